This design comes from an exercise in tuning for small area on the open sky130 flow, not from production work. RTL that was checked went through simulation tests only; none was proved equivalent to the original. The runs stand in the order in which they began. Some may have run side by side, so a run need not build on the results above it, and the first need not be the original design. Some runs may be left out. An edit can pass the tests and still lose a function that they never use. The RTL of runs 1 to 4, 14 to 17 and 35 was laid out without a check of its function. No activity file was given, so power comes from the tool's default toggle rates. No driver is modelled on the clock port, so clocking that relies on it looks cheaper here than on a real chip.

`flow/constraint.sdc`:
```
create_clock -name core_clock -period 5.0 [get_ports {clk}]
set_input_delay 1.0000 -clock core_clock [delete_from_list [all_inputs] [get_ports {clk}]]
set_output_delay 1.0000 -clock core_clock [all_outputs]
set_load 0.01 [all_outputs]
```
`flow/config.mk`:
```
export PLATFORM = sky130hd
export DESIGN_NAME = tpu_io_ctrl
export DESIGN_NICKNAME = tpu_io_ctrl
export VERILOG_FILES = /design/flow/design.v
export SDC_FILE = /design/flow/constraint.sdc
export NUM_CORES = 4
export LEC_CHECK = 0
export CAP_MARGIN = 20
export CORE_AREA = 10 10 450 450
export DIE_AREA = 0 0 460 460
export SLEW_MARGIN = 20
```
`flow/standard.sh`:
```
#!/bin/bash
# synth_recipe.tcl (not shown) runs the flow's synth.tcl, then flattens the netlist and writes it again
# the make line also repeats each setting of config.mk as NAME=value (left out here)
make -C /OpenROAD-flow-scripts/flow DESIGN_CONFIG=/design/flow/config.mk WORK_HOME=/design/flow/orfs CLKGATE_MAP_FILE= SYNTH_SCRIPT=/design/flow/synth_recipe.tcl "${@:-finish}"
```
`flow/flow/run.sh`:
```
#!/bin/bash
# Layout flow: the standard ORFS flow (standard.sh), with port
# buffers of the smallest buffer cell and a clock tree of small buffers
# without dummy loads.
export BUFFER_PORTS_ARGS="-buffer_cell sky130_fd_sc_hd__buf_1"
export CTS_ARGS="-sink_clustering_enable -repair_clock_nets -dont_use_dummy_load -buf_list {sky130_fd_sc_hd__clkbuf_4 sky130_fd_sc_hd__clkbuf_8}"
bash standard.sh > standard.log 2>&1
```
`flow/design.v`:
```
module tpu_io_ctrl #(
  parameter int WORD_SIZE = 256,
  parameter int ROWS      = 32,
  localparam int ADDR_W   = (ROWS > 1) ? $clog2(ROWS) : 1
) (
  input  logic                 clk,
  input  logic                 rst,
  input  logic                 in_valid,
  input  logic [WORD_SIZE-1:0] gbuff_a,
  input  logic [WORD_SIZE-1:0] gbuff_b,
  input  logic [4:0]           m,
  input  logic [4:0]           n,
  input  logic [4:0]           k,
  output logic                 wr_en,
  output logic [ADDR_W-1:0]    wr_addr,
  output logic [WORD_SIZE-1:0] wr_data_a,
  output logic [WORD_SIZE-1:0] wr_data_b,
  output logic                 start,
  output logic [4:0]           m_o,
  output logic [4:0]           n_o,
  output logic [4:0]           k_o,
  input  logic                 done,
  output logic                 rd_en,
  output logic [ADDR_W-1:0]    rd_addr,
  input  logic [WORD_SIZE-1:0] rd_data,
  output logic                 out_valid,
  output logic [WORD_SIZE-1:0] gbuff_out,
  output logic                 busy,
  output logic                 proto_err
);
  localparam logic [ADDR_W-1:0] LAST_ROW = ADDR_W'(ROWS - 1);
  logic                 load_q;       
  logic                 run_q;        
  logic                 rd_valid_q;   
  logic [WORD_SIZE-1:0] rdata_q;      
  logic read_ph;    
  logic accept;     
  logic last;       
  logic done_ok;    
  assign read_ph = rd_en | out_valid;
  assign busy    = load_q | run_q | read_ph;
  assign accept  = in_valid & ~run_q & ~read_ph;
  assign last    = accept & load_q & (wr_addr == ADDR_W'(ROWS - 2));
  assign start   = run_q & (wr_addr == LAST_ROW);
  assign done_ok = done & run_q & ~start;
  assign gbuff_out = rdata_q & {WORD_SIZE{out_valid}};
  always_ff @(posedge clk or posedge rst) begin
    if (rst) begin
      load_q    <= 1'b0;
      run_q     <= 1'b0;
      wr_en     <= 1'b0;
      rd_en     <= 1'b0;
      out_valid <= 1'b0;
      proto_err <= 1'b0;
    end else begin
      load_q    <= (load_q | accept) & ~last;
      run_q     <= last | (run_q & ~done_ok);
      wr_en     <= accept;
      rd_en     <= done_ok | (rd_en & (rd_addr != LAST_ROW));
      out_valid <= rd_valid_q;
      if ((done & ~run_q) | (in_valid & (run_q | read_ph))) proto_err <= 1'b1;
    end
  end
  always_ff @(posedge clk) begin
    wr_data_a  <= gbuff_a;
    wr_data_b  <= gbuff_b;
    rdata_q    <= rd_data;
    rd_valid_q <= rd_en;
    wr_addr    <= load_q ? wr_addr + ADDR_W'(accept) : '0;
    rd_addr    <= rd_en ? rd_addr + 1'b1 : '0;
    if (!busy) begin
      m_o <= m;
      n_o <= n;
      k_o <= k;
    end
  end
endmodule
```
==> impl_results.md, run 1 <==
- First-pass GRT wire length: 264000 um
- WS Path Type: register to primary output
- Power Internal: 0.00986 W
- Initial core utilization: 9.46%
- Crit path max-delay family: buffers and inverters
- Mean Syn Cell Area: 16.2 sq um
- Status: finished clean
- Wirelength per Cell: 42.1 um
- Routability cong.: 1.19
- Leakage power: 10.7 nW
- Syn nets: 1915
- Slew Limit Fails: 0
- Switching power: 0.00400 W
- Most frequent cells in the layout: buf_1, dfxtp_1, and2_1
- Layout Utilization: 15.4%
- Antenna viol nets, final: 0
- Worst IR Drop VDD: 0.195 mV
- Post-Layout Cell Count: 5453
- CP startpoint kind: register
- Die Wd: 460 um
- Drt drc: 0
- Reg-to-Reg End: wr_addr[4]
- Area delta synth->final: 62.4%
- Final hold violations: 0
- Reg2reg start: out_valid
- Total CTS buffers: 151
- Clock Power Share: 38.0%
- Cells after synthesis: 1124
- WP buf/inv: 2
- Unrepaired setup endpoints after global routing: no
- Setup TNS: 0 ps
- Hold-fix buffers, CTS: 1
- HPWL after DPL: 211000 um
- Sink Count: 800
- Hold EP: wr_data_b[115]
- Crit. End Element: primary output
- Asr flop ratio synth: 0.750%
- Largest buffer count on any clock path: 3
- Fmax: 258 MHz
- CTS resizes: 0
- Crit path DAT: 2880 ps
- Cell Area, Synth: 0.0182 sq mm
- Chip height: 460 um
- Worst slew margin: 24.1%
- Layout Nets: 3630
- Period minus WS final: 3880 ps
- Main flop type after synthesis: dfxtp_1
- Placed insts: 5210
- Initial antenna violation count: 362
- Most common cell after layout, fill and taps aside: buf_1
- Slowest stage delay, CP: 850 ps
- Worst Skew: 55.5 ps
- WHS Path Cells: 1
- Total global-route track usage: 20.7%
- GRT Residual Overflow: 0
- Rows: 161
- Drt initial violations: 1275
- Combinational fraction of design power: 11.6%
- Final WL: 230000 um
- Max Cap Viol: 0
- Reg power frac: 50.4%
- Sequential share of the synthesized area: 88.9%
- Largest net degree at the start of global routing: 134
- R2R depth: 7
- Tightest Pin Transition: 1140 ps
- Port Buffers: 1585
- Reg2Reg Setup Slack: 2380 ps
- CTS root buffer: clkbuf_8
- Ports: 1586
- Required time worst endpoint: 4000 ps
- TritonCTS clock tree: done
- Slowest stage cell, crit path: buf_1
- Switch share: 28.9%
- Synth cell types: 24
- Cell area power density: 468 mW/mm^2
- Worst skew pair latency: 900 ps
- DR pass1 iterations: 5
- Number of synthesized flops with an enable pin: 15
- Total core area: 0.193 sq mm
- Finish-stage setup viols: 0
- Worst-path clk slew: 50 ps
- Worst hold path class: input port to register
- Vias: 17377
- Finished layout cell area: 0.0296 sq mm
- Post-CTS setup buffer count: 0
- Share of cells above drive strength 1: 5.57%
- Vias in the first global route: 17446
- Seq cells post-synth: 800
- Yosys warns: 1
- Final period util: 77.6%
- Die area: 0.212 sq mm
- DR vias/cell: 3.19
- Min-Delay Startpoint: gbuff_b[115]
- H-tree depth: 4
- Crit path cell chain: and4_1 > nand3_1 > inv_1 > buf_1
- Dpl cell area: 0.0272 sq mm
- Worst hold slack: 184 ps
- CP max FO: 5
==> cell families after synthesis <==
| kind of cell | synth area share (%) |
|---|---|
| compound gates | 0.185 |
| xor+xnor | 0.240 |
| fa+ha+maj | 0.275 |
| buf+inv | 0.851 |
| flops | 88.9 |
| simple gates | 9.57 |
==> power by group through the flow <==
stage	Combinational (W)	Sequential [W]	Clock, W
2_1_floorplan	0.000360	0.00714	0
3_3_place_gp	0.00160	0.00713	0
3_5_place_dp	0.00162	0.00715	0
4_1_cts	0.00163	0.00702	0.00557
5_1_grt	0.00169	0.00701	0.00581
6_report	0.00161	0.00698	0.00527
==> final cells by class <==
class                      count  area, sq um
timing repair buffer        1590         6020
tap                         2526         3160
sequential                   800        16200
clock buffer                 151         2080
multi-input combinational    291         1880
fill                       21793       163000
inverter                       5         18.8
antenna                       90          225
==> worst max-delay path by stage <==
stage | from | endpoint | slack, ps | depth (start not counted)
after floorplan | out_valid | busy | 2090 | 3
after global placement | out_valid | gbuff_out[81] | 1970 | 3
after detailed placement | out_valid | gbuff_out[177] | 1890 | 3
after CTS | out_valid | gbuff_out[177] | 870 | 3
after global routing | wr_addr[2] | start | 890 | 4
final | wr_addr[2] | start | 1120 | 4
==> flip-flops by register name (all words and copies together), names as in the netlist <==
name / cells
k_o: 5
load_q: 1
m_o: 5
n_o: 5
out_valid: 1
proto_err: 1
rd_addr: 5
rd_en: 1
rd_valid_q: 1
rdata_q: 256
run_q: 1
wr_addr: 5
wr_data_a: 256
wr_data_b: 256
wr_en: 1
==> synthesized netlist by cell type (2+ instances only) <==
cell        n  area share [%]
nand2_1     2           0.041
xor2_1      2           0.096
inv_1       5            0.10
and2_1    263             9.0
nor2_1      3           0.062
ha_1        4            0.27
edfxtp_1   15             2.5
dfrtp_1     6            0.82
nand3_1     4            0.11
clkbuf_2   22            0.60
xnor2_1     3            0.14
dfxtp_1   779              86
clkbuf_1    3           0.062
buf_2       3           0.082
==> layer usage <==
| metal | global-route usage, % | wire length (um) | vias up |
|---|---|---|---|
| met5 | 0 | 1770 | - |
| met4 | 7.72 | 8990 | 266 |
| met3 | 19.1 | 43500 | 720 |
| met2 | 34.2 | 108000 | 1689 |
| met1 | 17.4 | 66900 | 7740 |
| li1 | - | - | 6962 |
==> worst register-to-register path, delay by kind of cell (launching register included) <==
family / cells / cell delay, ps
buffers and inverters: 1 / 270
and+or+nand+nor: 3 / 680
xor gates and xnor gates: 1 / 150
adders and majority gates: 2 / 750
DFF: 1 / 680
==> metrics by stage <==
stage	total power, W	setup WS (ps)
floorplan	0.00750	2090
global placement	0.00873	1970
detailed placement	0.00877	1890
CTS	0.0142	867
global route	0.0145	893
finish	0.0139	1120
==> run 2, diff against run 1 <==
==> flow/flow/run.sh (replaced) <==
#!/bin/bash
# Layout flow: the standard ORFS flow (standard.sh), with port
# buffers of the smallest buffer cell.
export BUFFER_PORTS_ARGS="-buffer_cell sky130_fd_sc_hd__buf_1"
bash standard.sh > standard.log 2>&1
==> impl_results.md, run 2 <==
- Status: finished clean
- Fillers: 21669
- Worst slew margin: 42.5%
- Cell Area, Synth: 0.0182 sq mm
- Setup TNS: 0 ps
- CTS resizes: 0
- Share of cells above drive strength 1: 5.97%
- Regs by FF count: rdata_q (256), wr_data_a (256), wr_data_b (256)
- Worst hold slack: 146 ps
- Largest cells by area after synthesis: dfxtp_1, and2_1, edfxtp_1
- Die area: 0.212 sq mm
- Antenna viol nets, final: 0
- CP max FO: 67
- Sink Count: 800
- Worst setup path end: busy
- Number of synthesized flops with an enable pin: 15
- Worst IR Drop VDD: 0.249 mV
- Mean Syn Cell Area: 16.2 sq um
- Top-count cell post-synth: dfxtp_1
- Synth cell types: 24
- Vias in the first global route: 17022
- Period minus WS final: 3570 ps
- WS Path Type: register to primary output
- Cell area power density: 521 mW/mm^2
- Tightest Pin Transition: 865 ps
- Syn nets: 1915
- Final period util: 71.3%
- Wirelength per Cell: 41.9 um
- Leakage power: 11.2 nW
- CP startpoint kind: register
- Worst setup startpoint: out_valid
- Crit. End Element: primary output
- Final hold violations: 0
- First-pass GRT wire length: 264000 um
- Ports: 1586
- Synth top area share: 85.6%
- Max Cap Viol: 0
- Largest net degree at the start of global routing: 134
- Slowest stage cell, crit path: dfrtp_4
- Fmax: 280 MHz
- Slowest stage delay, CP: 670 ps
- Required time worst endpoint: 4000 ps
- Final worst slack: 1430 ps
- R2R depth: 7
- Reg2Reg Setup Slack: 2410 ps
- DR pass1 iterations: 5
- Drt initial violations: 1332
- Vias: 17215
- Drt drc: 0
- Worst skew pair latency: 760 ps
- Seq cells post-synth: 800
- Chip height: 460 um
- GRT Residual Overflow: 0
- HPWL after DPL: 211000 um
- H-tree depth: 3
- Finish-stage setup viols: 0
- Most common cell after layout, fill and taps aside: buf_1
- Register area: 0.0162 sq mm
- Post-CTS setup buffer count: 0
- Layout Nets: 3575
- Main flop type after synthesis: dfxtp_1
- Reg-to-Reg End: wr_addr[4]
- DR vias/cell: 3.15
- Area delta synth->final: 69.3%
- Initial core utilization: 9.46%
- Rows: 161
- Initial antenna violation count: 365
- Worst Skew: 38.9 ps
- Port Buffers: 1585
- Final WL: 229000 um
- Total core area: 0.193 sq mm
- Routability cong.: 1.19
- Largest buffer count on any clock path: 3
- Die Wd: 460 um
- Reg2reg start: out_valid
- Worst slack, placed: 1890 ps
- Worst hold path class: input port to asynchronous set/reset pin
- Total global-route track usage: 20.7%
- Multi-input gate area: 0.00188 sq mm
- Crit path cell chain: buf_16 > nor4_4 > buf_4 > inv_1 > buf_1
- Asr flop ratio synth: 0.750%
- Cells after synthesis: 1124
- Sequential share of the synthesized area: 88.9%
- Total CTS buffers: 97
- CTS root buffer: clkbuf_16
- Most frequent cells in the layout: buf_1, dfxtp_1, and2_1
- TritonCTS clock tree: done
- Yosys warns: 1
- Most frequent cells after synthesis: dfxtp_1, and2_1, clkbuf_2, edfxtp_1, dfrtp_1
- Pwr Total: 0.0161 W
- Worst-path clk slew: 60 ps
- Slew Limit Fails: 0
- Unrepaired setup endpoints after global routing: no
- Crit path DAT: 2570 ps
- Hold-fix buffers, CTS: 0
- Post-synth top area cell: dfxtp_1
run 2: cell types whose count changed in the layout (fill, tap and decap cells not counted), sizes merged:
cell	before	now
dlygate4sd3	1	0
bufinv	0	10
inv	5	17
clkinvlp	0	11
clkbuf	151	119
clkinv	0	27
diode	90	80
run 2: cell type report:
cell class | instances | area share [%]
tap | 2526 | 10.2
antenna | 80 | 0.649
sequential | 800 | 52.5
clock buffer | 119 | 8.53
clock inverter | 60 | 2.42
timing repair buffer | 1589 | 19.5
multi-input combinational | 291 | 6.10
inverter | 5 | 0.0608
run 2: cell families after synthesis:
| kind of cell | share of synthesized area, % |
|---|---|
| xor gates and xnor gates | 0.240 |
| buffers and inverters | 0.851 |
| AOI/OAI and AO/OA | 0.185 |
| DFF | 88.9 |
| and+or+nand+nor | 9.57 |
| adders and majority gates | 0.275 |
run 2: power breakdown:
part | total, W | internal (W) | switching (W)
sequential | 0.00697 | 0.00677 | 0.000201
clock | 0.00749 | 0.00433 | 0.00317
combinational | 0.00160 | 0.000442 | 0.00115
run 2: how the worst min path moves through the flow:
stage	startpoint	endpoint	cells past startpoint
after global routing	rst	rd_en	2
after floorplan	rd_valid_q	out_valid	0
after CTS	rst	rd_en	2
after detailed placement	rd_valid_q	out_valid	0
final	rst	rd_en	2
after global placement	rd_valid_q	out_valid	0
run 2: per-stage QoR:
step | cells | cell area (sq um) | utilization (%)
6_report | 5470 | 30800 | 16.0
5_1_grt | 5418 | 30700 | 16.0
4_1_cts | 5389 | 30600 | 15.9
3_5_place_dp | 5210 | 27200 | 14.1
3_3_place_gp | 5210 | 27200 | 14.1
2_1_floorplan | 1124 | 18200 | -
run 2: worst max-delay path, delay by kind of cell, from the launching register on:
kind,cells,cell delay [ps]
DFF,1,670
and+or+nand+nor,1,300
buffers and inverters,4,850
run 2: metal layers:
layer | GRT usage (%) | routed length (um) | vias to the layer above
li1 | - | - | 6953
met1 | 17.3 | 64600 | 7666
met2 | 34.9 | 110000 | 1661
met3 | 19.0 | 45200 | 661
met4 | 6.27 | 7520 | 274
met5 | 0 | 1800 | -
==> run 3, diff against run 2 <==
==> flow/flow/run.sh (replaced) <==
#!/bin/bash
# Layout flow: the standard ORFS flow (standard.sh) with
#  - port buffers of the smallest buffer cell,
#  - each data input pin placed next to the output pin it feeds (io.tcl),
#  - a clock tree of small buffers without dummy loads.
export IO_CONSTRAINTS="$PWD/flow/io.tcl"
export BUFFER_PORTS_ARGS="-buffer_cell sky130_fd_sc_hd__buf_1"
export CTS_ARGS="-sink_clustering_enable -repair_clock_nets -dont_use_dummy_load -buf_list {sky130_fd_sc_hd__clkbuf_4 sky130_fd_sc_hd__clkbuf_8}"
bash standard.sh > standard.log 2>&1
==> flow/flow/io.tcl (new file) <==
# Keep each data input pin next to the output pin of the register it feeds,
# so every data bit's buffer-register-buffer chain stays at the die edge.
for {set i 0} {$i < 256} {incr i} {
  set_io_pin_constraint -group -order -pin_names [list "gbuff_a\[$i\]" "wr_data_a\[$i\]"]
  set_io_pin_constraint -group -order -pin_names [list "gbuff_b\[$i\]" "wr_data_b\[$i\]"]
  set_io_pin_constraint -group -order -pin_names [list "rd_data\[$i\]" "gbuff_out\[$i\]"]
}
==> impl_results.md, run 3 <==
- Period minus WS final: 3470 ps
- Syn nets: 1915
- Pwr Total: 0.0122 W
- Most common cell after layout, fill and taps aside: buf_1
- DR vias/cell: 2.54
- GRT Residual Overflow: 0
- Seq cells post-synth: 800
- Asr flop ratio synth: 0.750%
- Die Wd: 460 um
- Worst slew margin: 31.9%
- Final WL: 59900 um
- Slowest stage delay, CP: 470 ps
- Ports: 1586
- H-tree depth: 3
- Required time worst endpoint: 4000 ps
- Wirelength per Cell: 11.2 um
- Layout Nets: 3597
- Synth cell types: 24
- Largest buffer count on any clock path: 3
- Reg power frac: 56.4%
- R2R depth: 7
- Fillers: 21710
- Finished layout cell area: 0.0289 sq mm
- Largest net degree at the start of global routing: 261
- Dpl cell area: 0.0272 sq mm
- TritonCTS clock tree: done
- CTS root buffer: clkbuf_8
- Vias: 13575
- HPWL after DPL: 48100 um
- Main flop type after synthesis: dfxtp_1
- Cells after synthesis: 1124
- Drt initial violations: 361
- Most frequent cells in the layout: buf_1, dfxtp_1, and2_1
- Status: finished clean
- Chip height: 460 um
- Tightest Pin Transition: 1020 ps
- Worst hold slack: 276 ps
- Final hold violations: 0
- WS Path Type: register to primary output
- Switch share: 23.8%
- Mean Syn Cell Area: 16.2 sq um
- Number of synthesized flops with an enable pin: 15
- Initial antenna violation count: 3
- First-pass GRT wire length: 84800 um
- Share of cells above drive strength 1: 4.46%
- Crit path cell chain: buf_12 > and2_1 > buf_1
- Worst skew pair latency: 800 ps
- DR pass1 iterations: 4
- Vias in the first global route: 15149
- Total CTS buffers: 120
- Initial core utilization: 9.46%
- Leakage power: 10.4 nW
- Reg2reg start: out_valid
- Hold EP: wr_data_a[125]
- Top-count cell post-synth: dfxtp_1
- Cell area power density: 422 mW/mm^2
- Total global-route track usage: 5.08%
- Sequential share of the synthesized area: 88.9%
- Unrepaired setup endpoints after global routing: no
- Most frequent cells after synthesis: dfxtp_1, and2_1, clkbuf_2, edfxtp_1, dfrtp_1
- Clock Power Share: 34.6%
- Worst IR Drop VDD: 0.250 mV
- Port Buffers: 1585
- Reg-to-Reg End: wr_addr[4]
- Setup TNS: 0 ps
- Fmax: 288 MHz
- Power Internal: 0.00930 W
- Worst hold path class: input port to register
- Min-Delay Startpoint: gbuff_a[125]
- WHS Path Cells: 1
- Switching power: 0.00291 W
- Area delta synth->final: 58.7%
- Regs by FF count: rdata_q (256), wr_data_a (256), wr_data_b (256)
- Rows: 161
- Largest cells by area after synthesis: dfxtp_1, and2_1, edfxtp_1
- Finish-stage setup viols: 0
- CP max FO: 260
- Crit. End Element: primary output
- Drt drc: 0
- Sink Count: 800
- Worst Skew: 16.0 ps
- Antenna viol nets, final: 0
- Combinational fraction of design power: 9.1%
- CP startpoint kind: register
- Slew Limit Fails: 0
- Yosys warns: 1
- Final period util: 69.4%
- Routability cong.: 0.713
- Slowest stage cell, crit path: buf_12
- Post-synth top area cell: dfxtp_1
- Reg2Reg Setup Slack: 2670 ps
- Total core area: 0.193 sq mm
- Die area: 0.212 sq mm
- Cell Area, Synth: 0.0182 sq mm
- Max Cap Viol: 0
- Worst-path clk slew: 60 ps
- Crit path DAT: 2470 ps
- Synth top area share: 85.6%
[run 3: cell counts after synthesis]
No cell type changed its count.
[run 3: logic make-up after synthesis]
group                      after synthesis  share of synthesized area (%)
xor gates and xnor gates                 5                          0.240
DFF                                    800                           88.9
AOI/OAI and AO/OA                        5                          0.185
buffers and inverters                   33                          0.851
and+or+nand+nor                        277                           9.57
adders and majority gates                4                          0.275
[run 3: metrics by stage]
stage               util [%]  std cells  setup WS (ps)
floorplan                  -       1124           2090
global placement        14.1       5209           2170
detailed placement      14.1       5209           2200
CTS                     15.0       5330           1290
global route            15.0       5336           1240
finish                  15.0       5336           1530
[run 3: critical path, delay by kind of cell (launching register included)]
family        cells  cell delay [ps]
flops             1              410
buf+inv           2              680
simple gates      1              250
[run 3: area by class of cell]
cell class                 count  area [sq um]  area share [%]
antenna                        6          15.0          0.0519
sequential                   800         16200            56.0
tap                         2526          3160            10.9
clock buffer                 120          1650            5.71
multi-input combinational    291          1880            6.50
timing repair buffer        1588          5990            20.7
inverter                       5          18.8          0.0649
[run 3: worst max-delay path by stage]
stage,startpoint,end,cells past startpoint,slack (ps)
after CTS,out_valid,busy,5,1290
after floorplan,out_valid,busy,3,2090
after detailed placement,in_valid,wr_addr[4],7,2200
after global routing,out_valid,busy,5,1240
final,out_valid,gbuff_out[243],3,1530
after global placement,in_valid,wr_addr[4],7,2170
[run 3: what timing repair did]
item	4_1_cts	5_1_grt
hold buffers	1	0
endpoints found under the hold margin	6	0
gates resized for setup	0	0
setup buffers	0	0
[run 3: per-layer routing]
| layer | track usage, % | wire (um) | vias up |
|---|---|---|---|
| met2 | 9.31 | 31500 | 863 |
| li1 | - | - | 6752 |
| met1 | 4.10 | 17500 | 5822 |
| met4 | 2.61 | 2260 | 0 |
| met5 | 0 | 0 | - |
| met3 | 3.30 | 8550 | 138 |
[run 3: power groups by stage]
stage | combinational [W] | clock, W | sequential [W]
6_report | 0.00111 | 0.00422 | 0.00688
5_1_grt | 0.00123 | 0.00479 | 0.00692
4_1_cts | 0.00115 | 0.00451 | 0.00689
3_5_place_dp | 0.00114 | 0 | 0.00702
3_3_place_gp | 0.00114 | 0 | 0.00701
2_1_floorplan | 0.000360 | 0 | 0.00714
==> run 4, diff against run 3 <==
--- a/flow/flow/run.sh
+++ b/flow/flow/run.sh
@@ -4,6 +4,7 @@
 #  - each data input pin placed next to the output pin it feeds (io.tcl),
 #  - a clock tree of small buffers without dummy loads.
 export IO_CONSTRAINTS="$PWD/flow/io.tcl"
+export PLACE_PINS_ARGS="-min_distance 1 -min_distance_in_tracks"
 export BUFFER_PORTS_ARGS="-buffer_cell sky130_fd_sc_hd__buf_1"
 export CTS_ARGS="-sink_clustering_enable -repair_clock_nets -dont_use_dummy_load -buf_list {sky130_fd_sc_hd__clkbuf_4 sky130_fd_sc_hd__clkbuf_8}"
 bash standard.sh > standard.log 2>&1
--- a/flow/config.mk
+++ b/flow/config.mk
@@ -6,6 +6,6 @@
 export NUM_CORES = 4
 export LEC_CHECK = 0
 export CAP_MARGIN = 20
-export CORE_AREA = 10 10 450 450
-export DIE_AREA = 0 0 460 460
+export CORE_AREA = 10 10 330 330
+export DIE_AREA = 0 0 340 340
 export SLEW_MARGIN = 20
==> impl_results.md, run 4 <==
- HPWL after DPL: 61900 um
- Required time worst endpoint: 4000 ps
- CP max FO: 146
- Initial antenna violation count: 34
- Cell Area, Synth: 0.0182 sq mm
- Share of cells above drive strength 1: 4.83%
- Initial core utilization: 17.9%
- Number of synthesized flops with an enable pin: 15
- Wirelength per Cell: 19.0 um
- Vias: 15356
- Most common cell after layout, fill and taps aside: buf_1
- TritonCTS clock tree: done
- Post-CTS setup buffer count: 0
- Register area: 0.0162 sq mm
- Cells after synthesis: 1124
- CTS resizes: 0
- Seq cells post-synth: 800
- Crit. End Element: primary output
- Mean Syn Cell Area: 16.2 sq um
- Chip height: 340 um
- Ports: 1586
- Asr flop ratio synth: 0.750%
- WP buf/inv: 2
- Slowest stage delay, CP: 970 ps
- Unrepaired setup endpoints after global routing: no
- Crit path cell chain: buf_12 > and2_1 > buf_1
- H-tree depth: 4
- Total core area: 0.102 sq mm
- Top-count cell post-synth: dfxtp_1
- Multi-input gate area: 0.00188 sq mm
- Hold-fix buffers, CTS: 0
- Area delta synth->final: 51.9%
- Fmax: 269 MHz
- Setup TNS: 0 ps
- Final hold violations: 0
- Synth cell types: 24
- Rows: 117
- DR pass1 iterations: 5
- Drt initial violations: 504
- Antenna viol nets, final: 0
- Sink Count: 800
- Tightest Pin Transition: 911 ps
- Final WL: 80100 um
- Vias in the first global route: 16582
- Routability cong.: 0.883
- Regs by FF count: rdata_q (256), wr_data_a (256), wr_data_b (256)
- Layout Utilization: 27.2%
- CP startpoint kind: register
- Worst IR Drop VDD: 0.247 mV
- Final period util: 74.5%
- Slew Limit Fails: 0
- Post-synth top area cell: dfxtp_1
- Largest net degree at the start of global routing: 146
- Main flop type after synthesis: dfxtp_1
- Cell area power density: 453 mW/mm^2
- Worst skew pair latency: 720 ps
- Max Cap Viol: 0
- Total CTS buffers: 130
- Drt drc: 0
- Slowest stage cell, crit path: dfrtp_4
- Port Buffers: 1585
- Layout Nets: 3607
- Crit path DAT: 2720 ps
- Synth top area share: 85.6%
- Fillers: 10820
- Status: finished clean
- CTS root buffer: clkbuf_8
- Most frequent cells after synthesis: dfxtp_1, and2_1, clkbuf_2, edfxtp_1, dfrtp_1
- Worst slew margin: 39.3%
- Largest cells by area after synthesis: dfxtp_1, and2_1, edfxtp_1
- Yosys warns: 1
- Sequential share of the synthesized area: 88.9%
- Leakage power: 10.5 nW
- Period minus WS final: 3720 ps
- Largest buffer count on any clock path: 3
- Crit path max-delay family: flip-flops
- Syn nets: 1915
- Worst hold path class: input port to asynchronous set/reset pin
- Finish-stage setup viols: 0
- Worst-path clk slew: 50 ps
- DR vias/cell: 3.64
- WS Path Type: register to primary output
- Worst Skew: 18.1 ps
- Die area: 0.116 sq mm
- Die Wd: 340 um
- First-pass GRT wire length: 110000 um
- Total global-route track usage: 13.0%
- Most frequent cells in the layout: buf_1, dfxtp_1, and2_1
- GRT Residual Overflow: 0
==> run 4: cell count changes in the layout (fill, tap and decap cells not counted) <==
cell and change:
buf_4 +1, diode_2 +30, clkbuf_8 +10, dlygate4sd3_1 -1
==> run 4: final timing paths <==
check | start | end | slack [ps] | depth (start not counted)
max | out_valid | gbuff_out[241] | 1280 | 3
min | rst | wr_en | 170 | 2
max reg2reg | out_valid | wr_addr[4] | 2570 | 7
min reg2reg | rd_valid_q | out_valid | 330 | 0
max in group asynchronous | rst | out_valid | 4610 | 2
min in group core_clock | gbuff_b[170] | wr_data_b[170] | 300 | 1
==> run 4: cell type report <==
cell class	instances	area share, %
well taps	1368	6.19
clock buffers	130	6.47
diodes	36	0.326
repair buffers	1588	21.6
multi-input cells	291	6.80
flip-flops and latches	800	58.5
inverters	5	0.0678
==> run 4: power by group <==
group	total, W	leakage (nW)	internal, W	switching [W]
clock network	0.00447	0.935	0.00228	0.00219
logic	0.00116	2.79	0.000435	0.000724
registers	0.00692	6.78	0.00677	0.000145
==> run 4: cell families after synthesis <==
logic type	count (synthesis)	synth area share, %
flops	800	88.9
buf+inv	33	0.851
simple gates	277	9.57
xor+xnor	5	0.240
fa+ha+maj	4	0.275
compound gates	5	0.185
==> run 4: metrics by stage <==
step | hold slack (ps) | cells | cell area, sq um | worst slack (ps) | total power, W
global route | 86.7 | 4207 | 27600 | 940 | 0.0131
floorplan | 316 | 1124 | 18200 | 2090 | 0.00750
global placement | 316 | 4052 | 25800 | 1990 | 0.00817
CTS | 25.8 | 4182 | 27600 | 1080 | 0.0127
finish | 166 | 4218 | 27700 | 1280 | 0.0125
detailed placement | 318 | 4052 | 25800 | 1970 | 0.00819
==> run 4: metal layers <==
metal	GRT usage [%]	part of all wire (%)	wire, um
met2	16.5	40	31800
met4	16.5	12	9790
met3	10.2	16	12800
met1	11.6	32	25600
met5	0.0416	0.10	82
==> run 5, diff against run 4 <==
--- a/flow/design.v
+++ b/flow/design.v
@@ -32,16 +32,19 @@
   logic                 load_q;       
   logic                 run_q;        
   logic                 rd_valid_q;   
+  logic [ADDR_W-1:0]    cnt_q;        
   logic [WORD_SIZE-1:0] rdata_q;      
   logic read_ph;    
   logic accept;     
   logic last;       
   logic done_ok;    
+  assign wr_addr = cnt_q;
+  assign rd_addr = cnt_q;
   assign read_ph = rd_en | out_valid;
   assign busy    = load_q | run_q | read_ph;
   assign accept  = in_valid & ~run_q & ~read_ph;
-  assign last    = accept & load_q & (wr_addr == ADDR_W'(ROWS - 2));
-  assign start   = run_q & (wr_addr == LAST_ROW);
+  assign last    = accept & load_q & (cnt_q == ADDR_W'(ROWS - 2));
+  assign start   = run_q & (cnt_q == LAST_ROW);
   assign done_ok = done & run_q & ~start;
   assign gbuff_out = rdata_q & {WORD_SIZE{out_valid}};
   always_ff @(posedge clk or posedge rst) begin
@@ -56,7 +59,7 @@
       load_q    <= (load_q | accept) & ~last;
       run_q     <= last | (run_q & ~done_ok);
       wr_en     <= accept;
-      rd_en     <= done_ok | (rd_en & (rd_addr != LAST_ROW));
+      rd_en     <= done_ok | (rd_en & (cnt_q != LAST_ROW));
       out_valid <= rd_valid_q;
       if ((done & ~run_q) | (in_valid & (run_q | read_ph))) proto_err <= 1'b1;
     end
@@ -66,8 +69,9 @@
     wr_data_b  <= gbuff_b;
     rdata_q    <= rd_data;
     rd_valid_q <= rd_en;
-    wr_addr    <= load_q ? wr_addr + ADDR_W'(accept) : '0;
-    rd_addr    <= rd_en ? rd_addr + 1'b1 : '0;
+    if (load_q)     cnt_q <= cnt_q + ADDR_W'(in_valid);
+    else if (rd_en) cnt_q <= cnt_q + 1'b1;
+    else            cnt_q <= '0;
     if (!busy) begin
       m_o <= m;
       n_o <= n;
==> flow/flow/run.sh (replaced) <==
#!/bin/bash
# Layout flow: the standard ORFS flow (standard.sh) with
#  - port buffers of the smallest buffer cell,
#  - each data input pin placed next to the output pin it feeds (io.tcl),
#  - a clock tree of small buffers without dummy loads.
export IO_CONSTRAINTS="$PWD/flow/io.tcl"
export BUFFER_PORTS_ARGS="-buffer_cell sky130_fd_sc_hd__buf_1"
export CTS_ARGS="-sink_clustering_enable -repair_clock_nets -dont_use_dummy_load -buf_list {sky130_fd_sc_hd__clkbuf_8} -sink_clustering_size 20 -sink_clustering_max_diameter 60"

bash standard.sh > standard.log 2>&1
--- a/flow/config.mk
+++ b/flow/config.mk
@@ -6,6 +6,6 @@
 export NUM_CORES = 4
 export LEC_CHECK = 0
 export CAP_MARGIN = 20
-export CORE_AREA = 10 10 330 330
-export DIE_AREA = 0 0 340 340
+export CORE_AREA = 10 10 450 450
+export DIE_AREA = 0 0 460 460
 export SLEW_MARGIN = 20
==> impl_results.md, run 5 <==
- Cell Area, Synth: 0.0182 sq mm
- Synth cell types: 29
- Antenna viol nets, final: 0
- Rows: 161
- Reg2Reg Setup Slack: 3300 ps
- Register area: 0.0161 sq mm
- Setup TNS: 0 ps
- Worst setup startpoint: out_valid
- Wirelength per Cell: 11.4 um
- Drt initial violations: 475
- Finish-stage setup viols: 0
- CTS resizes: 0
- Most common cell after layout, fill and taps aside: buf_1
- Area delta synth->final: 53.4%
- CTS root buffer: clkbuf_8
- Slowest stage delay, CP: 640 ps
- First-pass GRT wire length: 84200 um
- R2R depth: 3
- Status: finished clean
- Synth top area share: 85.2%
- Multi-input gate area: 0.00188 sq mm
- Pwr Total: 0.0113 W
- Largest buffer count on any clock path: 3
- Leakage power: 9.92 nW
- Total core area: 0.193 sq mm
- Worst hold path class: register to register
- Drt drc: 0
- Reg2reg start: out_valid
- Total global-route track usage: 5.02%
- Fillers: 21824
- Yosys warns: 1
- CP startpoint kind: register
- Top-count cell post-synth: dfxtp_1
- Regs by FF count: rdata_q (256), wr_data_a (256), wr_data_b (256)
- Crit. End Element: primary output
- Worst skew pair latency: 750 ps
- Min-Delay Startpoint: rd_valid_q
- Final hold violations: 0
- Final WL: 60200 um
- Required time worst endpoint: 4000 ps
- Hold EP: out_valid
- Worst slew margin: 51.8%
- Sink Count: 795
- Slowest stage cell, crit path: dfrtp_4
- Crit path cell chain: buf_12 > nor4_2 > buf_4 > inv_1 > buf_1
- Vias in the first global route: 14575
- TritonCTS clock tree: done
- Cell area power density: 407 mW/mm^2
- Chip height: 460 um
- WHS Path Cells: 0
- Main flop type after synthesis: dfxtp_1
- Syn nets: 1921
- Tightest Pin Transition: 726 ps
- Max Cap Viol: 0
- Share of cells above drive strength 1: 2.12%
- Period minus WS final: 3350 ps
- GRT Residual Overflow: 0
- Port Buffers: 1585
- Crit path DAT: 2350 ps
- Sequential share of the synthesized area: 88.5%
- DR pass1 iterations: 4
- Reg-to-Reg End: k_o[4]
- Seq cells post-synth: 795
- Post-synth top area cell: dfxtp_1
- Worst-path clk slew: 50 ps
- Cells after synthesis: 1129
- Die area: 0.212 sq mm
- Final period util: 67.0%
- HPWL after DPL: 50500 um
- CP max FO: 117
- Initial antenna violation count: 2
- Routability cong.: 0.780
- Total CTS buffers: 51
- H-tree depth: 2
- WS Path Type: register to primary output
- Most frequent cells after synthesis: dfxtp_1, and2_1, clkbuf_2, edfxtp_1, inv_1
- Number of synthesized flops with an enable pin: 15
- Worst IR Drop VDD: 0.265 mV
- Worst Skew: 54.0 ps
- Slew Limit Fails: 0
- Die Wd: 460 um
- Largest cells by area after synthesis: dfxtp_1, and2_1, edfxtp_1
- Initial core utilization: 9.44%
- Largest net degree at the start of global routing: 145
- Fmax: 299 MHz
- Vias: 13151
- Layout Nets: 3528
- DR vias/cell: 2.50
- Most frequent cells in the layout: buf_1, dfxtp_1, and2_1
- Unrepaired setup endpoints after global routing: no
- Asr flop ratio synth: 0.755%
- Mean Syn Cell Area: 16.1 sq um
- Ports: 1586
-- run 5: through the flow --
step	hold WS [ps]	setup WS, ps	cell area [sq um]	utilization (%)	cells
3_3_place_gp	321	1980	27100	14.1	5207
5_1_grt	194	1400	27900	14.5	5262
3_5_place_dp	320	1880	27100	14.1	5207
4_1_cts	160	990	27900	14.5	5259
2_1_floorplan	316	1470	18200	-	1129
6_report	324	1650	27900	14.5	5264
-- run 5: repair_timing --
item	CTS	global route
endpoints found under the hold margin	3	0
hold buffers	1	0
setup endpoints to repair	0	0
setup buffers	0	0
-- run 5: metal layers --
metal | global-route usage (%) | vias to the layer above | wire length, um
met2 | 9.49 | 809 | 31800
met1 | 4.34 | 5611 | 18300
met5 | 0 | - | 0
met4 | 2.49 | 0 | 2310
met3 | 2.46 | 107 | 7730
li1 | - | 6624 | -
-- run 5: cells by family (layout without fill, tap and decap cells) --
group	Yosys count	count (layout)	share of synthesized area, %
AO/OA/AOI/OAI	13	13	0.468
XOR/XNOR	3	3	0.145
buffers and inverters	42	1647	1.16
AND/OR/NAND/NOR	271	271	9.35
adder cells (fa/ha/maj)	5	5	0.344
other	0	4	0
flip-flops	795	795	88.5
-- run 5: worst max path at each step --
stage,depth (start not counted),slack [ps],end
3_3_place_gp,5,1980,busy
5_1_grt,5,1400,busy
3_5_place_dp,5,1880,busy
6_report,5,1650,busy
2_1_floorplan,3,1470,busy
4_1_cts,5,990,busy
-- run 5: cell type report --
cell class	count	area share, %
antenna	4	0.0359
clock buffer	51	2.52
inverter	7	0.0942
multi-input combinational	292	6.74
sequential	795	57.7
tap	2526	11.3
timing repair buffer	1589	21.6
-- run 5: worst max-delay path: cells and delay by family, from the launching register on --
family	cells	cell delay, ps
buffers and inverters	4	740
and+or+nand+nor	1	230
DFF	1	640
-- run 5: where the power goes --
part	leakage (nW)	switching [W]	internal [W]	total [W]
clock	0.367	0.00181	0.000911	0.00272
combinational	2.82	0.00106	0.000663	0.00172
sequential	6.73	0.000184	0.00672	0.00690
==> run 6, diff against run 5 <==
--- a/flow/design.v
+++ b/flow/design.v
@@ -47,6 +47,15 @@
   assign start   = run_q & (cnt_q == LAST_ROW);
   assign done_ok = done & run_q & ~start;
   assign gbuff_out = rdata_q & {WORD_SIZE{out_valid}};
+  logic              cnt_keep;
+  logic [ADDR_W:0]   cnt_cy;
+  logic [ADDR_W-1:0] cnt_nxt;
+  assign cnt_keep  = load_q | rd_en;
+  assign cnt_cy[0] = in_valid | rd_en;
+  for (genvar i = 0; i < ADDR_W; i++) begin : g_cnt
+    assign cnt_nxt[i]  = cnt_keep & (cnt_q[i] ^ cnt_cy[i]);
+    assign cnt_cy[i+1] = cnt_cy[i] & cnt_q[i];
+  end
   always_ff @(posedge clk or posedge rst) begin
     if (rst) begin
       load_q    <= 1'b0;
@@ -69,9 +78,7 @@
     wr_data_b  <= gbuff_b;
     rdata_q    <= rd_data;
     rd_valid_q <= rd_en;
-    if (load_q)     cnt_q <= cnt_q + ADDR_W'(in_valid);
-    else if (rd_en) cnt_q <= cnt_q + 1'b1;
-    else            cnt_q <= '0;
+    cnt_q      <= cnt_nxt;
     if (!busy) begin
       m_o <= m;
       n_o <= n;
==> flow/flow/run.sh (replaced) <==
#!/bin/bash
# Layout flow: the standard ORFS flow (standard.sh) with
#  - port buffers of the smallest buffer cell,
#  - each data input pin placed next to the output pin it feeds (io.tcl),
#  - a clock tree of small buffers without dummy loads.
export IO_CONSTRAINTS="$PWD/flow/io.tcl"
export BUFFER_PORTS_ARGS="-buffer_cell sky130_fd_sc_hd__buf_1"
export CTS_ARGS="-sink_clustering_enable -repair_clock_nets -dont_use_dummy_load -buf_list {sky130_fd_sc_hd__clkbuf_16} -sink_clustering_size 32 -sink_clustering_max_diameter 50"
export RECOVER_POWER=100
bash standard.sh > standard.log 2>&1
==> impl_results.md, run 6 <==
- Status: finished clean
- Reg2Reg Setup Slack: 2510 ps
- Switch share: 26.0%
- Switching power: 0.00329 W
- Wirelength per Cell: 11.0 um
- Post-synth top area cell: dfxtp_1
- CP startpoint kind: register
- Die area: 0.212 sq mm
- H-tree depth: 2
- HPWL after DPL: 48200 um
- CTS root buffer: clkbuf_16
- Combinational fraction of design power: 14.7%
- R2R depth: 3
- Largest buffer count on any clock path: 3
- Final WL: 57900 um
- Total global-route track usage: 4.84%
- Post-CTS setup buffer count: 0
- Period minus WS final: 4010 ps
- Leakage power: 10.0 nW
- Cells after synthesis: 1112
- Mean Syn Cell Area: 16.3 sq um
- Setup TNS: 0 ps
- Seq cells post-synth: 795
- Synth cell types: 25
- Tightest Pin Transition: 975 ps
- Most common cell after layout, fill and taps aside: buf_1
- Slew Limit Fails: 0
- Rows: 161
- Fmax: 249 MHz
- WS Path Type: register to primary output
- Sink Count: 795
- Reg2reg start: out_valid
- Worst skew pair latency: 640 ps
- Drt drc: 0
- Ports: 1586
- Crit path DAT: 3010 ps
- Final hold violations: 0
- CP max FO: 129
- Total CTS buffers: 55
- Required time worst endpoint: 4000 ps
- Final period util: 80.2%
- Share of cells above drive strength 1: 2.17%
- Largest cells by area after synthesis: dfxtp_1, and2_1, edfxtp_1
- Unrepaired setup endpoints after global routing: no
- Synth top area share: 85.6%
- Syn nets: 1903
- Chip height: 460 um
- Regs by FF count: rdata_q (256), wr_data_a (256), wr_data_b (256)
- Sequential share of the synthesized area: 88.9%
- Worst slew margin: 35.0%
- Vias in the first global route: 14645
- Reg-to-Reg End: k_o[1]
- Yosys warns: 1
- Main flop type after synthesis: dfxtp_1
- Largest net degree at the start of global routing: 130
- Vias: 13042
- Worst IR Drop VDD: 0.297 mV
- Cell Area, Synth: 0.0181 sq mm
- Worst hold slack: 256 ps
- Die Wd: 460 um
- Initial antenna violation count: 2
- TritonCTS clock tree: done
- Hold-fix buffers, CTS: 0
- Reg power frac: 54.8%
- Antenna viol nets, final: 0
- Max Cap Viol: 0
- CTS resizes: 0
- Most frequent cells after synthesis: dfxtp_1, and2_1, clkbuf_2, edfxtp_1, dfrtp_1
- Number of synthesized flops with an enable pin: 15
- Drt initial violations: 429
- Total core area: 0.193 sq mm
- Clock Power Share: 30.5%
- Worst Skew: 14.4 ps
- First-pass GRT wire length: 81800 um
- GRT Residual Overflow: 0
- Finish-stage setup viols: 0
- Power Internal: 0.00938 W
- DR vias/cell: 2.48
- Area delta synth->final: 57.1%
- Initial core utilization: 9.40%
- DR pass1 iterations: 4
- Port Buffers: 1585
- Asr flop ratio synth: 0.755%
- Layout Nets: 3515
- Worst hold path class: input port to asynchronous set/reset pin
- Top-count cell post-synth: dfxtp_1
- Most frequent cells in the layout: buf_1, dfxtp_1, and2_1
- Routability cong.: 0.776
- Cell area power density: 446 mW/mm^2
- Crit. End Element: primary output
- Worst-path clk slew: 60 ps
[run 6: cell count changes in the layout (fill, tap and decap cells not counted), sizes merged, moves of 2 or more]
cell    previous run  this run
diode              4         1
nand4              2         0
buf             1588      1586
clkbuf            51        57
o21ai              4         1
inv                7         3
nor2b              0         4
nand2              4         1
o211ai             2         0
[run 6: worst max-delay path: stages (launching register included)]
cell and delay (ps):
dfrtp_4 750, buf_12 360, nor4_4 290, clkbuf_1 680, inv_1 90, buf_1 170
[run 6: power by group through the flow]
stage / registers [W] / clock network, W / logic (W)
2_1_floorplan: 0.00712 / 0 / 0.000972
5_1_grt: 0.00702 / 0.00432 / 0.00207
3_5_place_dp: 0.00711 / 0 / 0.00193
6_report: 0.00695 / 0.00386 / 0.00186
4_1_cts: 0.00696 / 0.00409 / 0.00194
3_3_place_gp: 0.00709 / 0 / 0.00191
[run 6: area by class of cell]
| type | count | area [sq um] |
|---|---|---|
| well taps | 2526 | 3160 |
| multi-input cells | 281 | 1800 |
| diodes | 1 | 2.50 |
| repair buffers | 1588 | 5980 |
| flip-flops and latches | 795 | 16100 |
| inverters | 3 | 11.3 |
| fillers | 21778 | 164000 |
| clock buffers | 55 | 1380 |
[run 6: worst max path at each step]
stage          startpoint        endpoint  slack (ps)  cells after the start
2_1_floorplan   out_valid            busy        2450                      3
3_3_place_gp    out_valid            busy        2080                      5
3_5_place_dp    out_valid            busy        2010                      5
4_1_cts         out_valid            busy        1250                      5
5_1_grt         out_valid  gbuff_out[145]         630                      3
6_report        out_valid            busy         990                      5
[run 6: per-layer routing]
metal	vias to the layer above	track usage, %	part of all wire [%]
met5	-	0	0
met2	824	8.96	52
met3	95	2.54	14
met1	5548	4.27	31
met4	0	2.29	3.5
li1	6575	-	-
[run 6: through the flow]
stage	total power, W	std cells	worst slack (ps)	util, %	area [sq um]
after global routing	0.0134	5249	627	14.8	28400
after detailed placement	0.00904	5193	2010	14.1	27100
final	0.0127	5249	990	14.8	28400
after global placement	0.00900	5193	2080	14.1	27100
after floorplan	0.00809	1112	2450	-	18100
after CTS	0.0130	5248	1250	14.8	28400
[run 6: kinds of logic (layout without fill, tap and decap cells)]
group                      count (synthesis)  in the layout  share of synthesized area [%]
AOI/OAI and AO/OA                          7              7                          0.235
xor gates and xnor gates                   1              1                         0.0484
adders and majority gates                  4              4                          0.277
buffers and inverters                     36           1646                           1.03
DFF                                      795            795                           88.9
other                                      0              1                              0
and+or+nand+nor                          269            269                           9.47
==> run 7, diff against run 6 <==
==> flow/flow/run.sh (replaced) <==
#!/bin/bash
# Layout flow: the standard ORFS flow (standard.sh) with
#  - port buffers of the smallest buffer cell,
#  - each data input pin placed next to the output pin it feeds (io.tcl),
#  - a clock tree of small buffers without dummy loads.
export IO_CONSTRAINTS="$PWD/flow/io.tcl"
export BUFFER_PORTS_ARGS="-buffer_cell sky130_fd_sc_hd__buf_1"
export CTS_ARGS="-sink_clustering_enable -repair_clock_nets -dont_use_dummy_load -buf_list {sky130_fd_sc_hd__clkbuf_8 sky130_fd_sc_hd__clkbuf_16} -sink_clustering_size 26 -sink_clustering_max_diameter 45"
export RECOVER_POWER=100
bash standard.sh > standard.log 2>&1
==> impl_results.md, run 7 <==
- Status: finished clean
- Crit path DAT: 3030 ps
- Largest buffer count on any clock path: 3
- Most frequent cells in the layout: buf_1, dfxtp_1, and2_1
- Asr flop ratio synth: 0.755%
- Tightest Pin Transition: 985 ps
- CTS resizes: 0
- Worst-path clk slew: 60 ps
- R2R depth: 3
- Crit path max-delay family: buffers and inverters
- Final WL: 58600 um
- Slew Limit Fails: 0
- Reg2reg start: out_valid
- Drt initial violations: 439
- Worst Skew: 28.6 ps
- Sink Count: 795
- Largest net degree at the start of global routing: 130
- Syn nets: 1903
- Synth top area share: 85.6%
- Required time worst endpoint: 4000 ps
- Top-count cell post-synth: dfxtp_1
- Worst skew pair latency: 650 ps
- CP max FO: 129
- Cells after synthesis: 1112
- H-tree depth: 3
- First-pass GRT wire length: 83000 um
- Yosys warns: 1
- Post-synth top area cell: dfxtp_1
- Total core area: 0.193 sq mm
- Initial antenna violation count: 3
- Area delta synth->final: 59.7%
- Worst setup path end: busy
- Seq cells post-synth: 795
- Rows: 161
- Ports: 1586
- Share of cells above drive strength 1: 2.85%
- Slowest stage cell, crit path: dfrtp_4
- Unrepaired setup endpoints after global routing: no
- Port Buffers: 1585
- Synth cell types: 25
- Die Wd: 460 um
- CTS root buffer: clkbuf_16
- Vias: 13195
- Cell area power density: 467 mW/mm^2
- CP startpoint kind: register
- Period minus WS final: 4030 ps
- Total CTS buffers: 74
- Crit. End Element: primary output
- HPWL after DPL: 48200 um
- Final hold violations: 0
- Routability cong.: 0.776
- Finish-stage setup viols: 0
- Final period util: 80.6%
- Crit path cell chain: buf_12 > nor4_4 > clkbuf_1 > inv_1 > buf_1
- WS Path Type: register to primary output
- Worst setup startpoint: out_valid
- Leakage power: 10.2 nW
- Sequential share of the synthesized area: 88.9%
- Slowest stage delay, CP: 750 ps
- DR pass1 iterations: 4
- Post-CTS setup buffer count: 0
- Main flop type after synthesis: dfxtp_1
- Antenna viol nets, final: 0
- Hold-fix buffers, CTS: 0
- Number of synthesized flops with an enable pin: 15
- Finished layout cell area: 0.0289 sq mm
- TritonCTS clock tree: done
- GRT Residual Overflow: 0
- Regs by FF count: rdata_q (256), wr_data_a (256), wr_data_b (256)
- WP depth: 5
- Wirelength per Cell: 11.1 um
- Total global-route track usage: 4.97%
- Most frequent cells after synthesis: dfxtp_1, and2_1, clkbuf_2, edfxtp_1, dfrtp_1
- Max Cap Viol: 0
- Reg2Reg Setup Slack: 2500 ps
- Most common cell after layout, fill and taps aside: buf_1
- Cell Area, Synth: 0.0181 sq mm
- Chip height: 460 um
- Die area: 0.212 sq mm
- WP buf/inv: 4
- Initial core utilization: 9.40%
- Vias in the first global route: 14827
- Drt drc: 0
- Layout Nets: 3534
- DR vias/cell: 2.50
- Reg-to-Reg End: k_o[1]
- Mean Syn Cell Area: 16.3 sq um
- Worst IR Drop VDD: 0.316 mV
- Worst slew margin: 34.3%
- Setup TNS: 0 ps
- Dpl cell area: 0.0271 sq mm
- Fmax: 248 MHz
- Largest cells by area after synthesis: dfxtp_1, and2_1, edfxtp_1
- Worst hold path class: input port to asynchronous set/reset pin
run 7: cell counts after synthesis:
Identical to the previous run, type by type.
run 7: layout make-up:
type	instances	area, sq um
Tap cell	2526	3160
Fill cell	21741	164000
Clock buffer	74	1850
Inverter	3	11.3
Timing Repair Buffer	1588	5980
Antenna cell	3	7.51
Multi-Input combinational cell	281	1800
Sequential cell	795	16100
run 7: worst reg2reg max path: stages, from the launching register on:
cell and delay (ps):
dfrtp_4 750, buf_12 370, nor4_4 310, clkbuf_1 680
run 7: how the worst min path moves through the flow:
stage,from,end,slack [ps],cells past startpoint
after floorplan,rd_valid_q,out_valid,320,0
after global placement,rd_valid_q,out_valid,320,0
after detailed placement,rd_valid_q,out_valid,320,0
final,rst,proto_err,250,2
after CTS,rst,proto_err,150,2
after global routing,rst,proto_err,180,2
run 7: where the power goes:
group / leakage (nW) / internal (W) / switching [W]
registers: 6.73 / 0.00673 / 0.000225
clock network: 0.912 / 0.00259 / 0.00208
logic: 2.58 / 0.000729 / 0.00113
total: 10.2 / 0.0100 / 0.00344
run 7: cell families (layout without fill, tap and decap cells):
group	Yosys count	count (layout)	synth area share [%]
flip-flops	795	795	88.9
other	0	3	0
AO/OA/AOI/OAI	7	7	0.235
buffers and inverters	36	1665	1.03
AND/OR/NAND/NOR	269	269	9.47
adder cells (fa/ha/maj)	4	4	0.277
XOR/XNOR	1	1	0.0484
run 7: through the flow:
step	hold slack (ps)	setup slack, ps	cells	power, W	utilization, %
after floorplan	316	2450	1112	0.00809	-
after global placement	317	2080	5193	0.00900	14.1
after detailed placement	316	2010	5193	0.00904	14.1
after CTS	148	1230	5267	0.0138	15.0
after global routing	180	596	5269	0.0142	15.0
final	247	970	5270	0.0135	15.0
run 7: metal layers:
layer	vias to the layer above	part of all wire (%)	track usage, %
li1	6624	-	-
met1	5633	31	4.28
met2	822	52	9.07
met3	116	14	2.95
met4	0	3.6	2.38
met5	-	0	0
==> run 8, diff against run 7 <==
==> flow/flow/run.sh (replaced) <==
#!/bin/bash
# Layout flow: the standard ORFS flow (standard.sh) with
#  - port buffers of the smallest buffer cell,
#  - each data input pin placed next to the output pin it feeds (io.tcl),
#  - a clock tree of small buffers without dummy loads.
export IO_CONSTRAINTS="$PWD/flow/io.tcl"
export BUFFER_PORTS_ARGS="-buffer_cell sky130_fd_sc_hd__buf_1"
export CTS_ARGS="-sink_clustering_enable -repair_clock_nets -dont_use_dummy_load -buf_list {sky130_fd_sc_hd__clkbuf_8} -sink_clustering_size 22 -sink_clustering_max_diameter 55"
export RECOVER_POWER=100
bash standard.sh > standard.log 2>&1
==> impl_results.md, run 8 <==
- WS Path Type: register to primary output
- Slew Limit Fails: 0
- Power Internal: 0.00837 W
- Crit path cell chain: clkbuf_1 > and2_0 > buf_1
- Crit. End Element: primary output
- Switch share: 27.4%
- Total global-route track usage: 4.82%
- Number of synthesized flops with an enable pin: 15
- Synth top area share: 85.6%
- Worst skew pair latency: 740 ps
- Asr flop ratio synth: 0.755%
- Cell area power density: 415 mW/mm^2
- Cell Area, Synth: 0.0181 sq mm
- Worst Skew: 13.0 ps
- Most frequent cells in the layout: buf_1, dfxtp_1, and2_1
- Slowest stage cell, crit path: dfrtp_4
- Crit path DAT: 3110 ps
- DR vias/cell: 2.48
- Worst hold path class: input port to register
- Reg2reg start: out_valid
- Initial core utilization: 9.40%
- Area delta synth->final: 53.4%
- Worst IR Drop VDD: 0.329 mV
- Die Wd: 460 um
- Reg-to-Reg End: load_q
- Combinational fraction of design power: 16.1%
- Antenna viol nets, final: 0
- Mean Syn Cell Area: 16.3 sq um
- Share of cells above drive strength 1: 2.02%
- Required time worst endpoint: 4000 ps
- Clock Power Share: 23.6%
- Worst setup startpoint: out_valid
- Cells after synthesis: 1112
- CP startpoint kind: register
- Total core area: 0.193 sq mm
- CTS root buffer: clkbuf_8
- CP max FO: 129
- H-tree depth: 2
- Worst-path clk slew: 120 ps
- HPWL after DPL: 48200 um
- Vias: 12990
- Most frequent cells after synthesis: dfxtp_1, and2_1, clkbuf_2, edfxtp_1, dfrtp_1
- Yosys warns: 1
- Routability cong.: 0.776
- Wirelength per Cell: 11.0 um
- Main flop type after synthesis: dfxtp_1
- Unrepaired setup endpoints after global routing: no
- Sequential share of the synthesized area: 88.9%
- Worst setup path end: gbuff_out[149]
- Drt initial violations: 434
- Layout Nets: 3512
- Finished layout cell area: 0.0278 sq mm
- Pwr Total: 0.0115 W
- Setup TNS: 0 ps
- Post-synth top area cell: dfxtp_1
- Total CTS buffers: 51
- Vias in the first global route: 14527
- Ports: 1586
- Worst slew margin: 35.6%
- Final WL: 57800 um
- Seq cells post-synth: 795
- Tightest Pin Transition: 966 ps
- TritonCTS clock tree: done
- First-pass GRT wire length: 81400 um
- Largest cells by area after synthesis: dfxtp_1, and2_1, edfxtp_1
- R2R depth: 4
- Top-count cell post-synth: dfxtp_1
- DR pass1 iterations: 4
- Max Cap Viol: 0
- GRT Residual Overflow: 0
- Layout Utilization: 14.4%
- Finish-stage setup viols: 0
- Final hold violations: 0
- Slowest stage delay, CP: 970 ps
- Synth cell types: 25
- Chip height: 460 um
- Switching power: 0.00316 W
- Most common cell after layout, fill and taps aside: buf_1
- Syn nets: 1903
- Rows: 161
- Largest buffer count on any clock path: 3
- Dpl cell area: 0.0271 sq mm
- Reg power frac: 60.2%
- Regs by FF count: rdata_q (256), wr_data_a (256), wr_data_b (256)
- Status: finished clean
- Final period util: 82.1%
- Leakage power: 9.70 nW
- Post-CTS setup buffer count: 0
- Initial antenna violation count: 2
- Reg2Reg Setup Slack: 2890 ps
- Sink Count: 795
- Period minus WS final: 4110 ps
- Die area: 0.212 sq mm
- Fmax: 244 MHz
- Largest net degree at the start of global routing: 130
- Drt drc: 0
- Port Buffers: 1585
run 8: changes by cell type in the layout (fill, tap and decap cells not counted), sizes merged:
cell and delta:
buf +1, diode -2, dlygate4sd3 +1, clkbuf -24
run 8: cell type report:
class	instances	area, sq um
fill	21844	165000
sequential	795	16100
timing repair buffer	1589	5990
tap	2526	3160
multi-input combinational	281	1780
clock buffer	51	702
inverter	3	11.3
antenna	1	2.50
run 8: repair_timing:
| action | CTS | global route |
|---|---|---|
| hold buffers | 1 | 0 |
| resized for setup | 0 | 0 |
| endpoints found under the hold margin | 6 | 0 |
run 8: power groups by stage:
stage / clock network, W / registers [W] / logic (W)
6_report: 0.00273 / 0.00694 / 0.00186
3_5_place_dp: 0 / 0.00711 / 0.00193
5_1_grt: 0.00315 / 0.00701 / 0.00207
2_1_floorplan: 0 / 0.00712 / 0.000972
3_3_place_gp: 0 / 0.00709 / 0.00191
4_1_cts: 0.00291 / 0.00696 / 0.00194
run 8: stage by stage:
stage,hold WS (ps),instances,worst slack [ps]
2_1_floorplan,316,1112,2450
3_3_place_gp,317,5193,2080
3_5_place_dp,316,5193,2010
4_1_cts,169,5245,1050
5_1_grt,185,5246,445
6_report,325,5246,895
run 8: worst min path at each step:
stage / from / to / cells past startpoint
2_1_floorplan: rd_valid_q / out_valid / 0
3_3_place_gp: rd_valid_q / out_valid / 0
3_5_place_dp: rd_valid_q / out_valid / 0
4_1_cts: rd_data[244] / rdata_q[244] / 1
5_1_grt: gbuff_b[195] / wr_data_b[195] / 1
6_report: gbuff_b[186] / wr_data_b[186] / 1
run 8: cell families after synthesis:
logic type	after synthesis	synth area share (%)
XOR/XNOR	1	0.0484
AND/OR/NAND/NOR	269	9.47
flip-flops	795	88.9
AO/OA/AOI/OAI	7	0.235
adder cells (fa/ha/maj)	4	0.277
buffers and inverters	36	1.03
run 8: critical path: cells and delay by family, from the launching register on:
family,cells,cell delay (ps)
buffers and inverters,2,1000
and+or+nand+nor,1,230
DFF,1,970
run 8: metal layers:
layer | share of wire, % | up-vias | track usage (%)
met5 | 0 | - | 0
met4 | 3.8 | 0 | 2.42
li1 | - | 6562 | -
met1 | 31 | 5517 | 4.27
met2 | 51 | 818 | 8.86
met3 | 14 | 93 | 2.53
==> run 9, diff against run 8 <==
==> flow/flow/run.sh (replaced) <==
#!/bin/bash
# Layout flow: the standard ORFS flow (standard.sh) with
#  - port buffers of the smallest buffer cell,
#  - each data input pin placed next to the output pin it feeds (io.tcl),
#  - a clock tree of small buffers without dummy loads.
export IO_CONSTRAINTS="$PWD/flow/io.tcl"
export BUFFER_PORTS_ARGS="-buffer_cell sky130_fd_sc_hd__buf_1"
export CTS_ARGS="-sink_clustering_enable -repair_clock_nets -dont_use_dummy_load -buf_list {sky130_fd_sc_hd__clkbuf_8} -sink_clustering_size 20 -sink_clustering_max_diameter 60"
export RECOVER_POWER=100
bash standard.sh > standard.log 2>&1
==> impl_results.md, run 9 <==
- Status: finished clean
- Regs by FF count: rdata_q (256), wr_data_a (256), wr_data_b (256)
- Placed insts: 5193
- Die Wd: 460 um
- CTS resizes: 0
- CP startpoint kind: register
- Max Cap Viol: 0
- Seq cells post-synth: 795
- Crit. End Element: primary output
- Worst hold path class: input port to asynchronous set/reset pin
- Post-CTS setup buffer count: 0
- Vias: 12960
- Drt initial violations: 460
- Main flop type after synthesis: dfxtp_1
- Final period util: 82.2%
- Layout Nets: 3510
- H-tree depth: 2
- GRT Residual Overflow: 0
- Post-synth top area cell: dfxtp_1
- Cell Area, Synth: 0.0181 sq mm
- Largest buffer count on any clock path: 3
- Chip height: 460 um
- Initial core utilization: 9.40%
- Worst skew pair latency: 720 ps
- Yosys warns: 1
- CP max FO: 129
- Rows: 161
- Cells after synthesis: 1112
- Reg-to-Reg End: k_o[0]
- R2R depth: 3
- Leakage power: 9.70 nW
- Setup TNS: 0 ps
- Largest net degree at the start of global routing: 130
- Hold-fix buffers, CTS: 0
- Syn nets: 1903
- Drt drc: 0
- Post-Layout Cell Count: 5244
- Synth top area share: 85.6%
- Most common cell after layout, fill and taps aside: buf_1
- Share of cells above drive strength 1: 1.99%
- Total CTS buffers: 50
- Period minus WS final: 4110 ps
- Most frequent cells after synthesis: dfxtp_1, and2_1, clkbuf_2, edfxtp_1, dfrtp_1
- Mean Syn Cell Area: 16.3 sq um
- Worst setup path end: busy
- Sink Count: 795
- Worst-path clk slew: 110 ps
- DR vias/cell: 2.47
- Crit path DAT: 3110 ps
- Largest cells by area after synthesis: dfxtp_1, and2_1, edfxtp_1
- Antenna viol nets, final: 0
- Reg2reg start: out_valid
- CTS root buffer: clkbuf_8
- Tightest Pin Transition: 971 ps
- TritonCTS clock tree: done
- Total core area: 0.193 sq mm
- Initial antenna violation count: 2
- Worst Skew: 63.2 ps
- Worst slew margin: 35.2%
- Slew Limit Fails: 0
- First-pass GRT wire length: 81500 um
- Area delta synth->final: 53.3%
- Worst IR Drop VDD: 0.410 mV
- Finish-stage setup viols: 0
- Ports: 1586
- Routability cong.: 0.776
- Top-count cell post-synth: dfxtp_1
- Cell area power density: 415 mW/mm^2
- Die area: 0.212 sq mm
- Port Buffers: 1585
- WS Path Type: register to primary output
- Worst setup startpoint: out_valid
- Reg2Reg Setup Slack: 2510 ps
- Synth cell types: 25
- Final WL: 57700 um
- Most frequent cells in the layout: buf_1, dfxtp_1, and2_1
- Unrepaired setup endpoints after global routing: no
- Fmax: 243 MHz
- Number of synthesized flops with an enable pin: 15
- DR pass1 iterations: 4
- HPWL after DPL: 48200 um
- Total global-route track usage: 4.82%
- Asr flop ratio synth: 0.755%
- Sequential share of the synthesized area: 88.9%
- Wirelength per Cell: 11.0 um
- Required time worst endpoint: 4000 ps
- Final hold violations: 0
- Vias in the first global route: 14526
run 9: cell counts after synthesis:
No cell type changed its count.
run 9: cell families (layout without fill, tap and decap cells):
kind of cell               Yosys count  count (layout)  share of synthesized area, %
xor gates and xnor gates             1               1                        0.0484
buffers and inverters               36            1641                          1.03
other                                0               1                             0
and+or+nand+nor                    269             269                          9.47
DFF                                795             795                          88.9
AOI/OAI and AO/OA                    7               7                         0.235
adders and majority gates            4               4                         0.277
run 9: worst min-delay path by stage:
stage                          start         to  slack, ps  cells after the start
after detailed placement  rd_valid_q  out_valid        320                      0
after global placement    rd_valid_q  out_valid        320                      0
after CTS                        rst  out_valid         10                      2
after global routing             rst  out_valid         60                      2
after floorplan           rd_valid_q  out_valid        320                      0
final                            rst  proto_err        160                      2
run 9: cell type report:
cell class	count	area [sq um]
Inverter	3	11.3
Timing Repair Buffer	1588	5980
Fill cell	21852	165000
Clock buffer	50	688
Sequential cell	795	16100
Tap cell	2526	3160
Antenna cell	1	2.50
Multi-Input combinational cell	281	1800
run 9: critical path, cell delays in order, from the launching register on:
cell	delay, ps
dfrtp_4	770
buf_12	360
nor4_4	290
clkbuf_1	670
inv_1	90
buf_1	170
run 9: report_power, final:
part | switching (W) | internal [W] | leakage (nW)
clock | 0.00180 | 0.000896 | 0.360
combinational | 0.00113 | 0.000734 | 2.61
sequential | 0.000223 | 0.00672 | 6.73
run 9: layer usage:
layer	vias up	GRT usage, %	wire length, um
li1	6558	-	-
met1	5508	4.28	18000
met2	809	8.91	29900
met3	85	2.55	7930
met4	0	2.24	1920
met5	-	0	0
run 9: metrics by stage:
step | hold slack (ps) | power, W | cell area [sq um] | setup slack (ps) | utilization (%)
floorplan | 316 | 0.00809 | 18100 | 2450 | -
global placement | 317 | 0.00900 | 27100 | 2080 | 14.1
detailed placement | 316 | 0.00904 | 27100 | 2010 | 14.1
CTS | 10.1 | 0.0118 | 27800 | 1080 | 14.4
global route | 59.4 | 0.0122 | 27700 | 463 | 14.4
finish | 156 | 0.0115 | 27700 | 892 | 14.4
==> run 10, diff against run 9 <==
==> flow/flow/run.sh (replaced) <==
#!/bin/bash
# Layout flow: the standard ORFS flow (standard.sh) with
#  - port buffers of the smallest buffer cell,
#  - each data input pin placed next to the output pin it feeds (io.tcl),
#  - a clock tree of small buffers without dummy loads.
export IO_CONSTRAINTS="$PWD/flow/io.tcl"
export BUFFER_PORTS_ARGS="-buffer_cell sky130_fd_sc_hd__buf_1"
export CTS_ARGS="-sink_clustering_enable -repair_clock_nets -dont_use_dummy_load -buf_list {sky130_fd_sc_hd__clkbuf_16} -sink_clustering_size 36 -sink_clustering_max_diameter 100"
export RECOVER_POWER=100
bash standard.sh > standard.log 2>&1
==> impl_results.md, run 10 <==
- First-pass GRT wire length: 80600 um
- Share of cells above drive strength 1: 1.11%
- Multi-input gate area: 0.00180 sq mm
- Asr flop ratio synth: 0.755%
- Largest buffer count on any clock path: 3
- Drt initial violations: 497
- Worst hold path class: input port to asynchronous set/reset pin
- Seq cells post-synth: 795
- Cells after synthesis: 1112
- Die Wd: 460 um
- GRT Residual Overflow: 0
- Crit path cell chain: buf_12 > nor4_4 > clkbuf_1 > inv_1 > buf_1
- Finish-stage setup viols: 0
- Slew Limit Fails: 0
- Worst Skew: 5.17 ps
- Crit path DAT: 3070 ps
- WS Path Type: register to primary output
- Mean Syn Cell Area: 16.3 sq um
- Initial antenna violation count: 2
- Port Buffers: 1585
- Final period util: 81.4%
- Cell Area, Synth: 0.0181 sq mm
- Worst slew margin: 34.0%
- Fmax: 246 MHz
- Largest cells by area after synthesis: dfxtp_1, and2_1, edfxtp_1
- Finished layout cell area: 0.0277 sq mm
- Post-synth top area cell: dfxtp_1
- Worst-path clk slew: 120 ps
- Syn nets: 1903
- Post-CTS setup buffer count: 0
- Most frequent cells in the layout: buf_1, dfxtp_1, and2_1
- Worst skew pair latency: 660 ps
- GRT Max-Usage Layer: met2
- Vias: 12904
- CP max FO: 129
- Register area: 0.0161 sq mm
- Crit. End Element: primary output
- Tightest Pin Transition: 990 ps
- Max Cap Viol: 0
- Ports: 1586
- CTS root buffer: clkbuf_16
- Regs by FF count: rdata_q (256), wr_data_a (256), wr_data_b (256)
- H-tree depth: 1
- CTS resizes: 0
- Dpl cell area: 0.0271 sq mm
- Layout Nets: 3486
- Antenna viol nets, final: 0
- Synth cell types: 25
- Chip height: 460 um
- Leakage power: 9.64 nW
- Total global-route track usage: 4.68%
- Vias in the first global route: 14351
- Fillers: 21848
- Slowest stage delay, CP: 780 ps
- Worst IR Drop VDD: 0.352 mV
- Cell area power density: 415 mW/mm^2
- Slowest stage cell, crit path: dfrtp_4
- Sequential share of the synthesized area: 88.9%
- Area delta synth->final: 53.1%
- Status: finished clean
- Total CTS buffers: 26
- Yosys warns: 1
- Final hold violations: 0
- Largest net degree at the start of global routing: 130
- Routability cong.: 0.776
- Period minus WS final: 4070 ps
- Sink Count: 795
- Most common cell after layout, fill and taps aside: buf_1
- Unrepaired setup endpoints after global routing: no
- Most frequent cells after synthesis: dfxtp_1, and2_1, clkbuf_2, edfxtp_1, dfrtp_1
- Rows: 161
- Hold-fix buffers, CTS: 0
- CP startpoint kind: register
- Setup TNS: 0 ps
- Routing usage on met3: 2.37%
- HPWL after DPL: 48200 um
- Number of synthesized flops with an enable pin: 15
- R2R depth: 3
- Main flop type after synthesis: dfxtp_1
- Total core area: 0.193 sq mm
- TritonCTS clock tree: done
- Pwr Total: 0.0115 W
- Die area: 0.212 sq mm
- M1 GR Usage: 4.29%
- Wirelength per Cell: 10.9 um
- Required time worst endpoint: 4000 ps
- Initial core utilization: 9.40%
- DR vias/cell: 2.47
- Final WL: 57100 um
- DR pass1 iterations: 4
- Synth top area share: 85.6%
- Top-count cell post-synth: dfxtp_1
- Drt drc: 0
- M2 GR Usage: 8.89%
run 10: layer usage:
metal	part of all wire (%)	up-vias	wire [um]
met3	13	62	7700
met2	52	776	29900
met4	2.7	0	1530
li1	-	6507	-
met5	0	-	0
met1	31	5559	17900
run 10: cell type report:
class / instances / share of cell area, %
Sequential cell: 795 / 58.1
Timing Repair Buffer: 1588 / 21.6
Tap cell: 2526 / 11.4
Multi-Input combinational cell: 281 / 6.50
Clock buffer: 26 / 2.35
Inverter: 3 / 0.0407
Antenna cell: 1 / 0.00903
run 10: worst paths after layout:
check | start | to | slack, ps
setup / recovery | out_valid | busy | 930
hold / removal | rst | proto_err | 210
setup reg to reg | out_valid | k_o[0] | 2500
hold reg to reg | rd_valid_q | out_valid | 330
max in group asynchronous | rst | out_valid | 4570
min in group core_clock | rd_valid_q | out_valid | 330
run 10: cells by family (layout without fill, tap and decap cells):
| group | count (synthesis) | in the layout | share of synthesized area [%] |
|---|---|---|---|
| compound gates | 7 | 7 | 0.235 |
| xor+xnor | 1 | 1 | 0.0484 |
| fa+ha+maj | 4 | 4 | 0.277 |
| buf+inv | 36 | 1617 | 1.03 |
| flops | 795 | 795 | 88.9 |
| other cells | 0 | 1 | 0 |
| simple gates | 269 | 269 | 9.47 |
run 10: power by group:
part | internal, W | total [W] | switching, W
Clock | 0.000940 | 0.00268 | 0.00174
Sequential | 0.00673 | 0.00695 | 0.000223
Combinational | 0.000729 | 0.00186 | 0.00113
Total | 0.00840 | 0.0115 | 0.00309
run 10: worst max-delay path, delay by kind of cell, from the launching register on:
family | cells | cell delay (ps)
flip-flops | 1 | 780
AND/OR/NAND/NOR | 1 | 290
buffers and inverters | 4 | 1320
run 10: per-stage QoR:
| step | std cells | util, % | worst slack, ps | hold WS [ps] |
|---|---|---|---|---|
| 6_report | 5220 | 14.4 | 930 | 212 |
| 5_1_grt | 5220 | 14.4 | 555 | 150 |
| 4_1_cts | 5219 | 14.4 | 1200 | 128 |
| 3_5_place_dp | 5193 | 14.1 | 2010 | 316 |
| 3_3_place_gp | 5193 | 14.1 | 2080 | 317 |
| 2_1_floorplan | 1112 | - | 2450 | 316 |
==> run 11, diff against run 10 <==
==> flow/flow/run.sh (replaced) <==
#!/bin/bash
# Layout flow: the standard ORFS flow (standard.sh) with
#  - port buffers of the smallest buffer cell,
#  - each data input pin placed next to the output pin it feeds (io.tcl),
#  - a clock tree of small buffers without dummy loads.
export IO_CONSTRAINTS="$PWD/flow/io.tcl"
export BUFFER_PORTS_ARGS="-buffer_cell sky130_fd_sc_hd__buf_1"
export CTS_ARGS="-sink_clustering_enable -repair_clock_nets -dont_use_dummy_load -buf_list {sky130_fd_sc_hd__clkbuf_16} -sink_clustering_size 33 -sink_clustering_max_diameter 100"
export RECOVER_POWER=100
bash standard.sh > standard.log 2>&1
==> impl_results.md, run 11 <==
- Regs by FF count: rdata_q (256), wr_data_a (256), wr_data_b (256)
- Antenna viol nets, final: 0
- Clock Power Share: 23.8%
- Total global-route track usage: 4.69%
- Syn nets: 1903
- Cells after synthesis: 1112
- Asr flop ratio synth: 0.755%
- Worst hold path class: input port to asynchronous set/reset pin
- Setup TNS: 0 ps
- Most frequent cells after synthesis: dfxtp_1, and2_1, clkbuf_2, edfxtp_1, dfrtp_1
- Initial antenna violation count: 2
- Combinational fraction of design power: 16.1%
- Crit path DAT: 3020 ps
- Slew Limit Fails: 0
- Cell area power density: 417 mW/mm^2
- Multi-input gate area: 0.00180 sq mm
- Finish-stage setup viols: 0
- CP max FO: 129
- Pwr Total: 0.0116 W
- Post-Layout Cell Count: 5222
- Vias: 12847
- Fmax: 248 MHz
- Worst Skew: 16.0 ps
- WS Path Type: register to primary output
- Worst IR Drop VDD: 0.337 mV
- Most frequent cells in the layout: buf_1, dfxtp_1, and2_1
- DR vias/cell: 2.46
- CTS resizes: 0
- Top-count cell post-synth: dfxtp_1
- Cell Area, Synth: 0.0181 sq mm
- HPWL after DPL: 48200 um
- Max Cap Viol: 0
- Worst-path clk slew: 120 ps
- CP startpoint kind: register
- Area delta synth->final: 53.4%
- Drt initial violations: 511
- Final WL: 57000 um
- Drt drc: 0
- Slowest stage delay, CP: 770 ps
- TritonCTS clock tree: done
- Largest buffer count on any clock path: 3
- Status: finished clean
- GRT Residual Overflow: 0
- DR pass1 iterations: 4
- Share of cells above drive strength 1: 1.19%
- Required time worst endpoint: 4000 ps
- Total core area: 0.193 sq mm
- Post-CTS setup buffer count: 0
- CTS root buffer: clkbuf_16
- Period minus WS final: 4020 ps
- Synth top area share: 85.6%
- Most common cell after layout, fill and taps aside: buf_1
- Wirelength per Cell: 10.9 um
- Fillers: 21845
- Finished layout cell area: 0.0278 sq mm
- Total CTS buffers: 28
- Reg2reg start: out_valid
- Worst hold slack: 227 ps
- Vias in the first global route: 14338
- Yosys warns: 1
- Crit. End Element: primary output
- Tightest Pin Transition: 948 ps
- Power Internal: 0.00846 W
- Unrepaired setup endpoints after global routing: no
- Rows: 161
- Switching power: 0.00310 W
- Hold-fix buffers, CTS: 0
- WP buf/inv: 4
- Number of synthesized flops with an enable pin: 15
- Sink Count: 795
- Initial core utilization: 9.40%
- Seq cells post-synth: 795
- Register area: 0.0161 sq mm
- First-pass GRT wire length: 80600 um
- Ports: 1586
- Layout Nets: 3488
- Crit path max-delay family: buffers and inverters
- Final hold violations: 0
- Routability cong.: 0.776
- Chip height: 460 um
- Die Wd: 460 um
- Reg power frac: 60.1%
- Port Buffers: 1585
- Main flop type after synthesis: dfxtp_1
- Slowest stage cell, crit path: dfrtp_4
- Switch share: 26.8%
- Die area: 0.212 sq mm
- Largest cells by area after synthesis: dfxtp_1, and2_1, edfxtp_1
- Crit path cell chain: buf_12 > nor4_4 > clkbuf_1 > inv_1 > buf_1
- Worst skew pair latency: 640 ps
- Mean Syn Cell Area: 16.3 sq um
- Worst slew margin: 36.8%
- Worst setup startpoint: out_valid
- H-tree depth: 1
- Post-synth top area cell: dfxtp_1
- Leakage power: 9.66 nW
- Largest net degree at the start of global routing: 130
- Sequential share of the synthesized area: 88.9%
- Final period util: 80.5%
- Synth cell types: 25
- Placed insts: 5193
- Dpl cell area: 0.0271 sq mm
[run 11: cell counts after synthesis]
No cell type changed its count.
[run 11: cell type report]
| class | count | share of cell area, % |
|---|---|---|
| inverter | 3 | 0.0406 |
| timing repair buffer | 1588 | 21.5 |
| antenna | 1 | 0.00902 |
| clock buffer | 28 | 2.52 |
| multi-input combinational | 281 | 6.48 |
| tap | 2526 | 11.4 |
| sequential | 795 | 58.0 |
[run 11: metrics by stage]
step,setup WS [ps],util (%)
after floorplan,2450,-
after global placement,2080,14.1
after detailed placement,2010,14.1
after CTS,1240,14.4
after global routing,596,14.4
final,976,14.4
[run 11: logic make-up (layout without fill, tap and decap cells)]
logic type | after synthesis | in the layout | synth area share, %
fa+ha+maj | 4 | 4 | 0.277
buf+inv | 36 | 1619 | 1.03
compound gates | 7 | 7 | 0.235
other cells | 0 | 1 | 0
xor+xnor | 1 | 1 | 0.0484
flops | 795 | 795 | 88.9
simple gates | 269 | 269 | 9.47
[run 11: worst reg2reg max path, cell delays in order, from the launching register on]
cell,delay (ps)
dfrtp_4,770
buf_12,360
nor4_4,310
clkbuf_1,680
[run 11: power groups by stage]
stage	registers (W)	logic, W	clock network (W)
final	0.00695	0.00186	0.00275
after global placement	0.00709	0.00191	0
after floorplan	0.00712	0.000972	0
after global routing	0.00702	0.00207	0.00316
after detailed placement	0.00711	0.00193	0
after CTS	0.00696	0.00194	0.00294
[run 11: path summary, 6_finish.rpt]
kind | depth (start not counted) | slack [ps] | to
min reg2reg | 0 | 330 | out_valid
max in group asynchronous | 2 | 4540 | out_valid
min | 2 | 230 | proto_err
max reg2reg | 3 | 2520 | k_o[4]
min in group core_clock | 0 | 330 | out_valid
max | 5 | 980 | busy
[run 11: metal layers]
| layer | global-route usage [%] | vias to the layer above | share of wire (%) |
|---|---|---|---|
| li1 | - | 6511 | - |
| met4 | 1.47 | 0 | 2.7 |
| met1 | 4.29 | 5501 | 31 |
| met3 | 2.38 | 63 | 14 |
| met5 | 0 | - | 0 |
| met2 | 8.91 | 772 | 52 |
==> run 12, diff against run 11 <==
==> flow/flow/run.sh (replaced) <==
#!/bin/bash
# Layout flow: the standard ORFS flow (standard.sh) with
#  - port buffers of the smallest buffer cell,
#  - each data input pin placed next to the output pin it feeds (io.tcl),
#  - a clock tree of small buffers without dummy loads.
export IO_CONSTRAINTS="$PWD/flow/io.tcl"
export BUFFER_PORTS_ARGS="-buffer_cell sky130_fd_sc_hd__buf_1"
export CTS_ARGS="-sink_clustering_enable -repair_clock_nets -dont_use_dummy_load -buf_list {sky130_fd_sc_hd__clkbuf_16} -sink_clustering_buffer sky130_fd_sc_hd__clkbuf_8 -sink_clustering_size 20 -sink_clustering_max_diameter 100"
export RECOVER_POWER=100
bash standard.sh > standard.log 2>&1
==> impl_results.md, run 12 <==
- Largest family of logic cells by synthesized area: simple AND/OR/NAND/NOR gates
- Rows: 161
- Cells after synthesis: 1112
- Drt initial violations: 485
- Routability cong.: 0.776
- Leakage power: 9.67 nW
- Wirelength per Cell: 11.0 um
- Tightest Pin Transition: 964 ps
- Worst skew pair latency: 620 ps
- Hold-fix buffers, CTS: 0
- Most frequent cells in the layout: buf_1, dfxtp_1, and2_1
- HPWL after DPL: 48200 um
- Fmax: 249 MHz
- Slowest stage delay, CP: 770 ps
- CP startpoint kind: register
- Slew Limit Fails: 0
- First-pass GRT wire length: 81500 um
- Worst Skew: 5.92 ps
- Crit path max-delay family: buffers and inverters
- Most frequent cells after synthesis: dfxtp_1, and2_1, clkbuf_2, edfxtp_1, dfrtp_1
- Mean Syn Cell Area: 16.3 sq um
- Chip height: 460 um
- Final hold violations: 0
- Ports: 1586
- Port Buffers: 1585
- Worst hold path class: input port to asynchronous set/reset pin
- Setup TNS: 0 ps
- Die Wd: 460 um
- Seq cells post-synth: 795
- Synth top area share: 85.6%
- Regs by FF count: rdata_q (256), wr_data_a (256), wr_data_b (256)
- Synth cell types: 25
- Cell area power density: 415 mW/mm^2
- Layout Utilization: 14.4%
- Crit path DAT: 3020 ps
- Main flop type after synthesis: dfxtp_1
- Sequential share of the synthesized area: 88.9%
- Drt drc: 0
- Share of cells above drive strength 1: 1.81%
- Post-synthesis mux area share: 0%
- Unrepaired setup endpoints after global routing: no
- Largest buffer count on any clock path: 3
- Max Cap Viol: 0
- CTS resizes: 0
- Adder-cell share of the synthesized area: 0.277%
- DR vias/cell: 2.48
- Total CTS buffers: 45
- WP buf/inv: 4
- Slowest stage cell, crit path: dfrtp_4
- WS Path Type: register to primary output
- Worst IR Drop VDD: 0.411 mV
- Required time worst endpoint: 4000 ps
- Crit path cell chain: buf_12 > nor4_4 > clkbuf_1 > inv_1 > buf_1
- GRT Residual Overflow: 0
- Largest cells by area after synthesis: dfxtp_1, and2_1, edfxtp_1
- TritonCTS clock tree: done
- Finish-stage setup viols: 0
- Asr flop ratio synth: 0.755%
- Sink Count: 795
- Worst-path clk slew: 110 ps
- Cell Area, Synth: 0.0181 sq mm
- Die area: 0.212 sq mm
- Number of synthesized flops with an enable pin: 15
- Initial antenna violation count: 2
- Simple-gate share of the synthesized area: 9.47%
- Layout Nets: 3505
- Top-count cell post-synth: dfxtp_1
- CTS root buffer: clkbuf_16
- Antenna viol nets, final: 0
- Vias in the first global route: 14540
- Most common cell after layout, fill and taps aside: buf_1
- Syn nets: 1903
- Final period util: 80.4%
- Total global-route track usage: 4.82%
- Largest net degree at the start of global routing: 130
- DR pass1 iterations: 4
- Initial core utilization: 9.40%
- CP max FO: 129
- Yosys warns: 1
- Period minus WS final: 4020 ps
- Compound-Gate Fraction of Synth Area: 0.235%
- XOR/XNOR share of the synthesized area: 0.0484%
- H-tree depth: 2
- Post-synth top area cell: dfxtp_1
- Post-CTS setup buffer count: 0
- Area delta synth->final: 53.2%
- Vias: 12983
- Total core area: 0.193 sq mm
- Worst slew margin: 35.7%
- Status: finished clean
- Final WL: 57700 um
- Crit. End Element: primary output
[run 12: final timing paths]
check	slack (ps)	start	to	cells past startpoint
setup / recovery	980	out_valid	busy	5
hold / removal	260	rst	rd_en	2
setup reg to reg	2510	out_valid	n_o[0]	3
hold reg to reg	330	rd_valid_q	out_valid	0
max in group asynchronous	4530	rst	out_valid	2
min in group core_clock	330	rd_valid_q	out_valid	0
[run 12: layer usage]
metal / vias to the layer above / share of wire, % / global-route usage [%]
met4: 0 / 3.5 / 2.30
met2: 800 / 52 / 8.90
met5: - / 0 / 0
met1: 5553 / 31 / 4.29
met3: 87 / 14 / 2.50
li1: 6543 / - / -
[run 12: layout make-up]
cell class                 count  area, sq um
timing repair buffer        1588         5980
clock buffer                  45          676
sequential                   795        16100
multi-input combinational    281         1800
antenna                        1         2.50
fill                       21835       165000
inverter                       3         11.3
tap                         2526         3160
[run 12: stage by stage]
| stage | setup WS (ps) | hold slack [ps] | area [sq um] | power, W | instances |
|---|---|---|---|---|---|
| floorplan | 2450 | 316 | 18100 | 0.00809 | 1112 |
| global placement | 2080 | 317 | 27100 | 0.00900 | 5193 |
| detailed placement | 2010 | 316 | 27100 | 0.00904 | 5193 |
| CTS | 1260 | 183 | 27700 | 0.0118 | 5238 |
| global route | 619 | 213 | 27700 | 0.0122 | 5239 |
| finish | 980 | 256 | 27700 | 0.0115 | 5239 |
[run 12: logic make-up (layout without fill, tap and decap cells)]
| family | Yosys count | count (layout) |
|---|---|---|
| compound gates | 7 | 7 |
| buf+inv | 36 | 1636 |
| xor+xnor | 1 | 1 |
| flops | 795 | 795 |
| simple gates | 269 | 269 |
| fa+ha+maj | 4 | 4 |
| other cells | 0 | 1 |
[run 12: where the power goes]
| part | total (W) | internal [W] | leakage, nW | switching (W) |
|---|---|---|---|---|
| Sequential | 0.00695 | 0.00672 | 6.73 | 0.000222 |
| Combinational | 0.00186 | 0.000729 | 2.58 | 0.00113 |
| Clock | 0.00271 | 0.000911 | 0.349 | 0.00180 |
| Total | 0.0115 | 0.00836 | 9.67 | 0.00315 |
==> run 13, diff against run 12 <==
==> flow/flow/run.sh (replaced) <==
#!/bin/bash
# Layout flow: the standard ORFS flow (standard.sh) with
#  - port buffers of the smallest buffer cell,
#  - each data input pin placed next to the output pin it feeds (io.tcl),
#  - a clock tree of small buffers without dummy loads.
export IO_CONSTRAINTS="$PWD/flow/io.tcl"
export BUFFER_PORTS_ARGS="-buffer_cell sky130_fd_sc_hd__buf_1"
export CTS_ARGS="-sink_clustering_enable -repair_clock_nets -dont_use_dummy_load -buf_list {sky130_fd_sc_hd__clkbuf_16} -sink_clustering_buffer sky130_fd_sc_hd__clkbuf_8 -sink_clustering_size 21 -sink_clustering_max_diameter 100"
export RECOVER_POWER=100
bash standard.sh > standard.log 2>&1
==> impl_results.md, run 13 <==
- Mean Syn Cell Area: 16.3 sq um
- Reg2reg start: out_valid
- Seq cells post-synth: 795
- Largest cells by area after synthesis: dfxtp_1, and2_1, edfxtp_1
- TritonCTS clock tree: done
- CTS resizes: 0
- Sink Count: 795
- Share of cells above drive strength 1: 1.73%
- Top-count cell post-synth: dfxtp_1
- Synth top area share: 85.6%
- Crit. End Element: primary output
- Total global-route track usage: 4.81%
- Leakage power: 9.65 nW
- Port Buffers: 1585
- Cell area power density: 414 mW/mm^2
- Slowest stage delay, CP: 780 ps
- Wirelength per Cell: 11.0 um
- Crit path cell chain: buf_12 > nor4_4 > clkbuf_1 > inv_1 > buf_1
- Routability cong.: 0.776
- Cell Area, Synth: 0.0181 sq mm
- Final period util: 80.0%
- Layout Nets: 3503
- Pwr Total: 0.0115 W
- Worst hold path class: input port to asynchronous set/reset pin
- Antenna viol nets, final: 0
- CP max FO: 129
- Hold-fix buffers, CTS: 0
- Worst Skew: 8.73 ps
- Slew Limit Fails: 0
- First-pass GRT wire length: 81300 um
- Placed insts: 5193
- Initial core utilization: 9.40%
- Post-CTS setup buffer count: 0
- Max Cap Viol: 0
- Vias: 12949
- Worst setup startpoint: out_valid
- Tightest Pin Transition: 960 ps
- Initial antenna violation count: 2
- H-tree depth: 2
- Total CTS buffers: 43
- Period minus WS final: 4000 ps
- Asr flop ratio synth: 0.755%
- Reg2Reg Setup Slack: 2520 ps
- Chip height: 460 um
- Fmax: 250 MHz
- Vias in the first global route: 14457
- Number of synthesized flops with an enable pin: 15
- Syn nets: 1903
- Synth cell types: 25
- Ports: 1586
- Reg-to-Reg End: m_o[2]
- Largest buffer count on any clock path: 3
- DR pass1 iterations: 4
- Worst IR Drop VDD: 0.393 mV
- Regs by FF count: rdata_q (256), wr_data_a (256), wr_data_b (256)
- Area delta synth->final: 53.1%
- WS Path Type: register to primary output
- CP startpoint kind: register
- Main flop type after synthesis: dfxtp_1
- Drt initial violations: 445
- HPWL after DPL: 48200 um
- Drt drc: 0
- Post-synth top area cell: dfxtp_1
- Yosys warns: 1
- Cells after synthesis: 1112
- Largest net degree at the start of global routing: 130
- Most frequent cells after synthesis: dfxtp_1, and2_1, clkbuf_2, edfxtp_1, dfrtp_1
- R2R depth: 3
- Most common cell after layout, fill and taps aside: buf_1
- Worst skew pair latency: 600 ps
- Finish-stage setup viols: 0
- Worst slew margin: 36.0%
- Final hold violations: 0
- DR vias/cell: 2.47
- Die area: 0.212 sq mm
- Required time worst endpoint: 4000 ps
- Rows: 161
- Status: finished clean
- Slowest stage cell, crit path: dfrtp_4
- Sequential share of the synthesized area: 88.9%
- Die Wd: 460 um
- Final WL: 57600 um
- Total core area: 0.193 sq mm
- Post-Layout Cell Count: 5237
- CTS root buffer: clkbuf_16
- Worst-path clk slew: 120 ps
- Setup TNS: 0 ps
- GRT Residual Overflow: 0
- Most frequent cells in the layout: buf_1, dfxtp_1, and2_1
- Unrepaired setup endpoints after global routing: no
- Crit path DAT: 3000 ps
[run 13: area by class of cell]
cell class / count / area, sq um
antenna: 1 / 2.50
timing repair buffer: 1588 / 5980
sequential: 795 / 16100
multi-input combinational: 281 / 1800
tap: 2526 / 3160
fill: 21848 / 165000
clock buffer: 43 / 648
inverter: 3 / 11.3
[run 13: per-stage QoR]
step                      setup slack, ps  cell area [sq um]  hold WS [ps]  utilization (%)
final                                1000              27700           264             14.4
after global routing                  632              27700           225             14.4
after floorplan                      2450              18100           316                -
after detailed placement             2010              27100           316             14.1
after CTS                            1250              27700           171             14.4
after global placement               2080              27100           317             14.1
[run 13: layer usage]
metal,wire (um),share of wire [%],track usage (%),vias to the layer above
li1,-,-,-,6540
met1,17900,31,4.31,5526
met2,29800,52,8.87,801
met3,7960,14,2.52,82
met4,1890,3.3,2.22,0
met5,0,0,0,-
[run 13: how the worst max path moves through the flow]
stage / end / depth (start not counted)
after CTS: busy / 5
after floorplan: busy / 3
after detailed placement: busy / 5
after global routing: gbuff_out[145] / 3
after global placement: busy / 5
final: busy / 5
[run 13: where the power goes]
group	switching [W]	total [W]	internal, W
clock	0.00179	0.00266	0.000877
combinational	0.00113	0.00186	0.000729
sequential	0.000222	0.00695	0.00673
[run 13: worst max-delay path, delay by kind of cell (launching register included)]
family,cells,cell delay (ps)
flops,1,780
simple gates,1,290
buf+inv,4,1310
[run 13: cell families (layout without fill, tap and decap cells)]
group	after synthesis	after routing	share of synthesized area (%)
other	0	1	0
AOI/OAI and AO/OA	7	7	0.235
and+or+nand+nor	269	269	9.47
adders and majority gates	4	4	0.277
xor gates and xnor gates	1	1	0.0484
buffers and inverters	36	1634	1.03
DFF	795	795	88.9
==> run 14, diff against run 13 <==
--- a/flow/design.v
+++ b/flow/design.v
@@ -32,8 +32,9 @@
   logic                 load_q;       
   logic                 run_q;        
   logic                 rd_valid_q;   
+  logic                 rd_idle_q;    
   logic [ADDR_W-1:0]    cnt_q;        
-  logic [WORD_SIZE-1:0] rdata_q;      
+  logic [WORD_SIZE-1:0] shared_n_q;   
   logic read_ph;    
   logic accept;     
   logic last;       
@@ -46,7 +47,8 @@
   assign last    = accept & load_q & (cnt_q == ADDR_W'(ROWS - 2));
   assign start   = run_q & (cnt_q == LAST_ROW);
   assign done_ok = done & run_q & ~start;
-  assign gbuff_out = rdata_q & {WORD_SIZE{out_valid}};
+  assign wr_data_a = ~shared_n_q;
+  assign gbuff_out = ~(shared_n_q | {WORD_SIZE{~out_valid}});
   logic              cnt_keep;
   logic [ADDR_W:0]   cnt_cy;
   logic [ADDR_W-1:0] cnt_nxt;
@@ -74,10 +76,10 @@
     end
   end
   always_ff @(posedge clk) begin
-    wr_data_a  <= gbuff_a;
+    shared_n_q <= ~((rd_data | {WORD_SIZE{rd_idle_q}}) & (gbuff_a | {WORD_SIZE{rd_valid_q}}));
     wr_data_b  <= gbuff_b;
-    rdata_q    <= rd_data;
     rd_valid_q <= rd_en;
+    rd_idle_q  <= ~rd_en;
     cnt_q      <= cnt_nxt;
     if (!busy) begin
       m_o <= m;
==> flow/flow/run.sh (replaced) <==
#!/bin/bash
# Layout flow: the standard ORFS flow (standard.sh) with
#  - port buffers of the smallest buffer cell,
#  - each data input pin placed next to the output pin it feeds (io.tcl),
#  - a clock tree of small buffers without dummy loads.
export IO_CONSTRAINTS="$PWD/flow/io.tcl"
export BUFFER_PORTS_ARGS="-buffer_cell sky130_fd_sc_hd__buf_1"
export CTS_ARGS="-sink_clustering_enable -repair_clock_nets -dont_use_dummy_load -buf_list {sky130_fd_sc_hd__clkbuf_8} -sink_clustering_size 20 -sink_clustering_max_diameter 60"
export RECOVER_POWER=100
bash standard.sh > standard.log 2>&1
--- a/flow/config.mk
+++ b/flow/config.mk
@@ -5,6 +5,7 @@
 export SDC_FILE = /design/flow/constraint.sdc
 export NUM_CORES = 4
 export LEC_CHECK = 0
+export ABC_AREA = 1
 export CAP_MARGIN = 20
 export CORE_AREA = 10 10 450 450
 export DIE_AREA = 0 0 460 460
==> impl_results.md, run 14 <==
- Status: failed layout checks
- SO Viols: max-capacitance violations, max-slew violations
- Finish-stage setup viols: 0
- Sequential share of the synthesized area: 71.4%
- HPWL after DPL: 69200 um
- WL met2: 41200 um
- Top Metal Used: met4
- Total core area: 0.193 sq mm
- Top-count cell post-synth: dfxtp_1
- Worst Skew: 55.3 ps
- DR vias/cell: 2.93
- Final worst slack: 1460 ps
- Final hold violations: 0
- Most frequent cells in the layout: buf_1, dfxtp_1, nor2_1
- Initial core utilization: 8.00%
- Worst slack, placed: 2330 ps
- Required time worst endpoint: 4000 ps
- Vias: 16215
- CP max FO: 112
- Drt drc: 0
- Dpl cell area: 0.0241 sq mm
- Met1 Wirelength: 28200 um
- Met3 wire length: 9130 um
- Number of synthesized flops with an enable pin: 15
- Post-synth top area cell: dfxtp_1
- Tightest Pin Transition: 2660 ps
- Mean Syn Cell Area: 10.6 sq um
- Largest cells by area after synthesis: dfxtp_1, o22ai_1, inv_1
- Die Wd: 460 um
- Layout Nets: 3796
- Fillers: 22284
- Area delta synth->final: 59.9%
- TritonCTS clock tree: done
- Port Buffers: 1585
- Share of cells above drive strength 1: 1.70%
- Routability cong.: 1.01
- Vias in the first global route: 17495
- Regs by FF count: shared_n_q (256), wr_data_b (256)
- Clock Power Share: 16.0%
- CP startpoint kind: register
- Antenna viol nets, final: 0
- Chip height: 460 um
- Synth cell types: 18
- Most common cell after layout, fill and taps aside: buf_1
- Drt initial violations: 969
- Ports: 1586
- Switching power: 0.00554 W
- Yosys warns: 1
- Sink Count: 540
- Cell area power density: 535 mW/mm^2
- Worst slew margin: -77.3%
- CTS resizes: 0
- Unrepaired setup endpoints after global routing: no
- Slew Limit Fails: 55
- Asr flop ratio synth: 1.11%
- Post-CTS setup buffer count: 0
- H-tree depth: 2
- Wirelength per Cell: 14.8 um
- Worst hold path class: input port to asynchronous set/reset pin
- Max Cap Viol: 1
- Worst-path clk slew: 110 ps
- Largest buffer count on any clock path: 3
- Layout Utilization: 12.8%
- Main flop type after synthesis: dfxtp_1
- Cells after synthesis: 1450
- Cell Area, Synth: 0.0154 sq mm
- Seq cells post-synth: 540
- Fmax: 282 MHz
- Total global-route track usage: 6.93%
- Period minus WS final: 3540 ps
- Crit path DAT: 2540 ps
- DR pass1 iterations: 7
- Worst IR Drop VDD: 0.260 mV
- Combinational fraction of design power: 38.6%
- Hold-fix buffers, CTS: 0
- Worst skew pair latency: 710 ps
- Most frequent cells after synthesis: dfxtp_1, inv_1, nor2_1, o22ai_1, buf_2
- Syn nets: 2241
- GRT Residual Overflow: 0
- Power Internal: 0.00763 W
- Leakage power: 9.01 nW
- Total CTS buffers: 42
- Final period util: 70.8%
- Initial antenna violation count: 9
- Largest net degree at the start of global routing: 115
- Switch share: 42.1%
- Setup TNS: 0 ps
- Die area: 0.212 sq mm
- WS Path Type: register to primary output
- Final WL: 81900 um
- Rows: 161
- Synth top area share: 67.5%
- Finished layout cell area: 0.0246 sq mm
- First-pass GRT wire length: 113000 um
- CTS root buffer: clkbuf_8
- Crit. End Element: primary output
- Reg power frac: 45.3%
-- run 14: cell types whose count changed after synthesis, sizes merged, moves of 4 or more --
cell,delta
nor2,+268
inv,+267
o22ai,+257
and2,-256
dfxtp,-255
buf,+79
clkbuf,-23
nand2,+9
nand3,+4
nor2b,-4
-- run 14: stage by stage --
| step | power [W] | hold slack (ps) | cells |
|---|---|---|---|
| after floorplan | 0.00875 | 359 | 1450 |
| after global placement | 0.0112 | 458 | 5487 |
| after detailed placement | 0.0112 | 471 | 5487 |
| after CTS | 0.0135 | 9.00 | 5529 |
| after global routing | 0.0141 | 73.0 | 5532 |
| final | 0.0132 | 161 | 5534 |
-- run 14: final timing paths --
check,startpoint,endpoint,slack [ps],cells after the start
setup / recovery,out_valid,gbuff_out[120],1460,4
hold / removal,rst,wr_en,160,2
setup reg to reg,rd_valid_q,shared_n_q[124],1900,2
hold reg to reg,proto_err,proto_err,490,2
max in group asynchronous,rst,rd_en,4610,2
min in group core_clock,gbuff_b[101],wr_data_b[101],350,1
-- run 14: cell type report --
cell class / instances / area, sq um / share of cell area (%)
Sequential cell: 540 / 11000 / 44.6
Timing Repair Buffer: 1600 / 6100 / 24.8
Tap cell: 2526 / 3160 / 12.8
Multi-Input combinational cell: 551 / 2760 / 11.2
Inverter: 270 / 1020 / 4.14
Clock buffer: 42 / 578 / 2.35
Antenna cell: 5 / 12.5 / 0.0508
-- run 14: per-layer routing --
| layer | up-vias | track usage [%] |
|---|---|---|
| met5 | - | 0 |
| met4 | 0 | 3.42 |
| met3 | 126 | 2.86 |
| met2 | 1026 | 12.3 |
| met1 | 7387 | 6.94 |
| li1 | 7676 | - |
-- run 14: logic make-up after synthesis --
| kind of cell | Yosys count | synth area share (%) |
|---|---|---|
| DFF | 540 | 71.4 |
| buffers and inverters | 359 | 10.7 |
| and+or+nand+nor | 286 | 7.04 |
| AOI/OAI and AO/OA | 261 | 10.6 |
| adders and majority gates | 4 | 0.325 |
-- run 14: power by group through the flow --
stage,clock (W),combinational [W],sequential (W)
after floorplan,0,0.00303,0.00571
after global placement,0,0.00513,0.00606
after detailed placement,0,0.00518,0.00605
after CTS,0.00230,0.00520,0.00596
after global routing,0.00244,0.00559,0.00606
final,0.00211,0.00509,0.00597
-- run 14: critical path: stages (launching register included) --
cell	delay, ps
dfrtp_1	470
inv_8	550
clkbuf_1	480
nor2_1	90
clkbuf_1	200
==> run 15, diff against run 14 <==
--- a/flow/flow/run.sh
+++ b/flow/flow/run.sh
@@ -6,5 +6,5 @@
 export IO_CONSTRAINTS="$PWD/flow/io.tcl"
 export BUFFER_PORTS_ARGS="-buffer_cell sky130_fd_sc_hd__buf_1"
 export CTS_ARGS="-sink_clustering_enable -repair_clock_nets -dont_use_dummy_load -buf_list {sky130_fd_sc_hd__clkbuf_8} -sink_clustering_size 20 -sink_clustering_max_diameter 60"
-export RECOVER_POWER=100
+
 bash standard.sh > standard.log 2>&1
==> impl_results.md, run 15 <==
- Status: finished clean
- Slew Limit Fails: 0
- Switch share: 42.0%
- Switching power: 0.00554 W
- Cells after synthesis: 1450
- Reg power frac: 45.3%
- Ports: 1586
- Worst Skew: 57.2 ps
- Initial antenna violation count: 9
- Number of synthesized flops with an enable pin: 15
- First-pass GRT wire length: 113000 um
- Die area: 0.212 sq mm
- Final WL: 81900 um
- CP max FO: 113
- TritonCTS clock tree: done
- Simple-gate share of the synthesized area: 7.04%
- CTS root buffer: clkbuf_8
- DR vias/cell: 2.94
- M2 GR Usage: 12.3%
- Total core area: 0.193 sq mm
- Max Cap Viol: 0
- Synth cell types: 18
- Largest net degree at the start of global routing: 115
- Multi-input gate area: 0.00277 sq mm
- Yosys warns: 1
- Layout Nets: 3796
- Share of cells above drive strength 1: 2.06%
- Seq cells post-synth: 540
- HPWL after DPL: 69200 um
- DR pass1 iterations: 5
- Most common cell after layout, fill and taps aside: buf_1
- Regs by FF count: shared_n_q (256), wr_data_b (256)
- Total CTS buffers: 42
- Routability cong.: 1.01
- Largest cells by area after synthesis: dfxtp_1, o22ai_1, inv_1
- CTS resizes: 0
- Die Wd: 460 um
- CP startpoint kind: register
- Clock Power Share: 16.0%
- Asr flop ratio synth: 1.11%
- M1 GR Usage: 6.94%
- Post-CTS setup buffer count: 0
- Compound-Gate Fraction of Synth Area: 10.6%
- Final worst slack: 1550 ps
- Worst slew margin: 44.0%
- Adder-cell share of the synthesized area: 0.325%
- Fillers: 22279
- Largest family of logic cells by synthesized area: buffers and inverters
- Main flop type after synthesis: dfxtp_1
- Drt initial violations: 954
- Top-count cell post-synth: dfxtp_1
- Register area: 0.0110 sq mm
- Finish-stage setup viols: 0
- Vias: 16250
- Final hold violations: 0
- Cell area power density: 534 mW/mm^2
- XOR/XNOR share of the synthesized area: 0%
- Antenna viol nets, final: 0
- Setup TNS: 0 ps
- Worst slack, placed: 2330 ps
- Worst setup startpoint: out_valid
- Area delta synth->final: 60.2%
- Largest buffer count on any clock path: 3
- Crit. End Element: primary output
- Final period util: 69.1%
- Most frequent cells in the layout: buf_1, dfxtp_1, nor2_1, inv_1, o22ai_1
- Chip height: 460 um
- Mean Syn Cell Area: 10.6 sq um
- Post-synthesis mux area share: 0%
- Leakage power: 9.05 nW
- Rows: 161
- Worst skew pair latency: 720 ps
- H-tree depth: 2
- Combinational fraction of design power: 38.7%
- Initial core utilization: 8.00%
- Worst hold path class: input port to asynchronous set/reset pin
- Tightest Pin Transition: 840 ps
- WS Path Type: register to primary output
- Power Internal: 0.00764 W
- Reg2reg start: rd_valid_q
- Worst hold slack: 159 ps
- Worst-path clk slew: 110 ps
- Period minus WS final: 3450 ps
- Worst IR Drop VDD: 0.259 mV
- Cell Area, Synth: 0.0154 sq mm
- Required time worst endpoint: 4000 ps
- Fmax: 290 MHz
- GRT Max-Usage Layer: met2
- Syn nets: 2241
- Sink Count: 540
- Sequential share of the synthesized area: 71.4%
- GRT Residual Overflow: 0
- Hold-fix buffers, CTS: 0
- Wirelength per Cell: 14.8 um
- Port Buffers: 1585
- Post-synth top area cell: dfxtp_1
- Drt drc: 0
- Unrepaired setup endpoints after global routing: no
- Crit path DAT: 2450 ps
- Routing usage on met3: 2.86%
- Total global-route track usage: 6.93%
- Layout Utilization: 12.8%
- Synth top area share: 67.5%
- Vias in the first global route: 17495
- Reg2Reg Setup Slack: 3160 ps
- Most frequent cells after synthesis: dfxtp_1, inv_1, nor2_1, o22ai_1, buf_2
-- run 15: cell count changes in the layout (fill, tap and decap cells not counted), sizes merged --
cell,delta
diode,+1
buf,+18
clkbuf,-18
-- run 15: area by class of cell --
cell class                 count  share of cell area [%]
timing repair buffer        1600                    24.9
antenna                        6                  0.0608
tap                         2526                    12.8
clock buffer                  42                    2.34
multi-input combinational    551                    11.2
sequential                   540                    44.6
inverter                     270                    4.14
-- run 15: final timing paths --
| path | cells after the start | to |
|---|---|---|
| min reg2reg | 2 | proto_err |
| max in group asynchronous | 2 | rd_en |
| max | 4 | gbuff_out[7] |
| min in group core_clock | 1 | wr_data_b[101] |
| max reg2reg | 2 | shared_n_q[22] |
| min | 2 | wr_en |
-- run 15: layer usage --
| layer | wire, um | vias up |
|---|---|---|
| li1 | - | 7678 |
| met1 | 28000 | 7412 |
| met2 | 41500 | 1037 |
| met3 | 9190 | 123 |
| met4 | 3170 | 0 |
| met5 | 0 | - |
-- run 15: critical path: stages (launching register included) --
cell and delay [ps]:
dfrtp_1 470, inv_8 560, buf_12 340, nor2_1 80
buf_1 140
-- run 15: power by group through the flow --
stage,logic (W),clock network [W],registers [W]
2_1_floorplan,0.00303,0,0.00571
3_3_place_gp,0.00513,0,0.00606
3_5_place_dp,0.00518,0,0.00605
4_1_cts,0.00520,0.00230,0.00596
5_1_grt,0.00561,0.00244,0.00606
6_report,0.00510,0.00211,0.00597
-- run 15: through the flow --
step	std cells	area, sq um	power, W
detailed placement	5487	24100	0.0112
floorplan	1450	15400	0.00875
global placement	5487	24100	0.0112
finish	5535	24700	0.0132
CTS	5529	24700	0.0135
global route	5532	24700	0.0141
-- run 15: kinds of logic (layout without fill, tap and decap cells) --
kind of cell | count (synthesis) | count (layout)
flip-flops | 540 | 540
buffers and inverters | 359 | 1912
AND/OR/NAND/NOR | 286 | 286
other | 0 | 6
adder cells (fa/ha/maj) | 4 | 4
AO/OA/AOI/OAI | 261 | 261
==> run 16, diff against run 15 <==
==> flow/flow/io.tcl (replaced) <==
# Keep the pins of each data bit together, so every bit's buffers and
# registers stay at the die edge next to its pins: gbuff_a, rd_data,
# wr_data_a and gbuff_out share one register per bit; gbuff_b feeds wr_data_b.
for {set i 0} {$i < 256} {incr i} {
  set_io_pin_constraint -group -order -pin_names [list "gbuff_a\[$i\]" "rd_data\[$i\]" "wr_data_a\[$i\]" "gbuff_out\[$i\]"]
  set_io_pin_constraint -group -order -pin_names [list "gbuff_b\[$i\]" "wr_data_b\[$i\]"]
}
==> impl_results.md, run 16 <==
- Status: stopped before the end
- Stage reached: I/O pin placement
- Stop Error: [ERROR PPL-0086] Pin group of size 4 was not assigned.
- Main flop type after synthesis: dfxtp_1
- Synth top area share: 67.5%
- Yosys warns: 1
- Number of synthesized flops with an enable pin: 15
- Seq cells post-synth: 540
- Asr flop ratio synth: 1.11%
- Synth cell types: 18
- Syn nets: 2241
- Chip height: 460 um
- Most frequent cells after synthesis: dfxtp_1, inv_1, nor2_1, o22ai_1, buf_2
- Post-synth top area cell: dfxtp_1
- Initial core utilization: 8.00%
- Mean Syn Cell Area: 10.6 sq um
- Top-count cell post-synth: dfxtp_1
- Sequential share of the synthesized area: 71.4%
- Rows: 161
- Largest cells by area after synthesis: dfxtp_1, o22ai_1, inv_1
- Cells after synthesis: 1450
- Cell Area, Synth: 0.0154 sq mm
- Die Wd: 460 um
run 16: cells by family after synthesis:
logic type      count (synthesis)  share of synthesized area (%)
flops                         540                           71.4
compound gates                261                           10.6
buf+inv                       359                           10.7
simple gates                  286                           7.04
fa+ha+maj                       4                          0.325
==> run 17, diff against run 16 <==
--- a/flow/config.mk
+++ b/flow/config.mk
@@ -7,6 +7,6 @@
 export LEC_CHECK = 0
 export ABC_AREA = 1
 export CAP_MARGIN = 20
-export CORE_AREA = 10 10 450 450
-export DIE_AREA = 0 0 460 460
+export CORE_AREA = 10 10 490 490
+export DIE_AREA = 0 0 500 500
 export SLEW_MARGIN = 20
==> impl_results.md, run 17 <==
- Status: stopped before the end
- Stage reached: I/O pin placement
- Stop Error: [ERROR PPL-0086] Pin group of size 4 was not assigned.
- Chip height: 500 um
- Asr flop ratio synth: 1.11%
- Synth cell types: 18
- Compound-Gate Fraction of Synth Area: 10.6%
- XOR/XNOR share of the synthesized area: 0%
- Syn nets: 2241
- Top-count cell post-synth: dfxtp_1
- Post-synthesis mux area share: 0%
- Seq cells post-synth: 540
- Mean Syn Cell Area: 10.6 sq um
- Die Wd: 500 um
- Post-synth top area cell: dfxtp_1
- Sequential share of the synthesized area: 71.4%
- Rows: 176
- Main flop type after synthesis: dfxtp_1
- Cell Area, Synth: 0.0154 sq mm
- Initial core utilization: 6.71%
- Synth top area share: 67.5%
- Largest cells by area after synthesis: dfxtp_1, o22ai_1, inv_1
- Yosys warns: 1
- Most frequent cells after synthesis: dfxtp_1, inv_1, nor2_1, o22ai_1, buf_2
- Adder-cell share of the synthesized area: 0.325%
- Largest family of logic cells by synthesized area: buffers and inverters
- Simple-gate share of the synthesized area: 7.04%
- Number of synthesized flops with an enable pin: 15
- Cells after synthesis: 1450
run 17: cell counts after synthesis:
Identical to the previous run, type by type.
run 17: kinds of logic after synthesis:
family | after synthesis
flops | 540
buf+inv | 359
simple gates | 286
compound gates | 261
fa+ha+maj | 4
==> run 18, diff against run 17 <==
--- a/flow/design.v
+++ b/flow/design.v
@@ -33,6 +33,7 @@
   logic                 run_q;        
   logic                 rd_valid_q;   
   logic                 rd_idle_q;    
+  logic                 out_idle_q;   
   logic [ADDR_W-1:0]    cnt_q;        
   logic [WORD_SIZE-1:0] shared_n_q;   
   logic read_ph;    
@@ -48,7 +49,7 @@
   assign start   = run_q & (cnt_q == LAST_ROW);
   assign done_ok = done & run_q & ~start;
   assign wr_data_a = ~shared_n_q;
-  assign gbuff_out = ~(shared_n_q | {WORD_SIZE{~out_valid}});
+  assign gbuff_out = ~(shared_n_q | {WORD_SIZE{out_idle_q}});
   logic              cnt_keep;
   logic [ADDR_W:0]   cnt_cy;
   logic [ADDR_W-1:0] cnt_nxt;
@@ -80,6 +81,7 @@
     wr_data_b  <= gbuff_b;
     rd_valid_q <= rd_en;
     rd_idle_q  <= ~rd_en;
+    out_idle_q <= ~rd_valid_q;
     cnt_q      <= cnt_nxt;
     if (!busy) begin
       m_o <= m;
==> flow/flow/run.sh (replaced) <==
#!/bin/bash
# Layout flow: the standard ORFS flow (standard.sh) with
#  - port buffers of the smallest buffer cell,
#  - each data input pin placed next to the output pin it feeds (io.tcl),
#  - a clock tree of small buffers without dummy loads.
export IO_CONSTRAINTS="$PWD/flow/io.tcl"
export BUFFER_PORTS_ARGS="-buffer_cell sky130_fd_sc_hd__buf_1"
export CTS_ARGS="-sink_clustering_enable -repair_clock_nets -dont_use_dummy_load -buf_list {sky130_fd_sc_hd__clkbuf_16} -sink_clustering_buffer sky130_fd_sc_hd__clkbuf_8 -sink_clustering_size 20 -sink_clustering_max_diameter 100"
export PLACE_PINS_ARGS="-min_distance 1 -min_distance_in_tracks"
bash standard.sh > standard.log 2>&1
--- a/flow/config.mk
+++ b/flow/config.mk
@@ -7,6 +7,6 @@
 export LEC_CHECK = 0
 export ABC_AREA = 1
 export CAP_MARGIN = 20
-export CORE_AREA = 10 10 490 490
-export DIE_AREA = 0 0 500 500
+export CORE_AREA = 10 10 390 390
+export DIE_AREA = 0 0 400 400
 export SLEW_MARGIN = 20
==> impl_results.md, run 18 <==
- Post-synthesis mux area share: 0%
- Post-synth top area cell: dfxtp_1
- Yosys warns: 1
- Sequential share of the synthesized area: 71.0%
- Mean Syn Cell Area: 10.7 sq um
- Seq cells post-synth: 541
- Largest family of logic cells by synthesized area: buffers and inverters
- Die Wd: 400 um
- XOR/XNOR share of the synthesized area: 0%
- Synth top area share: 67.1%
- Simple-gate share of the synthesized area: 7.01%
- Largest cells by area after synthesis: dfxtp_1, o22ai_1, inv_1
- Stage reached: I/O pin placement
- Synth cell types: 19
- Cells after synthesis: 1452
- Chip height: 400 um
- Initial core utilization: 10.8%
- Number of synthesized flops with an enable pin: 15
- Compound-Gate Fraction of Synth Area: 10.6%
- Adder-cell share of the synthesized area: 0.323%
- Asr flop ratio synth: 1.11%
- Cell Area, Synth: 0.0155 sq mm
- Top-count cell post-synth: dfxtp_1
- Stop Error: [ERROR PPL-0086] Pin group of size 2 was not assigned.
- Status: stopped before the end
- Main flop type after synthesis: dfxtp_1
- Rows: 139
- Most frequent cells after synthesis: dfxtp_1, inv_1, nor2_1, o22ai_1, buf_2
- Syn nets: 2243
==> run 18: changes by cell type after synthesis <==
cell / previous run / this run
o22ai_2: 0 / 1
nor2_1: 269 / 268
buf_2: 52 / 42
dfxtp_1: 519 / 520
buf_6: 26 / 37
o22ai_1: 257 / 256
nor2_2: 1 / 2
==> run 18: kinds of logic after synthesis <==
kind of cell	after synthesis
adders and majority gates	4
AOI/OAI and AO/OA	261
and+or+nand+nor	286
DFF	541
buffers and inverters	360
==> run 19, diff against run 18 <==
--- a/flow/flow/run.sh
+++ b/flow/flow/run.sh
@@ -6,5 +6,5 @@
 export IO_CONSTRAINTS="$PWD/flow/io.tcl"
 export BUFFER_PORTS_ARGS="-buffer_cell sky130_fd_sc_hd__buf_1"
 export CTS_ARGS="-sink_clustering_enable -repair_clock_nets -dont_use_dummy_load -buf_list {sky130_fd_sc_hd__clkbuf_16} -sink_clustering_buffer sky130_fd_sc_hd__clkbuf_8 -sink_clustering_size 20 -sink_clustering_max_diameter 100"
-export PLACE_PINS_ARGS="-min_distance 1 -min_distance_in_tracks"
+
 bash standard.sh > standard.log 2>&1
==> flow/flow/io.tcl (replaced) <==
# Keep each data input pin next to the output pin of the register it feeds,
# so every data bit's buffer-register-buffer chain stays at the die edge.
for {set i 0} {$i < 256} {incr i} {
  set_io_pin_constraint -group -order -pin_names [list "gbuff_a\[$i\]" "wr_data_a\[$i\]"]
  set_io_pin_constraint -group -order -pin_names [list "gbuff_b\[$i\]" "wr_data_b\[$i\]"]
  set_io_pin_constraint -group -order -pin_names [list "rd_data\[$i\]" "gbuff_out\[$i\]"]
}
--- a/flow/config.mk
+++ b/flow/config.mk
@@ -7,6 +7,6 @@
 export LEC_CHECK = 0
 export ABC_AREA = 1
 export CAP_MARGIN = 20
-export CORE_AREA = 10 10 390 390
-export DIE_AREA = 0 0 400 400
+export CORE_AREA = 10 10 450 450
+export DIE_AREA = 0 0 460 460
 export SLEW_MARGIN = 20
==> impl_results.md, run 19 <==
- Rows: 161
- Sequential share of the synthesized area: 71.0%
- Antenna viol nets, final: 0
- Final period util: 63.9%
- WS Path Type: register to primary output
- Worst IR Drop VDD: 0.301 mV
- Clock Power Share: 16.0%
- Dpl cell area: 0.0240 sq mm
- Switch share: 41.5%
- Crit path max-delay family: flip-flops
- Worst slack, placed: 2430 ps
- Total CTS buffers: 35
- Ports: 1586
- Met3 wire length: 8380 um
- Tightest Pin Transition: 1130 ps
- Worst hold path class: input port to asynchronous set/reset pin
- Crit path DAT: 2190 ps
- Chip height: 460 um
- Status: finished clean
- Share of cells above drive strength 1: 1.67%
- Final worst slack: 1810 ps
- Met1 Wirelength: 24800 um
- Asr flop ratio synth: 1.11%
- Max Cap Viol: 0
- Reg power frac: 45.9%
- Cells after synthesis: 1452
- Largest cells by area after synthesis: dfxtp_1, o22ai_1, inv_1
- Crit. End Element: primary output
- Regs by FF count: shared_n_q (256), wr_data_b (256)
- Seq cells post-synth: 541
- Finished layout cell area: 0.0246 sq mm
- Slowest stage cell, crit path: dfxtp_4
- Synth top area share: 67.1%
- CTS resizes: 0
- Unrepaired setup endpoints after global routing: no
- Final WL: 74400 um
- Initial core utilization: 8.05%
- Area delta synth->final: 58.6%
- Total global-route track usage: 6.24%
- Leakage power: 9.10 nW
- Largest net degree at the start of global routing: 149
- Post-synth top area cell: dfxtp_1
- CP max FO: 111
- Port Buffers: 1585
- Cell Area, Synth: 0.0155 sq mm
- Worst Skew: 76.3 ps
- Sink Count: 541
- Power Internal: 0.00758 W
- Worst slew margin: 24.9%
- Die Wd: 460 um
- Mean Syn Cell Area: 10.7 sq um
- Yosys warns: 1
- Number of synthesized flops with an enable pin: 15
- Largest buffer count on any clock path: 3
- Syn nets: 2243
- CTS root buffer: clkbuf_16
- Cell area power density: 527 mW/mm^2
- Drt initial violations: 954
- H-tree depth: 2
- Slew Limit Fails: 0
- Main flop type after synthesis: dfxtp_1
- Crit path cell chain: buf_12 > nor2_1 > buf_1
- WP buf/inv: 2
- Worst-path clk slew: 110 ps
- DR pass1 iterations: 5
- Wirelength per Cell: 13.5 um
- Switching power: 0.00539 W
- Setup TNS: 0 ps
- HPWL after DPL: 61900 um
- TritonCTS clock tree: done
- Fmax: 313 MHz
- Required time worst endpoint: 4000 ps
- Total core area: 0.193 sq mm
- Vias in the first global route: 17058
- Drt drc: 0
- GRT Residual Overflow: 0
- Die area: 0.212 sq mm
- Worst hold slack: 265 ps
- Layout Nets: 3783
- Finish-stage setup viols: 0
- Synth cell types: 19
- Hold-fix buffers, CTS: 0
- WL met2: 38200 um
- Worst skew pair latency: 610 ps
- Routability cong.: 0.974
- Final hold violations: 0
- Post-CTS setup buffer count: 0
- Initial antenna violation count: 10
- Period minus WS final: 3190 ps
- First-pass GRT wire length: 104000 um
- Most common cell after layout, fill and taps aside: buf_1
- CP startpoint kind: register
- Vias: 15979
- Top Metal Used: met4
- Slowest stage delay, CP: 650 ps
- Top-count cell post-synth: dfxtp_1
- Most frequent cells after synthesis: dfxtp_1, inv_1, nor2_1, o22ai_1, buf_2
- DR vias/cell: 2.89
- Combinational fraction of design power: 38.0%
- Most frequent cells in the layout: buf_1, dfxtp_1, inv_1
-- run 19: cell counts after synthesis --
Identical to the previous run, type by type.
-- run 19: cell type report --
class | count | area (sq um)
fill | 22168 | 168000
sequential | 541 | 11000
timing repair buffer | 1593 | 6070
clock buffer | 35 | 538
antenna | 4 | 10.0
tap | 2526 | 3160
inverter | 270 | 1010
multi-input combinational | 551 | 2770
-- run 19: cell families after synthesis --
| kind of cell | Yosys count | synth area share, % |
|---|---|---|
| and+or+nand+nor | 286 | 7.01 |
| AOI/OAI and AO/OA | 261 | 10.6 |
| buffers and inverters | 360 | 11.1 |
| DFF | 541 | 71.0 |
| adders and majority gates | 4 | 0.323 |
-- run 19: worst reg2reg max path, delay by kind of cell (launching register included) --
family	cells	cell delay (ps)
AOI/OAI and AO/OA	1	350
buffers and inverters	1	810
DFF	1	560
-- run 19: metrics by stage --
| stage | std cells | total power [W] | utilization (%) |
|---|---|---|---|
| CTS | 5516 | 0.0133 | 12.8 |
| detailed placement | 5481 | 0.0111 | 12.5 |
| floorplan | 1452 | 0.00881 | - |
| finish | 5520 | 0.0130 | 12.8 |
| global placement | 5481 | 0.0110 | 12.5 |
| global route | 5519 | 0.0139 | 12.8 |
-- run 19: final timing paths --
check	start	end	slack [ps]	cells past startpoint
max	out_idle_q	gbuff_out[180]	1810	3
min	rst	wr_en	270	2
max reg2reg	rd_idle_q	shared_n_q[125]	3130	2
min reg2reg	proto_err	proto_err	500	2
max in group asynchronous	rst	out_valid	4530	2
min in group core_clock	gbuff_b[228]	wr_data_b[228]	460	1
-- run 19: metal layers --
metal  vias to the layer above  global-route usage (%)
li1                       7656                       -
met1                      7258                    6.02
met2                       957                    11.4
met3                       108                    2.55
met4                         0                    3.02
met5                         -                       0
-- run 19: power by group through the flow --
| stage | logic [W] | registers (W) | clock network (W) |
|---|---|---|---|
| 4_1_cts | 0.00503 | 0.00596 | 0.00228 |
| 6_report | 0.00493 | 0.00596 | 0.00208 |
| 3_3_place_gp | 0.00499 | 0.00604 | 0 |
| 3_5_place_dp | 0.00502 | 0.00605 | 0 |
| 2_1_floorplan | 0.00308 | 0.00573 | 0 |
| 5_1_grt | 0.00544 | 0.00607 | 0.00240 |
==> run 20, diff against run 19 <==
==> flow/flow/io.tcl (replaced) <==
# Place every pin by hand, spread evenly around the die edge. Each data bit's
# pins sit together (gbuff_a, rd_data, wr_data_a, gbuff_out share a register;
# gbuff_b feeds wr_data_b), so its buffers and registers stay at the edge
# next to them. Control pins sit together in the middle of the left edge, with free
# slots on both sides of the clock pin.
set block [ord::get_db_block]
set die [$block getDieArea]
set dbu [$block getDbUnitsPerMicron]
set W [expr {double([$die xMax]) / $dbu}]
set H [expr {double([$die yMax]) / $dbu}]
set avoid 10.0
# slots, counterclockwise: bottom (met2), right (met3), top (met2), left (met3)
set slots {}
for {set x [expr {0.23 + 0.46 * ceil(($avoid - 0.23) / 0.46)}]} {$x <= $W - $avoid} {set x [expr {$x + 0.46}]} {
  lappend slots [list met2 $x 0.2425 {0.14 0.485}]
}
for {set y [expr {0.34 + 0.68 * ceil(($avoid - 0.34) / 0.68)}]} {$y <= $H - $avoid} {set y [expr {$y + 0.68}]} {
  lappend slots [list met3 [expr {$W - 0.4}] $y {0.8 0.3}]
}
set top {}
for {set x [expr {0.23 + 0.46 * ceil(($avoid - 0.23) / 0.46)}]} {$x <= $W - $avoid} {set x [expr {$x + 0.46}]} {
  lappend top [list met2 $x [expr {$H - 0.2425}] {0.14 0.485}]
}
set slots [concat $slots [lreverse $top]]
set left {}
for {set y [expr {0.34 + 0.68 * ceil(($avoid - 0.34) / 0.68)}]} {$y <= $H - $avoid} {set y [expr {$y + 0.68}]} {
  lappend left [list met3 0.4 $y {0.8 0.3}]
}
set slots [concat $slots [lreverse $left]]

# pin order around the ring
set data {}
for {set i 0} {$i < 256} {incr i} {
  lappend data "gbuff_a\[$i\]" "rd_data\[$i\]" "wr_data_a\[$i\]" "gbuff_out\[$i\]" "gbuff_b\[$i\]" "wr_data_b\[$i\]"
}
set ctrl {{} {} clk {} {} rst in_valid done wr_en start rd_en out_valid busy proto_err}
foreach b {m n k} {
  for {set i 0} {$i < 5} {incr i} { lappend ctrl "$b\[$i\]" "${b}_o\[$i\]" }
}
for {set i 0} {$i < 5} {incr i} { lappend ctrl "wr_addr\[$i\]" "rd_addr\[$i\]" }
# the control pins go where the left edge's middle falls in the ring
set n [llength $slots]
set m [expr {[llength $data] + [llength $ctrl]}]
set nl [llength $left]
set mid [expr {$n - $nl / 2}]
set at [expr {int(round(double($mid) * $m / $n)) - [llength $ctrl] / 2}]
set pins [concat [lrange $data 0 [expr {$at - 1}]] $ctrl [lrange $data $at end]]
for {set j 0} {$j < $m} {incr j} {
  set s [lindex $slots [expr {int(double($j) * $n / $m)}]]
  lassign $s layer x y size
  if {[lindex $pins $j] eq ""} continue
  place_pin -pin_name [lindex $pins $j] -layer $layer -location [list $x $y] -pin_size $size -force_to_die_boundary
}
--- a/flow/config.mk
+++ b/flow/config.mk
@@ -7,6 +7,6 @@
 export LEC_CHECK = 0
 export ABC_AREA = 1
 export CAP_MARGIN = 20
-export CORE_AREA = 10 10 450 450
-export DIE_AREA = 0 0 460 460
+export CORE_AREA = 10 10 390 390
+export DIE_AREA = 0 0 400 400
 export SLEW_MARGIN = 20
==> impl_results.md, run 20 <==
- Leakage power: 9.05 nW
- Drt initial violations: 673
- Worst IR Drop VDD: 0.638 mV
- Worst hold path class: input port to asynchronous set/reset pin
- Total CTS buffers: 31
- CP max FO: 11
- Reg power frac: 46.6%
- Area delta synth->final: 52.9%
- Status: finished clean
- DR vias/cell: 3.06
- Crit path cell chain: nor2_2 > nand2_1 > nor2_1 > inv_1 > buf_1
- Vias in the first global route: 15797
- Worst-path clk slew: 110 ps
- Total core area: 0.143 sq mm
- CTS resizes: 0
- Initial core utilization: 10.8%
- Main flop type after synthesis: dfxtp_1
- Rows: 139
- Crit path DAT: 2190 ps
- Reg2reg start: rd_valid_q
- Wirelength per Cell: 12.1 um
- Most frequent cells after synthesis: dfxtp_1, inv_1, nor2_1, o22ai_1, buf_2
- Post-Layout Cell Count: 4889
- DR pass1 iterations: 5
- Fillers: 16193
- Finish-stage setup viols: 0
- Cell Area, Synth: 0.0155 sq mm
- Total global-route track usage: 6.13%
- CTS root buffer: clkbuf_16
- Initial antenna violation count: 0
- Layout Nets: 3778
- Seq cells post-synth: 541
- Worst Skew: 67.4 ps
- GRT Residual Overflow: 0
- Regs by FF count: shared_n_q (256), wr_data_b (256)
- Slowest stage delay, CP: 620 ps
- Tightest Pin Transition: 962 ps
- Placed insts: 4856
- Routability cong.: 0.744
- Number of synthesized flops with an enable pin: 15
- Largest net degree at the start of global routing: 257
- Port Buffers: 1585
- Worst setup startpoint: rd_en
- Pwr Total: 0.0124 W
- Final WL: 59200 um
- Synth cell types: 19
- Setup TNS: 0 ps
- Die Wd: 400 um
- WP buf/inv: 2
- Worst skew pair latency: 610 ps
- Slowest stage cell, crit path: nor2_1
- TritonCTS clock tree: done
- Largest cells by area after synthesis: dfxtp_1, o22ai_1, inv_1
- Combinational fraction of design power: 38.1%
- Clock Power Share: 15.3%
- Cell area power density: 524 mW/mm^2
- Fmax: 314 MHz
- Power Internal: 0.00745 W
- Final period util: 63.8%
- Crit. End Element: primary output
- Sequential share of the synthesized area: 71.0%
- HPWL after DPL: 48600 um
- Most common cell after layout, fill and taps aside: buf_1
- H-tree depth: 1
- CP startpoint kind: register
- Final hold violations: 0
- First-pass GRT wire length: 82400 um
- Largest buffer count on any clock path: 3
- Syn nets: 2243
- Yosys warns: 1
- Most frequent cells in the layout: buf_1, dfxtp_1, inv_1
- Synth top area share: 67.1%
- Slew Limit Fails: 0
- Unrepaired setup endpoints after global routing: no
- Reg2Reg Setup Slack: 2980 ps
- Post-synth top area cell: dfxtp_1
- Max Cap Viol: 0
- Hold-fix buffers, CTS: 0
- Period minus WS final: 3190 ps
- Sink Count: 541
- Antenna viol nets, final: 0
- Switching power: 0.00498 W
- WS Path Type: register to primary output
- Asr flop ratio synth: 1.11%
- Vias: 14962
- Mean Syn Cell Area: 10.7 sq um
- Chip height: 400 um
- Top-count cell post-synth: dfxtp_1
- Worst slew margin: 35.9%
- Die area: 0.160 sq mm
- Cells after synthesis: 1452
- Ports: 1586
- Share of cells above drive strength 1: 1.51%
- Drt drc: 0
- Required time worst endpoint: 4000 ps
- Switch share: 40.0%
- Crit path max-delay family: simple AND/OR/NAND/NOR gates
- Post-CTS setup buffer count: 0
## run 20: changes by cell type in the layout (fill, tap and decap cells not counted), sizes merged
| cell | delta |
|---|---|
| buf | -1 |
| clkbuf | -4 |
| diode | -3 |
## run 20: cell type report
cell class	instances	area, sq um	area share (%)
inverter	270	1010	4.27
multi-input combinational	551	2770	11.7
antenna	1	2.50	0.0106
clock buffer	31	460	1.94
tap	1903	2380	10.0
timing repair buffer	1592	6050	25.5
sequential	541	11000	46.5
## run 20: worst reg2reg max path, cell delays in order (launching register included)
cell     delay, ps
dfxtp_4        760
buf_4          750
o22ai_1        320
## run 20: worst paths after layout
kind                                  endpoint  depth (start not counted)
worst min register to register       proto_err                          2
max in group asynchronous                wr_en                          2
worst max-delay path                      busy                          5
min in group core_clock         wr_data_b[212]                          1
worst max register to register  shared_n_q[87]                          2
worst min-delay path                     run_q                          2
## run 20: cells by family (layout without fill, tap and decap cells)
kind of cell    Yosys count  count (layout)  share of synthesized area, %
flops                   541             541                          71.0
buf+inv                 360            1893                          11.1
simple gates            286             286                          7.01
compound gates          261             261                          10.6
fa+ha+maj                 4               4                         0.323
other cells               0               1                             0
## run 20: metal layers
metal	wire length, um	part of all wire (%)	global-route usage (%)	up-vias
li1	-	-	-	7625
met1	18100	31	5.68	6479
met2	31900	54	11.9	766
met3	7470	13	2.78	92
met4	1670	2.8	1.70	0
met5	0	0	0	-
## run 20: metrics by stage
stage          setup WS, ps  utilization, %  area [sq um]  hold slack, ps
6_report               1810            16.5         23700             254
5_1_grt                1560            16.5         23700             201
4_1_cts                1670            16.5         23700             164
3_5_place_dp           2430            16.2         23200             466
3_3_place_gp           2160            16.2         23200             470
2_1_floorplan          2460               -         15500             345
## run 20: power by group through the flow
stage / Sequential [W] / Combinational [W] / Clock, W
finish: 0.00579 / 0.00474 / 0.00190
global route: 0.00591 / 0.00528 / 0.00219
CTS: 0.00580 / 0.00482 / 0.00206
detailed placement: 0.00589 / 0.00481 / 0
global placement: 0.00587 / 0.00476 / 0
floorplan: 0.00573 / 0.00308 / 0
==> run 21, diff against run 20 <==
--- a/flow/config.mk
+++ b/flow/config.mk
@@ -7,6 +7,6 @@
 export LEC_CHECK = 0
 export ABC_AREA = 1
 export CAP_MARGIN = 20
-export CORE_AREA = 10 10 390 390
-export DIE_AREA = 0 0 400 400
+export CORE_AREA = 10 10 450 450
+export DIE_AREA = 0 0 460 460
 export SLEW_MARGIN = 20
==> impl_results.md, run 21 <==
- Fmax: 290 MHz
- Chip height: 460 um
- Largest net degree at the start of global routing: 132
- Worst setup startpoint: out_idle_q
- Placed insts: 5479
- Crit. End Element: primary output
- Worst slew margin: 22.2%
- R2R depth: 2
- Share of cells above drive strength 1: 1.51%
- Slowest stage delay, CP: 740 ps
- Layout Nets: 3777
- Crit path DAT: 2440 ps
- Leakage power: 9.04 nW
- Vias in the first global route: 15807
- First-pass GRT wire length: 83200 um
- Worst Skew: 46.2 ps
- Cell Area, Synth: 0.0155 sq mm
- Layout Utilization: 12.7%
- Post-synthesis mux area share: 0%
- CP startpoint kind: register
- Yosys warns: 1
- H-tree depth: 1
- Seq cells post-synth: 541
- Worst skew pair latency: 630 ps
- Unrepaired setup endpoints after global routing: no
- Ant diodes: 0
- Adder-cell share of the synthesized area: 0.323%
- Largest cells by area after synthesis: dfxtp_1, o22ai_1, inv_1
- Finish-stage setup viols: 0
- Cell area power density: 505 mW/mm^2
- WS Path Type: register to primary output
- Post-CTS setup buffer count: 0
- Rows: 161
- Main flop type after synthesis: dfxtp_1
- Regs by FF count: shared_n_q (256), wr_data_b (256)
- Status: finished clean
- Tightest Pin Transition: 1170 ps
- Initial antenna violation count: 0
- TritonCTS clock tree: done
- Synth cell types: 19
- Reg-to-Reg End: shared_n_q[102]
- Fillers: 22107
- Post-Layout Cell Count: 5510
- Crit path max-delay family: buffers and inverters
- Reg2Reg Setup Slack: 2810 ps
- Slowest stage cell, crit path: buf_4
- Vias: 14638
- Ports: 1586
- DR vias/cell: 2.66
- CP max FO: 94
- Most frequent cells after synthesis: dfxtp_1, inv_1, nor2_1, o22ai_1, buf_2
- CTS root buffer: clkbuf_16
- Required time worst endpoint: 4000 ps
- Sequential share of the synthesized area: 71.0%
- Total CTS buffers: 31
- Largest family of logic cells by synthesized area: buffers and inverters
- Largest buffer count on any clock path: 3
- Asr flop ratio synth: 1.11%
- Post-synth top area cell: dfxtp_1
- Syn nets: 2243
- XOR/XNOR share of the synthesized area: 0%
- Final WL: 56400 um
- Worst hold path class: input port to asynchronous set/reset pin
- GRT Residual Overflow: 0
- Initial core utilization: 8.05%
- Most frequent cells in the layout: buf_1, dfxtp_1, inv_1
- Sink Count: 541
- Synth top area share: 67.1%
- Max Cap Viol: 0
- Area delta synth->final: 57.7%
- Register area: 0.0110 sq mm
- Compound-Gate Fraction of Synth Area: 10.6%
- CTS resizes: 0
- Routability cong.: 0.726
- Number of synthesized flops with an enable pin: 15
- Die area: 0.212 sq mm
- Period minus WS final: 3440 ps
- Reg2reg start: rd_idle_q
- Worst IR Drop VDD: 0.370 mV
- Mean Syn Cell Area: 10.7 sq um
- HPWL after DPL: 46800 um
- Antenna viol nets, final: 0
- WP buf/inv: 2
- Wirelength per Cell: 10.2 um
- Slew Limit Fails: 0
- Simple-gate share of the synthesized area: 7.01%
- Crit path cell chain: buf_4 > nor2_1 > buf_1
- Total global-route track usage: 4.60%
- Final period util: 68.9%
- Worst-path clk slew: 120 ps
- Hold-fix buffers, CTS: 0
- Most common cell after layout, fill and taps aside: buf_1
- Die Wd: 460 um
- Final hold violations: 0
- Multi-input gate area: 0.00278 sq mm
- Cells after synthesis: 1452
- Drt initial violations: 424
- Setup TNS: 0 ps
- Total core area: 0.193 sq mm
- DR pass1 iterations: 5
- Port Buffers: 1585
- Top-count cell post-synth: dfxtp_1
- Drt drc: 0
[run 21: power breakdown]
group / internal [W] / total, W / switching (W)
Combinational: 0.00160 / 0.00463 / 0.00303
Clock: 0.000613 / 0.00191 / 0.00130
Sequential: 0.00523 / 0.00581 / 0.000578
[run 21: worst max path at each step]
stage                                end  slack (ps)  cells after the start
after global placement    gbuff_out[104]        2210                      3
after CTS                 gbuff_out[106]        1420                      3
after detailed placement  gbuff_out[106]        2170                      3
final                     gbuff_out[110]        1560                      3
after global routing      gbuff_out[133]        1220                      3
after floorplan                     busy        2460                      4
[run 21: worst register-to-register path: stages, from the launching register on]
cell and delay (ps):
dfxtp_4 710, buf_4 820, o22ai_1 470
[run 21: stage by stage]
| stage | instance area, sq um | setup slack, ps | power, W | hold slack (ps) |
|---|---|---|---|---|
| floorplan | 15500 | 2460 | 0.00881 | 345 |
| global placement | 24000 | 2210 | 0.0106 | 477 |
| detailed placement | 24000 | 2170 | 0.0107 | 468 |
| CTS | 24400 | 1420 | 0.0127 | 148 |
| global route | 24500 | 1220 | 0.0134 | 185 |
| finish | 24500 | 1560 | 0.0123 | 230 |
[run 21: routing by layer]
layer,routed length [um],share of wire (%),vias up,GRT usage (%)
li1,-,-,7627,-
met1,17700,31,6189,4.10
met2,30400,54,748,9.13
met3,7010,12,74,2.25
met4,1320,2.3,0,1.08
met5,0,0,-,0
[run 21: layout make-up]
type / instances / area share (%)
Sequential cell: 541 / 45.1
Inverter: 270 / 4.14
Multi-Input combinational cell: 551 / 11.4
Tap cell: 2526 / 12.9
Timing Repair Buffer: 1591 / 24.6
Clock buffer: 31 / 1.88
[run 21: logic make-up after synthesis]
| group | Yosys count |
|---|---|
| AOI/OAI and AO/OA | 261 |
| adders and majority gates | 4 |
| buffers and inverters | 360 |
| DFF | 541 |
| and+or+nand+nor | 286 |
==> run 22, diff against run 21 <==
==> flow/config.mk (replaced) <==
export PLATFORM = sky130hd
export DESIGN_NAME = tpu_io_ctrl
export DESIGN_NICKNAME = tpu_io_ctrl
export VERILOG_FILES = /design/flow/design.v
export SDC_FILE = /design/flow/constraint.sdc
export NUM_CORES = 4
export LEC_CHECK = 0
export CAP_MARGIN = 20
export CORE_AREA = 10 10 410 410
export DIE_AREA = 0 0 420 420
export SLEW_MARGIN = 20
==> impl_results.md, run 22 <==
- Most frequent cells in the layout: buf_1, dfxtp_1, inv_1
- Main flop type after synthesis: dfxtp_1
- Fillers: 18054
- Most frequent cells after synthesis: dfxtp_1, inv_1, nor2_1, o22ai_1, buf_2
- Cells after synthesis: 1429
- Most common cell after layout, fill and taps aside: buf_1
- Ant diodes: 0
- Initial antenna violation count: 0
- Switch share: 40.4%
- CTS resizes: 0
- Register area: 0.0110 sq mm
- Required time worst endpoint: 4000 ps
- Chip height: 420 um
- Drt drc: 0
- Crit. End Element: primary output
- Regs by FF count: shared_n_q (256), wr_data_b (256)
- Post-CTS setup buffer count: 0
- Synth cell types: 24
- Top-count cell post-synth: dfxtp_1
- Routability cong.: 0.768
- Post-synth top area cell: dfxtp_1
- HPWL after DPL: 48300 um
- Reg2reg start: rd_valid_q
- Worst Skew: 76.4 ps
- Layout Nets: 3757
- Clock Power Share: 14.7%
- Finish-stage setup viols: 0
- Worst skew pair latency: 610 ps
- Share of cells above drive strength 1: 1.59%
- Wirelength per Cell: 11.5 um
- Hold-fix buffers, CTS: 0
- Pwr Total: 0.0128 W
- Worst-path clk slew: 120 ps
- Final hold violations: 0
- Worst hold path class: input port to asynchronous set/reset pin
- Worst slew margin: 37.4%
- Total core area: 0.159 sq mm
- Total CTS buffers: 31
- Combinational fraction of design power: 37.8%
- Sink Count: 541
- Worst setup startpoint: out_idle_q
- Vias: 14696
- Die Wd: 420 um
- Sequential share of the synthesized area: 72.4%
- R2R depth: 2
- Largest buffer count on any clock path: 3
- Die area: 0.176 sq mm
- DR pass1 iterations: 4
- WS Path Type: register to primary output
- Slew Limit Fails: 0
- Crit path DAT: 2190 ps
- Setup TNS: 0 ps
- Yosys warns: 1
- Reg power frac: 47.5%
- Area delta synth->final: 57.1%
- Max Cap Viol: 0
- Status: finished clean
- GRT Residual Overflow: 0
- Mean Syn Cell Area: 10.6 sq um
- Drt initial violations: 332
- Unrepaired setup endpoints after global routing: no
- Final WL: 57900 um
- Initial core utilization: 9.58%
- Seq cells post-synth: 541
- H-tree depth: 1
- CP startpoint kind: register
- Cell Area, Synth: 0.0152 sq mm
- Cell area power density: 536 mW/mm^2
- Largest cells by area after synthesis: dfxtp_1, o22ai_1, inv_1
- Syn nets: 2220
- Fmax: 314 MHz
- First-pass GRT wire length: 81100 um
- Port Buffers: 1585
- Total global-route track usage: 5.43%
- DR vias/cell: 2.92
- Synth top area share: 68.5%
- CP max FO: 79
- Period minus WS final: 3190 ps
- Rows: 146
- Vias in the first global route: 15286
- Power Internal: 0.00762 W
- Final period util: 63.8%
- Asr flop ratio synth: 1.11%
- Switching power: 0.00518 W
- Tightest Pin Transition: 940 ps
- Largest net degree at the start of global routing: 126
- Number of synthesized flops with an enable pin: 15
- Antenna viol nets, final: 0
- Multi-input gate area: 0.00277 sq mm
- Reg2Reg Setup Slack: 2930 ps
- Ports: 1586
- Reg-to-Reg End: shared_n_q[129]
- TritonCTS clock tree: done
- Worst IR Drop VDD: 0.354 mV
- CTS root buffer: clkbuf_16
- Leakage power: 8.90 nW
-- run 22: cell count changes after synthesis, moves of 2 or more --
cell / before / now
nand3_1: 4 / 0
buf_6: 37 / 0
nand2_1: 10 / 1
buf_2: 42 / 78
nor2_1: 268 / 258
inv_1: 270 / 261
nor2b_1: 0 / 4
buf_4: 10 / 5
nor2_2: 2 / 0
clkbuf_1: 1 / 7
-- run 22: layer usage --
layer  vias up  share of wire (%)  wire length [um]  global-route usage, %
met5         -                  0                 0                      0
met4         0                2.4              1370                   1.31
met3        80                 12              7060                   2.44
met2       744                 54             31300                   10.6
met1      6312                 31             18200                   5.06
li1       7560                  -                 -                      -
-- run 22: area by class of cell --
class / instances / area share, %
Timing Repair Buffer: 1594 / 25.4
Inverter: 261 / 4.10
Multi-Input combinational cell: 537 / 11.6
Clock buffer: 31 / 1.93
Sequential cell: 541 / 46.1
Tap cell: 2072 / 10.9
-- run 22: worst max-delay path by stage --
stage	cells past startpoint	endpoint	slack [ps]
after floorplan	2	busy	1620
after global placement	3	gbuff_out[231]	2290
after detailed placement	3	gbuff_out[222]	2210
after CTS	3	gbuff_out[222]	1510
after global routing	4	gbuff_out[229]	1580
final	4	gbuff_out[222]	1810
-- run 22: cells by family (layout without fill, tap and decap cells) --
family / count (synthesis) / count (layout) / share of synthesized area (%)
xor gates and xnor gates: 1 / 1 / 0.0576
buffers and inverters: 351 / 1886 / 9.43
DFF: 541 / 541 / 72.4
AOI/OAI and AO/OA: 263 / 263 / 10.8
and+or+nand+nor: 269 / 269 / 6.96
adders and majority gates: 4 / 4 / 0.329
-- run 22: metrics by stage --
stage	utilization (%)	hold WS [ps]	cell area [sq um]	cells	setup slack, ps
after floorplan	-	329	15200	1429	1620
after global placement	14.7	470	23400	5004	2290
after detailed placement	14.7	476	23400	5004	2210
after CTS	15.0	143	23800	5035	1510
after global routing	15.0	204	23900	5036	1580
final	15.0	249	23900	5036	1810
-- run 22: power by group through the flow --
| stage | registers, W | clock network, W | logic, W |
|---|---|---|---|
| 2_1_floorplan | 0.00592 | 0 | 0.00303 |
| 3_3_place_gp | 0.00619 | 0 | 0.00484 |
| 3_5_place_dp | 0.00619 | 0 | 0.00490 |
| 4_1_cts | 0.00610 | 0.00205 | 0.00491 |
| 5_1_grt | 0.00623 | 0.00215 | 0.00537 |
| 6_report | 0.00608 | 0.00188 | 0.00484 |
-- run 22: critical path, cell delays in order (launching register included) --
cell	delay, ps
dfxtp_4	570
buf_4	380
buf_16	290
nor2_1	90
buf_1	140
==> run 23, diff against run 22 <==
--- a/flow/config.mk
+++ b/flow/config.mk
@@ -6,6 +6,6 @@
 export NUM_CORES = 4
 export LEC_CHECK = 0
 export CAP_MARGIN = 20
-export CORE_AREA = 10 10 410 410
-export DIE_AREA = 0 0 420 420
+export CORE_AREA = 10 10 450 450
+export DIE_AREA = 0 0 460 460
 export SLEW_MARGIN = 20
==> impl_results.md, run 23 <==
- Drt initial violations: 420
- Hold-fix buffers, CTS: 0
- Tightest Pin Transition: 936 ps
- Placed insts: 5458
- Cell Area, Synth: 0.0152 sq mm
- Final hold violations: 0
- Antenna viol nets, final: 0
- Regs by FF count: shared_n_q (256), wr_data_b (256)
- Period minus WS final: 3490 ps
- Power Internal: 0.00763 W
- Sink Count: 541
- Sequential share of the synthesized area: 72.4%
- Worst slew margin: 37.6%
- CP startpoint kind: register
- Die area: 0.212 sq mm
- Finish-stage setup viols: 0
- CP max FO: 75
- Rows: 161
- Number of synthesized flops with an enable pin: 15
- Register area: 0.0110 sq mm
- Worst-path clk slew: 120 ps
- HPWL after DPL: 46800 um
- Largest family of logic cells by synthesized area: compound AO/OA/AOI/OAI gates
- Clock Power Share: 15.0%
- Total core area: 0.193 sq mm
- Cell area power density: 523 mW/mm^2
- Leakage power: 8.90 nW
- Die Wd: 460 um
- Max Cap Viol: 0
- Slowest stage cell, crit path: dfxtp_4
- Wirelength per Cell: 10.2 um
- Synth cell types: 24
- Initial core utilization: 7.90%
- Required time worst endpoint: 4000 ps
- Worst setup startpoint: out_idle_q
- Compound-Gate Fraction of Synth Area: 10.8%
- Final WL: 56200 um
- Setup TNS: 0 ps
- Syn nets: 2220
- Reg2reg start: rd_idle_q
- Largest net degree at the start of global routing: 133
- Slowest stage delay, CP: 730 ps
- Unrepaired setup endpoints after global routing: no
- Port Buffers: 1585
- Post-synth top area cell: dfxtp_1
- Total CTS buffers: 31
- Adder-cell share of the synthesized area: 0.329%
- Post-Layout Cell Count: 5490
- Vias in the first global route: 15555
- Switch share: 40.3%
- Status: finished clean
- Asr flop ratio synth: 1.11%
- Top-count cell post-synth: dfxtp_1
- Crit path cell chain: buf_4 > nor2_1 > buf_1
- Routability cong.: 0.735
- Synth top area share: 68.5%
- Seq cells post-synth: 541
- Worst skew pair latency: 620 ps
- Most common cell after layout, fill and taps aside: buf_1
- Vias: 14612
- DR vias/cell: 2.66
- Initial antenna violation count: 0
- Slew Limit Fails: 0
- Multi-input gate area: 0.00277 sq mm
- Share of cells above drive strength 1: 1.59%
- CTS root buffer: clkbuf_16
- Main flop type after synthesis: dfxtp_1
- Reg power frac: 47.2%
- Post-synthesis mux area share: 0%
- XOR/XNOR share of the synthesized area: 0.0576%
- Total global-route track usage: 4.55%
- Largest cells by area after synthesis: dfxtp_1, o22ai_1, inv_1
- Worst IR Drop VDD: 0.451 mV
- Mean Syn Cell Area: 10.6 sq um
- WS Path Type: register to primary output
- Ant diodes: 0
- First-pass GRT wire length: 82200 um
- Final period util: 69.9%
- Most frequent cells after synthesis: dfxtp_1, inv_1, nor2_1, o22ai_1, buf_2
- Combinational fraction of design power: 37.8%
- Largest buffer count on any clock path: 3
- Fmax: 286 MHz
- Chip height: 460 um
- TritonCTS clock tree: done
- Fillers: 22149
- Crit path DAT: 2490 ps
- Crit. End Element: primary output
- GRT Residual Overflow: 0
- Area delta synth->final: 60.8%
- H-tree depth: 1
- Layout Nets: 3757
- Yosys warns: 1
- Switching power: 0.00516 W
- Reg2Reg Setup Slack: 2760 ps
- Drt drc: 0
- Post-CTS setup buffer count: 0
- Ports: 1586
- Worst setup path end: gbuff_out[92]
- Reg-to-Reg End: shared_n_q[86]
- Most frequent cells in the layout: buf_1, dfxtp_1, inv_1
- Worst hold path class: input port to asynchronous set/reset pin
- Worst Skew: 43.9 ps
- R2R depth: 3
- DR pass1 iterations: 6
- Simple-gate share of the synthesized area: 6.96%
- CTS resizes: 0
- Cells after synthesis: 1429
==> run 23: cell counts after synthesis <==
Identical to the previous run, type by type.
==> run 23: critical path, delay by kind of cell, from the launching register on <==
| family | cells | cell delay (ps) |
|---|---|---|
| AND/OR/NAND/NOR | 1 | 120 |
| flip-flops | 1 | 730 |
| buffers and inverters | 2 | 830 |
==> run 23: how the worst min path moves through the flow <==
stage	startpoint	end	slack (ps)	cells after the start
finish	rst	load_q	240	2
global route	rst	wr_en	180	2
CTS	rst	wr_en	160	2
detailed placement	proto_err	proto_err	470	2
global placement	proto_err	proto_err	470	2
floorplan	rd_valid_q	out_valid	330	0
==> run 23: stage by stage <==
| step | utilization [%] | area [sq um] | setup slack [ps] | hold slack (ps) | power (W) |
|---|---|---|---|---|---|
| after CTS | 12.7 | 24400 | 1380 | 157 | 0.0131 |
| final | 12.7 | 24500 | 1510 | 241 | 0.0128 |
| after global routing | 12.7 | 24500 | 1230 | 179 | 0.0138 |
| after detailed placement | 12.4 | 24000 | 2130 | 465 | 0.0111 |
| after floorplan | - | 15200 | 1620 | 329 | 0.00895 |
| after global placement | 12.4 | 24000 | 2210 | 466 | 0.0110 |
==> run 23: cell type report <==
type	instances	area share, %
Multi-Input combinational cell	537	11.3
Timing Repair Buffer	1594	24.8
Tap cell	2526	12.9
Inverter	261	4.01
Sequential cell	541	45.1
Clock buffer	31	1.88
==> run 23: cell families (layout without fill, tap and decap cells) <==
family	count (synthesis)	in the layout
compound gates	263	263
flops	541	541
xor+xnor	1	1
simple gates	269	269
buf+inv	351	1886
fa+ha+maj	4	4
==> run 23: routing by layer <==
metal	up-vias	GRT usage, %	share of wire (%)
met5	-	0	0
met4	0	1.12	2.6
met3	90	2.30	13
met2	761	9.01	54
met1	6204	4.00	31
li1	7557	-	-
==> run 23: power by group through the flow <==
| stage | registers [W] | logic, W | clock network, W |
|---|---|---|---|
| floorplan | 0.00592 | 0.00303 | 0 |
| global placement | 0.00610 | 0.00487 | 0 |
| detailed placement | 0.00614 | 0.00493 | 0 |
| CTS | 0.00605 | 0.00494 | 0.00208 |
| global route | 0.00618 | 0.00545 | 0.00221 |
| finish | 0.00603 | 0.00483 | 0.00192 |
==> run 24, diff against run 23 <==
--- a/flow/design.v
+++ b/flow/design.v
@@ -42,7 +42,8 @@
   logic done_ok;    
   assign wr_addr = cnt_q;
   assign rd_addr = cnt_q;
-  assign read_ph = rd_en | out_valid;
+  assign out_valid = ~out_idle_q;
+  assign read_ph   = rd_en | out_valid;
   assign busy    = load_q | run_q | read_ph;
   assign accept  = in_valid & ~run_q & ~read_ph;
   assign last    = accept & load_q & (cnt_q == ADDR_W'(ROWS - 2));
@@ -65,14 +66,12 @@
       run_q     <= 1'b0;
       wr_en     <= 1'b0;
       rd_en     <= 1'b0;
-      out_valid <= 1'b0;
       proto_err <= 1'b0;
     end else begin
       load_q    <= (load_q | accept) & ~last;
       run_q     <= last | (run_q & ~done_ok);
       wr_en     <= accept;
       rd_en     <= done_ok | (rd_en & (cnt_q != LAST_ROW));
-      out_valid <= rd_valid_q;
       if ((done & ~run_q) | (in_valid & (run_q | read_ph))) proto_err <= 1'b1;
     end
   end
==> impl_results.md, run 24 <==
- Status: finished clean
- Most frequent cells in the layout: buf_1, dfxtp_1, inv_1
- Sink Count: 540
- Drt initial violations: 394
- Crit path DAT: 2290 ps
- Total CTS buffers: 30
- Drt drc: 0
- Total core area: 0.193 sq mm
- Ant diodes: 0
- Unrepaired setup endpoints after global routing: no
- CP max FO: 16
- Yosys warns: 1
- Cell Area, Synth: 0.0152 sq mm
- Tightest Pin Transition: 1140 ps
- Die Wd: 460 um
- Required time worst endpoint: 4000 ps
- Largest buffer count on any clock path: 3
- Regs by FF count: shared_n_q (256), wr_data_b (256)
- Max Cap Viol: 0
- Total global-route track usage: 4.55%
- Most common cell after layout, fill and taps aside: buf_1
- Leakage power: 8.88 nW
- Syn nets: 2220
- Wirelength per Cell: 10.3 um
- Worst slew margin: 23.7%
- Worst-path clk slew: 110 ps
- Mean Syn Cell Area: 10.6 sq um
- HPWL after DPL: 46900 um
- Initial antenna violation count: 1
- Worst hold path class: input port to asynchronous set/reset pin
- Synth top area share: 68.5%
- DR vias/cell: 2.65
- Cells after synthesis: 1429
- Die area: 0.212 sq mm
- Slew Limit Fails: 0
- Area delta synth->final: 60.3%
- Port Buffers: 1585
- Slowest stage delay, CP: 640 ps
- Seq cells post-synth: 540
- Final WL: 56400 um
- GRT Residual Overflow: 0
- DR pass1 iterations: 4
- Period minus WS final: 3290 ps
- Fmax: 304 MHz
- Top-count cell post-synth: dfxtp_1
- Worst skew pair latency: 610 ps
- CTS root buffer: clkbuf_16
- Largest net degree at the start of global routing: 132
- Largest cells by area after synthesis: dfxtp_1, o22ai_1, inv_1
- Finished layout cell area: 0.0244 sq mm
- Worst IR Drop VDD: 0.630 mV
- Asr flop ratio synth: 0.926%
- Final hold violations: 0
- Layout Nets: 3753
- Reg2reg start: rd_idle_q
- Reg-to-Reg End: shared_n_q[80]
- Finish-stage setup viols: 0
- Setup TNS: 0 ps
- Final period util: 65.9%
- TritonCTS clock tree: done
- Slowest stage cell, crit path: and3_1
- CP startpoint kind: register
- R2R depth: 3
- Rows: 161
- Most frequent cells after synthesis: dfxtp_1, inv_1, nor2_1, o22ai_1, buf_2
- Sequential share of the synthesized area: 72.2%
- Post-CTS setup buffer count: 0
- Main flop type after synthesis: dfxtp_1
- CTS resizes: 0
- Crit path cell chain: nor2_1 > and3_1 > inv_1 > buf_1
- Cell area power density: 524 mW/mm^2
- H-tree depth: 1
- Post-synth top area cell: dfxtp_1
- Ports: 1586
- Worst Skew: 17.6 ps
- Crit. End Element: primary output
- WS Path Type: register to primary output
- Routability cong.: 0.739
- Hold-fix buffers, CTS: 0
- Share of cells above drive strength 1: 1.39%
- Chip height: 460 um
- Vias: 14539
- Synth cell types: 23
- Reg2Reg Setup Slack: 2750 ps
- Number of synthesized flops with an enable pin: 15
- Initial core utilization: 7.90%
- Vias in the first global route: 15686
- Antenna viol nets, final: 0
- Dpl cell area: 0.0239 sq mm
- First-pass GRT wire length: 82300 um
## run 24: cell types whose count changed after synthesis, moves of 2 or more
cell / previous run / this run
clkbuf_1: 7 / 5
buf_4: 5 / 16
buf_2: 78 / 70
and3_1: 0 / 2
## run 24: worst max-delay path by stage
stage                                end  slack, ps       start
after global routing                busy       1440       rd_en
after floorplan                     busy       2620       rd_en
after detailed placement   gbuff_out[78]       2220  out_idle_q
after CTS                  gbuff_out[78]       1480  out_idle_q
final                               busy       1710       rd_en
after global placement    gbuff_out[105]       2260  out_idle_q
## run 24: logic make-up (layout without fill, tap and decap cells)
family	after synthesis	in the layout	share of synthesized area, %
flip-flops	540	540	72.2
buffers and inverters	353	1884	9.68
AND/OR/NAND/NOR	269	269	6.89
AO/OA/AOI/OAI	262	262	10.8
adder cells (fa/ha/maj)	4	4	0.329
XOR/XNOR	1	1	0.0576
## run 24: layout make-up
class,instances,area [sq um]
Tap cell,2526,3160
Sequential cell,540,11000
Inverter,262,983
Multi-Input combinational cell,536,2750
Clock buffer,30,447
Timing Repair Buffer,1592,6030
Fill cell,22166,168000
## run 24: per-stage QoR
stage / power, W / worst slack, ps / std cells / util (%) / hold slack (ps)
after floorplan: 0.00900 / 2620 / 1429 / - / 486
after global placement: 0.0110 / 2260 / 5456 / 12.4 / 458
after detailed placement: 0.0111 / 2220 / 5456 / 12.4 / 475
after CTS: 0.0131 / 1480 / 5486 / 12.7 / 147
after global routing: 0.0138 / 1440 / 5486 / 12.7 / 163
final: 0.0128 / 1710 / 5486 / 12.7 / 231
## run 24: critical path, delay by kind of cell, from the launching register on
family / cells / cell delay (ps)
flops: 1 / 460
simple gates: 2 / 980
buf+inv: 2 / 240
## run 24: per-layer routing
layer / vias up / track usage [%] / share of wire [%]
li1: 7552 / - / -
met1: 6191 / 4.07 / 32
met2: 724 / 9.07 / 54
met3: 72 / 2.16 / 12
met4: 0 / 1.04 / 2.4
met5: - / 0 / 0
## run 24: report_power, final
part / leakage [nW] / switching [W] / total [W] / internal, W
Clock: 0.231 / 0.00129 / 0.00188 / 0.000596
Sequential: 4.58 / 0.000615 / 0.00598 / 0.00536
Combinational: 4.07 / 0.00326 / 0.00490 / 0.00165
==> run 25, diff against run 24 <==
==> flow/flow/run.sh (replaced) <==
#!/bin/bash
# Layout flow: the standard ORFS flow (standard.sh) with
#  - port buffers of the smallest buffer cell,
#  - each data input pin placed next to the output pin it feeds (io.tcl),
#  - a clock tree of small buffers without dummy loads.
export IO_CONSTRAINTS="$PWD/flow/io.tcl"
export BUFFER_PORTS_ARGS="-buffer_cell sky130_fd_sc_hd__buf_1"
export CTS_ARGS="-sink_clustering_enable -repair_clock_nets -dont_use_dummy_load -buf_list {sky130_fd_sc_hd__clkbuf_16} -sink_clustering_buffer sky130_fd_sc_hd__clkbuf_8 -sink_clustering_size 19 -sink_clustering_max_diameter 100"

bash standard.sh > standard.log 2>&1
==> impl_results.md, run 25 <==
- Finished layout cell area: 0.0244 sq mm
- Syn nets: 2220
- Pwr Total: 0.0129 W
- Initial core utilization: 7.90%
- Switch share: 40.3%
- Drt initial violations: 411
- GRT Residual Overflow: 0
- Ports: 1586
- Setup TNS: 0 ps
- Hold-fix buffers, CTS: 0
- First-pass GRT wire length: 82900 um
- CTS resizes: 0
- Die Wd: 460 um
- Slowest stage delay, CP: 640 ps
- Total core area: 0.193 sq mm
- Die area: 0.212 sq mm
- Layout Nets: 3757
- Slew Limit Fails: 0
- Reg2Reg Setup Slack: 2760 ps
- Layout Utilization: 12.7%
- Cell Area, Synth: 0.0152 sq mm
- Crit path DAT: 2270 ps
- TritonCTS clock tree: done
- Dpl cell area: 0.0239 sq mm
- Crit path max-delay family: simple AND/OR/NAND/NOR gates
- Finish-stage setup viols: 0
- Worst-path clk slew: 110 ps
- Regs by FF count: shared_n_q (256), wr_data_b (256)
- Share of cells above drive strength 1: 1.52%
- Chip height: 460 um
- Vias: 14559
- Period minus WS final: 3270 ps
- Most common cell after layout, fill and taps aside: buf_1
- Worst slew margin: 24.3%
- WS Path Type: register to primary output
- Combinational fraction of design power: 37.9%
- Ant diodes: 0
- Final hold violations: 0
- Max Cap Viol: 0
- Seq cells post-synth: 540
- Total CTS buffers: 34
- Worst IR Drop VDD: 0.484 mV
- Worst skew pair latency: 590 ps
- Most frequent cells in the layout: buf_1, dfxtp_1, inv_1
- CP max FO: 16
- Reg power frac: 46.2%
- Number of synthesized flops with an enable pin: 15
- Drt drc: 0
- Slowest stage cell, crit path: and3_1
- Tightest Pin Transition: 1140 ps
- Main flop type after synthesis: dfxtp_1
- Yosys warns: 1
- Fmax: 306 MHz
- Largest cells by area after synthesis: dfxtp_1, o22ai_1, inv_1
- Initial antenna violation count: 0
- Post-synth top area cell: dfxtp_1
- Vias in the first global route: 15765
- Cell area power density: 529 mW/mm^2
- DR vias/cell: 2.65
- Clock Power Share: 15.9%
- CP startpoint kind: register
- Wirelength per Cell: 10.4 um
- Mean Syn Cell Area: 10.6 sq um
- Port Buffers: 1585
- Most frequent cells after synthesis: dfxtp_1, inv_1, nor2_1, o22ai_1, buf_2
- Asr flop ratio synth: 0.926%
- H-tree depth: 2
- Worst Skew: 47.7 ps
- Rows: 161
- R2R depth: 3
- Synth top area share: 68.5%
- Status: finished clean
- Crit path cell chain: nor2_1 > and3_1 > inv_1 > buf_1
- Post-CTS setup buffer count: 0
- Unrepaired setup endpoints after global routing: no
- WP buf/inv: 2
- DR pass1 iterations: 4
- Synth cell types: 23
- Routability cong.: 0.739
- Crit. End Element: primary output
- CTS root buffer: clkbuf_16
- Largest net degree at the start of global routing: 132
- Antenna viol nets, final: 0
- Area delta synth->final: 60.8%
- Power Internal: 0.00772 W
- Required time worst endpoint: 4000 ps
- Reg2reg start: rd_idle_q
- Sink Count: 540
- Sequential share of the synthesized area: 72.2%
- Leakage power: 8.92 nW
- Total global-route track usage: 4.67%
- Cells after synthesis: 1429
- Worst hold path class: input port to asynchronous set/reset pin
- HPWL after DPL: 46900 um
- Switching power: 0.00521 W
- Top-count cell post-synth: dfxtp_1
- Largest buffer count on any clock path: 3
- Final WL: 56900 um
- Final period util: 65.4%
- Reg-to-Reg End: shared_n_q[104]
-- run 25: cell counts after synthesis --
Identical to the previous run, type by type.
-- run 25: per-layer routing --
layer / global-route usage (%) / part of all wire (%) / up-vias
met2: 9.09 / 54 / 745
met5: 0 / 0 / -
met3: 2.27 / 12 / 81
li1: - / - / 7561
met4: 1.78 / 3.0 / 0
met1: 4.04 / 31 / 6172
-- run 25: worst max path at each step --
| stage | cells after the start | end | from |
|---|---|---|---|
| global route | 4 | busy | rd_en |
| detailed placement | 3 | gbuff_out[78] | out_idle_q |
| global placement | 3 | gbuff_out[105] | out_idle_q |
| finish | 4 | busy | rd_en |
| floorplan | 3 | busy | rd_en |
| CTS | 3 | gbuff_out[78] | out_idle_q |
-- run 25: power by group through the flow --
stage	Sequential [W]	Combinational (W)	Clock, W
after floorplan	0.00590	0.00310	0
after global placement	0.00605	0.00497	0
after detailed placement	0.00608	0.00502	0
after CTS	0.00599	0.00503	0.00225
after global routing	0.00611	0.00551	0.00236
final	0.00598	0.00490	0.00205
-- run 25: stage by stage --
step / worst slack [ps] / instances / hold WS, ps
3_5_place_dp: 2220 / 5456 / 475
2_1_floorplan: 2620 / 1429 / 486
3_3_place_gp: 2260 / 5456 / 458
4_1_cts: 1500 / 5490 / 151
6_report: 1730 / 5490 / 252
5_1_grt: 1460 / 5490 / 185
-- run 25: logic make-up after synthesis --
logic type / after synthesis / synth area share (%)
compound gates: 262 / 10.8
xor+xnor: 1 / 0.0576
fa+ha+maj: 4 / 0.329
buf+inv: 353 / 9.68
flops: 540 / 72.2
simple gates: 269 / 6.89
-- run 25: cell type report --
type / instances / area, sq um
clock buffers: 34 / 524
fillers: 22157 / 168000
inverters: 262 / 983
multi-input cells: 536 / 2750
flip-flops and latches: 540 / 11000
well taps: 2526 / 3160
repair buffers: 1592 / 6030
==> run 26, diff against run 25 <==
==> flow/flow/run.sh (replaced) <==
#!/bin/bash
# Layout flow: the standard ORFS flow (standard.sh, unchanged synthesis)
# with three changes to how the layout is made:
#  - io.tcl places every pin by hand, evenly around the die edge, with the
#    pins of each data bit next to each other (sourced at the end of
#    floorplan through IO_CONSTRAINTS; place_pins then leaves them alone);
#  - port buffers use the smallest buffer cell (buf_1);
#  - the clock tree uses clkbuf_8 leaf buffers for clusters of at most 20
#    flip-flops, clkbuf_16 above them, and no dummy loads.
# The full output of the ORFS run goes to standard.log; ORFS keeps each
# step's own log under orfs/logs.
export IO_CONSTRAINTS="$PWD/flow/io.tcl"
export BUFFER_PORTS_ARGS="-buffer_cell sky130_fd_sc_hd__buf_1"
export CTS_ARGS="-sink_clustering_enable -repair_clock_nets -dont_use_dummy_load -buf_list {sky130_fd_sc_hd__clkbuf_16} -sink_clustering_buffer sky130_fd_sc_hd__clkbuf_8 -sink_clustering_size 20 -sink_clustering_max_diameter 100"
bash standard.sh > standard.log 2>&1
==> impl_results.md, run 26 <==
- Leakage power: 8.88 nW
- Worst Skew: 17.6 ps
- Drt initial violations: 394
- Asr flop ratio synth: 0.926%
- Rows: 161
- Cell Area, Synth: 0.0152 sq mm
- First-pass GRT wire length: 82300 um
- Die area: 0.212 sq mm
- Syn nets: 2220
- Worst IR Drop VDD: 0.630 mV
- Placed insts: 5456
- Reg2Reg Setup Slack: 2750 ps
- Port Buffers: 1585
- Final hold violations: 0
- Slowest stage delay, CP: 640 ps
- WS Path Type: register to primary output
- Drt drc: 0
- Number of synthesized flops with an enable pin: 15
- Most frequent cells in the layout: buf_1, dfxtp_1, inv_1
- Crit. End Element: primary output
- Post-Layout Cell Count: 5486
- Main flop type after synthesis: dfxtp_1
- CTS root buffer: clkbuf_16
- Slowest stage cell, crit path: and3_1
- Layout Nets: 3753
- DR pass1 iterations: 4
- Largest cells by area after synthesis: dfxtp_1, o22ai_1, inv_1
- Ports: 1586
- Period minus WS final: 3290 ps
- TritonCTS clock tree: done
- Seq cells post-synth: 540
- Post-CTS setup buffer count: 0
- Cells after synthesis: 1429
- CP startpoint kind: register
- Max Cap Viol: 0
- Largest buffer count on any clock path: 3
- Hold-fix buffers, CTS: 0
- Total CTS buffers: 30
- Worst hold path class: input port to asynchronous set/reset pin
- CTS resizes: 0
- Unrepaired setup endpoints after global routing: no
- Regs by FF count: shared_n_q (256), wr_data_b (256)
- Chip height: 460 um
- Area delta synth->final: 60.3%
- Final WL: 56400 um
- R2R depth: 3
- Final period util: 65.9%
- Worst hold slack: 231 ps
- Yosys warns: 1
- Most common cell after layout, fill and taps aside: buf_1
- Wirelength per Cell: 10.3 um
- Most frequent cells after synthesis: dfxtp_1, inv_1, nor2_1, o22ai_1, buf_2
- Largest net degree at the start of global routing: 132
- Initial core utilization: 7.90%
- HPWL after DPL: 46900 um
- Finish-stage setup viols: 0
- CP max FO: 16
- Routability cong.: 0.739
- Synth cell types: 23
- Status: finished clean
- Total core area: 0.193 sq mm
- Layout Utilization: 12.7%
- Slew Limit Fails: 0
- Dpl cell area: 0.0239 sq mm
- H-tree depth: 1
- Crit path cell chain: nor2_1 > and3_1 > inv_1 > buf_1
- Setup TNS: 0 ps
- Fmax: 304 MHz
- Total global-route track usage: 4.55%
- Reg-to-Reg End: shared_n_q[80]
- Crit path DAT: 2290 ps
- Ant diodes: 0
- Cell area power density: 524 mW/mm^2
- Post-synth top area cell: dfxtp_1
- Worst slew margin: 23.7%
- Top-count cell post-synth: dfxtp_1
- DR vias/cell: 2.65
- Sequential share of the synthesized area: 72.2%
- Die Wd: 460 um
- Finished layout cell area: 0.0244 sq mm
- Vias: 14539
- Mean Syn Cell Area: 10.6 sq um
- Sink Count: 540
- Worst-path clk slew: 110 ps
- Initial antenna violation count: 1
- GRT Residual Overflow: 0
- Tightest Pin Transition: 1140 ps
- Synth top area share: 68.5%
- Vias in the first global route: 15686
- Worst skew pair latency: 610 ps
- Antenna viol nets, final: 0
- Required time worst endpoint: 4000 ps
- Reg2reg start: rd_idle_q
- Share of cells above drive strength 1: 1.39%
==> run 26: critical path, delay by kind of cell, from the launching register on <==
kind | cells | cell delay [ps]
flip-flops | 1 | 460
buffers and inverters | 2 | 240
AND/OR/NAND/NOR | 2 | 980
==> run 26: cell families (layout without fill, tap and decap cells) <==
group,after synthesis,after routing,synth area share [%]
flip-flops,540,540,72.2
buffers and inverters,353,1884,9.68
AND/OR/NAND/NOR,269,269,6.89
AO/OA/AOI/OAI,262,262,10.8
adder cells (fa/ha/maj),4,4,0.329
XOR/XNOR,1,1,0.0576
==> run 26: per-layer routing <==
layer	global-route usage (%)	up-vias	wire length, um
met3	2.16	72	6600
met5	0	-	0
li1	-	7552	-
met2	9.07	724	30500
met4	1.04	0	1330
met1	4.07	6191	18000
==> run 26: power by group <==
| group | total (W) | internal, W | leakage (nW) | switching, W |
|---|---|---|---|---|
| combinational | 0.00490 | 0.00165 | 4.07 | 0.00326 |
| clock | 0.00188 | 0.000596 | 0.231 | 0.00129 |
| sequential | 0.00598 | 0.00536 | 4.58 | 0.000615 |
| total | 0.0128 | 0.00761 | 8.88 | 0.00516 |
==> run 26: area by class of cell <==
class	count	area (sq um)
timing repair buffer	1592	6030
multi-input combinational	536	2750
sequential	540	11000
clock buffer	30	447
fill	22166	168000
inverter	262	983
tap	2526	3160
==> run 26: how the worst max path moves through the flow <==
stage	slack, ps	start	to
after floorplan	2620	rd_en	busy
after global placement	2260	out_idle_q	gbuff_out[105]
after detailed placement	2220	out_idle_q	gbuff_out[78]
after CTS	1480	out_idle_q	gbuff_out[78]
after global routing	1440	rd_en	busy
final	1710	rd_en	busy
==> run 26: per-stage QoR <==
stage / setup WS [ps] / power (W)
detailed placement: 2220 / 0.0111
global placement: 2260 / 0.0110
finish: 1710 / 0.0128
CTS: 1480 / 0.0131
global route: 1440 / 0.0138
floorplan: 2620 / 0.00900
==> run 27, diff against run 26 <==
--- a/flow/config.mk
+++ b/flow/config.mk
@@ -8,4 +8,5 @@
 export CAP_MARGIN = 20
 export CORE_AREA = 10 10 450 450
 export DIE_AREA = 0 0 460 460
+export PLACE_DENSITY = 0.85
 export SLEW_MARGIN = 20
==> impl_results.md, run 27 <==
- Wirelength per Cell: 9.93 um
- Total CTS buffers: 30
- Cells after synthesis: 1429
- Number of synthesized flops with an enable pin: 15
- Status: finished clean
- Worst hold path class: input port to asynchronous set/reset pin
- Antenna viol nets, final: 0
- Worst-path clk slew: 110 ps
- H-tree depth: 1
- Max Cap Viol: 0
- Largest family of logic cells by synthesized area: compound AO/OA/AOI/OAI gates
- TritonCTS clock tree: done
- Unrepaired setup endpoints after global routing: no
- Total core area: 0.193 sq mm
- CP max FO: 134
- Post-synthesis mux area share: 0%
- Synth top area share: 68.5%
- Final WL: 54500 um
- Ant diodes: 0
- Rows: 161
- Initial core utilization: 7.90%
- Chip height: 460 um
- Hold-fix buffers, CTS: 0
- Simple-gate share of the synthesized area: 6.89%
- Regs by FF count: shared_n_q (256), wr_data_b (256)
- Power Internal: 0.00761 W
- GRT Residual Overflow: 0
- Setup TNS: 0 ps
- Ports: 1586
- Switch share: 40.2%
- Synth cell types: 23
- Most frequent cells after synthesis: dfxtp_1, inv_1, nor2_1, o22ai_1, buf_2
- XOR/XNOR share of the synthesized area: 0.0576%
- Yosys warns: 1
- Combinational fraction of design power: 38.4%
- Largest net degree at the start of global routing: 135
- Period minus WS final: 3310 ps
- Leakage power: 8.88 nW
- Post-Layout Cell Count: 5485
- Fmax: 302 MHz
- Largest buffer count on any clock path: 3
- Worst slew margin: 31.0%
- CTS resizes: 0
- HPWL after DPL: 45300 um
- Post-CTS setup buffer count: 0
- Drt drc: 0
- Most common cell after layout, fill and taps aside: buf_1
- Slew Limit Fails: 0
- Placed insts: 5455
- Sink Count: 540
- Port Buffers: 1585
- Sequential share of the synthesized area: 72.2%
- Most frequent cells in the layout: buf_1, dfxtp_1, inv_1
- CTS root buffer: clkbuf_16
- WS Path Type: register to primary output
- Worst skew pair latency: 610 ps
- Required time worst endpoint: 4000 ps
- Seq cells post-synth: 540
- Post-synth top area cell: dfxtp_1
- Clock Power Share: 14.4%
- Die area: 0.212 sq mm
- Die Wd: 460 um
- Fillers: 22038
- Tightest Pin Transition: 1030 ps
- Switching power: 0.00510 W
- Worst Skew: 27.5 ps
- Reg power frac: 47.2%
- Mean Syn Cell Area: 10.6 sq um
- CP startpoint kind: register
- Multi-input gate area: 0.00275 sq mm
- Vias: 14835
- Area delta synth->final: 60.3%
- Routability cong.: 0.717
- Total global-route track usage: 4.37%
- First-pass GRT wire length: 80000 um
- Cell area power density: 521 mW/mm^2
- Main flop type after synthesis: dfxtp_1
- Asr flop ratio synth: 0.926%
- DR pass1 iterations: 6
- Pwr Total: 0.0127 W
- Register area: 0.0110 sq mm
- Share of cells above drive strength 1: 1.35%
- Worst IR Drop VDD: 0.528 mV
- Crit path DAT: 2310 ps
- Crit. End Element: primary output
- DR vias/cell: 2.70
- Finish-stage setup viols: 0
- Cell Area, Synth: 0.0152 sq mm
- Largest cells by area after synthesis: dfxtp_1, o22ai_1, inv_1
- Layout Nets: 3752
- Final period util: 66.2%
- Top-count cell post-synth: dfxtp_1
- Compound-Gate Fraction of Synth Area: 10.8%
- Drt initial violations: 413
- Initial antenna violation count: 0
- Adder-cell share of the synthesized area: 0.329%
- Syn nets: 2220
- Final hold violations: 0
- Vias in the first global route: 16120
## run 27: kinds of logic (layout without fill, tap and decap cells)
family / count (synthesis) / after routing
XOR/XNOR: 1 / 1
AND/OR/NAND/NOR: 269 / 269
AO/OA/AOI/OAI: 262 / 262
flip-flops: 540 / 540
buffers and inverters: 353 / 1883
adder cells (fa/ha/maj): 4 / 4
## run 27: per-layer routing
metal	share of wire (%)	vias up	track usage, %
li1	-	7551	-
met1	30	6509	3.69
met2	56	720	8.96
met3	12	55	2.16
met4	2.0	0	0.901
met5	0	-	0
## run 27: per-stage QoR
step	utilization [%]	area, sq um	hold WS (ps)	worst slack [ps]
after floorplan	-	15200	486	2620
after global placement	12.4	23900	461	2240
after detailed placement	12.4	23900	474	2220
after CTS	12.7	24400	154	1490
after global routing	12.7	24400	187	1250
final	12.7	24400	249	1690
## run 27: path summary, 6_finish.rpt
check	start	to	slack (ps)	cells past startpoint
worst max-delay path	out_idle_q	busy	1690	4
worst min-delay path	rst	run_q	250	2
worst max register to register	rd_idle_q	shared_n_q[96]	2890	2
worst min register to register	proto_err	proto_err	510	1
max in group asynchronous	rst	proto_err	4590	2
min in group core_clock	gbuff_b[166]	wr_data_b[166]	460	1
## run 27: area by class of cell
class / count / area share [%]
clock buffers: 30 / 1.83
inverters: 262 / 4.03
multi-input cells: 536 / 11.3
flip-flops and latches: 540 / 45.1
well taps: 2526 / 13.0
repair buffers: 1591 / 24.8
## run 27: worst max-delay path, cell delays in order (launching register included)
cell and delay (ps):
dfxtp_4 490, buf_12 320, and3_1 640, inv_1 90, buf_1 150
## run 27: power by group through the flow
stage	clock (W)	sequential, W	combinational, W
2_1_floorplan	0	0.00590	0.00310
3_3_place_gp	0	0.00607	0.00487
3_5_place_dp	0	0.00611	0.00498
4_1_cts	0.00199	0.00602	0.00499
5_1_grt	0.00211	0.00615	0.00549
6_report	0.00183	0.00600	0.00488
==> run 28, diff against run 27 <==
==> flow/config.mk (replaced) <==
export PLATFORM = sky130hd
export DESIGN_NAME = tpu_io_ctrl
export DESIGN_NICKNAME = tpu_io_ctrl
export VERILOG_FILES = /design/flow/design.v
export SDC_FILE = /design/flow/constraint.sdc
export NUM_CORES = 4
export LEC_CHECK = 0
export CAP_MARGIN = 5
export CORE_AREA = 10 10 450 450
export DIE_AREA = 0 0 460 460
export SLEW_MARGIN = 5
==> impl_results.md, run 28 <==
- CP max FO: 108
- Total global-route track usage: 4.55%
- Synth top area share: 68.5%
- Reg2reg start: rd_idle_q
- Worst slew margin: 16.0%
- Most frequent cells after synthesis: dfxtp_1, inv_1, nor2_1, o22ai_1, buf_2
- Worst-path clk slew: 110 ps
- Required time worst endpoint: 4000 ps
- DR pass1 iterations: 4
- Largest net degree at the start of global routing: 132
- HPWL after DPL: 46900 um
- Asr flop ratio synth: 0.926%
- Layout Nets: 3753
- TritonCTS clock tree: done
- Die area: 0.212 sq mm
- Reg-to-Reg End: shared_n_q[80]
- Drt drc: 0
- Tightest Pin Transition: 1260 ps
- Register area: 0.0110 sq mm
- Antenna viol nets, final: 0
- DR vias/cell: 2.65
- Sink Count: 540
- Crit. End Element: primary output
- Post-synth top area cell: dfxtp_1
- Regs by FF count: shared_n_q (256), wr_data_b (256)
- Post-Layout Cell Count: 5486
- WS Path Type: register to primary output
- Number of synthesized flops with an enable pin: 15
- Hold-fix buffers, CTS: 0
- Vias in the first global route: 15686
- Sequential share of the synthesized area: 72.2%
- Cell area power density: 524 mW/mm^2
- CTS root buffer: clkbuf_16
- Final hold violations: 0
- Worst hold path class: input port to asynchronous set/reset pin
- Share of cells above drive strength 1: 1.39%
- Die Wd: 460 um
- Area delta synth->final: 60.2%
- Period minus WS final: 3400 ps
- Fmax: 294 MHz
- Rows: 161
- Drt initial violations: 419
- Mean Syn Cell Area: 10.6 sq um
- Worst setup startpoint: out_idle_q
- Total CTS buffers: 30
- GRT Residual Overflow: 0
- Most common cell after layout, fill and taps aside: buf_1
- First-pass GRT wire length: 82300 um
- Ports: 1586
- Wirelength per Cell: 10.3 um
- Unrepaired setup endpoints after global routing: no
- Worst hold slack: 233 ps
- Initial antenna violation count: 1
- Cells after synthesis: 1429
- Port Buffers: 1585
- Cell Area, Synth: 0.0152 sq mm
- Chip height: 460 um
- Reg2Reg Setup Slack: 2760 ps
- Most frequent cells in the layout: buf_1, dfxtp_1, inv_1
- Multi-input gate area: 0.00275 sq mm
- CP startpoint kind: register
- Fillers: 22167
- Initial core utilization: 7.90%
- Synth cell types: 23
- Routability cong.: 0.739
- Worst Skew: 16.2 ps
- Leakage power: 8.87 nW
- Final period util: 68.1%
- Status: finished clean
- R2R depth: 3
- Setup TNS: 0 ps
- Vias: 14529
- Total core area: 0.193 sq mm
- H-tree depth: 1
- Syn nets: 2220
- Seq cells post-synth: 540
- Placed insts: 5456
- Final WL: 56300 um
- Worst IR Drop VDD: 0.639 mV
- Finish-stage setup viols: 0
- Largest buffer count on any clock path: 3
- Top-count cell post-synth: dfxtp_1
- Main flop type after synthesis: dfxtp_1
- Post-CTS setup buffer count: 0
- Slew Limit Fails: 0
- Ant diodes: 0
- Worst skew pair latency: 610 ps
- Largest cells by area after synthesis: dfxtp_1, o22ai_1, inv_1
- CTS resizes: 0
- Crit path DAT: 2400 ps
- Max Cap Viol: 0
- Yosys warns: 1
- Pwr Total: 0.0128 W
## run 28: stage by stage
step | utilization [%] | worst slack [ps] | cell area (sq um)
4_1_cts | 12.7 | 1480 | 24400
5_1_grt | 12.7 | 1310 | 24400
2_1_floorplan | - | 2620 | 15200
3_5_place_dp | 12.4 | 2220 | 23900
3_3_place_gp | 12.4 | 2260 | 23900
6_report | 12.7 | 1600 | 24400
## run 28: cell type report
| cell class | count | area share, % |
|---|---|---|
| sequential | 540 | 45.1 |
| timing repair buffer | 1592 | 24.7 |
| tap | 2526 | 13.0 |
| multi-input combinational | 536 | 11.3 |
| inverter | 262 | 4.04 |
| clock buffer | 30 | 1.83 |
## run 28: worst max-delay path by stage
| stage | slack (ps) | end | cells after the start |
|---|---|---|---|
| 3_3_place_gp | 2260 | gbuff_out[105] | 3 |
| 6_report | 1600 | gbuff_out[104] | 3 |
| 3_5_place_dp | 2220 | gbuff_out[78] | 3 |
| 5_1_grt | 1310 | gbuff_out[95] | 3 |
| 4_1_cts | 1480 | gbuff_out[78] | 3 |
| 2_1_floorplan | 2620 | busy | 3 |
## run 28: critical path, stage by stage (launching register included)
cell and delay [ps]:
dfxtp_4 520, buf_4 760, nor2_1 110, buf_1 170
## run 28: metal layers
layer	GRT usage, %	wire (um)	vias up
li1	-	-	7553
met1	4.07	17900	6175
met3	2.16	6610	71
met5	0	0	-
met4	1.04	1330	0
met2	9.07	30400	730
## run 28: cells by family after synthesis
group                      share of synthesized area, %
buffers and inverters                              9.68
AOI/OAI and AO/OA                                  10.8
and+or+nand+nor                                    6.89
DFF                                                72.2
xor gates and xnor gates                         0.0576
adders and majority gates                         0.329
## run 28: power breakdown
part           leakage [nW]  switching [W]  internal [W]  total (W)
sequential             4.58       0.000613       0.00536    0.00597
clock                 0.231        0.00128      0.000596    0.00188
combinational          4.06        0.00325       0.00165    0.00490
==> run 29, diff against run 28 <==
--- a/flow/config.mk
+++ b/flow/config.mk
@@ -5,7 +5,7 @@
 export SDC_FILE = /design/flow/constraint.sdc
 export NUM_CORES = 4
 export LEC_CHECK = 0
-export CAP_MARGIN = 5
+export CAP_MARGIN = 0
 export CORE_AREA = 10 10 450 450
 export DIE_AREA = 0 0 460 460
-export SLEW_MARGIN = 5
+export SLEW_MARGIN = 0
==> impl_results.md, run 29 <==
- Status: finished clean
- Worst IR Drop VDD: 0.639 mV
- Total CTS buffers: 30
- H-tree depth: 1
- Ports: 1586
- Die area: 0.212 sq mm
- Max Cap Viol: 0
- Largest buffer count on any clock path: 3
- Regs by FF count: shared_n_q (256), wr_data_b (256)
- Vias: 14529
- Syn nets: 2220
- Largest net degree at the start of global routing: 132
- Top-count cell post-synth: dfxtp_1
- WS Path Type: register to primary output
- Cell area power density: 524 mW/mm^2
- Most frequent cells in the layout: buf_1, dfxtp_1, inv_1
- Worst hold path class: input port to asynchronous set/reset pin
- Area delta synth->final: 60.2%
- Worst-path clk slew: 110 ps
- Rows: 161
- Crit path DAT: 2400 ps
- Post-Layout Cell Count: 5486
- Yosys warns: 1
- Unrepaired setup endpoints after global routing: no
- Sequential share of the synthesized area: 72.2%
- Required time worst endpoint: 4000 ps
- TritonCTS clock tree: done
- Post-CTS setup buffer count: 0
- Asr flop ratio synth: 0.926%
- Cells after synthesis: 1429
- Most common cell after layout, fill and taps aside: buf_1
- Chip height: 460 um
- CP startpoint kind: register
- Slew Limit Fails: 0
- Largest cells by area after synthesis: dfxtp_1, o22ai_1, inv_1
- Setup TNS: 0 ps
- Reg2reg start: rd_idle_q
- Mean Syn Cell Area: 10.6 sq um
- Final period util: 68.1%
- CTS root buffer: clkbuf_16
- Wirelength per Cell: 10.3 um
- Finished layout cell area: 0.0244 sq mm
- Fillers: 22167
- Final hold violations: 0
- Initial core utilization: 7.90%
- Dpl cell area: 0.0239 sq mm
- Sink Count: 540
- Worst skew pair latency: 610 ps
- Main flop type after synthesis: dfxtp_1
- Worst Skew: 16.2 ps
- Fmax: 294 MHz
- First-pass GRT wire length: 82300 um
- Routability cong.: 0.739
- Total core area: 0.193 sq mm
- Layout Nets: 3753
- Share of cells above drive strength 1: 1.39%
- Port Buffers: 1585
- Ant diodes: 0
- Most frequent cells after synthesis: dfxtp_1, inv_1, nor2_1, o22ai_1, buf_2
- CTS resizes: 0
- Seq cells post-synth: 540
- Number of synthesized flops with an enable pin: 15
- Finish-stage setup viols: 0
- Total global-route track usage: 4.55%
- DR pass1 iterations: 4
- Tightest Pin Transition: 1260 ps
- Worst slew margin: 16.0%
- Final WL: 56300 um
- Post-synth top area cell: dfxtp_1
- HPWL after DPL: 46900 um
- Initial antenna violation count: 1
- GRT Residual Overflow: 0
- Leakage power: 8.87 nW
- Cell Area, Synth: 0.0152 sq mm
- Drt drc: 0
- Placed insts: 5456
- CP max FO: 108
- Synth cell types: 23
- Register area: 0.0110 sq mm
- Vias in the first global route: 15686
- Synth top area share: 68.5%
- Crit. End Element: primary output
- Die Wd: 460 um
- Period minus WS final: 3400 ps
- Hold-fix buffers, CTS: 0
- DR vias/cell: 2.65
- Drt initial violations: 419
- Worst setup startpoint: out_idle_q
- Antenna viol nets, final: 0
- Multi-input gate area: 0.00275 sq mm
run 29: cell counts after synthesis:
Identical to the previous run, type by type.
run 29: cell type report:
cell class | instances | share of cell area [%]
clock buffers | 30 | 1.83
inverters | 262 | 4.04
multi-input cells | 536 | 11.3
flip-flops and latches | 540 | 45.1
well taps | 2526 | 13.0
repair buffers | 1592 | 24.7
run 29: report_power, final:
| part | switching (W) | total, W | internal, W |
|---|---|---|---|
| Clock | 0.00128 | 0.00188 | 0.000596 |
| Combinational | 0.00325 | 0.00490 | 0.00165 |
| Sequential | 0.000613 | 0.00597 | 0.00536 |
run 29: routing by layer:
layer  part of all wire [%]  global-route usage, %  vias to the layer above  routed length (um)
li1                       -                      -                     7553                   -
met1                     32                   4.07                     6175               17900
met2                     54                   9.07                      730               30400
met3                     12                   2.16                       71                6610
met4                    2.4                   1.04                        0                1330
met5                      0                      0                        -                   0
run 29: per-stage QoR:
| step | power (W) | worst slack, ps | hold WS [ps] | util (%) |
|---|---|---|---|---|
| 3_5_place_dp | 0.0111 | 2220 | 475 | 12.4 |
| 6_report | 0.0128 | 1600 | 233 | 12.7 |
| 5_1_grt | 0.0138 | 1310 | 163 | 12.7 |
| 3_3_place_gp | 0.0110 | 2260 | 458 | 12.4 |
| 2_1_floorplan | 0.00900 | 2620 | 486 | - |
| 4_1_cts | 0.0131 | 1480 | 147 | 12.7 |
run 29: worst paths after layout:
path | slack, ps | end | cells after the start
setup / recovery | 1600 | gbuff_out[104] | 3
max in group asynchronous | 4600 | run_q | 2
setup reg to reg | 2760 | shared_n_q[80] | 3
min in group core_clock | 450 | wr_data_b[197] | 1
hold / removal | 230 | proto_err | 2
hold reg to reg | 500 | proto_err | 1
run 29: worst max-delay path, stage by stage (launching register included):
cell and delay [ps]:
dfxtp_4 520, buf_4 760, nor2_1 110, buf_1 170
run 29: cells by family (layout without fill, tap and decap cells):
family	after synthesis	in the layout	synth area share, %
compound gates	262	262	10.8
xor+xnor	1	1	0.0576
fa+ha+maj	4	4	0.329
buf+inv	353	1884	9.68
flops	540	540	72.2
simple gates	269	269	6.89
==> run 30, diff against run 29 <==
==> flow/config.mk (replaced) <==
export PLATFORM = sky130hd
export DESIGN_NAME = tpu_io_ctrl
export DESIGN_NICKNAME = tpu_io_ctrl
export VERILOG_FILES = /design/flow/design.v
export SDC_FILE = /design/flow/constraint.sdc
export NUM_CORES = 4
export LEC_CHECK = 0
export CAP_MARGIN = 5
export CORE_AREA = 10 10 410 410
export DIE_AREA = 0 0 420 420
export SLEW_MARGIN = 5
==> impl_results.md, run 30 <==
- Unrepaired setup endpoints after global routing: no
- Dpl cell area: 0.0233 sq mm
- Routability cong.: 0.766
- Rows: 146
- Layout Nets: 3754
- Worst slew margin: 17.1%
- Share of cells above drive strength 1: 1.42%
- Total core area: 0.159 sq mm
- Syn nets: 2220
- Initial antenna violation count: 0
- Final hold violations: 0
- Yosys warns: 1
- Largest family of logic cells by synthesized area: compound AO/OA/AOI/OAI gates
- Reg power frac: 46.4%
- Most frequent cells in the layout: buf_1, dfxtp_1, inv_1
- CTS root buffer: clkbuf_16
- Die area: 0.176 sq mm
- DR pass1 iterations: 4
- Total CTS buffers: 30
- Chip height: 420 um
- Drt initial violations: 420
- Setup TNS: 0 ps
- Cells after synthesis: 1429
- Period minus WS final: 3550 ps
- H-tree depth: 1
- CP startpoint kind: register
- DR vias/cell: 2.97
- Port Buffers: 1585
- Switching power: 0.00526 W
- Cell Area, Synth: 0.0152 sq mm
- Tightest Pin Transition: 1240 ps
- Worst IR Drop VDD: 0.390 mV
- Synth top area share: 68.5%
- Switch share: 40.8%
- Reg2reg start: rd_idle_q
- Reg-to-Reg End: shared_n_q[97]
- Leakage power: 8.89 nW
- Reg2Reg Setup Slack: 2750 ps
- Worst setup startpoint: out_idle_q
- Ports: 1586
- Seq cells post-synth: 540
- Antenna viol nets, final: 0
- Most frequent cells after synthesis: dfxtp_1, inv_1, nor2_1, o22ai_1, buf_2
- Sequential share of the synthesized area: 72.2%
- Regs by FF count: shared_n_q (256), wr_data_b (256)
- Wirelength per Cell: 11.7 um
- First-pass GRT wire length: 83400 um
- Initial core utilization: 9.58%
- Required time worst endpoint: 4000 ps
- Worst hold path class: input port to asynchronous set/reset pin
- Die Wd: 420 um
- Simple-gate share of the synthesized area: 6.89%
- Final WL: 58700 um
- Combinational fraction of design power: 38.9%
- WS Path Type: register to primary output
- Final period util: 70.9%
- Post-synth top area cell: dfxtp_1
- Compound-Gate Fraction of Synth Area: 10.8%
- Synth cell types: 23
- TritonCTS clock tree: done
- Crit. End Element: primary output
- Worst Skew: 21.0 ps
- Slew Limit Fails: 0
- Main flop type after synthesis: dfxtp_1
- CP max FO: 87
- XOR/XNOR share of the synthesized area: 0.0576%
- Most common cell after layout, fill and taps aside: buf_1
- Drt drc: 0
- Fmax: 282 MHz
- Sink Count: 540
- Finish-stage setup viols: 0
- Post-synthesis mux area share: 0%
- Hold-fix buffers, CTS: 0
- Power Internal: 0.00762 W
- Largest net degree at the start of global routing: 134
- Max Cap Viol: 0
- Worst setup path end: gbuff_out[115]
- Worst skew pair latency: 600 ps
- Cell area power density: 541 mW/mm^2
- Adder-cell share of the synthesized area: 0.329%
- Mean Syn Cell Area: 10.6 sq um
- Vias: 14965
- Number of synthesized flops with an enable pin: 15
- Area delta synth->final: 56.7%
- CTS resizes: 0
- Asr flop ratio synth: 0.926%
- HPWL after DPL: 48500 um
- Total global-route track usage: 5.56%
- Largest cells by area after synthesis: dfxtp_1, o22ai_1, inv_1
- Finished layout cell area: 0.0238 sq mm
- Worst-path clk slew: 120 ps
- Status: finished clean
- Crit path DAT: 2550 ps
- Clock Power Share: 14.7%
- GRT Residual Overflow: 0
- Largest buffer count on any clock path: 3
- R2R depth: 3
- Post-CTS setup buffer count: 0
- Vias in the first global route: 15875
- Top-count cell post-synth: dfxtp_1
- Fillers: 18047
## run 30: area by class of cell
class | count | area, sq um | area share [%]
Multi-Input combinational cell | 536 | 2750 | 11.5
Inverter | 262 | 983 | 4.13
Clock buffer | 30 | 447 | 1.87
Tap cell | 2072 | 2590 | 10.9
Sequential cell | 540 | 11000 | 46.2
Timing Repair Buffer | 1593 | 6050 | 25.4
Antenna cell | 1 | 2.50 | 0.0105
## run 30: stage by stage
step | utilization, % | cells | total power (W) | hold slack, ps | setup slack [ps]
3_5_place_dp | 14.7 | 5002 | 0.0112 | 492 | 2070
6_report | 15.0 | 5034 | 0.0129 | 255 | 1450
2_1_floorplan | - | 1429 | 0.00900 | 486 | 2620
4_1_cts | 15.0 | 5032 | 0.0131 | 179 | 1350
5_1_grt | 15.0 | 5033 | 0.0139 | 202 | 1140
3_3_place_gp | 14.7 | 5002 | 0.0111 | 457 | 2130
## run 30: power groups by stage
stage	sequential (W)	clock (W)	combinational [W]
after floorplan	0.00590	0	0.00310
after global placement	0.00612	0	0.00497
after detailed placement	0.00615	0	0.00501
after CTS	0.00606	0.00202	0.00503
after global routing	0.00611	0.00216	0.00558
final	0.00598	0.00189	0.00501
## run 30: worst min-delay path by stage
stage / start / endpoint / slack (ps) / cells after the start
4_1_cts: rst / wr_en / 180 / 2
3_5_place_dp: rd_en / rd_valid_q / 490 / 0
5_1_grt: rst / wr_en / 200 / 2
3_3_place_gp: rd_en / rd_valid_q / 460 / 0
6_report: rst / wr_en / 250 / 2
2_1_floorplan: load_q / load_q / 490 / 1
## run 30: critical path, cell delays in order, from the launching register on
cell,delay [ps]
dfxtp_4,370
buf_4,400
buf_4,690
nor2_1,110
buf_1,160
## run 30: metal layers
layer  GRT usage [%]  vias to the layer above  share of wire [%]
met5               0                        -                  0
met4            1.24                        0                2.2
met3            2.52                       76                 12
met2            11.1                      762                 55
met1            5.05                     6576                 31
li1                -                     7551                  -
## run 30: cells by family (layout without fill, tap and decap cells)
family,after synthesis,after routing
AO/OA/AOI/OAI,262,262
XOR/XNOR,1,1
flip-flops,540,540
adder cells (fa/ha/maj),4,4
buffers and inverters,353,1885
other,0,1
AND/OR/NAND/NOR,269,269
==> run 31, diff against run 30 <==
--- a/flow/flow/run.sh
+++ b/flow/flow/run.sh
@@ -11,5 +11,5 @@
 # step's own log under orfs/logs.
 export IO_CONSTRAINTS="$PWD/flow/io.tcl"
 export BUFFER_PORTS_ARGS="-buffer_cell sky130_fd_sc_hd__buf_1"
-export CTS_ARGS="-sink_clustering_enable -repair_clock_nets -dont_use_dummy_load -buf_list {sky130_fd_sc_hd__clkbuf_16} -sink_clustering_buffer sky130_fd_sc_hd__clkbuf_8 -sink_clustering_size 20 -sink_clustering_max_diameter 100"
+export CTS_ARGS="-sink_clustering_enable -repair_clock_nets -dont_use_dummy_load -buf_list {sky130_fd_sc_hd__clkbuf_16} -sink_clustering_buffer sky130_fd_sc_hd__clkbuf_8 -sink_clustering_size 21 -sink_clustering_max_diameter 100"
 bash standard.sh > standard.log 2>&1
--- a/flow/config.mk
+++ b/flow/config.mk
@@ -6,6 +6,6 @@
 export NUM_CORES = 4
 export LEC_CHECK = 0
 export CAP_MARGIN = 5
-export CORE_AREA = 10 10 410 410
-export DIE_AREA = 0 0 420 420
+export CORE_AREA = 10 10 450 450
+export DIE_AREA = 0 0 460 460
 export SLEW_MARGIN = 5
==> impl_results.md, run 31 <==
- Status: finished clean
- Fmax: 292 MHz
- Clock Power Share: 14.6%
- WS Path Type: register to primary output
- Placed insts: 5456
- Wirelength per Cell: 10.3 um
- Regs by FF count: shared_n_q (256), wr_data_b (256)
- DR vias/cell: 2.64
- Sink Count: 540
- Total core area: 0.193 sq mm
- Worst setup path end: gbuff_out[104]
- Worst setup startpoint: out_idle_q
- Rows: 161
- Vias: 14469
- Cell area power density: 523 mW/mm^2
- Worst hold slack: 214 ps
- Worst IR Drop VDD: 0.499 mV
- CP max FO: 108
- Top-count cell post-synth: dfxtp_1
- Largest cells by area after synthesis: dfxtp_1, o22ai_1, inv_1
- Cell Area, Synth: 0.0152 sq mm
- Power Internal: 0.00759 W
- CTS root buffer: clkbuf_16
- H-tree depth: 1
- Yosys warns: 1
- Worst Skew: 58.2 ps
- Final hold violations: 0
- DR pass1 iterations: 5
- Ant diodes: 0
- CP startpoint kind: register
- Most frequent cells in the layout: buf_1, dfxtp_1, inv_1
- Synth top area share: 68.5%
- Tightest Pin Transition: 1270 ps
- Mean Syn Cell Area: 10.6 sq um
- Area delta synth->final: 60.1%
- Unrepaired setup endpoints after global routing: no
- Seq cells post-synth: 540
- Fillers: 22171
- Required time worst endpoint: 4000 ps
- Initial core utilization: 7.90%
- Largest buffer count on any clock path: 3
- Crit path cell chain: buf_4 > nor2_1 > buf_1
- CTS resizes: 0
- Slew Limit Fails: 0
- Reg2reg start: rd_idle_q
- R2R depth: 3
- Reg power frac: 46.9%
- Total CTS buffers: 29
- Reg2Reg Setup Slack: 2720 ps
- Crit path DAT: 2430 ps
- Hold-fix buffers, CTS: 0
- First-pass GRT wire length: 82200 um
- Largest net degree at the start of global routing: 132
- Initial antenna violation count: 0
- Ports: 1586
- Period minus WS final: 3430 ps
- Main flop type after synthesis: dfxtp_1
- Share of cells above drive strength 1: 1.35%
- Port Buffers: 1585
- Most common cell after layout, fill and taps aside: buf_1
- Sequential share of the synthesized area: 72.2%
- TritonCTS clock tree: done
- Worst slew margin: 15.2%
- Number of synthesized flops with an enable pin: 15
- Most frequent cells after synthesis: dfxtp_1, inv_1, nor2_1, o22ai_1, buf_2
- Max Cap Viol: 0
- Drt initial violations: 438
- Synth cell types: 23
- Antenna viol nets, final: 0
- Switch share: 40.5%
- Post-Layout Cell Count: 5485
- Layout Nets: 3752
- Setup TNS: 0 ps
- Post-CTS setup buffer count: 0
- GRT Residual Overflow: 0
- Final period util: 68.6%
- Syn nets: 2220
- Cells after synthesis: 1429
- Worst skew pair latency: 630 ps
- Reg-to-Reg End: shared_n_q[104]
- HPWL after DPL: 46900 um
- Drt drc: 0
- Switching power: 0.00516 W
- Post-synth top area cell: dfxtp_1
- Final WL: 56400 um
- Worst hold path class: input port to asynchronous set/reset pin
- Routability cong.: 0.739
- Finish-stage setup viols: 0
- Vias in the first global route: 15671
- Die Wd: 460 um
- Worst-path clk slew: 120 ps
- Chip height: 460 um
- Die area: 0.212 sq mm
- Combinational fraction of design power: 38.5%
- Leakage power: 8.87 nW
- Total global-route track usage: 4.54%
- Slowest stage delay, CP: 760 ps
- Asr flop ratio synth: 0.926%
- Slowest stage cell, crit path: buf_4
- Crit. End Element: primary output
## run 31: cell counts after synthesis
Identical to the previous run, type by type.
## run 31: layout make-up
cell class                      instances  area (sq um)  area share [%]
Sequential cell                       540         11000            45.2
Timing Repair Buffer                 1592          6030            24.8
Tap cell                             2526          3160            13.0
Multi-Input combinational cell        536          2750            11.3
Inverter                              262           983            4.04
Clock buffer                           29           433            1.78
## run 31: logic make-up (layout without fill, tap and decap cells)
kind of cell	count (synthesis)	after routing	share of synthesized area, %
flops	540	540	72.2
buf+inv	353	1883	9.68
simple gates	269	269	6.89
compound gates	262	262	10.8
fa+ha+maj	4	4	0.329
xor+xnor	1	1	0.0576
## run 31: how the worst min path moves through the flow
stage | start | to | depth (start not counted) | slack (ps)
global route | rst | proto_err | 2 | 150
global placement | rd_en | rd_valid_q | 0 | 460
CTS | rst | proto_err | 2 | 130
detailed placement | proto_err | proto_err | 1 | 480
finish | rst | load_q | 2 | 210
floorplan | load_q | load_q | 1 | 490
## run 31: critical path: cells and delay by family, from the launching register on
kind	cells	cell delay (ps)
buffers and inverters	2	930
and+or+nand+nor	1	110
DFF	1	530
## run 31: per-stage QoR
stage          total power [W]  setup WS [ps]  cell area, sq um  utilization (%)
2_1_floorplan          0.00900           2620             15200                -
3_3_place_gp            0.0110           2260             23900             12.4
3_5_place_dp            0.0111           2220             23900             12.4
4_1_cts                 0.0130           1460             24300             12.6
5_1_grt                 0.0138           1280             24300             12.6
6_report                0.0127           1570             24300             12.6
## run 31: power by group through the flow
stage               logic, W  clock network, W  registers [W]
floorplan            0.00310                 0        0.00590
global placement     0.00497                 0        0.00605
detailed placement   0.00502                 0        0.00608
CTS                  0.00503           0.00202        0.00599
global route         0.00551           0.00214        0.00611
finish               0.00490           0.00187        0.00597
## run 31: per-layer routing
metal  up-vias  track usage (%)  routed length (um)
met4         0             1.03                1370
met2       730             9.06               30400
met3        72             2.17                6550
met5         -                0                   0
li1       7552                -                   -
met1      6115             4.06               18000
==> run 32, diff against run 31 <==
--- a/flow/flow/run.sh
+++ b/flow/flow/run.sh
@@ -11,5 +11,5 @@
 # step's own log under orfs/logs.
 export IO_CONSTRAINTS="$PWD/flow/io.tcl"
 export BUFFER_PORTS_ARGS="-buffer_cell sky130_fd_sc_hd__buf_1"
-export CTS_ARGS="-sink_clustering_enable -repair_clock_nets -dont_use_dummy_load -buf_list {sky130_fd_sc_hd__clkbuf_16} -sink_clustering_buffer sky130_fd_sc_hd__clkbuf_8 -sink_clustering_size 21 -sink_clustering_max_diameter 100"
+export CTS_ARGS="-sink_clustering_enable -repair_clock_nets -dont_use_dummy_load -buf_list {sky130_fd_sc_hd__clkbuf_16} -sink_clustering_buffer sky130_fd_sc_hd__clkbuf_8 -sink_clustering_size 20 -sink_clustering_max_diameter 100"
 bash standard.sh > standard.log 2>&1
--- a/flow/config.mk
+++ b/flow/config.mk
@@ -6,6 +6,6 @@
 export NUM_CORES = 4
 export LEC_CHECK = 0
 export CAP_MARGIN = 5
-export CORE_AREA = 10 10 450 450
-export DIE_AREA = 0 0 460 460
+export CORE_AREA = 10 10 490 490
+export DIE_AREA = 0 0 500 500
 export SLEW_MARGIN = 5
==> impl_results.md, run 32 <==
- Synth cell types: 23
- First-pass GRT wire length: 83900 um
- Simple-gate share of the synthesized area: 6.89%
- Crit. End Element: primary output
- Crit path cell chain: buf_4 > buf_4 > nor2_1 > buf_1
- Worst slew margin: 16.6%
- Die area: 0.250 sq mm
- H-tree depth: 1
- DR pass1 iterations: 4
- Clock Power Share: 15.1%
- Hold-fix buffers, CTS: 0
- Yosys warns: 1
- Regs by FF count: shared_n_q (256), wr_data_b (256)
- Worst Skew: 71.6 ps
- Final period util: 72.9%
- Port Buffers: 1585
- Share of cells above drive strength 1: 1.48%
- Chip height: 500 um
- Cell Area, Synth: 0.0152 sq mm
- Largest cells by area after synthesis: dfxtp_1, o22ai_1, inv_1
- Switching power: 0.00519 W
- Post-Layout Cell Count: 5990
- Vias in the first global route: 15848
- Vias: 14736
- Power Internal: 0.00763 W
- Cells after synthesis: 1429
- Die Wd: 500 um
- WP buf/inv: 3
- Combinational fraction of design power: 38.6%
- Rows: 176
- Most common cell after layout, fill and taps aside: buf_1
- Crit path DAT: 2650 ps
- Asr flop ratio synth: 0.926%
- Status: finished clean
- Reg2Reg Setup Slack: 2930 ps
- Most frequent cells in the layout: buf_1, dfxtp_1, inv_1
- Final WL: 56400 um
- GRT Residual Overflow: 0
- R2R depth: 2
- Fmax: 274 MHz
- Required time worst endpoint: 4000 ps
- Mean Syn Cell Area: 10.6 sq um
- Top-count cell post-synth: dfxtp_1
- Compound-Gate Fraction of Synth Area: 10.8%
- Finished layout cell area: 0.0250 sq mm
- Worst skew pair latency: 640 ps
- Wirelength per Cell: 9.42 um
- Max Cap Viol: 0
- Drt initial violations: 499
- Ports: 1586
- TritonCTS clock tree: done
- CP max FO: 74
- Setup TNS: 0 ps
- Antenna viol nets, final: 0
- Most used cell, CP: buf_4
- Area delta synth->final: 64.6%
- Post-synthesis mux area share: 0%
- CP startpoint kind: register
- Post-CTS setup buffer count: 0
- Slowest stage cell, crit path: buf_4
- Leakage power: 8.90 nW
- Dpl cell area: 0.0246 sq mm
- Crit path max-delay family: buffers and inverters
- Total global-route track usage: 3.92%
- Fillers: 26700
- Number of synthesized flops with an enable pin: 15
- Reg2reg start: rd_idle_q
- Adder-cell share of the synthesized area: 0.329%
- Finish-stage setup viols: 0
- Sequential share of the synthesized area: 72.2%
- Synth top area share: 68.5%
- Switch share: 40.5%
- HPWL after DPL: 46500 um
- Seq cells post-synth: 540
- Largest net degree at the start of global routing: 128
- Initial antenna violation count: 2
- Period minus WS final: 3650 ps
- DR vias/cell: 2.46
- Final worst slack: 1350 ps
- Slew Limit Fails: 0
- Worst hold path class: input port to asynchronous set/reset pin
- CTS root buffer: clkbuf_16
- WP depth: 4
- Largest family of logic cells by synthesized area: compound AO/OA/AOI/OAI gates
- Cell area power density: 512 mW/mm^2
- Initial core utilization: 6.62%
- Reg power frac: 46.4%
- Sink Count: 540
- Post-synth top area cell: dfxtp_1
- Drt drc: 0
- Layout Nets: 3756
- Largest buffer count on any clock path: 3
- Reg-to-Reg End: shared_n_q[112]
- Worst-path clk slew: 120 ps
- WS Path Type: register to primary output
- XOR/XNOR share of the synthesized area: 0.0576%
- Total core area: 0.230 sq mm
- Main flop type after synthesis: dfxtp_1
- Unrepaired setup endpoints after global routing: no
- Final hold violations: 0
- Worst IR Drop VDD: 0.389 mV
- CTS resizes: 0
- Total CTS buffers: 31
- Placed insts: 5958
- Slowest stage delay, CP: 680 ps
- Syn nets: 2220
- Worst slack, placed: 2020 ps
- Most frequent cells after synthesis: dfxtp_1, inv_1, nor2_1, o22ai_1, buf_2
- Routability cong.: 0.702
- Tightest Pin Transition: 1250 ps
## run 32: power by group through the flow
stage               Combinational (W)  Sequential, W  Clock, W
finish                        0.00495        0.00595   0.00193
detailed placement            0.00508        0.00606         0
CTS                           0.00509        0.00597   0.00211
global placement              0.00501        0.00604         0
global route                  0.00556        0.00607   0.00224
floorplan                     0.00310        0.00590         0
## run 32: kinds of logic after synthesis
family,count (synthesis)
xor gates and xnor gates,1
AOI/OAI and AO/OA,262
buffers and inverters,353
adders and majority gates,4
and+or+nand+nor,269
DFF,540
## run 32: layout make-up
type / instances / area [sq um] / share of cell area [%]
Tap cell: 3026 / 3790 / 15.1
Antenna cell: 1 / 2.50 / 0.0100
Sequential cell: 540 / 11000 / 43.9
Multi-Input combinational cell: 536 / 2750 / 11.0
Clock buffer: 31 / 460 / 1.84
Inverter: 262 / 983 / 3.93
Timing Repair Buffer: 1594 / 6050 / 24.2
## run 32: worst register-to-register path: cells and delay by family, from the launching register on
kind	cells	cell delay, ps
AO/OA/AOI/OAI	1	500
buffers and inverters	1	830
flip-flops	1	570
## run 32: per-stage QoR
step,util (%),power (W),hold WS [ps]
2_1_floorplan,-,0.00900,486
3_3_place_gp,10.7,0.0111,470
3_5_place_dp,10.7,0.0111,470
4_1_cts,10.9,0.0132,104
5_1_grt,10.9,0.0139,139
6_report,10.9,0.0128,199
## run 32: worst max-delay path by stage
stage                                end        from  slack (ps)
after global placement    gbuff_out[107]  out_idle_q        2070
after CTS                 gbuff_out[118]  out_idle_q        1230
after detailed placement  gbuff_out[118]  out_idle_q        2020
after floorplan                     busy       rd_en        2620
final                     gbuff_out[105]  out_idle_q        1350
after global routing      gbuff_out[141]  out_idle_q        1070
## run 32: routing by layer
layer	wire length, um	part of all wire (%)	vias to the layer above	GRT usage, %
met1	17700	31	6415	3.36
met5	0	0	-	0
met3	7110	13	53	2.23
li1	-	-	7560	-
met2	30500	54	708	7.77
met4	1140	2.0	0	0.770
==> run 33, diff against run 32 <==
--- a/flow/config.mk
+++ b/flow/config.mk
@@ -6,6 +6,6 @@
 export NUM_CORES = 4
 export LEC_CHECK = 0
 export CAP_MARGIN = 5
-export CORE_AREA = 10 10 490 490
-export DIE_AREA = 0 0 500 500
+export CORE_AREA = 10 10 430 430
+export DIE_AREA = 0 0 440 440
 export SLEW_MARGIN = 5
==> impl_results.md, run 33 <==
- Post-CTS setup buffer count: 0
- Worst slack, placed: 2170 ps
- Post-synth top area cell: dfxtp_1
- Most frequent cells after synthesis: dfxtp_1, inv_1, nor2_1, o22ai_1, buf_2
- Synth top area share: 68.5%
- Seq cells post-synth: 540
- WS Path Type: register to primary output
- Status: finished clean
- Period minus WS final: 3450 ps
- Drt initial violations: 339
- Crit path cell chain: buf_4 > nor2_1 > buf_1
- Antenna viol nets, final: 0
- Die Wd: 440 um
- Chip height: 440 um
- Cells after synthesis: 1429
- Most frequent cells in the layout: buf_1, dfxtp_1, inv_1
- CP max FO: 94
- HPWL after DPL: 46700 um
- Sink Count: 540
- R2R depth: 2
- Asr flop ratio synth: 0.926%
- Final period util: 69.1%
- Synth cell types: 23
- Ports: 1586
- Most common cell after layout, fill and taps aside: buf_1
- Largest cells by area after synthesis: dfxtp_1, o22ai_1, inv_1
- Sequential share of the synthesized area: 72.2%
- TritonCTS clock tree: done
- Final worst slack: 1550 ps
- Slowest stage cell, crit path: buf_4
- Slew Limit Fails: 0
- Number of synthesized flops with an enable pin: 15
- Finished layout cell area: 0.0241 sq mm
- Setup TNS: 0 ps
- Final hold violations: 0
- Worst IR Drop VDD: 0.413 mV
- Crit. End Element: primary output
- First-pass GRT wire length: 82700 um
- Total global-route track usage: 4.98%
- Wirelength per Cell: 10.6 um
- Multi-input gate area: 0.00275 sq mm
- Worst slew margin: 17.0%
- Cell area power density: 529 mW/mm^2
- Worst setup startpoint: out_idle_q
- Yosys warns: 1
- Drt drc: 0
- DR pass1 iterations: 4
- DR vias/cell: 2.77
- Layout Nets: 3754
- CTS resizes: 0
- Vias: 14675
- CP startpoint kind: register
- CTS root buffer: clkbuf_16
- Finish-stage setup viols: 0
- Total CTS buffers: 31
- Top-count cell post-synth: dfxtp_1
- Total core area: 0.176 sq mm
- Ant diodes: 0
- Reg2Reg Setup Slack: 2770 ps
- Worst skew pair latency: 610 ps
- Cell Area, Synth: 0.0152 sq mm
- Main flop type after synthesis: dfxtp_1
- Syn nets: 2220
- Reg-to-Reg End: shared_n_q[103]
- Required time worst endpoint: 4000 ps
- Mean Syn Cell Area: 10.6 sq um
- Largest buffer count on any clock path: 3
- Worst Skew: 50.2 ps
- Rows: 154
- Worst hold path class: input port to asynchronous set/reset pin
- Routability cong.: 0.750
- Regs by FF count: shared_n_q (256), wr_data_b (256)
- Hold-fix buffers, CTS: 0
- Slowest stage delay, CP: 730 ps
- Fillers: 20095
- Crit path DAT: 2450 ps
- H-tree depth: 1
- Dpl cell area: 0.0237 sq mm
- Max Cap Viol: 0
- Unrepaired setup endpoints after global routing: no
- Tightest Pin Transition: 1240 ps
- Final WL: 56000 um
- Die area: 0.194 sq mm
- Initial antenna violation count: 0
- Largest net degree at the start of global routing: 132
- Port Buffers: 1585
- Fmax: 290 MHz
- Area delta synth->final: 58.7%
- Initial core utilization: 8.65%
- Worst-path clk slew: 110 ps
- Leakage power: 8.88 nW
- Reg2reg start: rd_valid_q
- GRT Residual Overflow: 0
- Share of cells above drive strength 1: 1.42%
- Vias in the first global route: 15955
- Register area: 0.0110 sq mm
[run 33: cell counts after synthesis]
No cell type changed its count.
[run 33: per-layer routing]
metal	track usage (%)	wire length (um)
met1	4.61	17500
met2	9.68	30000
met3	2.41	7100
met4	1.16	1350
met5	0	0
[run 33: kinds of logic (layout without fill, tap and decap cells)]
logic type / count (synthesis) / after routing / synth area share (%)
flops: 540 / 540 / 72.2
buf+inv: 353 / 1885 / 9.68
simple gates: 269 / 269 / 6.89
compound gates: 262 / 262 / 10.8
fa+ha+maj: 4 / 4 / 0.329
xor+xnor: 1 / 1 / 0.0576
[run 33: layout make-up]
| cell class | instances | area share, % |
|---|---|---|
| inverters | 262 | 4.08 |
| clock buffers | 31 | 1.91 |
| flip-flops and latches | 540 | 45.6 |
| multi-input cells | 536 | 11.4 |
| repair buffers | 1592 | 24.9 |
| well taps | 2340 | 12.1 |
[run 33: worst max-delay path, delay by kind of cell (launching register included)]
family,cells,cell delay [ps]
buf+inv,2,900
flops,1,630
simple gates,1,130
[run 33: power by group]
| group | leakage, nW | internal, W | switching (W) | total [W] |
|---|---|---|---|---|
| Sequential | 4.58 | 0.00536 | 0.000681 | 0.00604 |
| Clock | 0.238 | 0.000613 | 0.00128 | 0.00190 |
| Combinational | 4.06 | 0.00164 | 0.00319 | 0.00483 |
| Total | 8.88 | 0.00761 | 0.00516 | 0.0128 |
[run 33: how the worst max path moves through the flow]
stage	slack (ps)	end
final	1550	gbuff_out[78]
after global routing	1230	gbuff_out[104]
after CTS	1420	gbuff_out[78]
after detailed placement	2170	gbuff_out[78]
after global placement	2230	gbuff_out[105]
after floorplan	2620	busy
[run 33: metrics by stage]
step           power (W)  util (%)  instances  hold slack, ps
5_1_grt           0.0138      13.7       5301             173
6_report          0.0128      13.7       5301             238
3_5_place_dp      0.0111      13.5       5270             479
3_3_place_gp      0.0110      13.5       5270             446
4_1_cts           0.0131      13.7       5301             159
2_1_floorplan    0.00900         -       1429             486
==> run 34, diff against run 33 <==
--- a/flow/flow/io.tcl
+++ b/flow/flow/io.tcl
@@ -31,7 +31,10 @@
 # pin order around the ring
 set data {}
 for {set i 0} {$i < 256} {incr i} {
-  lappend data "gbuff_a\[$i\]" "rd_data\[$i\]" "wr_data_a\[$i\]" "gbuff_out\[$i\]" "gbuff_b\[$i\]" "wr_data_b\[$i\]"
+  lappend data "gbuff_a\[$i\]" "rd_data\[$i\]" "wr_data_a\[$i\]" "gbuff_out\[$i\]"
+}
+for {set i 0} {$i < 256} {incr i} {
+  lappend data "gbuff_b\[$i\]" "wr_data_b\[$i\]"
 }
 set ctrl {{} {} clk {} {} rst in_valid done wr_en start rd_en out_valid busy proto_err}
 foreach b {m n k} {
==> flow/config.mk (replaced) <==
export PLATFORM = sky130hd
export DESIGN_NAME = tpu_io_ctrl
export DESIGN_NICKNAME = tpu_io_ctrl
export VERILOG_FILES = /design/flow/design.v
export SDC_FILE = /design/flow/constraint.sdc
export NUM_CORES = 4
export LEC_CHECK = 0
export CAP_MARGIN = 20
export CORE_AREA = 10 10 450 450
export DIE_AREA = 0 0 460 460
export SLEW_MARGIN = 20
==> impl_results.md, run 34 <==
- Most common cell after layout, fill and taps aside: buf_1
- Largest net degree at the start of global routing: 205
- Wirelength per Cell: 10.1 um
- HPWL after DPL: 45700 um
- Vias: 14647
- R2R depth: 2
- Register area: 0.0110 sq mm
- WS Path Type: register to primary output
- Drt drc: 0
- Die Wd: 460 um
- Setup TNS: 0 ps
- Reg2Reg Setup Slack: 2770 ps
- Period minus WS final: 3250 ps
- H-tree depth: 2
- Reg power frac: 47.0%
- Status: finished clean
- Synth top area share: 68.5%
- Leakage power: 8.91 nW
- Crit path cell chain: nor2_1 > and3_1 > inv_1 > buf_1
- XOR/XNOR share of the synthesized area: 0.0576%
- DR pass1 iterations: 4
- Switching power: 0.00514 W
- Initial core utilization: 7.90%
- Number of synthesized flops with an enable pin: 15
- Slowest stage delay, CP: 630 ps
- Fillers: 22115
- Chip height: 460 um
- Routability cong.: 0.751
- Worst slack, placed: 2110 ps
- Required time worst endpoint: 4000 ps
- Slowest stage cell, crit path: and3_1
- Most frequent cells after synthesis: dfxtp_1, inv_1, nor2_1, o22ai_1, buf_2
- Vias in the first global route: 15867
- Final worst slack: 1750 ps
- Switch share: 40.0%
- Worst skew pair latency: 590 ps
- Area delta synth->final: 60.6%
- Cell Area, Synth: 0.0152 sq mm
- Multi-input gate area: 0.00275 sq mm
- Mean Syn Cell Area: 10.6 sq um
- Drt initial violations: 446
- Sink Count: 540
- Antenna viol nets, final: 0
- Asr flop ratio synth: 0.926%
- Fmax: 308 MHz
- CP startpoint kind: register
- Sequential share of the synthesized area: 72.2%
- CTS resizes: 0
- Initial antenna violation count: 1
- Top-count cell post-synth: dfxtp_1
- Total core area: 0.193 sq mm
- Main flop type after synthesis: dfxtp_1
- Rows: 161
- Pwr Total: 0.0128 W
- Largest buffer count on any clock path: 3
- Ant diodes: 0
- Final hold violations: 0
- Layout Nets: 3756
- Hold-fix buffers, CTS: 0
- Reg2reg start: rd_idle_q
- Worst IR Drop VDD: 0.294 mV
- TritonCTS clock tree: done
- Slew Limit Fails: 0
- Largest family of logic cells by synthesized area: compound AO/OA/AOI/OAI gates
- Cell area power density: 526 mW/mm^2
- Ports: 1586
- Crit path DAT: 2250 ps
- GRT Residual Overflow: 0
- Largest cells by area after synthesis: dfxtp_1, o22ai_1, inv_1
- Reg-to-Reg End: shared_n_q[250]
- Most frequent cells in the layout: buf_1, dfxtp_1, inv_1
- Synth cell types: 23
- Finish-stage setup viols: 0
- Adder-cell share of the synthesized area: 0.329%
- Worst slew margin: 2.13%
- Die area: 0.212 sq mm
- Clock Power Share: 15.5%
- Simple-gate share of the synthesized area: 6.89%
- Cells after synthesis: 1429
- Worst Skew: 70.7 ps
- CTS root buffer: clkbuf_16
- Crit. End Element: primary output
- Worst-path clk slew: 110 ps
- Tightest Pin Transition: 1470 ps
- Compound-Gate Fraction of Synth Area: 10.8%
- Max Cap Viol: 0
- Post-synthesis mux area share: 0%
- Total CTS buffers: 34
- Syn nets: 2220
- Post-CTS setup buffer count: 0
- Unrepaired setup endpoints after global routing: no
- Seq cells post-synth: 540
- Regs by FF count: shared_n_q (256), wr_data_b (256)
- Final WL: 55300 um
- Share of cells above drive strength 1: 1.48%
- Combinational fraction of design power: 37.5%
- CP max FO: 16
- Worst hold path class: input port to asynchronous set/reset pin
- First-pass GRT wire length: 80500 um
- Final period util: 65.0%
- Port Buffers: 1585
- DR vias/cell: 2.67
- Power Internal: 0.00770 W
- Total global-route track usage: 4.53%
- Post-synth top area cell: dfxtp_1
- Yosys warns: 1
run 34: cell counts after synthesis:
No cell type changed its count.
run 34: layer usage:
layer  vias up  GRT usage, %  part of all wire [%]
li1       7558             -                     -
met1      6307          3.77                    30
met2       719          8.83                    54
met3        61          2.51                    14
met4         2          1.60                   2.5
met5         -             0                 0.024
run 34: final cells by class:
cell class,count,share of cell area (%)
inverters,262,4.03
clock buffers,34,2.15
repair buffers,1591,24.6
multi-input cells,536,11.2
well taps,2526,12.9
flip-flops and latches,540,45.0
run 34: worst max-delay path by stage:
stage | startpoint | endpoint | slack, ps | depth (start not counted)
floorplan | rd_en | busy | 2620 | 3
global placement | out_idle_q | gbuff_out[254] | 2190 | 3
detailed placement | out_idle_q | gbuff_out[254] | 2110 | 3
CTS | out_idle_q | gbuff_out[254] | 1470 | 3
global route | rd_en | busy | 1490 | 4
finish | rd_en | busy | 1750 | 4
run 34: worst max-delay path, delay by kind of cell (launching register included):
kind / cells / cell delay [ps]
flip-flops: 1 / 450
buffers and inverters: 2 / 230
AND/OR/NAND/NOR: 2 / 980
run 34: cells by family (layout without fill, tap and decap cells):
logic type	Yosys count	count (layout)
flip-flops	540	540
buffers and inverters	353	1887
AND/OR/NAND/NOR	269	269
AO/OA/AOI/OAI	262	262
adder cells (fa/ha/maj)	4	4
XOR/XNOR	1	1
run 34: power groups by stage:
stage / registers (W) / logic, W / clock network, W
floorplan: 0.00590 / 0.00310 / 0
global placement: 0.00613 / 0.00489 / 0
detailed placement: 0.00616 / 0.00494 / 0
CTS: 0.00606 / 0.00494 / 0.00219
global route: 0.00619 / 0.00539 / 0.00236
finish: 0.00603 / 0.00482 / 0.00199
run 34: through the flow:
stage          util, %  instance area (sq um)  instances  hold slack [ps]
2_1_floorplan        -                  15200       1429              486
3_3_place_gp      12.4                  23900       5455              452
3_5_place_dp      12.4                  23900       5455              476
4_1_cts           12.7                  24400       5489              166
5_1_grt           12.7                  24400       5489              190
6_report          12.7                  24400       5489              259
==> run 35, diff against run 34 <==
--- a/flow/design.v
+++ b/flow/design.v
@@ -32,7 +32,7 @@
   logic                 load_q;       
   logic                 run_q;        
   logic                 rd_valid_q;   
-  logic                 rd_idle_q;    
+  logic                 rd_idle;      
   logic                 out_idle_q;   
   logic [ADDR_W-1:0]    cnt_q;        
   logic [WORD_SIZE-1:0] shared_n_q;   
@@ -43,6 +43,7 @@
   assign wr_addr = cnt_q;
   assign rd_addr = cnt_q;
   assign out_valid = ~out_idle_q;
+  assign rd_idle   = ~(rd_en | rd_valid_q);
   assign read_ph   = rd_en | out_valid;
   assign busy    = load_q | run_q | read_ph;
   assign accept  = in_valid & ~run_q & ~read_ph;
@@ -76,10 +77,9 @@
     end
   end
   always_ff @(posedge clk) begin
-    shared_n_q <= ~((rd_data | {WORD_SIZE{rd_idle_q}}) & (gbuff_a | {WORD_SIZE{rd_valid_q}}));
+    shared_n_q <= ~((rd_data | {WORD_SIZE{rd_idle}}) & (gbuff_a | {WORD_SIZE{rd_valid_q}}));
     wr_data_b  <= gbuff_b;
     rd_valid_q <= rd_en;
-    rd_idle_q  <= ~rd_en;
     out_idle_q <= ~rd_valid_q;
     cnt_q      <= cnt_nxt;
     if (!busy) begin
--- a/flow/flow/io.tcl
+++ b/flow/flow/io.tcl
@@ -31,10 +31,7 @@
 # pin order around the ring
 set data {}
 for {set i 0} {$i < 256} {incr i} {
-  lappend data "gbuff_a\[$i\]" "rd_data\[$i\]" "wr_data_a\[$i\]" "gbuff_out\[$i\]"
-}
-for {set i 0} {$i < 256} {incr i} {
-  lappend data "gbuff_b\[$i\]" "wr_data_b\[$i\]"
+  lappend data "gbuff_a\[$i\]" "rd_data\[$i\]" "wr_data_a\[$i\]" "gbuff_out\[$i\]" "gbuff_b\[$i\]" "wr_data_b\[$i\]"
 }
 set ctrl {{} {} clk {} {} rst in_valid done wr_en start rd_en out_valid busy proto_err}
 foreach b {m n k} {
==> impl_results.md, run 35 <==
- Multi-input gate area: 0.00277 sq mm
- Crit. End Element: primary output
- Final period util: 62.6%
- Cells after synthesis: 1428
- Worst skew pair latency: 610 ps
- Final worst slack: 1870 ps
- Slew Limit Fails: 0
- Port Buffers: 1585
- Vias in the first global route: 15586
- CP startpoint kind: register
- Syn nets: 2219
- Mean Syn Cell Area: 10.6 sq um
- Initial core utilization: 7.86%
- DR pass1 iterations: 5
- Register area: 0.0110 sq mm
- CP max FO: 111
- Worst slew margin: 38.6%
- Tightest Pin Transition: 922 ps
- Largest buffer count on any clock path: 3
- GRT Residual Overflow: 0
- Worst setup startpoint: out_idle_q
- CTS root buffer: clkbuf_16
- Required time worst endpoint: 4000 ps
- Largest net degree at the start of global routing: 134
- First-pass GRT wire length: 81600 um
- Ports: 1586
- Period minus WS final: 3130 ps
- Vias: 14548
- Routing usage on met3: 2.19%
- Total CTS buffers: 31
- CTS resizes: 0
- Wirelength per Cell: 10.3 um
- Drt drc: 0
- Worst-path clk slew: 110 ps
- Most frequent cells after synthesis: dfxtp_1, nor2_1, inv_1, o22ai_1, buf_2
- HPWL after DPL: 46800 um
- Sequential share of the synthesized area: 72.5%
- Worst hold path class: input port to asynchronous set/reset pin
- Share of cells above drive strength 1: 1.62%
- Unrepaired setup endpoints after global routing: no
- R2R depth: 4
- WS Path Type: register to primary output
- Fmax: 319 MHz
- Post-CTS setup buffer count: 0
- Most frequent cells in the layout: buf_1, dfxtp_1, inv_1
- GRT Max-Usage Layer: met2
- Chip height: 460 um
- Post-synth top area cell: dfxtp_1
- M2 GR Usage: 9.01%
- Ant diodes: 0
- Main flop type after synthesis: dfxtp_1
- Sink Count: 539
- Finish-stage setup viols: 0
- Total core area: 0.193 sq mm
- Drt initial violations: 432
- Initial antenna violation count: 0
- Largest cells by area after synthesis: dfxtp_1, o22ai_1, nor2_1
- M1 GR Usage: 4.05%
- Total global-route track usage: 4.52%
- Setup TNS: 0 ps
- Status: finished clean
- Post-Layout Cell Count: 5489
- Layout Nets: 3756
- Number of synthesized flops with an enable pin: 15
- Cell area power density: 531 mW/mm^2
- Reg2Reg Setup Slack: 2690 ps
- Die area: 0.212 sq mm
- Hold-fix buffers, CTS: 0
- Placed insts: 5456
- Slowest stage cell, crit path: buf_6
- Antenna viol nets, final: 0
- Worst Skew: 64.1 ps
- Cell Area, Synth: 0.0151 sq mm
- Reg2reg start: rd_en
- Final hold violations: 0
- Synth cell types: 26
- Fillers: 22120
- DR vias/cell: 2.65
- Reg-to-Reg End: shared_n_q[81]
- Final WL: 56300 um
- Yosys warns: 1
- Max Cap Viol: 0
- Area delta synth->final: 61.4%
- Synth top area share: 68.7%
- Regs by FF count: shared_n_q (256), wr_data_b (256)
- Die Wd: 460 um
- Rows: 161
- Worst IR Drop VDD: 0.564 mV
- Routability cong.: 0.741
- Worst setup path end: gbuff_out[100]
- Slowest stage delay, CP: 520 ps
- Asr flop ratio synth: 0.928%
- H-tree depth: 1
- Crit path cell chain: buf_6 > nor2_1 > buf_1
- Seq cells post-synth: 539
- TritonCTS clock tree: done
- Leakage power: 9.06 nW
- Top-count cell post-synth: dfxtp_1
- Most common cell after layout, fill and taps aside: buf_1
- Crit path DAT: 2130 ps
- Worst slack, placed: 2270 ps
run 35: cell count changes after synthesis, moves of 2 or more:
cell	change
clkbuf_1	+19
buf_2	-14
buf_4	-10
buf_1	+5
inv_1	-3
nor2_1	+2
run 35: cells by family after synthesis:
kind of cell,synth area share (%)
fa+ha+maj,0.331
xor+xnor,0.0579
flops,72.5
buf+inv,9.32
compound gates,10.8
simple gates,6.98
run 35: worst min-delay path by stage:
stage / end / slack [ps] / cells past startpoint
floorplan: rd_valid_q / 500 / 0
global placement: proto_err / 480 / 1
detailed placement: proto_err / 480 / 1
CTS: wr_en / 130 / 2
global route: wr_en / 170 / 2
finish: proto_err / 230 / 2
run 35: critical path, delay by kind of cell (launching register included):
| family | cells | cell delay (ps) |
|---|---|---|
| simple gates | 1 | 110 |
| flops | 1 | 480 |
| buf+inv | 2 | 690 |
run 35: layer usage:
layer,wire (um),part of all wire (%)
met1,17600,31
met2,30700,54
met3,6820,12
met4,1200,2.1
met5,0,0
run 35: layout make-up:
type	count	area share, %
inverter	260	3.99
timing repair buffer	1595	24.9
multi-input combinational	538	11.3
sequential	539	44.9
tap	2526	12.9
clock buffer	31	1.88
run 35: per-stage QoR:
step | utilization, % | instance area (sq um) | hold slack, ps | total power, W
floorplan | - | 15100 | 504 | 0.00910
global placement | 12.4 | 23900 | 480 | 0.0112
detailed placement | 12.4 | 23900 | 482 | 0.0113
CTS | 12.7 | 24400 | 130 | 0.0132
global route | 12.7 | 24400 | 167 | 0.0140
finish | 12.7 | 24400 | 229 | 0.0130
run 35: power by group:
part / internal, W / total [W] / switching [W]
clock: 0.000613 / 0.00189 / 0.00128
sequential: 0.00538 / 0.00599 / 0.000605
combinational: 0.00174 / 0.00508 / 0.00335
total: 0.00773 / 0.0130 / 0.00523
==> run 36, diff against run 35 <==
--- a/flow/design.v
+++ b/flow/design.v
@@ -32,7 +32,7 @@
   logic                 load_q;       
   logic                 run_q;        
   logic                 rd_valid_q;   
-  logic                 rd_idle;      
+  logic                 rd_idle_q;    
   logic                 out_idle_q;   
   logic [ADDR_W-1:0]    cnt_q;        
   logic [WORD_SIZE-1:0] shared_n_q;   
@@ -43,7 +43,6 @@
   assign wr_addr = cnt_q;
   assign rd_addr = cnt_q;
   assign out_valid = ~out_idle_q;
-  assign rd_idle   = ~(rd_en | rd_valid_q);
   assign read_ph   = rd_en | out_valid;
   assign busy    = load_q | run_q | read_ph;
   assign accept  = in_valid & ~run_q & ~read_ph;
@@ -77,9 +76,10 @@
     end
   end
   always_ff @(posedge clk) begin
-    shared_n_q <= ~((rd_data | {WORD_SIZE{rd_idle}}) & (gbuff_a | {WORD_SIZE{rd_valid_q}}));
+    shared_n_q <= ~((rd_data | {WORD_SIZE{rd_idle_q}}) & (gbuff_a | {WORD_SIZE{rd_valid_q}}));
     wr_data_b  <= gbuff_b;
     rd_valid_q <= rd_en;
+    rd_idle_q  <= ~rd_en;
     out_idle_q <= ~rd_valid_q;
     cnt_q      <= cnt_nxt;
     if (!busy) begin
--- a/flow/flow/run.sh
+++ b/flow/flow/run.sh
@@ -11,5 +11,5 @@
 # step's own log under orfs/logs.
 export IO_CONSTRAINTS="$PWD/flow/io.tcl"
 export BUFFER_PORTS_ARGS="-buffer_cell sky130_fd_sc_hd__buf_1"
-export CTS_ARGS="-sink_clustering_enable -repair_clock_nets -dont_use_dummy_load -buf_list {sky130_fd_sc_hd__clkbuf_16} -sink_clustering_buffer sky130_fd_sc_hd__clkbuf_8 -sink_clustering_size 20 -sink_clustering_max_diameter 100"
+export CTS_ARGS="-sink_clustering_enable -repair_clock_nets -dont_use_dummy_load -buf_list {sky130_fd_sc_hd__clkbuf_16} -sink_clustering_buffer sky130_fd_sc_hd__buf_6 -sink_clustering_size 15 -sink_clustering_max_diameter 100"
 bash standard.sh > standard.log 2>&1
==> impl_results.md, run 36 <==
- Status: finished clean
- Yosys warns: 1
- Seq cells post-synth: 540
- Clock Power Share: 16.3%
- Final WL: 56900 um
- Most frequent cells after synthesis: dfxtp_1, inv_1, nor2_1, o22ai_1, buf_2
- Finish-stage setup viols: 0
- Ant diodes: 0
- Sequential share of the synthesized area: 72.2%
- Placed insts: 5456
- Area delta synth->final: 60.8%
- Crit. End Element: primary output
- TritonCTS clock tree: done
- CP startpoint kind: register
- Most common cell after layout, fill and taps aside: buf_1
- Worst hold slack: 283 ps
- Vias: 14611
- Required time worst endpoint: 4000 ps
- Worst Skew: 17.5 ps
- Post-synth top area cell: dfxtp_1
- Worst slew margin: 25.1%
- Layout Nets: 3764
- Most frequent cells in the layout: buf_1, dfxtp_1, inv_1
- GRT Residual Overflow: 0
- CTS root buffer: clkbuf_16
- Wirelength per Cell: 10.3 um
- Die Wd: 460 um
- Reg2reg start: rd_idle_q
- Worst-path clk slew: 100 ps
- DR vias/cell: 2.66
- Largest buffer count on any clock path: 3
- Slew Limit Fails: 0
- Main flop type after synthesis: dfxtp_1
- Vias in the first global route: 15768
- Cell area power density: 532 mW/mm^2
- Leakage power: 8.93 nW
- Largest net degree at the start of global routing: 132
- Syn nets: 2220
- Total core area: 0.193 sq mm
- Final hold violations: 0
- Reg-to-Reg End: shared_n_q[104]
- Reg power frac: 46.0%
- Routability cong.: 0.739
- Chip height: 460 um
- Port Buffers: 1585
- Worst slack, placed: 2220 ps
- Synth cell types: 23
- Post-Layout Cell Count: 5497
- Synth top area share: 68.5%
- CP max FO: 16
- H-tree depth: 2
- Share of cells above drive strength 1: 1.75%
- Drt initial violations: 408
- Switching power: 0.00525 W
- Number of synthesized flops with an enable pin: 15
- Switch share: 40.4%
- CTS resizes: 0
- Reg2Reg Setup Slack: 2750 ps
- Post-CTS setup buffer count: 0
- First-pass GRT wire length: 82900 um
- Total CTS buffers: 41
- Worst IR Drop VDD: 0.561 mV
- Worst skew pair latency: 570 ps
- Fmax: 308 MHz
- Total global-route track usage: 4.67%
- Regs by FF count: shared_n_q (256), wr_data_b (256)
- Die area: 0.212 sq mm
- Crit path DAT: 2240 ps
- Top-count cell post-synth: dfxtp_1
- Final period util: 64.9%
- WS Path Type: register to primary output
- Layout Utilization: 12.7%
- Fillers: 22162
- Drt drc: 0
- R2R depth: 3
- Cell Area, Synth: 0.0152 sq mm
- Largest cells by area after synthesis: dfxtp_1, o22ai_1, inv_1
- Final worst slack: 1760 ps
- DR pass1 iterations: 4
- Combinational fraction of design power: 37.7%
- Max Cap Viol: 0
- Initial core utilization: 7.90%
- Cells after synthesis: 1429
- Asr flop ratio synth: 0.926%
- Antenna viol nets, final: 0
- Period minus WS final: 3240 ps
- Hold-fix buffers, CTS: 0
- Initial antenna violation count: 1
- Unrepaired setup endpoints after global routing: no
- Sink Count: 540
- Rows: 161
- Setup TNS: 0 ps
- HPWL after DPL: 46900 um
- Ports: 1586
- Worst hold path class: input port to asynchronous set/reset pin
- Mean Syn Cell Area: 10.6 sq um
- Power Internal: 0.00775 W
- Tightest Pin Transition: 1120 ps
[run 36: changes by cell type in the layout (fill, tap and decap cells not counted), sizes merged, moves of 2 or more]
cell    before   now
nor2       260   258
inv        260   262
clkbuf      31     5
buf       1595  1628
[run 36: power groups by stage]
stage	combinational [W]	sequential, W	clock [W]
2_1_floorplan	0.00310	0.00590	0
3_3_place_gp	0.00497	0.00605	0
3_5_place_dp	0.00502	0.00608	0
4_1_cts	0.00503	0.00600	0.00230
5_1_grt	0.00551	0.00611	0.00243
6_report	0.00490	0.00598	0.00212
[run 36: cells by family (layout without fill, tap and decap cells)]
| logic type | count (synthesis) | count (layout) | synth area share [%] |
|---|---|---|---|
| compound gates | 262 | 262 | 10.8 |
| buf+inv | 353 | 1895 | 9.68 |
| simple gates | 269 | 269 | 6.89 |
| fa+ha+maj | 4 | 4 | 0.329 |
| xor+xnor | 1 | 1 | 0.0576 |
| flops | 540 | 540 | 72.2 |
[run 36: how the worst max path moves through the flow]
stage	start	end	slack (ps)	cells after the start
global route	rd_en	busy	1490	4
finish	rd_en	busy	1760	4
global placement	out_idle_q	gbuff_out[105]	2260	3
CTS	out_idle_q	gbuff_out[78]	1550	3
detailed placement	out_idle_q	gbuff_out[78]	2220	3
floorplan	rd_en	busy	2620	3
[run 36: final cells by class]
| cell class | count | area [sq um] | area share [%] |
|---|---|---|---|
| inverter | 262 | 983 | 4.02 |
| timing repair buffer | 1592 | 6030 | 24.7 |
| sequential | 540 | 11000 | 45.0 |
| clock buffer | 41 | 531 | 2.17 |
| tap | 2526 | 3160 | 12.9 |
| multi-input combinational | 536 | 2750 | 11.2 |
[run 36: worst max-delay path: stages (launching register included)]
cell and delay [ps]:
dfrtp_1 460, nor2_1 340, and3_1 640, inv_1 90, buf_1 150
[run 36: through the flow]
| step | power [W] | cell area [sq um] |
|---|---|---|
| after CTS | 0.0133 | 24400 |
| after global placement | 0.0110 | 23900 |
| after detailed placement | 0.0111 | 23900 |
| final | 0.0130 | 24500 |
| after floorplan | 0.00900 | 15200 |
| after global routing | 0.0141 | 24500 |
[run 36: layer usage]
layer / vias to the layer above / GRT usage [%] / share of wire [%]
li1: 7577 / - / -
met1: 6195 / 4.09 / 32
met2: 755 / 9.08 / 54
met3: 82 / 2.28 / 12
met4: 2 / 1.66 / 3.0
met5: - / 0 / 0.012
==> run 37, diff against run 36 <==
--- a/flow/flow/run.sh
+++ b/flow/flow/run.sh
@@ -11,5 +11,5 @@
 # step's own log under orfs/logs.
 export IO_CONSTRAINTS="$PWD/flow/io.tcl"
 export BUFFER_PORTS_ARGS="-buffer_cell sky130_fd_sc_hd__buf_1"
-export CTS_ARGS="-sink_clustering_enable -repair_clock_nets -dont_use_dummy_load -buf_list {sky130_fd_sc_hd__clkbuf_16} -sink_clustering_buffer sky130_fd_sc_hd__buf_6 -sink_clustering_size 15 -sink_clustering_max_diameter 100"
+export CTS_ARGS="-sink_clustering_enable -repair_clock_nets -dont_use_dummy_load -buf_list {sky130_fd_sc_hd__clkbuf_16} -sink_clustering_buffer sky130_fd_sc_hd__buf_12 -sink_clustering_size 28 -sink_clustering_max_diameter 100"
 bash standard.sh > standard.log 2>&1
==> impl_results.md, run 37 <==
- Worst slew margin: 23.8%
- Final period util: 65.8%
- Final worst slack: 1710 ps
- GRT Residual Overflow: 0
- Reg2reg start: rd_idle_q
- Most frequent cells after synthesis: dfxtp_1, inv_1, nor2_1, o22ai_1, buf_2
- Mean Syn Cell Area: 10.6 sq um
- Max Cap Viol: 0
- CP startpoint kind: register
- Worst-path clk slew: 110 ps
- Sink Count: 540
- Worst Skew: 47.0 ps
- Post-synth top area cell: dfxtp_1
- Most frequent cells in the layout: buf_1, dfxtp_1, inv_1
- Setup TNS: 0 ps
- H-tree depth: 1
- Ant diodes: 0
- First-pass GRT wire length: 82400 um
- Top-count cell post-synth: dfxtp_1
- Largest buffer count on any clock path: 3
- Required time worst endpoint: 4000 ps
- Largest cells by area after synthesis: dfxtp_1, o22ai_1, inv_1
- Hold-fix buffers, CTS: 0
- Initial core utilization: 7.90%
- Cell Area, Synth: 0.0152 sq mm
- Unrepaired setup endpoints after global routing: no
- Final WL: 56500 um
- Slew Limit Fails: 0
- Final hold violations: 0
- Worst IR Drop VDD: 0.484 mV
- Asr flop ratio synth: 0.926%
- DR pass1 iterations: 4
- Most common cell after layout, fill and taps aside: buf_1
- Vias in the first global route: 15628
- Share of cells above drive strength 1: 1.18%
- Antenna viol nets, final: 0
- Crit path DAT: 2290 ps
- Regs by FF count: shared_n_q (256), wr_data_b (256)
- CTS root buffer: clkbuf_16
- Sequential share of the synthesized area: 72.2%
- Ports: 1586
- Slowest stage cell, crit path: and3_1
- Port Buffers: 1585
- Slowest stage delay, CP: 640 ps
- Crit path cell chain: nor2_1 > and3_1 > inv_1 > buf_1
- Synth cell types: 23
- Vias: 14533
- HPWL after DPL: 46900 um
- Tightest Pin Transition: 1140 ps
- Area delta synth->final: 60.6%
- Post-Layout Cell Count: 5480
- WP buf/inv: 2
- Synth top area share: 68.5%
- Crit path max-delay family: simple AND/OR/NAND/NOR gates
- Fmax: 304 MHz
- Routability cong.: 0.739
- Period minus WS final: 3290 ps
- Total global-route track usage: 4.56%
- Drt drc: 0
- Total core area: 0.193 sq mm
- Worst slack, placed: 2220 ps
- Finish-stage setup viols: 0
- TritonCTS clock tree: done
- Yosys warns: 1
- Layout Nets: 3747
- Largest net degree at the start of global routing: 132
- Die Wd: 460 um
- Total CTS buffers: 24
- CP max FO: 16
- Die area: 0.212 sq mm
- Number of synthesized flops with an enable pin: 15
- Drt initial violations: 409
- Initial antenna violation count: 0
- Status: finished clean
- Post-CTS setup buffer count: 0
- Rows: 161
- Cells after synthesis: 1429
- WS Path Type: register to primary output
- DR vias/cell: 2.65
- Worst skew pair latency: 630 ps
- Cell area power density: 532 mW/mm^2
- Leakage power: 8.88 nW
- Placed insts: 5456
- Main flop type after synthesis: dfxtp_1
- Seq cells post-synth: 540
- CTS resizes: 0
- Worst setup startpoint: rd_en
- Wirelength per Cell: 10.3 um
- Chip height: 460 um
- Worst hold path class: input port to asynchronous set/reset pin
- Syn nets: 2220
- Crit. End Element: primary output
- Worst hold slack: 224 ps
==> run 37: cell counts after synthesis <==
No cell type changed its count.
==> run 37: stage by stage <==
| stage | area (sq um) | power (W) | util, % |
|---|---|---|---|
| floorplan | 15200 | 0.00900 | - |
| global placement | 23900 | 0.0110 | 12.4 |
| detailed placement | 23900 | 0.0111 | 12.4 |
| CTS | 24400 | 0.0133 | 12.7 |
| global route | 24400 | 0.0140 | 12.7 |
| finish | 24400 | 0.0130 | 12.7 |
==> run 37: path summary, 6_finish.rpt <==
check | end | slack, ps | cells past startpoint
min | wr_en | 220 | 2
min reg2reg | proto_err | 500 | 1
max reg2reg | shared_n_q[104] | 2720 | 3
max | busy | 1710 | 4
min in group core_clock | wr_data_b[206] | 450 | 1
max in group asynchronous | load_q | 4610 | 2
==> run 37: kinds of logic after synthesis <==
| family | count (synthesis) | synth area share [%] |
|---|---|---|
| flops | 540 | 72.2 |
| buf+inv | 353 | 9.68 |
| simple gates | 269 | 6.89 |
| compound gates | 262 | 10.8 |
| fa+ha+maj | 4 | 0.329 |
| xor+xnor | 1 | 0.0576 |
==> run 37: per-layer routing <==
layer / track usage, % / up-vias / wire, um
li1: - / 7545 / -
met5: 0 / - / 0
met1: 4.09 / 6187 / 17800
met3: 2.09 / 70 / 6520
met4: 1.21 / 0 / 1540
met2: 9.08 / 731 / 30600
==> run 37: area by class of cell <==
cell class                      instances  area, sq um
Clock buffer                           24          495
Fill cell                           22157       168000
Inverter                              262          983
Multi-Input combinational cell        536         2750
Sequential cell                       540        11000
Tap cell                             2526         3160
Timing Repair Buffer                 1592         6030
==> run 37: where the power goes <==
group          switching [W]  internal [W]
Sequential          0.000616       0.00537
Clock                0.00134      0.000756
Combinational        0.00326       0.00165
==> run 37: worst register-to-register path, stage by stage (launching register included) <==
cell     delay, ps
dfxtp_4        490
buf_4          440
buf_4          770
o22ai_1        370
==> run 38, diff against run 37 <==
--- a/flow/flow/run.sh
+++ b/flow/flow/run.sh
@@ -11,5 +11,5 @@
 # step's own log under orfs/logs.
 export IO_CONSTRAINTS="$PWD/flow/io.tcl"
 export BUFFER_PORTS_ARGS="-buffer_cell sky130_fd_sc_hd__buf_1"
-export CTS_ARGS="-sink_clustering_enable -repair_clock_nets -dont_use_dummy_load -buf_list {sky130_fd_sc_hd__clkbuf_16} -sink_clustering_buffer sky130_fd_sc_hd__buf_12 -sink_clustering_size 28 -sink_clustering_max_diameter 100"
+export CTS_ARGS="-sink_clustering_enable -repair_clock_nets -dont_use_dummy_load -buf_list {sky130_fd_sc_hd__clkbuf_16} -sink_clustering_buffer sky130_fd_sc_hd__buf_6 -sink_clustering_size 17 -sink_clustering_max_diameter 100"
 bash standard.sh > standard.log 2>&1
==> impl_results.md, run 38 <==
- Status: finished clean
- Total CTS buffers: 37
- Slowest stage cell, crit path: and3_1
- Tightest Pin Transition: 1140 ps
- TritonCTS clock tree: done
- Vias: 14554
- WP buf/inv: 2
- Crit path DAT: 2230 ps
- Setup TNS: 0 ps
- M2 GR Usage: 9.08%
- Final WL: 56800 um
- Chip height: 460 um
- Required time worst endpoint: 4000 ps
- CP max FO: 16
- Final period util: 64.7%
- Worst-path clk slew: 100 ps
- Sink Count: 540
- Wirelength per Cell: 10.3 um
- Worst hold path class: input port to asynchronous set/reset pin
- Initial antenna violation count: 0
- Finish-stage setup viols: 0
- Cell Area, Synth: 0.0152 sq mm
- Ports: 1586
- Antenna viol nets, final: 0
- Slowest stage delay, CP: 640 ps
- Area delta synth->final: 60.5%
- Die area: 0.212 sq mm
- Worst slew margin: 24.0%
- Fmax: 309 MHz
- Finished layout cell area: 0.0244 sq mm
- CP startpoint kind: register
- Top-count cell post-synth: dfxtp_1
- Dpl cell area: 0.0239 sq mm
- Sequential share of the synthesized area: 72.2%
- Mean Syn Cell Area: 10.6 sq um
- Worst skew pair latency: 570 ps
- CTS resizes: 0
- Final hold violations: 0
- H-tree depth: 2
- Crit path cell chain: nor2_1 > and3_1 > inv_1 > buf_1
- WS Path Type: register to primary output
- Unrepaired setup endpoints after global routing: no
- CTS root buffer: clkbuf_16
- Post-synth top area cell: dfxtp_1
- Routing usage on met3: 2.26%
- Rows: 161
- Number of synthesized flops with an enable pin: 15
- Slew Limit Fails: 0
- Most frequent cells in the layout: buf_1, dfxtp_1, inv_1
- Routability cong.: 0.739
- Layout Nets: 3760
- GRT Residual Overflow: 0
- Most frequent cells after synthesis: dfxtp_1, inv_1, nor2_1, o22ai_1, buf_2
- Period minus WS final: 3230 ps
- Main flop type after synthesis: dfxtp_1
- Hold-fix buffers, CTS: 0
- Ant diodes: 0
- Total core area: 0.193 sq mm
- Die Wd: 460 um
- Synth cell types: 23
- Vias in the first global route: 15824
- Worst Skew: 28.6 ps
- Port Buffers: 1585
- Max Cap Viol: 0
- Cell area power density: 530 mW/mm^2
- First-pass GRT wire length: 82800 um
- Largest buffer count on any clock path: 3
- M1 GR Usage: 4.05%
- Syn nets: 2220
- Crit path max-delay family: simple AND/OR/NAND/NOR gates
- Worst IR Drop VDD: 0.643 mV
- Drt initial violations: 423
- Cells after synthesis: 1429
- Regs by FF count: shared_n_q (256), wr_data_b (256)
- GRT Max-Usage Layer: met2
- DR vias/cell: 2.65
- Total global-route track usage: 4.66%
- Initial core utilization: 7.90%
- Asr flop ratio synth: 0.926%
- HPWL after DPL: 46900 um
- Share of cells above drive strength 1: 1.62%
- Crit. End Element: primary output
- Drt drc: 0
- Yosys warns: 1
- Synth top area share: 68.5%
- Post-CTS setup buffer count: 0
- Leakage power: 8.90 nW
- Largest cells by area after synthesis: dfxtp_1, o22ai_1, inv_1
- Seq cells post-synth: 540
- DR pass1 iterations: 4
- Largest net degree at the start of global routing: 132
- Most common cell after layout, fill and taps aside: buf_1
## run 38: cell types whose count changed in the layout (fill, tap and decap cells not counted), sizes merged
cell / before / now
buf: 1613 / 1624
clkbuf: 3 / 5
## run 38: layer usage
layer	vias to the layer above	part of all wire (%)
met5	-	0
met1	6155	32
li1	7575	-
met2	744	54
met4	0	2.9
met3	80	12
## run 38: cells by family (layout without fill, tap and decap cells)
| family | Yosys count | count (layout) | synth area share, % |
|---|---|---|---|
| fa+ha+maj | 4 | 4 | 0.329 |
| xor+xnor | 1 | 1 | 0.0576 |
| compound gates | 262 | 262 | 10.8 |
| flops | 540 | 540 | 72.2 |
| buf+inv | 353 | 1891 | 9.68 |
| simple gates | 269 | 269 | 6.89 |
## run 38: final timing paths
check | from | end | slack (ps) | cells past startpoint
worst min register to register | proto_err | proto_err | 500 | 1
max in group asynchronous | rst | rd_en | 4560 | 2
min in group core_clock | proto_err | proto_err | 500 | 1
worst max register to register | rd_idle_q | shared_n_q[80] | 2760 | 3
worst max-delay path | rd_en | busy | 1770 | 4
worst min-delay path | rst | proto_err | 280 | 2
## run 38: stage by stage
stage               util (%)  setup slack, ps  hold slack (ps)  cells  total power, W
floorplan                  -             2620              486   1429         0.00900
global placement        12.4             2260              458   5456          0.0110
detailed placement      12.4             2220              475   5456          0.0111
CTS                     12.7             1530              199   5493          0.0132
global route            12.7             1490              213   5493          0.0140
finish                  12.7             1770              280   5493          0.0129
## run 38: final cells by class
| cell class | instances | area, sq um |
|---|---|---|
| clock buffer | 37 | 485 |
| fill | 22155 | 168000 |
| inverter | 262 | 983 |
| multi-input combinational | 536 | 2750 |
| sequential | 540 | 11000 |
| tap | 2526 | 3160 |
| timing repair buffer | 1592 | 6030 |
## run 38: power by group
group,internal (W),switching [W]
Combinational,0.00165,0.00326
Sequential,0.00536,0.000614
Clock,0.000682,0.00136
Total,0.00769,0.00523
## run 38: worst register-to-register path: stages (launching register included)
cell and delay (ps):
dfxtp_4 490, buf_4 440, buf_4 770, o22ai_1 370

## separate check: timing with driven ports
The results above use ideal ports. As a check the final layouts listed here were re-extracted and re-timed, cells and wires unchanged.
Step 1, drivers: a clkbuf_16 drives clk and a buf_2 each remaining input, both assumed.
Step 2 times the ports against the registers' clock, not the clock port: input delays grow and output delays shrink by t, the midpoint of the rising clock arrivals with the driver on.
Three values: no drivers, after step 1, after step 2; two values: the first two.
run	t (ns)	slack for setup (ns)	hold slack, ns	worst register clock-pin slew, ns
run 1	0.937	1.122 / 1.030 / 1.967	0.184 / 0.122 / 0.323	0.07 / 0.07
run 2	0.833	1.434 / 1.334 / 2.167	0.146 / 0.157 / 0.323	0.07 / 0.07
run 3	0.844	1.528 / 1.450 / 2.294	0.276 / 0.228 / 0.323	0.06 / 0.06
run 4	0.794	1.277 / 1.225 / 2.020	0.166 / 0.163 / 0.325	0.06 / 0.06
run 5	0.779	1.651 / 1.575 / 2.355	0.324 / 0.288 / 0.324	0.12 / 0.12
run 6	0.705	0.990 / 0.917 / 1.622	0.256 / 0.236 / 0.324	0.08 / 0.08
run 7	0.697	0.970 / 0.897 / 1.593	0.247 / 0.226 / 0.323	0.07 / 0.07
run 8	0.793	0.895 / 0.823 / 1.617	0.325 / 0.283 / 0.331	0.12 / 0.12
run 9	0.770	0.892 / 0.822 / 1.592	0.156 / 0.141 / 0.331	0.11 / 0.11
run 10	0.712	0.930 / 0.856 / 1.568	0.212 / 0.192 / 0.333	0.13 / 0.13
run 11	0.714	0.976 / 0.903 / 1.617	0.227 / 0.206 / 0.330	0.12 / 0.12
run 12	0.683	0.980 / 0.905 / 1.588	0.256 / 0.234 / 0.332	0.12 / 0.12
run 13	0.674	1.000 / 0.927 / 1.602	0.264 / 0.244 / 0.332	0.12 / 0.12
run 14	0.764	1.460 / 1.388 / 1.898	0.161 / 0.120 / 0.488	0.11 / 0.11
run 15	0.764	1.547 / 1.475 / 2.238	0.159 / 0.117 / 0.488	0.11 / 0.11
run 19	0.650	1.806 / 1.729 / 2.379	0.265 / 0.225 / 0.495	0.12 / 0.12
run 20	0.639	1.810 / 1.756 / 2.395	0.254 / 0.228 / 0.488	0.12 / 0.12
run 21	0.663	1.557 / 1.501 / 2.164	0.230 / 0.197 / 0.505	0.12 / 0.12
run 22	0.625	1.810 / 1.755 / 2.380	0.249 / 0.222 / 0.519	0.13 / 0.13
run 23	0.656	1.506 / 1.449 / 2.105	0.241 / 0.207 / 0.491	0.12 / 0.12
run 24	0.667	1.706 / 1.650 / 2.317	0.231 / 0.198 / 0.501	0.12 / 0.12
run 25	0.632	1.729 / 1.673 / 2.305	0.252 / 0.219 / 0.496	0.12 / 0.12
run 26	0.667	1.706 / 1.650 / 2.317	0.231 / 0.198 / 0.501	0.12 / 0.12
run 27	0.656	1.689 / 1.633 / 2.289	0.249 / 0.218 / 0.507	0.12 / 0.12
run 28	0.668	1.596 / 1.539 / 2.207	0.233 / 0.200 / 0.497	0.12 / 0.12
run 29	0.668	1.596 / 1.539 / 2.207	0.233 / 0.200 / 0.497	0.12 / 0.12
run 30	0.654	1.453 / 1.399 / 2.053	0.255 / 0.223 / 0.513	0.12 / 0.12
run 31	0.660	1.571 / 1.514 / 2.174	0.214 / 0.181 / 0.499	0.13 / 0.13
run 32	0.664	1.353 / 1.293 / 1.957	0.199 / 0.162 / 0.509	0.12 / 0.12
run 33	0.649	1.546 / 1.491 / 2.141	0.238 / 0.210 / 0.497	0.12 / 0.12
run 34	0.625	1.751 / 1.696 / 2.321	0.259 / 0.232 / 0.502	0.12 / 0.12
run 35	0.643	1.869 / 1.813 / 2.456	0.229 / 0.198 / 0.515	0.12 / 0.12
run 36	0.619	1.755 / 1.698 / 2.317	0.283 / 0.250 / 0.495	0.11 / 0.11
run 37	0.662	1.708 / 1.652 / 2.314	0.224 / 0.191 / 0.496	0.11 / 0.11
run 38	0.615	1.767 / 1.711 / 2.325	0.280 / 0.247 / 0.497	0.12 / 0.12
